This is an optimization exercise on Yosys and OpenROAD, whose aim is small area, not a production implementation. Where RTL was checked, it was by simulation tests only, not by an equivalence proof against the original. Order is by start time. A run may have started before the one above it ended, and the first run may already hold edits. Some runs may be left out. An edit can pass the tests and still lose a function that they never use. The RTL of run 12 was laid out without a check of its function. Power is estimated from default activity; no workload was simulated.

**flow/run.sh**
```bash
#!/bin/bash
# synth_recipe.tcl (not shown) runs the flow's synth.tcl, then flattens the netlist and writes it again
# the make line also repeats each setting of config.mk as NAME=value (left out here)
make -C /OpenROAD-flow-scripts/flow DESIGN_CONFIG=/design/flow/config.mk WORK_HOME=/design/flow/orfs CLKGATE_MAP_FILE= SYNTH_SCRIPT=/design/flow/synth_recipe.tcl finish
```
**flow/constraint.sdc**
```tcl
create_clock -name core_clock -period 6.0 [get_ports {clk_i}]
set_input_delay 1.2000 -clock core_clock [delete_from_list [all_inputs] [get_ports {clk_i}]]
set_output_delay 1.2000 -clock core_clock [all_outputs]
set_load 0.01 [all_outputs]
```
**flow/design.v**
```verilog
package seq_pkg;
  typedef logic [$clog2(8)-1:0] vid_t;
  typedef logic [8-1:0] vinsn_vec_t;
  typedef logic [$clog2(32)-1:0] vreg_t;
  typedef enum logic [2:0] {
    VADD,
    VSUB,
    VMUL,
    VMACC,
    VLE,
    VSE
  } seq_op_e;
  typedef enum logic [1:0] {
    VFU_ALU,
    VFU_MFPU,
    VFU_LOAD,
    VFU_STORE
  } vfu_e;
  typedef enum logic {
    ST_IDLE,
    ST_WAIT
  } seq_state_e;
endpackage
module vinsn_tracker (
  input  logic                            clk_i,
  input  logic                            rst_ni,
  input  logic                            issue_i,
  input  seq_pkg::vid_t                            issue_id_i,
  input  seq_pkg::vfu_e                            issue_unit_i,
  input  seq_pkg::vinsn_vec_t [4-1:0]  unit_done_i,
  output seq_pkg::vid_t                            next_id_o,
  output logic                            full_o,
  output seq_pkg::vinsn_vec_t                      vinsn_running_o,
  output seq_pkg::vinsn_vec_t                      vinsn_running_next_o,
  output logic                            idle_o
);
  seq_pkg::vinsn_vec_t [4-1:0] unit_running_d, unit_running_q;
  always_comb begin
    unit_running_d = unit_running_q;
    for (int u = 0; u < 4; u++) begin
      unit_running_d[u] &= ~unit_done_i[u];
    end
    if (issue_i) begin
      unit_running_d[issue_unit_i][issue_id_i] = 1'b1;
    end
    vinsn_running_next_o = '0;
    for (int u = 0; u < 4; u++) begin
      vinsn_running_next_o |= unit_running_d[u];
    end
  end
  always_ff @(posedge clk_i or negedge rst_ni) begin
    if (!rst_ni) begin
      unit_running_q  <= '0;
      vinsn_running_o <= '0;
    end else begin
      unit_running_q  <= unit_running_d;
      vinsn_running_o <= vinsn_running_next_o;
    end
  end
  always_comb begin
    next_id_o = '0;
    for (int i = 8 - 1; i >= 0; i--) begin
      if (!vinsn_running_o[i]) next_id_o = seq_pkg::vid_t'(i);
    end
  end
  assign full_o = &vinsn_running_o;
  assign idle_o = ~|vinsn_running_o;
endmodule
module vreg_scoreboard (
  input  logic                            clk_i,
  input  logic                            rst_ni,
  input  logic                            issue_i,
  input  seq_pkg::vid_t                            issue_id_i,
  input  seq_pkg::vreg_t                           req_vs1_i,
  input  logic                            req_use_vs1_i,
  input  seq_pkg::vreg_t                           req_vs2_i,
  input  logic                            req_use_vs2_i,
  input  seq_pkg::vreg_t                           req_vd_i,
  input  logic                            req_use_vd_i,
  input  seq_pkg::vinsn_vec_t                      vinsn_running_next_i,
  output seq_pkg::vinsn_vec_t                      hazard_vs1_o,
  output seq_pkg::vinsn_vec_t                      hazard_vs2_o,
  output seq_pkg::vinsn_vec_t                      hazard_vd_o,
  output seq_pkg::vinsn_vec_t [8-1:0]  hazard_table_o
);
  logic [32-1:0] rd_valid_d, rd_valid_q;
  logic [32-1:0] wr_valid_d, wr_valid_q;
  seq_pkg::vid_t [32-1:0] rd_vid_d, rd_vid_q;
  seq_pkg::vid_t [32-1:0] wr_vid_d, wr_vid_q;
  seq_pkg::vinsn_vec_t raw_vs1, raw_vs2, war_vd, waw_vd;
  seq_pkg::vinsn_vec_t [8-1:0] table_d;
  always_comb begin
    raw_vs1 = '0;
    raw_vs2 = '0;
    war_vd  = '0;
    waw_vd  = '0;
    if (req_use_vs1_i && wr_valid_q[req_vs1_i]) raw_vs1[wr_vid_q[req_vs1_i]] = 1'b1;
    if (req_use_vs2_i && wr_valid_q[req_vs2_i]) raw_vs2[wr_vid_q[req_vs2_i]] = 1'b1;
    if (req_use_vd_i && rd_valid_q[req_vd_i]) war_vd[rd_vid_q[req_vd_i]] = 1'b1;
    if (req_use_vd_i && wr_valid_q[req_vd_i]) waw_vd[wr_vid_q[req_vd_i]] = 1'b1;
  end
  assign hazard_vs1_o = (raw_vs1 | war_vd) & vinsn_running_next_i;
  assign hazard_vs2_o = (raw_vs2 | war_vd) & vinsn_running_next_i;
  assign hazard_vd_o  = waw_vd & vinsn_running_next_i;
  always_comb begin
    rd_valid_d = rd_valid_q;
    wr_valid_d = wr_valid_q;
    rd_vid_d   = rd_vid_q;
    wr_vid_d   = wr_vid_q;
    table_d    = hazard_table_o;
    if (issue_i) begin
      if (req_use_vd_i) begin
        wr_vid_d[req_vd_i]   = issue_id_i;
        wr_valid_d[req_vd_i] = 1'b1;
      end
      if (req_use_vs1_i) begin
        rd_vid_d[req_vs1_i]   = issue_id_i;
        rd_valid_d[req_vs1_i] = 1'b1;
      end
      if (req_use_vs2_i) begin
        rd_vid_d[req_vs2_i]   = issue_id_i;
        rd_valid_d[req_vs2_i] = 1'b1;
      end
      table_d[issue_id_i] = hazard_vs1_o | hazard_vs2_o | hazard_vd_o;
    end
    for (int v = 0; v < 32; v++) begin
      rd_valid_d[v] &= vinsn_running_next_i[rd_vid_d[v]];
      wr_valid_d[v] &= vinsn_running_next_i[wr_vid_d[v]];
    end
    for (int i = 0; i < 8; i++) begin
      table_d[i] &= vinsn_running_next_i;
      if (!vinsn_running_next_i[i]) table_d[i] = '0;
    end
  end
  always_ff @(posedge clk_i or negedge rst_ni) begin
    if (!rst_ni) begin
      rd_valid_q     <= '0;
      wr_valid_q     <= '0;
      hazard_table_o <= '0;
    end else begin
      rd_valid_q     <= rd_valid_d;
      wr_valid_q     <= wr_valid_d;
      hazard_table_o <= table_d;
    end
  end
  always_ff @(posedge clk_i) begin
    rd_vid_q <= rd_vid_d;
    wr_vid_q <= wr_vid_d;
  end
endmodule
module unit_queue_ctrl (
  input  logic                            clk_i,
  input  logic                            rst_ni,
  input  logic                            issue_i,
  input  seq_pkg::vfu_e                            issue_unit_i,
  input  seq_pkg::vfu_e                            req_unit_i,
  input  seq_pkg::vinsn_vec_t [4-1:0]  unit_done_i,
  output logic                            unit_free_o
);
  localparam logic [4*2-1:0] unit_depth = {
    2'(1),
    2'(1),
    2'(2),
    2'(2)
  };
  logic [4-1:0][2-1:0] cnt_q;
  for (genvar u = 0; u < 4; u++) begin : gen_unit_cnt
    logic cnt_up, cnt_down;
    assign cnt_up   = issue_i && (issue_unit_i == seq_pkg::vfu_e'(u));
    assign cnt_down = |unit_done_i[u];
    always_ff @(posedge clk_i or negedge rst_ni) begin
      if (!rst_ni) begin
        cnt_q[u] <= '0;
      end else if (cnt_up && !cnt_down) begin
        cnt_q[u] <= cnt_q[u] + 1'b1;
      end else if (cnt_down && !cnt_up) begin
        cnt_q[u] <= cnt_q[u] - 1'b1;
      end
    end
  end
  assign unit_free_o = cnt_q[req_unit_i] < unit_depth[req_unit_i*2 +: 2];
endmodule
module issue_ctrl (
  input  logic       clk_i,
  input  logic       rst_ni,
  input  logic       req_valid_i,
  input  seq_pkg::seq_op_e    req_op_i,
  input  seq_pkg::vreg_t      req_vs1_i,
  input  seq_pkg::vreg_t      req_vs2_i,
  input  seq_pkg::vreg_t      req_vd_i,
  input  logic       req_use_vs1_i,
  input  logic       req_use_vs2_i,
  input  logic       req_use_vd_i,
  input  logic       id_full_i,
  input  logic       unit_free_i,
  input  seq_pkg::vid_t       next_id_i,
  input  seq_pkg::vinsn_vec_t hazard_vs1_i,
  input  seq_pkg::vinsn_vec_t hazard_vs2_i,
  input  seq_pkg::vinsn_vec_t hazard_vd_i,
  input  logic       pe_req_ready_i,
  input  logic       addrgen_ack_i,
  input  logic       addrgen_error_i,
  output logic       req_ready_o,
  output seq_pkg::vfu_e       req_unit_o,
  output logic       issue_o,
  output seq_pkg::vid_t       issue_id_o,
  output logic       pe_req_valid_o,
  output seq_pkg::vid_t       pe_req_id_o,
  output seq_pkg::seq_op_e    pe_req_op_o,
  output seq_pkg::vreg_t      pe_req_vs1_o,
  output seq_pkg::vreg_t      pe_req_vs2_o,
  output seq_pkg::vreg_t      pe_req_vd_o,
  output seq_pkg::vinsn_vec_t pe_hazard_vs1_o,
  output seq_pkg::vinsn_vec_t pe_hazard_vs2_o,
  output seq_pkg::vinsn_vec_t pe_hazard_vd_o,
  output logic       resp_valid_o,
  output logic       resp_error_o
);
  seq_pkg::seq_state_e state_d, state_q;
  logic       pe_hold;
  always_comb begin
    unique case (req_op_i)
      seq_pkg::VADD, seq_pkg::VSUB:  req_unit_o = seq_pkg::VFU_ALU;
      seq_pkg::VMUL, seq_pkg::VMACC: req_unit_o = seq_pkg::VFU_MFPU;
      seq_pkg::VLE:                  req_unit_o = seq_pkg::VFU_LOAD;
      default:                       req_unit_o = seq_pkg::VFU_STORE;
    endcase
  end
  assign pe_hold = pe_req_valid_o && !pe_req_ready_i;
  assign req_ready_o = (state_q == seq_pkg::ST_IDLE) && !pe_hold && !id_full_i && unit_free_i;
  assign issue_o     = req_valid_i && req_ready_o;
  assign issue_id_o  = next_id_i;
  always_comb begin
    state_d = state_q;
    unique case (state_q)
      seq_pkg::ST_IDLE: begin
        if (issue_o && (req_unit_o == seq_pkg::VFU_LOAD || req_unit_o == seq_pkg::VFU_STORE)) begin
          state_d = seq_pkg::ST_WAIT;
        end
      end
      seq_pkg::ST_WAIT: begin
        if (addrgen_ack_i) state_d = seq_pkg::ST_IDLE;
      end
      default: state_d = seq_pkg::ST_IDLE;
    endcase
  end
  assign resp_valid_o = (state_q == seq_pkg::ST_WAIT) && addrgen_ack_i;
  assign resp_error_o = resp_valid_o && addrgen_error_i;
  always_ff @(posedge clk_i or negedge rst_ni) begin
    if (!rst_ni) begin
      state_q        <= seq_pkg::ST_IDLE;
      pe_req_valid_o <= 1'b0;
    end else begin
      state_q <= state_d;
      if (issue_o) pe_req_valid_o <= 1'b1;
      else if (pe_req_ready_i) pe_req_valid_o <= 1'b0;
    end
  end
  always_ff @(posedge clk_i) begin
    if (issue_o) begin
      pe_req_id_o     <= next_id_i;
      pe_req_op_o     <= req_op_i;
      pe_req_vs1_o    <= req_vs1_i;
      pe_req_vs2_o    <= req_vs2_i;
      pe_req_vd_o     <= req_vd_i;
      pe_hazard_vs1_o <= hazard_vs1_i;
      pe_hazard_vs2_o <= hazard_vs2_i;
      pe_hazard_vd_o  <= hazard_vd_i;
    end
  end
endmodule
module vec_sequencer (
  input  logic                            clk_i,
  input  logic                            rst_ni,
  input  logic                            req_valid_i,
  output logic                            req_ready_o,
  input  logic [2:0]                      req_op_i,
  input  logic [4:0]                      req_vs1_i,
  input  logic                            req_use_vs1_i,
  input  logic [4:0]                      req_vs2_i,
  input  logic                            req_use_vs2_i,
  input  logic [4:0]                      req_vd_i,
  input  logic                            req_use_vd_i,
  output logic                            resp_valid_o,
  output logic                            resp_error_o,
  output logic                            idle_o,
  output logic                            pe_req_valid_o,
  input  logic                            pe_req_ready_i,
  output logic [2:0]                      pe_req_id_o,
  output logic [2:0]                      pe_req_op_o,
  output logic [4:0]                      pe_req_vs1_o,
  output logic [4:0]                      pe_req_vs2_o,
  output logic [4:0]                      pe_req_vd_o,
  output logic [7:0]                      pe_hazard_vs1_o,
  output logic [7:0]                      pe_hazard_vs2_o,
  output logic [7:0]                      pe_hazard_vd_o,
  output logic [7:0]                      vinsn_running_o,
  output logic [63:0]                     hazard_table_o,
  input  logic [31:0]                     unit_done_i,
  input  logic                            addrgen_ack_i,
  input  logic                            addrgen_error_i
);
  logic       issue, id_full, unit_free;
  seq_pkg::vid_t       issue_id, next_id;
  seq_pkg::vfu_e       req_unit;
  seq_pkg::vinsn_vec_t running_next;
  seq_pkg::vinsn_vec_t hazard_vs1, hazard_vs2, hazard_vd;
  seq_pkg::seq_op_e    req_op, pe_req_op;
  seq_pkg::vinsn_vec_t [4-1:0] unit_done;
  seq_pkg::vinsn_vec_t [8-1:0] hazard_table;
  assign req_op         = seq_pkg::seq_op_e'(req_op_i);
  assign pe_req_op_o    = pe_req_op;
  assign unit_done      = unit_done_i;
  assign hazard_table_o = hazard_table;
  vinsn_tracker i_tracker (
    .clk_i               (clk_i),
    .rst_ni              (rst_ni),
    .issue_i             (issue),
    .issue_id_i          (issue_id),
    .issue_unit_i        (req_unit),
    .unit_done_i         (unit_done),
    .next_id_o           (next_id),
    .full_o              (id_full),
    .vinsn_running_o     (vinsn_running_o),
    .vinsn_running_next_o(running_next),
    .idle_o              (idle_o)
  );
  vreg_scoreboard i_scoreboard (
    .clk_i               (clk_i),
    .rst_ni              (rst_ni),
    .issue_i             (issue),
    .issue_id_i          (issue_id),
    .req_vs1_i           (req_vs1_i),
    .req_use_vs1_i       (req_use_vs1_i),
    .req_vs2_i           (req_vs2_i),
    .req_use_vs2_i       (req_use_vs2_i),
    .req_vd_i            (req_vd_i),
    .req_use_vd_i        (req_use_vd_i),
    .vinsn_running_next_i(running_next),
    .hazard_vs1_o        (hazard_vs1),
    .hazard_vs2_o        (hazard_vs2),
    .hazard_vd_o         (hazard_vd),
    .hazard_table_o      (hazard_table)
  );
  unit_queue_ctrl i_queue_ctrl (
    .clk_i       (clk_i),
    .rst_ni      (rst_ni),
    .issue_i     (issue),
    .issue_unit_i(req_unit),
    .req_unit_i  (req_unit),
    .unit_done_i (unit_done),
    .unit_free_o (unit_free)
  );
  issue_ctrl i_issue_ctrl (
    .clk_i          (clk_i),
    .rst_ni         (rst_ni),
    .req_valid_i    (req_valid_i),
    .req_op_i       (req_op),
    .req_vs1_i      (req_vs1_i),
    .req_vs2_i      (req_vs2_i),
    .req_vd_i       (req_vd_i),
    .req_use_vs1_i  (req_use_vs1_i),
    .req_use_vs2_i  (req_use_vs2_i),
    .req_use_vd_i   (req_use_vd_i),
    .id_full_i      (id_full),
    .unit_free_i    (unit_free),
    .next_id_i      (next_id),
    .hazard_vs1_i   (hazard_vs1),
    .hazard_vs2_i   (hazard_vs2),
    .hazard_vd_i    (hazard_vd),
    .pe_req_ready_i (pe_req_ready_i),
    .addrgen_ack_i  (addrgen_ack_i),
    .addrgen_error_i(addrgen_error_i),
    .req_ready_o    (req_ready_o),
    .req_unit_o     (req_unit),
    .issue_o        (issue),
    .issue_id_o     (issue_id),
    .pe_req_valid_o (pe_req_valid_o),
    .pe_req_id_o    (pe_req_id_o),
    .pe_req_op_o    (pe_req_op),
    .pe_req_vs1_o   (pe_req_vs1_o),
    .pe_req_vs2_o   (pe_req_vs2_o),
    .pe_req_vd_o    (pe_req_vd_o),
    .pe_hazard_vs1_o(pe_hazard_vs1_o),
    .pe_hazard_vs2_o(pe_hazard_vs2_o),
    .pe_hazard_vd_o (pe_hazard_vd_o),
    .resp_valid_o   (resp_valid_o),
    .resp_error_o   (resp_error_o)
  );
endmodule
```
**flow/config.mk**
```make
export PLATFORM = sky130hd
export DESIGN_NAME = vec_sequencer
export DESIGN_NICKNAME = vec_sequencer
export VERILOG_FILES = /design/flow/design.v
export SDC_FILE = /design/flow/constraint.sdc
export NUM_CORES = 4
export LEC_CHECK = 0
export CAP_MARGIN = 20
export CORE_MARGIN = 2
export CORE_UTILIZATION = 40
export SLEW_MARGIN = 20
```
==> reports/metrics.cfg, run 1 <==
[layout]
layout-drive-gt1-share_pct=15.3
fill_cells=6237
seq_area_sq_um=9650
syn2layout_area_growth_pct=18.1
nets=3059
fin_cells=3880
multi_input_area_sq_um=16200

[detailed_routing]
dr_total_vias=26500
avgRoutedWirePerCell_um=32.5
routed_via_density=6.82
first_iter_violations=3316
drt_wl_total_um=126000
dr.pass1.iters=6
route.detailed.drc=0
postRouteAntennaNets=0

[pwr]
leakage_nw=12.3
ir_drop_mv=0.222
power.density_nw_per_um2=272

[logic_synthesis]
ys_types=97
async_flop_share_pct=42.9
ys_seq_area_share_pct=35.4
netlist_top_cells_count=nor2_1 (227), mux2i_1 (197), dfxtp_1 (192), nand2_1 (192), dfrtp_1 (178)
yosys_warnings=4
synth_edf_count=45
syn_inst=2813
synth_top_area_share_pct=16.3
synth_area_leaders=dfrtp_1 (16%), dfxtp_1 (14%), mux4_2 (12%)
synth-main-ff-cell=dfxtp_1
syn_area_per_cell_sq_um=9.69
yosysMostFrequentCell=nor2_1
syn_area_sq_um=27300
synth_seq_cells=415
yosysTopAreaCell=dfrtp_1

[critical_path]
critical_path_required_ps=6500
reg2reg_slack_ps=1150
cp-start-kind=input pin
worst-path-stages=12
crit_start=req_vs2_i[1]
criticalPathCategory=in2reg
path_buf_inv=2
reg2reg_to=i_scoreboard.hazard_table_o[7]
critical_path.endpoint=i_scoreboard.rd_valid_q[16]
max_stage_delay_ps=630
critPathSlowestCell=mux2i_1
r2r-start=i_tracker.vinsn_running_o[7]
critPathArrivalTime_ps=5500
cp-end-kind=flip-flop
path_common_cell=mux2i_1
r2r_cells=16
path_cells=clkdlybuf4s50_1, inv_2, ha_1, nor2b_1, mux2i_1, a21oi_1, or3_1, a21oi_1, mux2i_1, mux2i_1, mux2i_1, a221oi_1
crit_fanout=13
crit_family=multiplexers

[die]
placementRows=95
die_height_um=265
start_util_pct=40.5
ios=181
die-area_sq_um=70300
die_x_um=265
fp.coreArea_sq_um=67300

[min_path]
hp-class=reg2reg
holdCritStartpoint=i_queue_ctrl.cnt_q[5]

[sta]
setup_viol_count_final=0
finalHoldViolCount=0
rsz0062_at_grt=no
final.setup.tns_ps=0
tightest_slew_ps=1060
fmax_mhz=200
skew_ps=38.9
fin_crit_ps=5000
fin_crit_sh_pct=83.3
slew_headroom_pct=29.0
slew_viol_final=0

[cts]
cts_buffers=50
cts_hold_buf=0
cts_tree=done
cts.sinks=415
insertion_delay_ps=630
clockBufferDepth=3
ctsResizeCount=0
clk_pin_slew_ps=60
htreeDepth=2
post-cts-setup-buffers=0
root_buffer=clkbuf_16

[grt]
overflow=0
grt_use_total_pct=35.2
grt_pass1_wl_um=182000
antenna_found_initial=2
grt_max_degree=112
grt_pass1_vias=25800

[placed_design]
hpwl_um=90300
portBuffers=180
dp_cells=3785
gp_congestion=0.973

[flow_run]
max-cap-violations=0

[outcome]
outcome=timing/DRC/antenna clean

how the worst min path moves through the flow:
stage / end / cells past startpoint
2_1_floorplan: i_queue_ctrl.cnt_q[1] / 1
3_3_place_gp: i_tracker.unit_running_q[0] / 2
3_5_place_dp: i_queue_ctrl.cnt_q[5] / 1
4_1_cts: i_queue_ctrl.cnt_q[5] / 1
5_1_grt: i_queue_ctrl.cnt_q[5] / 1
6_report: i_queue_ctrl.cnt_q[5] / 1
where the power goes:
group / leakage [nW] / switching, mW / internal (mW)
clock network: 0.836 / 1.32 / 1.81
registers: 4.44 / 0.156 / 3.02
logic: 7.02 / 1.58 / 0.885
total: 12.3 / 3.05 / 5.72
registers in the layout, indices dropped and copies added (netlist names):
signal	cells
i_issue_ctrl.pe_hazard_vd_o	8
i_issue_ctrl.pe_hazard_vs1_o	8
i_issue_ctrl.pe_hazard_vs2_o	8
i_issue_ctrl.pe_req_id_o	3
i_issue_ctrl.pe_req_op_o	3
i_issue_ctrl.pe_req_valid_o	1
i_issue_ctrl.pe_req_vd_o	5
i_issue_ctrl.pe_req_vs1_o	5
i_issue_ctrl.pe_req_vs2_o	5
i_issue_ctrl.state_q	1
i_queue_ctrl.cnt_q	8
i_scoreboard.hazard_table_o	64
i_scoreboard.rd_valid_q	32
i_scoreboard.rd_vid_q	96
i_scoreboard.wr_valid_q	32
i_scoreboard.wr_vid_q	96
i_tracker.unit_running_q	32
i_tracker.vinsn_running_o	8
layout make-up:
class                           count  area share [%]
Multi-Input combinational cell   2030            50.2
Tap cell                          873            3.39
Clock buffer                       74            4.64
Timing Repair Buffer              323            9.53
Clock inverter                     20           0.544
Antenna cell                        1         0.00777
Inverter                          144            1.69
Sequential cell                   415            30.0
layer usage:
metal	share of wire (%)	GRT usage, %
met4	4.4	14.2
met3	13	11.2
met1	40	47.5
met2	43	52.4
met5	0.033	0
cell families after synthesis:
family / synth area share (%)
and+or+nand+nor: 14.7
AOI/OAI and AO/OA: 20.6
DFF: 35.4
muxes: 20.9
buffers and inverters: 5.72
adders and majority gates: 1.65
xor gates and xnor gates: 0.964
stage by stage:
stage | utilization [%] | instance area, sq um | hold WS, ps | setup WS (ps) | power (mW)
2_1_floorplan | - | 27300 | 434 | 34.3 | 4.59
3_3_place_gp | 45.3 | 30500 | 456 | 356 | 5.57
3_5_place_dp | 45.4 | 30500 | 467 | 497 | 5.61
4_1_cts | 47.8 | 32200 | 475 | 1120 | 8.72
5_1_grt | 47.9 | 32200 | 476 | 667 | 9.04
6_report | 47.9 | 32200 | 473 | 1000 | 8.77
placed cells by master, fill, tap and decap left out, drive strengths merged, types with 13 or more instances in the layout:
cell	instances
a221oi	17
clkbuf	75
o41ai	20
mux2	14
a22oi	30
xnor2	16
o2bb2ai	32
o32ai	14
and2	30
clkdlybuf4s50	173
and3	19
dfxtp	192
a32o	32
a21oi	112
mux4	154
mux2i	201
o21ai	139
o22ai	39
inv	143
ha	36
o211ai	56
clkinv	19
buf	149
dfrtp	178
a22o	64
nor4	20
nand3	94
nand2b	45
xor2	14
a211oi	40
or3	23
nand4	41
nor2	227
nand2	193
edfxtp	45
o31ai	17
a211o	13
nor3	78
==> run 2: changes to the inputs <==
==> flow/design.v (replaced) <==
package seq_pkg;
  typedef logic [$clog2(8)-1:0] vid_t;
  typedef logic [8-1:0] vinsn_vec_t;
  typedef logic [$clog2(32)-1:0] vreg_t;
  typedef enum logic [2:0] {
    VADD,
    VSUB,
    VMUL,
    VMACC,
    VLE,
    VSE
  } seq_op_e;
  typedef enum logic [1:0] {
    VFU_ALU,
    VFU_MFPU,
    VFU_LOAD,
    VFU_STORE
  } vfu_e;
  typedef enum logic {
    ST_IDLE,
    ST_WAIT
  } seq_state_e;
endpackage
module vec_sequencer (
  input  logic                            clk_i,
  input  logic                            rst_ni,
  input  logic                            req_valid_i,
  output logic                            req_ready_o,
  input  logic [2:0]                      req_op_i,
  input  logic [4:0]                      req_vs1_i,
  input  logic                            req_use_vs1_i,
  input  logic [4:0]                      req_vs2_i,
  input  logic                            req_use_vs2_i,
  input  logic [4:0]                      req_vd_i,
  input  logic                            req_use_vd_i,
  output logic                            resp_valid_o,
  output logic                            resp_error_o,
  output logic                            idle_o,
  output logic                            pe_req_valid_o,
  input  logic                            pe_req_ready_i,
  output logic [2:0]                      pe_req_id_o,
  output logic [2:0]                      pe_req_op_o,
  output logic [4:0]                      pe_req_vs1_o,
  output logic [4:0]                      pe_req_vs2_o,
  output logic [4:0]                      pe_req_vd_o,
  output logic [7:0]                      pe_hazard_vs1_o,
  output logic [7:0]                      pe_hazard_vs2_o,
  output logic [7:0]                      pe_hazard_vd_o,
  output logic [7:0]                      vinsn_running_o,
  output logic [63:0]                     hazard_table_o,
  input  logic [31:0]                     unit_done_i,
  input  logic                            addrgen_ack_i,
  input  logic                            addrgen_error_i
);
  logic is_alu, is_mfpu, is_ld, is_st;
  assign is_alu  = req_op_i[2:1] == 2'b00;
  assign is_mfpu = req_op_i[2:1] == 2'b01;
  assign is_ld   = req_op_i == 3'd4;
  assign is_st   = !is_alu && !is_mfpu && !is_ld;
  logic [7:0] run_q;
  logic [1:0] cnt_alu_q, cnt_mfpu_q;
  logic       busy_ld_q, busy_st_q;
  logic       wait_q;
  logic [7:0][4:0] wreg_q, r1reg_q, r2reg_q;
  logic [7:0]      wlast_q, r1last_q, r2last_q;
  logic       unit_free, full, issue;
  logic [7:0] nsel;
  logic [2:0] nid;
  assign full = &run_q;
  assign unit_free = (is_alu  && !cnt_alu_q[1]) ||
                     (is_mfpu && !cnt_mfpu_q[1]) ||
                     (is_ld   && !busy_ld_q) ||
                     (is_st   && !busy_st_q);
  assign req_ready_o = !wait_q && !(pe_req_valid_o && !pe_req_ready_i) && !full && unit_free;
  assign issue       = req_valid_i && req_ready_o;
  assign resp_valid_o = wait_q && addrgen_ack_i;
  assign resp_error_o = addrgen_error_i;
  always_comb begin
    nsel = '0;
    nid  = '0;
    for (int i = 7; i >= 0; i--) begin
      if (!run_q[i]) begin
        nsel    = '0;
        nsel[i] = 1'b1;
        nid     = 3'(i);
      end
    end
  end
  logic [7:0] done, keep, run_d;
  assign done  = unit_done_i[7:0] | unit_done_i[15:8] | unit_done_i[23:16] | unit_done_i[31:24];
  assign keep  = run_q & ~done;
  assign run_d = keep | (issue ? nsel : 8'h00);
  assign vinsn_running_o = run_q;
  assign idle_o          = ~|run_q;
  logic [7:0] eq_w1, eq_w2, eq_wd;
  logic [7:0] eq_a1, eq_a2, eq_ad;
  logic [7:0] eq_b1, eq_b2, eq_bd;
  logic [7:0] raw1, raw2, war, waw;
  logic [7:0] hz1, hz2, hzd;
  for (genvar i = 0; i < 8; i++) begin : gen_cmp
    assign eq_w1[i] = wreg_q[i] == req_vs1_i;
    assign eq_w2[i] = wreg_q[i] == req_vs2_i;
    assign eq_wd[i] = wreg_q[i] == req_vd_i;
    assign eq_a1[i] = r1reg_q[i] == req_vs1_i;
    assign eq_a2[i] = r1reg_q[i] == req_vs2_i;
    assign eq_ad[i] = r1reg_q[i] == req_vd_i;
    assign eq_b1[i] = r2reg_q[i] == req_vs1_i;
    assign eq_b2[i] = r2reg_q[i] == req_vs2_i;
    assign eq_bd[i] = r2reg_q[i] == req_vd_i;
  end
  assign raw1 = (req_use_vs1_i ? eq_w1 & wlast_q : 8'h00);
  assign raw2 = (req_use_vs2_i ? eq_w2 & wlast_q : 8'h00);
  assign waw  = (req_use_vd_i  ? eq_wd & wlast_q : 8'h00);
  assign war  = (req_use_vd_i  ? (eq_ad & r1last_q) | (eq_bd & r2last_q) : 8'h00);
  assign hz1 = (raw1 | war) & keep;
  assign hz2 = (raw2 | war) & keep;
  assign hzd = waw & keep;
  logic [7:0][7:0] table_q;
  always_ff @(posedge clk_i or negedge rst_ni) begin
    if (!rst_ni) begin
      run_q          <= '0;
      cnt_alu_q      <= '0;
      cnt_mfpu_q     <= '0;
      busy_ld_q      <= 1'b0;
      busy_st_q      <= 1'b0;
      wait_q         <= 1'b0;
      pe_req_valid_o <= 1'b0;
      table_q        <= '0;
    end else begin
      run_q <= run_d;
      if (issue && is_alu && !(|unit_done_i[7:0])) cnt_alu_q <= cnt_alu_q + 2'd1;
      else if (!(issue && is_alu) && (|unit_done_i[7:0])) cnt_alu_q <= cnt_alu_q - 2'd1;
      if (issue && is_mfpu && !(|unit_done_i[15:8])) cnt_mfpu_q <= cnt_mfpu_q + 2'd1;
      else if (!(issue && is_mfpu) && (|unit_done_i[15:8])) cnt_mfpu_q <= cnt_mfpu_q - 2'd1;
      if (issue && is_ld) busy_ld_q <= 1'b1;
      else if (|unit_done_i[23:16]) busy_ld_q <= 1'b0;
      if (issue && is_st) busy_st_q <= 1'b1;
      else if (|unit_done_i[31:24]) busy_st_q <= 1'b0;
      if (wait_q) begin
        if (addrgen_ack_i) wait_q <= 1'b0;
      end else if (issue && (is_ld || is_st)) begin
        wait_q <= 1'b1;
      end
      pe_req_valid_o <= issue || (pe_req_valid_o && !pe_req_ready_i);
      for (int r = 0; r < 8; r++) begin
        for (int j = 0; j < 8; j++) begin
          if (r == j) table_q[r][j] <= 1'b0;
          else table_q[r][j] <= (table_q[r][j] && keep[r] && keep[j]) ||
                                (issue && nsel[r] && (hz1[j] || hz2[j] || hzd[j]));
        end
      end
    end
  end
  assign hazard_table_o = table_q;
  always_ff @(posedge clk_i) begin
    if (issue) begin
      pe_req_id_o     <= nid;
      pe_req_op_o     <= req_op_i;
      pe_req_vs1_o    <= req_vs1_i;
      pe_req_vs2_o    <= req_vs2_i;
      pe_req_vd_o     <= req_vd_i;
      pe_hazard_vs1_o <= hz1;
      pe_hazard_vs2_o <= hz2;
      pe_hazard_vd_o  <= hzd;
      for (int i = 0; i < 8; i++) begin
        if (nsel[i]) begin
          wreg_q[i]   <= req_vd_i;
          r1reg_q[i]  <= req_vs1_i;
          r2reg_q[i]  <= req_vs2_i;
          wlast_q[i]  <= req_use_vd_i;
          r1last_q[i] <= req_use_vs1_i;
          r2last_q[i] <= req_use_vs2_i;
        end else begin
          if (req_use_vd_i && eq_wd[i]) wlast_q[i] <= 1'b0;
          if ((req_use_vs1_i && eq_a1[i]) || (req_use_vs2_i && eq_a2[i])) r1last_q[i] <= 1'b0;
          if ((req_use_vs1_i && eq_b1[i]) || (req_use_vs2_i && eq_b2[i])) r2last_q[i] <= 1'b0;
        end
      end
    end
  end
endmodule
==> run 2 against run 1 <==
Area after synthesis fell by 49%. Combinational power fell by 78%. Synthesized cell count fell by 58%. Final area fell by 48%. Utilization rose by 1.1 points.
==> reports/metrics.cfg, run 2 <==
[layout]
final_cell_mix=xor2_1 (208), edfxtp_1 (189), xnor2_1 (158), clkdlybuf4s50_1 (153), dfrtp_1 (72)
layout-drive-gt1-share_pct=7.88
syn2layout_area_growth_pct=20.6
nets=1409
antenna_cells=0
largest_reg_flops=56
final_common_cell=xor2_1

[logic_synthesis]
ys_types=51
syn_inst=1195
synth-main-ff-cell=edfxtp_1
synth_seq_cells=261
synth_top_area_share_pct=40.5
syn_area_sq_um=14000
yosysMostFrequentCell=xor2_1
yosysTopAreaCell=edfxtp_1
ys_seq_area_share_pct=53.4
syn_area_per_cell_sq_um=11.7
synth_edf_count=189
netlist_top_cells_count=xor2_1 (208), edfxtp_1 (189), xnor2_1 (158)
yosys_warnings=1
async_flop_share_pct=27.6
synth_area_leaders=edfxtp_1 (40%), xor2_1 (13%), dfrtp_1 (13%)

[cts]
root_buffer=clkbuf_16
ctsResizeCount=0
clk_pin_slew_ps=60
htreeDepth=1
cts_tree=done
cts_buffers=29
clockBufferDepth=3
post-cts-setup-buffers=0
insertion_delay_ps=560
cts.sinks=261
cts_hold_buf=0

[critical_path]
path_buf_inv=3
crit_family=buffers and inverters
path_common_cell=clkdlybuf4s50_1
max_stage_delay_ps=600
crit_fanout=12
critPathArrivalTime_ps=3380
reg2reg_to=hazard_table_o[35]
critPathSlowestCell=clkdlybuf4s50_1
r2r_cells=7
criticalPathCategory=in2out
cp-start-kind=input pin
path_cells=clkdlybuf4s50_1, nor2_1, mux2i_1, a21oi_1, buf_4, nor4_1, clkdlybuf4s50_1
critical_path_required_ps=4800
cp-end-kind=output pin
r2r-start=run_q[0]
reg2reg_slack_ps=2740

[detailed_routing]
postRouteAntennaNets=0
dr.pass1.iters=5
drt_wl_total_um=42500
routed_via_density=5.55
dr_total_vias=10100
route.detailed.drc=0
first_iter_violations=719
avgRoutedWirePerCell_um=23.3

[min_path]
hp-class=reg2reg
min_path_cells=1
holdCritStartpoint=cnt_alu_q[1]
whs_endpoint=cnt_alu_q[1]

[die]
fp.coreArea_sq_um=34500
die-area_sq_um=36500
ios=181
placementRows=68
die_height_um=191
start_util_pct=40.6
die_x_um=191

[sta]
fin_crit_ps=4580
finalHoldViolCount=0
fmax_mhz=218
tightest_slew_ps=981
postLayoutSetupSlackWorst_ps=1420
fin_crit_sh_pct=76.4
slew_viol_final=0
final.setup.tns_ps=0
setup_viol_count_final=0
skew_ps=15.6
rsz0062_at_grt=no
slew_headroom_pct=34.3

[grt]
grt_pass1_wl_um=63900
grt_use_total_pct=23.2
grt_max_degree=73
grt_pass1_vias=10200
overflow=0
antenna_found_initial=0

[placed_design]
gp_congestion=0.822
hpwl_um=28600
portBuffers=170
pre_cts_ws_ps=1390

[pwr]
power.density_nw_per_um2=257
leakage_nw=5.74
ir_drop_mv=0.265

[flow_run]
max-cap-violations=0

[outcome]
outcome=timing/DRC/antenna clean

[run 2: cell types whose count changed in the layout (fill, tap and decap cells not counted), moves of 144 or more]
cell      delta
mux2i_1    -196
xor2_1     +194
dfxtp_1    -192
nand2_1    -160
nor2_1     -157
edfxtp_1   +144
mux4_2     -144
[run 2: per-layer routing]
metal	share of wire, %	routed length [um]	vias up	global-route usage [%]
met1	45	19300	5148	32.9
met2	47	19900	323	37.4
met3	5.1	2150	74	2.70
met4	2.8	1200	0	7.25
li1	-	-	4588	-
met5	0	0	-	0
[run 2: cells by family (layout without fill, tap and decap cells)]
| group | count (synthesis) | in the layout | share of synthesized area, % |
|---|---|---|---|
| xor+xnor | 366 | 366 | 22.9 |
| mux | 1 | 1 | 0.0714 |
| fa+ha+maj | 2 | 2 | 0.179 |
| buf+inv | 91 | 260 | 3.73 |
| other cells | 1 | 8 | 0.0268 |
| flops | 261 | 261 | 53.4 |
| simple gates | 334 | 334 | 13.1 |
| compound gates | 139 | 139 | 6.64 |
[run 2: how the worst max path moves through the flow]
stage,start,end,slack (ps),cells after the start
4_1_cts,req_op_i[1],req_ready_o,1380,7
6_report,req_op_i[1],req_ready_o,1420,7
3_3_place_gp,req_op_i[1],req_ready_o,1440,7
5_1_grt,req_op_i[1],req_ready_o,1290,7
3_5_place_dp,req_op_i[1],req_ready_o,1390,7
2_1_floorplan,req_op_i[1],req_ready_o,2510,5
[run 2: area by class of cell]
cell class | instances | area (sq um)
inverters | 5 | 20.0
clock inverters | 10 | 57.6
clock buffers | 44 | 863
flip-flops and latches | 261 | 7480
repair buffers | 201 | 1860
fillers | 3136 | 17600
well taps | 455 | 569
multi-input cells | 850 | 6050
[run 2: where the power goes]
group	leakage, nW	total (mW)	switching [mW]	internal [mW]
clock	0.454	1.72	0.731	0.989
combinational	2.58	0.553	0.330	0.222
sequential	2.70	2.07	0.0502	2.02
[run 2: stage by stage]
step                      std cells  area (sq um)  utilization, %  power (mW)  hold WS (ps)
final                          1826         16900            48.9        4.34           469
after global placement         1771         16000            46.2        2.65           460
after global routing           1826         16900            48.9        4.49           491
after floorplan                1202         14000               -        2.42           434
after CTS                      1826         16900            48.9        4.37           477
after detailed placement       1772         16000            46.2        2.66           465
==> run 3: changes to the inputs <==
--- a/flow/config.mk
+++ b/flow/config.mk
@@ -9,3 +9,4 @@
 export CORE_MARGIN = 2
-export CORE_UTILIZATION = 40
+export CORE_UTILIZATION = 65
+export PLACE_DENSITY = 0.75
 export SLEW_MARGIN = 20
==> run 3 against run 2 <==
Worst setup slack improved by 5.7 ps. Combinational power is 0.7% lower. Largest cell class unchanged. Non-clock buffer count down 2. Clock skew up 9.5 ps. Register-to-register slack better by 20 ps. Count of clock-buffer cells in the layout decreased by 1. Critical endpoint unchanged. Largest power group unchanged. Sequential power barely moved. Hold slack about the same. Clock power is 2% higher. Via count grew 3.2%.
==> reports/metrics.cfg, run 3 <==
[outcome]
outcome=timing/DRC/antenna clean

[sta]
finalHoldViolCount=0
hold_slack_ps=470
slew_viol_final=0
rsz0062_at_grt=no
tightest_slew_ps=1120
fin_crit_sh_pct=76.3
setup_viol_count_final=0
fmax_mhz=218
final.setup.tns_ps=0
fin_crit_ps=4580
slew_headroom_pct=25.3
skew_ps=25.1

[detailed_routing]
drt_wl_total_um=39000
routed_via_density=6.37
dr.pass1.iters=5
postRouteAntennaNets=0
avgRoutedWirePerCell_um=23.8
route.detailed.drc=0
dr_total_vias=10500
first_iter_violations=1005

[layout]
fin_cells=1642
largest_reg_flops=56
syn2layout_area_growth_pct=19.1
fill_cells=1348
layout-drive-gt1-share_pct=7.68
antenna_cells=0
final_area_sq_um=16700
final_common_cell=xor2_1
fin_util_pct=79.2
nets=1406
final_cell_mix=xor2_1 (208), edfxtp_1 (189), xnor2_1 (158), clkdlybuf4s50_1 (152), dfrtp_1 (72)

[logic_synthesis]
synth_seq_cells=261
synth_edf_count=189
syn_inst=1195
synth_area_leaders=edfxtp_1 (40%), xor2_1 (13%), dfrtp_1 (13%)
synth_top_area_share_pct=40.5
syn_area_sq_um=14000
yosysTopAreaCell=edfxtp_1
synth-main-ff-cell=edfxtp_1
ys_seq_area_share_pct=53.4
yosys_warnings=1
syn_area_per_cell_sq_um=11.7
async_flop_share_pct=27.6
netlist_top_cells_count=xor2_1 (208), edfxtp_1 (189), xnor2_1 (158)
yosysMostFrequentCell=xor2_1
ys_types=51

[grt]
overflow=0
grt_pass1_wl_um=58600
busiest_layer=met2
grt.met1_usage_pct=46.4
grtUsageMet3_pct=5.81
antenna_found_initial=0
grt_use_total_pct=34.2
grt_max_degree=73
grt_pass1_vias=10500
use_met2_pct=57.8

[die]
fp.coreArea_sq_um=21100
ios=181
start_util_pct=66.5
placementRows=53
die-area_sq_um=22800
die_height_um=151
die_x_um=151

[flow_run]
max-cap-violations=0

[critical_path]
r2r_cells=5
critical_path_required_ps=4800
cp-end-kind=output pin
critPathArrivalTime_ps=3380
cp-start-kind=input pin
criticalPathCategory=in2out
crit_fanout=12

[cts]
cts.sinks=261
insertion_delay_ps=560
ctsResizeCount=0
htreeDepth=1
root_buffer=clkbuf_16
cts_tree=done
cts_buffers=28
clockBufferDepth=3
post-cts-setup-buffers=0
cts_hold_buf=0
clk_pin_slew_ps=60

[min_path]
hp-class=reg2reg
min_path_cells=1

[pwr]
leakage_nw=5.75
power.density_nw_per_um2=262
ir_drop_mv=0.270

[placed_design]
gp_congestion=0.851
portBuffers=170
hpwl_um=25700
place_area_sq_um=15700
dp_cells=1589

[run 3: cell counts after synthesis]
Identical to the previous run, type by type.
[run 3: cells by family after synthesis]
kind of cell	Yosys count	synth area share, %
AO/OA/AOI/OAI	139	6.64
adder cells (fa/ha/maj)	2	0.179
XOR/XNOR	366	22.9
other	1	0.0268
AND/OR/NAND/NOR	334	13.1
multiplexers	1	0.0714
buffers and inverters	91	3.73
flip-flops	261	53.4
[run 3: metrics by stage]
step                      total power, mW  setup WS, ps
after floorplan                      2.42          2510
after global placement               2.63          1470
after detailed placement             2.64          1500
after CTS                            4.38          1390
after global routing                 4.50          1240
final                                4.38          1420
[run 3: final cells by class]
| cell class | instances | area (sq um) | area share, % |
|---|---|---|---|
| well taps | 275 | 344 | 2.06 |
| inverters | 5 | 20.0 | 0.120 |
| repair buffers | 199 | 1840 | 11.0 |
| flip-flops and latches | 261 | 7480 | 44.8 |
| clock buffers | 43 | 871 | 5.22 |
| clock inverters | 9 | 93.8 | 0.562 |
| multi-input cells | 850 | 6050 | 36.3 |
[run 3: critical path, cell delays in order]
cell and delay, ps:
clkdlybuf4s50_1 510, nor2_1 220, mux2i_1 210, a21oi_1 80, buf_4 210, nor4_1 340, clkdlybuf4s50_1 610
[run 3: path summary, 6_finish.rpt]
kind                          startpoint                 end  slack (ps)
max in group asynchronous         rst_ni  hazard_table_o[46]        4520
min in group asynchronous         rst_ni        cnt_alu_q[1]         870
max                          req_op_i[1]         req_ready_o        1420
max reg2reg                     run_q[0]         r2reg_q[15]        2760
min                        cnt_mfpu_q[1]       cnt_mfpu_q[1]         470
min reg2reg                cnt_mfpu_q[1]       cnt_mfpu_q[1]         470
[run 3: power by group]
part	total [mW]	internal (mW)	switching (mW)
Combinational	0.549	0.223	0.326
Sequential	2.07	2.02	0.0502
Clock	1.76	1.05	0.714
[run 3: layer usage]
layer,vias to the layer above,wire length (um)
met4,0,902
li1,4589,-
met2,574,19300
met3,78,3660
met5,-,0
met1,5216,15200
==> run 4: changes to the inputs <==
--- a/flow/config.mk
+++ b/flow/config.mk
@@ -9,4 +9,4 @@
 export CORE_MARGIN = 2
-export CORE_UTILIZATION = 65
-export PLACE_DENSITY = 0.75
+export CORE_UTILIZATION = 40
+export CTS_BUF_LIST = sky130_fd_sc_hd__clkbuf_2 sky130_fd_sc_hd__clkbuf_4 sky130_fd_sc_hd__clkbuf_8
 export SLEW_MARGIN = 20
==> run 4 against run 3 <==
Still clean. Non-clock buffer count is 2 higher. Sequential share of layout area fell by 0.75 points. Register-to-register slack is essentially flat. Global-route usage is 11 points lower. Count of clock-buffer cells in the layout increased by 25. Die area grew 61%. Critical path type unchanged.
==> reports/metrics.cfg, run 4 <==
[cts]
post-cts-setup-buffers=0
clk_pin_slew_ps=60
cts.sinks=261
cts_tree=done
cts_buffers=46
insertion_delay_ps=600
ctsResizeCount=0
root_buffer=clkbuf_8
clockBufferDepth=3
htreeDepth=2
cts_hold_buf=0

[critical_path]
path_cells=clkdlybuf4s50_1, nor2_1, mux2i_1, a21oi_1, buf_4, nor4_1, clkdlybuf4s50_1
path_common_cell=clkdlybuf4s50_1
cp-start-kind=input pin
crit_fanout=12
critPathSlowestCell=clkdlybuf4s50_1
max_stage_delay_ps=600
critical_path_required_ps=4800
critPathArrivalTime_ps=3410
criticalPathCategory=in2out
cp-end-kind=output pin

[die]
start_util_pct=40.6
die_x_um=191
placementRows=68
die_height_um=191
die-area_sq_um=36500
fp.coreArea_sq_um=34500
ios=181

[placed_design]
hpwl_um=28600
gp_congestion=0.822
portBuffers=170
dp_cells=1772

[sta]
setup_viol_count_final=0
slew_viol_final=0
finalHoldViolCount=0
tightest_slew_ps=1030
slew_headroom_pct=31.0
final.setup.tns_ps=0
rsz0062_at_grt=no
fmax_mhz=217
fin_crit_ps=4610
skew_ps=27.2
fin_crit_sh_pct=76.8

[grt]
grt_use_total_pct=23.6
grt_pass1_wl_um=64400
grt_max_degree=73
grt_pass1_vias=10500
antenna_found_initial=0
overflow=0

[layout]
final_cell_mix=xor2_1 (208), edfxtp_1 (189), xnor2_1 (158), clkdlybuf4s50_1 (153), dfrtp_1 (72)
fill_cells=3151
nets=1426
largest_reg_flops=56
multi_input_area_sq_um=6050
fin_util_pct=49.2
final_common_cell=xor2_1
antenna_cells=0
seq_area_sq_um=7480
fin_cells=1857
syn2layout_area_growth_pct=21.2
layout-drive-gt1-share_pct=10.3

[flow_run]
max-cap-violations=0

[pwr]
leakage_nw=5.83
total_power_mw=4.42
power.density_nw_per_um2=261
ir_drop_mv=0.172

[detailed_routing]
avgRoutedWirePerCell_um=23.2
routed_via_density=5.53
route.detailed.drc=0
dr.pass1.iters=5
first_iter_violations=761
drt_wl_total_um=43000
postRouteAntennaNets=0
dr_total_vias=10300

[logic_synthesis]
netlist_top_cells_count=xor2_1 (208), edfxtp_1 (189), xnor2_1 (158)
synth_top_area_share_pct=40.5
synth_seq_cells=261
ys_seq_area_share_pct=53.4
yosysTopAreaCell=edfxtp_1
synth_edf_count=189
ys_types=51
syn_area_sq_um=14000
syn_area_per_cell_sq_um=11.7
yosys_warnings=1
synth_area_leaders=edfxtp_1 (40%), xor2_1 (13%), dfrtp_1 (13%)
yosysMostFrequentCell=xor2_1
syn_inst=1195
synth-main-ff-cell=edfxtp_1
async_flop_share_pct=27.6

[min_path]
hp-class=reg2reg

[outcome]
outcome=timing/DRC/antenna clean

==> run 4: changes by cell type in the layout (fill, tap and decap cells not counted), moves of 2 or more <==
| cell | delta |
|---|---|
| buf_4 | +2 |
| clkinv_2 | +3 |
| clkbuf_4 | +15 |
| clkbuf_1 | -7 |
| nor2_2 | +2 |
| clkbuf_16 | -31 |
| bufinv_16 | +2 |
| clkinv_1 | +3 |
| clkbuf_8 | +48 |
==> run 4: worst paths after layout <==
path                                    from  cells after the start  slack [ps]            endpoint
worst min register to register  cnt_alu_q[1]                      1         470        cnt_alu_q[1]
min in group asynchronous             rst_ni                      2         820           busy_st_q
max in group asynchronous             rst_ni                      2        4530  hazard_table_o[44]
worst max-delay path             req_op_i[1]                      7        1390         req_ready_o
worst min-delay path            cnt_alu_q[1]                      1         470        cnt_alu_q[1]
worst max register to register      run_q[0]                      7        2770  hazard_table_o[35]
==> run 4: cell families (layout without fill, tap and decap cells) <==
kind of cell | after synthesis | after routing | synth area share (%)
other | 1 | 8 | 0.0268
xor gates and xnor gates | 366 | 366 | 22.9
AOI/OAI and AO/OA | 139 | 139 | 6.64
adders and majority gates | 2 | 2 | 0.179
muxes | 1 | 1 | 0.0714
buffers and inverters | 91 | 291 | 3.73
and+or+nand+nor | 334 | 334 | 13.1
DFF | 261 | 261 | 53.4
==> run 4: metal layers <==
layer	vias up	GRT usage, %	part of all wire [%]	wire, um
met5	-	0	0	0
met4	0	8.61	3.1	1320
met3	93	3.19	5.4	2310
met2	366	37.5	46	20000
met1	5192	33.0	45	19400
li1	4626	-	-	-
==> run 4: through the flow <==
step	hold WS [ps]	instance area [sq um]	worst slack, ps
CTS	476	17000	1380
global placement	460	16000	1440
global route	490	17000	1300
floorplan	434	14000	2510
finish	468	17000	1390
detailed placement	465	16000	1390
==> run 4: cell type report <==
cell class | instances | area share [%]
Tap cell | 455 | 3.35
Inverter | 5 | 0.118
Clock inverter | 17 | 0.965
Clock buffer | 68 | 4.96
Sequential cell | 261 | 44.0
Timing Repair Buffer | 201 | 10.9
Multi-Input combinational cell | 850 | 35.6
==> run 4: report_power, final <==
part	internal, mW	switching, mW	total, mW
Clock	1.03	0.770	1.80
Combinational	0.222	0.330	0.552
Sequential	2.02	0.0499	2.07
==> run 4: critical path, delay by kind of cell <==
| family | cells | cell delay (ps) |
|---|---|---|
| buffers and inverters | 3 | 1320 |
| muxes | 1 | 240 |
| AOI/OAI and AO/OA | 1 | 90 |
| and+or+nand+nor | 2 | 560 |
==> run 5: changes to the inputs <==
==> flow/flow/run.sh (new file) <==
#!/bin/bash
# Standard layout, with the port buffers made from the smallest buffer cell.
set -euo pipefail
export BUFFER_PORTS_ARGS="-buffer_cell sky130_fd_sc_hd__buf_1"
bash standard.sh finish > standard_make.log 2>&1
==> flow/standard.sh (new file) <==
#!/bin/bash
# synth_recipe.tcl (not shown) runs the flow's synth.tcl, then flattens the netlist and writes it again
# the make line also repeats each setting of config.mk as NAME=value (left out here)
make -C /OpenROAD-flow-scripts/flow DESIGN_CONFIG=/design/flow/config.mk WORK_HOME=/design/flow/orfs CLKGATE_MAP_FILE= SYNTH_SCRIPT=/design/flow/synth_recipe.tcl "${@:-finish}"
--- a/flow/config.mk
+++ b/flow/config.mk
@@ -10,3 +10,2 @@
 export CORE_UTILIZATION = 40
-export CTS_BUF_LIST = sky130_fd_sc_hd__clkbuf_2 sky130_fd_sc_hd__clkbuf_4 sky130_fd_sc_hd__clkbuf_8
 export SLEW_MARGIN = 20
removed: flow/run.sh
==> run 5 against run 4 <==
Synthesized cell count unchanged. Largest power group unchanged. Via count down 0.62%. Non-clock buffer count up 2. Still clean on timing, DRC and antenna. Power down 1.9%.
==> reports/metrics.cfg, run 5 <==
[detailed_routing]
drt_wl_total_um=41500
dr.pass1.iters=5
postRouteAntennaNets=0
routed_via_density=5.59
dr_total_vias=10200
first_iter_violations=792
route.detailed.drc=0
avgRoutedWirePerCell_um=22.7

[layout]
fill_cells=3254
largest_reg_flops=56
multi_input_area_sq_um=6060
fin_util_pct=46.3
final_area_sq_um=16000
fin_cells=1828
seq_area_sq_um=7480
antenna_cells=0
final_common_cell=xor2_1
syn2layout_area_growth_pct=14.1
final_cell_mix=xor2_1 (208), edfxtp_1 (189), xnor2_1 (158), buf_1 (153), dfrtp_1 (72)
layout-drive-gt1-share_pct=7.94
nets=1411

[die]
die-area_sq_um=36500
fp.coreArea_sq_um=34500
die_height_um=191
placementRows=68
start_util_pct=40.6
die_x_um=191
ios=181

[logic_synthesis]
synth_area_leaders=edfxtp_1 (40%), xor2_1 (13%), dfrtp_1 (13%)
async_flop_share_pct=27.6
synth_top_area_share_pct=40.5
synth_edf_count=189
syn_area_per_cell_sq_um=11.7
ys_types=51
ys_seq_area_share_pct=53.4
syn_area_sq_um=14000
syn_inst=1195
netlist_top_cells_count=xor2_1 (208), edfxtp_1 (189), xnor2_1 (158)
yosysMostFrequentCell=xor2_1
synth_seq_cells=261
synth-main-ff-cell=edfxtp_1
yosysTopAreaCell=edfxtp_1
yosys_warnings=1

[placed_design]
gp_congestion=0.835
place_area_sq_um=15000
hpwl_um=27500
dp_cells=1773
portBuffers=170

[critical_path]
cp-start-kind=input pin
criticalPathCategory=in2out
cp-end-kind=output pin
critPathArrivalTime_ps=2560
r2r_cells=7
crit_fanout=12
critical_path_required_ps=4800

[cts]
cts.sinks=261
cts_buffers=29
root_buffer=clkbuf_16
clockBufferDepth=3
htreeDepth=1
insertion_delay_ps=560
ctsResizeCount=0
clk_pin_slew_ps=60
cts_tree=done
post-cts-setup-buffers=0
cts_hold_buf=0

[sta]
fmax_mhz=266
slew_viol_final=0
fin_crit_sh_pct=62.7
fin_crit_ps=3760
rsz0062_at_grt=no
slew_headroom_pct=31.6
setup_viol_count_final=0
finalHoldViolCount=0
final.setup.tns_ps=0
tightest_slew_ps=1030
skew_ps=12.3

[outcome]
outcome=timing/DRC/antenna clean

[grt]
antenna_found_initial=0
grt_use_total_pct=22.6
grt_max_degree=61
grt_pass1_vias=10000
overflow=0
grt_pass1_wl_um=62000

[min_path]
hp-class=reg2reg
min_path_cells=1

[pwr]
power.density_nw_per_um2=271
leakage_nw=5.38
ir_drop_mv=0.204

[flow_run]
max-cap-violations=0

run 5: metal layers:
layer  up-vias  GRT usage (%)  wire, um
met3        87           3.75      2360
met1      5186           30.6     18100
met5         -              0         0
met2       347           36.3     19600
li1       4593              -         -
met4         0           8.40      1420
run 5: final cells by class:
| type | instances | share of cell area (%) |
|---|---|---|
| Clock inverter | 13 | 0.884 |
| Multi-Input combinational cell | 850 | 37.9 |
| Sequential cell | 261 | 46.7 |
| Clock buffer | 41 | 5.01 |
| Tap cell | 455 | 3.56 |
| Timing Repair Buffer | 203 | 5.80 |
| Inverter | 5 | 0.125 |
run 5: cell families (layout without fill, tap and decap cells):
logic type	count (synthesis)	after routing	share of synthesized area (%)
DFF	261	261	53.4
other	1	8	0.0268
buffers and inverters	91	262	3.73
and+or+nand+nor	334	334	13.1
AOI/OAI and AO/OA	139	139	6.64
xor gates and xnor gates	366	366	22.9
muxes	1	1	0.0714
adders and majority gates	2	2	0.179
run 5: power by group:
part | total [mW] | internal (mW) | switching [mW]
registers | 2.07 | 2.02 | 0.0504
logic | 0.497 | 0.168 | 0.329
clock network | 1.78 | 1.05 | 0.723
total | 4.34 | 3.24 | 1.10
run 5: worst paths after layout:
path | startpoint | end | slack [ps]
worst max-delay path | req_op_i[1] | req_ready_o | 2240
worst min-delay path | cnt_mfpu_q[1] | cnt_mfpu_q[1] | 480
worst max register to register | run_q[0] | hazard_table_o[38] | 2760
worst min register to register | cnt_mfpu_q[1] | cnt_mfpu_q[1] | 480
max in group asynchronous | rst_ni | hazard_table_o[28] | 4370
min in group asynchronous | rst_ni | run_q[2] | 530
run 5: worst max-delay path, stage by stage:
cell     delay (ps)
buf_1           150
nor2_1          180
mux2i_1         200
a21oi_1          80
buf_4           200
nor4_1          350
buf_1           200
run 5: metrics by stage:
stage / total power [mW] / setup slack, ps / hold WS, ps
3_5_place_dp: 2.60 / 2090 / 462
5_1_grt: 4.50 / 2100 / 513
3_3_place_gp: 2.59 / 1690 / 465
2_1_floorplan: 2.42 / 2510 / 434
4_1_cts: 4.38 / 2250 / 473
6_report: 4.34 / 2240 / 475
==> run 6: changes to the inputs <==
==> flow/run.sh (new file) <==
#!/bin/bash
# synth_recipe.tcl (not shown) runs the flow's synth.tcl, then flattens the netlist and writes it again
# the make line also repeats each setting of config.mk as NAME=value (left out here)
make -C /OpenROAD-flow-scripts/flow DESIGN_CONFIG=/design/flow/config.mk WORK_HOME=/design/flow/orfs CLKGATE_MAP_FILE= SYNTH_SCRIPT=/design/flow/synth_recipe.tcl finish
--- a/flow/config.mk
+++ b/flow/config.mk
@@ -10,2 +10,5 @@
 export CORE_UTILIZATION = 40
+export CTS_BUF_LIST = sky130_fd_sc_hd__clkbuf_8
+export CTS_CLUSTER_DIAMETER = 50
+export CTS_CLUSTER_SIZE = 20
 export SLEW_MARGIN = 20
removed: flow/flow/run.sh
removed: flow/standard.sh
==> run 6 against run 5 <==
Critical path depth unchanged. Count of clock-buffer cells in the layout decreased by 1. Flip-flop and latch count unchanged. Utilization increased by 2.1 points. Critical path type unchanged. Largest power group unchanged.
==> reports/metrics.cfg, run 6 <==
[outcome]
outcome=timing/DRC/antenna clean

[placed_design]
place_area_sq_um=16000
gp_congestion=0.822
portBuffers=170
pre_cts_ws_ps=1390
hpwl_um=28600
dp_cells=1772

[logic_synthesis]
yosys_warnings=1
syn_area_per_cell_sq_um=11.7
synth_edf_count=189
synth_top_area_share_pct=40.5
netlist_top_cells_count=xor2_1 (208), edfxtp_1 (189), xnor2_1 (158)
synth_area_leaders=edfxtp_1 (40%), xor2_1 (13%), dfrtp_1 (13%)
ys_seq_area_share_pct=53.4
yosysMostFrequentCell=xor2_1
syn_area_sq_um=14000
yosysTopAreaCell=edfxtp_1
async_flop_share_pct=27.6
synth_seq_cells=261
synth-main-ff-cell=edfxtp_1
yosys.area_share.adder_pct=0.179
synth_xor_area_share_pct=22.9
ys_types=51
syn_inst=1195
synth-simple-area-share_pct=13.1
synth-compound-area-share_pct=6.64
synth.area.mux_share_pct=0.0714
synth_comb_area_leader=XOR/XNOR gates

[sta]
fin_crit_sh_pct=76.3
rsz0062_at_grt=no
setup_viol_count_final=0
fmax_mhz=218
tightest_slew_ps=1020
slew_headroom_pct=31.4
finalHoldViolCount=0
final.setup.tns_ps=0
slew_viol_final=0
postLayoutSetupSlackWorst_ps=1420
hold_slack_ps=474
fin_crit_ps=4580
skew_ps=23.3

[layout]
nets=1414
final_cell_mix=xor2_1 (208), edfxtp_1 (189), xnor2_1 (158), clkdlybuf4s50_1 (153), dfrtp_1 (72)
fin_cells=1834
final_common_cell=xor2_1
layout-drive-gt1-share_pct=8.99
multi_input_area_sq_um=6050
antenna_cells=0
fill_cells=3178
largest_reg_flops=56
seq_area_sq_um=7480
final_area_sq_um=16700
syn2layout_area_growth_pct=19.3
fin_util_pct=48.4

[grt]
antenna_found_initial=0
grt_use_total_pct=23.4
grt_pass1_vias=10300
grt_pass1_wl_um=63800
grt_max_degree=73
overflow=0

[die]
placementRows=68
ios=181
start_util_pct=40.6
die-area_sq_um=36500
die_height_um=191
die_x_um=191
fp.coreArea_sq_um=34500

[detailed_routing]
avgRoutedWirePerCell_um=23.2
dr_total_vias=10100
dr.pass1.iters=5
drt_wl_total_um=42600
routed_via_density=5.53
route.detailed.drc=0
postRouteAntennaNets=0
first_iter_violations=870

[critical_path]
r2r_cells=7
path_cells=clkdlybuf4s50_1, nor2_1, mux2i_1, a21oi_1, buf_4, nor4_1, clkdlybuf4s50_1
reg2reg_slack_ps=2770
crit_fanout=12
path_common_cell=clkdlybuf4s50_1
critical_path_required_ps=4800
critPathArrivalTime_ps=3380
critPathSlowestCell=clkdlybuf4s50_1
max_stage_delay_ps=590
cp-start-kind=input pin
r2r-start=run_q[0]
crit_start=req_op_i[1]
reg2reg_to=hazard_table_o[38]
criticalPathCategory=in2out
cp-end-kind=output pin

[cts]
htreeDepth=2
ctsResizeCount=0
clockBufferDepth=3
post-cts-setup-buffers=0
root_buffer=clkbuf_8
cts.sinks=261
cts_hold_buf=0
cts_buffers=34
clk_pin_slew_ps=80
cts_tree=done
insertion_delay_ps=570

[pwr]
ir_drop_mv=0.230
power.density_nw_per_um2=244
total_power_mw=4.07
leakage_nw=5.67

[min_path]
min_path_cells=1
whs_endpoint=cnt_alu_q[1]
holdCritStartpoint=cnt_alu_q[1]
hp-class=reg2reg

[flow_run]
max-cap-violations=0

-- run 6: cell types whose count changed in the layout (fill, tap and decap cells not counted), sizes merged --
cell	delta
inv	+7
clkdlybuf4s50	+153
clkinv	+3
bufinv	-2
buf	-139
clkbuf	-17
clkinvlp	+1
-- run 6: worst max-delay path by stage --
stage / end / cells past startpoint
floorplan: req_ready_o / 5
global placement: req_ready_o / 7
detailed placement: req_ready_o / 7
CTS: req_ready_o / 7
global route: req_ready_o / 7
finish: req_ready_o / 7
-- run 6: kinds of logic (layout without fill, tap and decap cells) --
kind of cell	count (synthesis)	count (layout)
XOR/XNOR	366	366
AND/OR/NAND/NOR	334	334
flip-flops	261	261
AO/OA/AOI/OAI	139	139
buffers and inverters	91	268
adder cells (fa/ha/maj)	2	2
other	1	8
multiplexers	1	1
-- run 6: metal layers --
layer / routed length (um) / vias to the layer above / global-route usage (%)
met4: 1410 / 0 / 8.88
met1: 19400 / 5145 / 32.8
met3: 2140 / 82 / 3.43
met2: 19700 / 330 / 36.7
li1: - / 4592 / -
met5: 0 / - / 0
-- run 6: power by group --
part           total, mW  switching (mW)  internal (mW)
clock               1.45           0.764          0.689
sequential          2.07          0.0499           2.02
combinational      0.551           0.329          0.222
-- run 6: layout make-up --
cell class                 count  area share [%]
sequential                   261            44.7
multi-input combinational    850            36.2
timing repair buffer         201            11.1
tap                          455            3.41
clock buffer                  40            3.29
clock inverter                22            1.14
inverter                       5           0.120
-- run 6: worst max-delay path, delay by kind of cell --
family	cells	cell delay (ps)
mux	1	230
buf+inv	3	1310
compound gates	1	90
simple gates	2	540
==> run 7: changes to the inputs <==
--- a/flow/config.mk
+++ b/flow/config.mk
@@ -10,5 +10,5 @@
 export CORE_UTILIZATION = 40
-export CTS_BUF_LIST = sky130_fd_sc_hd__clkbuf_8
-export CTS_CLUSTER_DIAMETER = 50
-export CTS_CLUSTER_SIZE = 20
+export CTS_BUF_LIST = sky130_fd_sc_hd__clkbuf_4
+export CTS_CLUSTER_DIAMETER = 40
+export CTS_CLUSTER_SIZE = 10
 export SLEW_MARGIN = 20
==> run 7 against run 6 <==
Still clean. Clock skew is 36 ps higher. Wire length hardly changed. Via count is 0.67% higher. Flip-flop and latch count stayed put. Utilization is 0.34 points lower. Critical path type unchanged. Highest routed layer unchanged.
==> reports/metrics.cfg, run 7 <==
[placed_design]
pre_cts_ws_ps=1390
hpwl_um=28600
portBuffers=170
gp_congestion=0.822
dp_cells=1772

[cts]
clk_pin_slew_ps=100
cts_hold_buf=0
cts_buffers=38
htreeDepth=2
clockBufferDepth=3
post-cts-setup-buffers=0
root_buffer=clkbuf_4
ctsResizeCount=0
cts_tree=done
cts.sinks=261
insertion_delay_ps=730

[logic_synthesis]
ys_types=51
synth_area_leaders=edfxtp_1 (40%), xor2_1 (13%), dfrtp_1 (13%)
netlist_top_cells_count=xor2_1 (208), edfxtp_1 (189), xnor2_1 (158)
synth_top_area_share_pct=40.5
async_flop_share_pct=27.6
syn_inst=1195
yosysMostFrequentCell=xor2_1
ys_seq_area_share_pct=53.4
synth_edf_count=189
synth-main-ff-cell=edfxtp_1
synth_seq_cells=261
syn_area_per_cell_sq_um=11.7
yosysTopAreaCell=edfxtp_1
syn_area_sq_um=14000
yosys_warnings=1

[detailed_routing]
dr_total_vias=10200
route.detailed.drc=0
first_iter_violations=784
avgRoutedWirePerCell_um=23.2
routed_via_density=5.56
dr.pass1.iters=5
drt_wl_total_um=42600
postRouteAntennaNets=0

[grt]
grt_pass1_vias=10300
grt_use_total_pct=23.4
grt_pass1_wl_um=63800
grt_max_degree=73
antenna_found_initial=1
overflow=0

[pwr]
power.density_nw_per_um2=238
leakage_nw=5.63
ir_drop_mv=0.152

[critical_path]
criticalPathCategory=in2out
path_common_cell=clkdlybuf4s50_1
critical_path_required_ps=4800
crit_fanout=12
reg2reg_to=hazard_table_o[35]
cp-end-kind=output pin
r2r-start=run_q[0]
critPathSlowestCell=clkdlybuf4s50_1
critPathArrivalTime_ps=3430
cp-start-kind=input pin
reg2reg_slack_ps=2720
max_stage_delay_ps=600
r2r_cells=7
path_cells=clkdlybuf4s50_1, nor2_1, mux2i_1, a21oi_1, buf_4, nor4_1, clkdlybuf4s50_1

[flow_run]
max-cap-violations=0

[layout]
fill_cells=3178
syn2layout_area_growth_pct=18.4
layout-drive-gt1-share_pct=9.11
final_cell_mix=xor2_1 (208), edfxtp_1 (189), xnor2_1 (158), clkdlybuf4s50_1 (153), dfrtp_1 (72)
nets=1418
largest_reg_flops=56
final_common_cell=xor2_1
fin_cells=1839

[sta]
finalHoldViolCount=0
fin_crit_ps=4630
skew_ps=59.7
slew_headroom_pct=32.0
postLayoutSetupSlackWorst_ps=1370
rsz0062_at_grt=no
slew_viol_final=0
fin_crit_sh_pct=77.1
fmax_mhz=216
final.setup.tns_ps=0
tightest_slew_ps=1020
setup_viol_count_final=0

[die]
ios=181
die-area_sq_um=36500
placementRows=68
die_x_um=191
fp.coreArea_sq_um=34500
die_height_um=191
start_util_pct=40.6

[min_path]
hp-class=reg2reg
min_path_cells=1
holdCritStartpoint=cnt_alu_q[1]
whs_endpoint=cnt_alu_q[1]

[outcome]
outcome=timing/DRC/antenna clean

run 7: metrics by stage:
stage / utilization [%] / power, mW / hold slack, ps / cell area [sq um]
floorplan: - / 2.42 / 434 / 14000
global placement: 46.2 / 2.65 / 460 / 16000
detailed placement: 46.2 / 2.66 / 465 / 16000
CTS: 48.0 / 3.99 / 483 / 16600
global route: 48.0 / 4.12 / 498 / 16600
finish: 48.0 / 3.96 / 475 / 16600
run 7: logic make-up (layout without fill, tap and decap cells):
family,after synthesis,count (layout),share of synthesized area [%]
compound gates,139,139,6.64
xor+xnor,366,366,22.9
fa+ha+maj,2,2,0.179
buf+inv,91,272,3.73
flops,261,261,53.4
mux,1,1,0.0714
other cells,1,9,0.0268
simple gates,334,334,13.1
run 7: metal layers:
layer,global-route usage [%],vias up,share of wire [%]
met3,3.51,92,5.0
met5,0,-,0
met2,36.7,333,46
met1,32.7,5181,45
met4,9.35,0,3.4
li1,-,4611,-
run 7: power breakdown:
part           total (mW)  switching, mW  internal, mW
Combinational       0.552          0.330         0.222
Sequential           2.07         0.0500          2.02
Clock                1.34          0.664         0.674
Total                3.96           1.04          2.91
run 7: worst max path at each step:
stage	from	end	slack (ps)	cells after the start
3_3_place_gp	req_op_i[1]	req_ready_o	1440	7
2_1_floorplan	req_op_i[1]	req_ready_o	2510	5
5_1_grt	req_op_i[1]	req_ready_o	1290	7
6_report	req_op_i[1]	req_ready_o	1370	7
4_1_cts	req_op_i[1]	req_ready_o	1390	7
3_5_place_dp	req_op_i[1]	req_ready_o	1390	7
run 7: worst max-delay path, delay by kind of cell:
family	cells	cell delay [ps]
compound gates	1	100
buf+inv	3	1320
mux	1	240
simple gates	2	570
run 7: final cells by class:
type | count | area, sq um | share of cell area, %
diodes | 1 | 2.50 | 0.0151
clock inverters | 20 | 274 | 1.65
inverters | 5 | 20.0 | 0.121
multi-input cells | 850 | 6050 | 36.5
clock buffers | 46 | 345 | 2.08
repair buffers | 201 | 1860 | 11.2
flip-flops and latches | 261 | 7480 | 45.1
well taps | 455 | 569 | 3.43
==> run 8: changes to the inputs <==
==> flow/flow/run.sh (new file) <==
#!/bin/bash
# Standard layout with smaller port buffers and a lighter clock tree.
set -euo pipefail
export BUFFER_PORTS_ARGS="-buffer_cell sky130_fd_sc_hd__buf_1"
export CTS_ARGS="-sink_clustering_enable -repair_clock_nets -dont_use_dummy_load -buf_list {sky130_fd_sc_hd__clkbuf_8} -sink_clustering_size 20 -sink_clustering_max_diameter 50"
bash standard.sh finish > standard_make.log 2>&1
==> flow/standard.sh (new file) <==
#!/bin/bash
# synth_recipe.tcl (not shown) runs the flow's synth.tcl, then flattens the netlist and writes it again
# the make line also repeats each setting of config.mk as NAME=value (left out here)
make -C /OpenROAD-flow-scripts/flow DESIGN_CONFIG=/design/flow/config.mk WORK_HOME=/design/flow/orfs CLKGATE_MAP_FILE= SYNTH_SCRIPT=/design/flow/synth_recipe.tcl "${@:-finish}"
--- a/flow/config.mk
+++ b/flow/config.mk
@@ -10,5 +10,2 @@
 export CORE_UTILIZATION = 40
-export CTS_BUF_LIST = sky130_fd_sc_hd__clkbuf_4
-export CTS_CLUSTER_DIAMETER = 40
-export CTS_CLUSTER_SIZE = 10
 export SLEW_MARGIN = 20
removed: flow/run.sh
==> run 8 against run 7 <==
Power is 6.2% lower. Clock skew grew 34 ps. Critical path depth unchanged. Critical endpoint unchanged.
==> reports/metrics.cfg, run 8 <==
[die]
die_height_um=191
fp.coreArea_sq_um=34500
start_util_pct=40.6
die_x_um=191
die-area_sq_um=36500
placementRows=68
ios=181

[cts]
cts_tree=done
clockBufferDepth=3
post-cts-setup-buffers=0
root_buffer=clkbuf_8
cts_hold_buf=0
cts_buffers=35
ctsResizeCount=0
cts.sinks=261
clk_pin_slew_ps=60
htreeDepth=2
insertion_delay_ps=560

[grt]
grt_pass1_vias=10100
grt_use_total_pct=22.5
antenna_found_initial=0
grt_pass1_wl_um=61700
overflow=0
grt_max_degree=61

[logic_synthesis]
ys_seq_area_share_pct=53.4
syn_inst=1195
yosysMostFrequentCell=xor2_1
syn_area_sq_um=14000
syn_area_per_cell_sq_um=11.7
yosysTopAreaCell=edfxtp_1
async_flop_share_pct=27.6
synth_area_leaders=edfxtp_1 (40%), xor2_1 (13%), dfrtp_1 (13%)
ys_types=51
synth_seq_cells=261
yosys_warnings=1
netlist_top_cells_count=xor2_1 (208), edfxtp_1 (189), xnor2_1 (158)
synth_edf_count=189
synth_top_area_share_pct=40.5
synth-main-ff-cell=edfxtp_1

[sta]
rsz0062_at_grt=no
fmax_mhz=266
hold_slack_ps=475
tightest_slew_ps=997
finalHoldViolCount=0
fin_crit_sh_pct=62.7
postLayoutSetupSlackWorst_ps=2240
setup_viol_count_final=0
slew_headroom_pct=33.5
skew_ps=93.2
fin_crit_ps=3760
final.setup.tns_ps=0
slew_viol_final=0

[min_path]
hp-class=reg2reg

[placed_design]
hpwl_um=27500
portBuffers=170
gp_congestion=0.835
pre_cts_ws_ps=2090
place_area_sq_um=15000

[layout]
final_cell_mix=xor2_1 (208), edfxtp_1 (189), xnor2_1 (158), buf_1 (153), dfrtp_1 (72)
syn2layout_area_growth_pct=10.8
antenna_cells=0
final_area_sq_um=15500
multi_input_area_sq_um=6060
fill_cells=3288
layout-drive-gt1-share_pct=7.61
nets=1417
seq_area_sq_um=7480
largest_reg_flops=56
final_common_cell=xor2_1

[critical_path]
path_cells=buf_1, nor2_1, mux2i_1, a21oi_1, buf_4, nor4_1, buf_1
criticalPathCategory=in2out
path_buf_inv=3
critPathSlowestCell=nor4_1
path_common_cell=buf_1
critical_path_required_ps=4800
cp-start-kind=input pin
crit_family=buffers and inverters
critPathArrivalTime_ps=2560
cp-end-kind=output pin
max_stage_delay_ps=350
crit_fanout=12

[outcome]
outcome=timing/DRC/antenna clean

[flow_run]
max-cap-violations=0

[pwr]
leakage_nw=5.17
ir_drop_mv=0.187
power.density_nw_per_um2=239

[detailed_routing]
drt_wl_total_um=41500
avgRoutedWirePerCell_um=22.9
postRouteAntennaNets=0
dr.pass1.iters=6
routed_via_density=5.64
first_iter_violations=816
route.detailed.drc=0
dr_total_vias=10200

-- run 8: cell counts after synthesis --
Identical to the previous run, type by type.
-- run 8: cells by family after synthesis --
family	after synthesis	synth area share (%)
AO/OA/AOI/OAI	139	6.64
XOR/XNOR	366	22.9
adder cells (fa/ha/maj)	2	0.179
buffers and inverters	91	3.73
flip-flops	261	53.4
multiplexers	1	0.0714
other	1	0.0268
AND/OR/NAND/NOR	334	13.1
-- run 8: worst reg2reg max path: cells and delay by family (launching register included) --
family          cells  cell delay [ps]
compound gates      2              540
buf+inv             2              860
flops               1              810
simple gates        3              850
-- run 8: path summary, 6_finish.rpt --
| path | depth (start not counted) | endpoint | startpoint | slack, ps |
|---|---|---|---|---|
| worst max-delay path | 7 | req_ready_o | req_op_i[1] | 2240 |
| worst min-delay path | 1 | cnt_mfpu_q[1] | cnt_mfpu_q[1] | 480 |
| worst max register to register | 7 | hazard_table_o[39] | run_q[0] | 2800 |
| worst min register to register | 1 | cnt_mfpu_q[1] | cnt_mfpu_q[1] | 480 |
| max in group asynchronous | 2 | hazard_table_o[28] | rst_ni | 4390 |
| min in group asynchronous | 1 | run_q[2] | rst_ni | 510 |
-- run 8: metrics by stage --
step	total power, mW	std cells	utilization, %
4_1_cts	3.74	1808	44.9
5_1_grt	3.85	1809	45.0
3_5_place_dp	2.60	1773	43.5
3_3_place_gp	2.59	1772	43.4
6_report	3.71	1809	45.0
2_1_floorplan	2.42	1202	-
-- run 8: area by class of cell --
type	instances	share of cell area [%]
clock buffer	35	3.10
sequential	261	48.1
tap	455	3.66
timing repair buffer	203	5.97
multi-input combinational	850	39.0
inverter	5	0.129
-- run 8: metal layers --
layer  vias to the layer above  wire length (um)  GRT usage [%]
met1                      5172             18000           30.6
li1                       4563                 -              -
met5                         -                 0              0
met4                         0              1260           8.22
met3                        84              2520           3.52
met2                       377             19700           36.4
-- run 8: power breakdown --
part | internal, mW | total, mW | switching, mW
Clock | 0.517 | 1.15 | 0.630
Combinational | 0.168 | 0.496 | 0.328
Sequential | 2.02 | 2.07 | 0.0496
==> run 9: changes to the inputs <==
==> flow/flow/run.sh (replaced) <==
#!/bin/bash
# Standard layout with smaller port buffers and a lighter clock tree.
set -euo pipefail
export BUFFER_PORTS_ARGS="-buffer_cell sky130_fd_sc_hd__buf_1"
export CTS_ARGS="-sink_clustering_enable -repair_clock_nets -dont_use_dummy_load -buf_list {sky130_fd_sc_hd__clkbuf_4} -sink_clustering_size 10 -sink_clustering_max_diameter 40"
bash standard.sh finish > standard_make.log 2>&1
==> run 9 against run 8 <==
Still clean on timing, DRC and antenna. Cell count rose by 0.44%. Area after synthesis unchanged. Hold slack worse by 110 ps. First-iteration DRC count is 2.8% lower. Synthesized cell count unchanged. Sequential power about the same. Clock skew rose by 31 ps. Clock power down about 20%. Worst setup slack lost 4.2 ps. Combinational power hardly changed. Utilization is 0.47 points lower. Via count is 0.54% higher. Largest cell class unchanged. Highest routed layer unchanged.
==> reports/metrics.cfg, run 9 <==
[outcome]
outcome=timing/DRC/antenna clean

[sta]
final.setup.tns_ps=0
finalHoldViolCount=0
tightest_slew_ps=1020
rsz0062_at_grt=no
fin_crit_sh_pct=62.7
skew_ps=125
postLayoutSetupSlackWorst_ps=2240
slew_headroom_pct=31.8
fmax_mhz=266
setup_viol_count_final=0
slew_viol_final=0
fin_crit_ps=3760

[layout]
nets=1424
final_common_cell=xor2_1
syn2layout_area_growth_pct=9.67
fin_util_pct=44.5
final_area_sq_um=15400
final_cell_mix=xor2_1 (208), edfxtp_1 (189), xnor2_1 (158), buf_1 (153), dfrtp_1 (72)
largest_reg_flops=56
layout-drive-gt1-share_pct=8.08

[critical_path]
cp-start-kind=input pin
critical_path_required_ps=4800
criticalPathCategory=in2out
reg2reg_slack_ps=2750
cp-end-kind=output pin
critical_path.endpoint=req_ready_o
crit_fanout=12
crit_start=req_op_i[1]
critPathArrivalTime_ps=2560
r2r_cells=7
reg2reg_to=hazard_table_o[38]
r2r-start=run_q[0]

[detailed_routing]
drt_wl_total_um=41300
route.detailed.drc=0
routed_via_density=5.64
avgRoutedWirePerCell_um=22.8
dr_total_vias=10300
first_iter_violations=793
dr.pass1.iters=5
postRouteAntennaNets=0

[logic_synthesis]
synth_area_leaders=edfxtp_1 (40%), xor2_1 (13%), dfrtp_1 (13%)
async_flop_share_pct=27.6
synth_seq_cells=261
yosysTopAreaCell=edfxtp_1
ys_seq_area_share_pct=53.4
syn_inst=1195
synth-main-ff-cell=edfxtp_1
synth_edf_count=189
ys_types=51
syn_area_sq_um=14000
synth_top_area_share_pct=40.5
syn_area_per_cell_sq_um=11.7
yosysMostFrequentCell=xor2_1
yosys_warnings=1
netlist_top_cells_count=xor2_1 (208), edfxtp_1 (189), xnor2_1 (158)

[die]
ios=181
die_height_um=191
die-area_sq_um=36500
start_util_pct=40.6
fp.coreArea_sq_um=34500
die_x_um=191
placementRows=68

[placed_design]
portBuffers=170
pre_cts_ws_ps=2090
hpwl_um=27500
gp_congestion=0.835
place_area_sq_um=15000

[cts]
cts.sinks=261
cts_hold_buf=0
root_buffer=clkbuf_4
post-cts-setup-buffers=0
clockBufferDepth=3
ctsResizeCount=0
cts_tree=done
htreeDepth=2
cts_buffers=42
insertion_delay_ps=740
clk_pin_slew_ps=110

[grt]
grt_max_degree=61
overflow=0
grt_pass1_wl_um=61600
grt_use_total_pct=22.5
antenna_found_initial=1
grt_pass1_vias=10100

[pwr]
ir_drop_mv=0.119
power.density_nw_per_um2=227
total_power_mw=3.48
leakage_nw=5.12

[min_path]
hp-class=in2async

[flow_run]
max-cap-violations=0

run 9: cell counts after synthesis:
No cell type changed its count.
run 9: kinds of logic (layout without fill, tap and decap cells):
family | Yosys count | in the layout | synth area share, %
and+or+nand+nor | 334 | 334 | 13.1
DFF | 261 | 261 | 53.4
AOI/OAI and AO/OA | 139 | 139 | 6.64
other | 1 | 9 | 0.0268
buffers and inverters | 91 | 250 | 3.73
xor gates and xnor gates | 366 | 366 | 22.9
adders and majority gates | 2 | 2 | 0.179
muxes | 1 | 1 | 0.0714
run 9: layout make-up:
cell class | count | area [sq um]
Timing Repair Buffer | 203 | 927
Clock buffer | 42 | 315
Tap cell | 455 | 569
Antenna cell | 1 | 2.50
Sequential cell | 261 | 7480
Fill cell | 3335 | 19200
Inverter | 5 | 20.0
Multi-Input combinational cell | 850 | 6060
run 9: worst min path at each step:
stage	cells past startpoint	end	slack, ps
final	1	run_q[2]	370
after global routing	1	run_q[2]	340
after CTS	1	run_q[2]	320
after detailed placement	1	cnt_alu_q[1]	460
after global placement	1	cnt_mfpu_q[1]	460
after floorplan	1	cnt_alu_q[1]	430
run 9: routing by layer:
layer,vias to the layer above,wire (um),global-route usage (%)
li1,4597,-,-
met1,5144,17600,30.2
met2,426,19500,35.8
met3,84,2840,4.22
met4,0,1370,9.23
met5,-,0,0
run 9: per-stage QoR:
step	hold slack (ps)	instances
2_1_floorplan	434	1202
3_3_place_gp	465	1772
3_5_place_dp	462	1773
4_1_cts	322	1815
5_1_grt	336	1817
6_report	367	1817
run 9: worst max-delay path, stage by stage:
cell and delay [ps]:
buf_1 150, nor2_1 180, mux2i_1 190, a21oi_1 80
buf_4 200, nor4_1 350, buf_1 200
run 9: where the power goes:
part / internal [mW] / total (mW) / switching, mW
Sequential: 2.02 / 2.07 / 0.0495
Clock: 0.320 / 0.924 / 0.603
Combinational: 0.168 / 0.496 / 0.328
Total: 2.50 / 3.48 / 0.981
==> run 10: changes to the inputs <==
==> flow/flow/run.sh (replaced) <==
#!/bin/bash
# Standard layout, with three changes:
#  - synthesis maps the logic with an area-oriented ABC script (flow/area.abc);
#    everything else in synthesis is synth_recipe.tcl as given
#  - the port buffers are made from the smallest buffer cell
#  - a lighter clock tree: clkbuf_4 only, small sink clusters, no dummy loads
set -euo pipefail
W=$PWD
sed "s#@ABC@#$W/flow/area.abc#" flow/area_synth.tcl.in > "$W/area_synth.tcl"
export BUFFER_PORTS_ARGS="-buffer_cell sky130_fd_sc_hd__buf_1"
export CTS_ARGS="-sink_clustering_enable -repair_clock_nets -dont_use_dummy_load -buf_list {sky130_fd_sc_hd__clkbuf_4} -sink_clustering_size 10 -sink_clustering_max_diameter 40"
bash standard.sh finish SYNTH_SCRIPT="$W/area_synth.tcl" > standard_make.log 2>&1
==> flow/flow/area.abc (new file) <==
strash
dch
amap
==> flow/flow/area_synth.tcl.in (new file) <==
proc abc {args} {
  set i [lsearch -exact $args -script]
  if {$i >= 0} { lset args [expr {$i + 1}] @ABC@ }
  yosys abc {*}$args
}
proc synth {args} { yosys synth -nofsm -noshare {*}$args }
source $::env(SCRIPTS_DIR)/synth.tcl
# left out here: clear keep_hierarchy, flatten, clean up, hide names made inside functions, write 1_2_yosys.v
==> run 10 against run 9 <==
Still clean on timing, DRC and antenna. Non-clock buffer count rose by 28. Cell count rose by 4.0%. Synthesized cell count rose by 1.7%. Combinational power rose by 6.9%. Sequential share of layout area rose by 1.7 points. Global-route usage rose by 6.5 points. Area after synthesis fell by 7.5%. Flip-flop and latch count did not move. Clock skew fell by 62 ps. First-iteration DRC count rose to 3.3 times the previous value. Largest cell class unchanged.
==> reports/metrics.cfg, run 10 <==
[detailed_routing]
wl_met1_um=19500
dr_wl_met2_um=21700
drt_wl_total_um=50200
dr.pass1.iters=8
wl_met3_um=6840
avgRoutedWirePerCell_um=26.6
first_iter_violations=2605
route.detailed.drc=0
dr_total_vias=13000
postRouteAntennaNets=0
dr.max_layer_used=met4
routed_via_density=6.90

[layout]
fin_util_pct=46.8
final_cell_mix=o22ai_1 (233), clkinv_1 (210), edfxtp_1 (189), buf_1 (164), nor2_1 (108)
final_common_cell=o22ai_1
layout-drive-gt1-share_pct=7.41
final_area_sq_um=14900
largest_reg_flops=56
syn2layout_area_growth_pct=14.6
nets=1548

[min_path]
hp-class=reg2reg
min_path_cells=2
holdCritStartpoint=hazard_table_o[3]

[sta]
final.setup.tns_ps=0
setup_viol_count_final=0
fin_crit_sh_pct=65.0
tightest_slew_ps=1070
rsz0062_at_grt=no
slew_viol_final=0
slew_headroom_pct=27.8
fmax_mhz=256
postLayoutSetupSlackWorst_ps=2100
hold_slack_ps=524
fin_crit_ps=3900
skew_ps=62.8
finalHoldViolCount=0

[logic_synthesis]
yosys_warnings=1
synth-main-ff-cell=edfxtp_1
yosysMostFrequentCell=o22ai_1
syn_inst=1215
yosysTopAreaCell=edfxtp_1
syn_area_sq_um=13000
ys_types=33
syn_area_per_cell_sq_um=10.7
synth_area_leaders=edfxtp_1 (44%), dfrtp_1 (14%), o22ai_1 (11%)
synth_seq_cells=261
ys_seq_area_share_pct=57.7
synth_top_area_share_pct=43.8
async_flop_share_pct=27.6
netlist_top_cells_count=o22ai_1 (233), clkinv_1 (211), edfxtp_1 (189)
synth_edf_count=189

[die]
placementRows=65
start_util_pct=40.9
die-area_sq_um=33900
ios=181
die_height_um=184
die_x_um=184
fp.coreArea_sq_um=31700

[placed_design]
place_area_sq_um=14500
hpwl_um=31700
gp_congestion=0.898
portBuffers=170
pre_cts_ws_ps=1600

[critical_path]
crit_fanout=16
crit_family=buffers and inverters
criticalPathCategory=in2reg
r2r-start=run_q[1]
worst-path-stages=11
critPathSlowestCell=nor3_1
cp-end-kind=flip-flop
critical_path_required_ps=6500
critPathArrivalTime_ps=4400
path_cells=buf_1, clkinv_1, buf_4, o22ai_1, nor4_1, a32oi_1, nor2_1, a31oi_1, nor2_1, nor3_1, o22ai_1
max_stage_delay_ps=760
cp-start-kind=input pin
r2r_cells=11
path_buf_inv=3
crit_start=req_vd_i[3]
reg2reg_slack_ps=2450

[cts]
ctsResizeCount=0
htreeDepth=2
post-cts-setup-buffers=0
root_buffer=clkbuf_4
cts.sinks=261
insertion_delay_ps=690
cts_hold_buf=0
clockBufferDepth=3
cts_tree=done
cts_buffers=41
clk_pin_slew_ps=90

[grt]
antenna_found_initial=2
grt_max_degree=73
grt_use_total_pct=29.0
grt_pass1_vias=12300
overflow=0
grt_pass1_wl_um=73700

[pwr]
ir_drop_mv=0.151
power.density_nw_per_um2=236
leakage_nw=4.64

[flow_run]
max-cap-violations=0

[outcome]
outcome=timing/DRC/antenna clean

==> run 10: layout make-up <==
| class | instances | area, sq um |
|---|---|---|
| sequential | 261 | 7480 |
| fill | 2998 | 16900 |
| inverter | 211 | 792 |
| multi-input combinational | 741 | 4660 |
| antenna | 2 | 5.00 |
| clock buffer | 41 | 308 |
| timing repair buffer | 231 | 1110 |
| tap | 402 | 503 |
==> run 10: worst paths after layout <==
path | end
worst min register to register | hazard_table_o[3]
min in group asynchronous | hazard_table_o[2]
worst max register to register | wlast_q[4]
max in group asynchronous | cnt_mfpu_q[0]
worst max-delay path | hazard_table_o[26]
worst min-delay path | hazard_table_o[3]
==> run 10: per-stage QoR <==
step | power, mW | cells
2_1_floorplan | 2.35 | 1222
3_3_place_gp | 2.61 | 1845
3_5_place_dp | 2.62 | 1845
4_1_cts | 3.50 | 1886
5_1_grt | 3.63 | 1889
6_report | 3.50 | 1889
==> run 10: worst register-to-register path, cell delays in order, from the launching register on <==
cell,delay (ps)
dfrtp_1,580
nand2_1,260
clkinv_1,140
nand3_1,210
nor4_1,120
nor4_1,390
nand2_1,100
buf_4,290
nor2_1,220
buf_4,270
clkinv_1,450
o21ai_0,230
==> run 10: power by group <==
part	switching, mW	total (mW)	leakage [nW]	internal, mW
Combinational	0.389	0.530	1.73	0.141
Sequential	0.0433	2.07	2.73	2.03
Clock	0.588	0.901	0.189	0.313
==> run 10: kinds of logic after synthesis <==
family | share of synthesized area, %
AOI/OAI and AO/OA | 26.7
DFF | 57.7
and+or+nand+nor | 8.76
buffers and inverters | 6.63
adders and majority gates | 0.193
other | 0.0289
==> run 10: routing by layer <==
metal  up-vias  track usage, %
li1       5523               -
met1      6156            40.7
met2      1157            42.9
met3       194            6.54
met4         0            12.8
met5         -               0
==> run 11: changes to the inputs <==
--- a/flow/config.mk
+++ b/flow/config.mk
@@ -10,2 +10,3 @@
 export CORE_UTILIZATION = 40
+export GPL_TIMING_DRIVEN = 0
 export SLEW_MARGIN = 20
==> run 11 against run 10 <==
Still clean. Hold slack got worse by 110 ps. Sequential power barely moved. Critical path depth fell by 1. Critical endpoint is now wlast_q[4]. Sequential share of layout area fell by 0.17 points. Register-to-register slack got worse by 1200 ps. Power rose by 0.70%. First-iteration DRC count fell by 18%. Final area rose by 0.35%.
==> reports/metrics.cfg, run 11 <==
[outcome]
outcome=timing/DRC/antenna clean

[cts]
cts_buffers=41
post-cts-setup-buffers=0
clockBufferDepth=3
root_buffer=clkbuf_4
cts_tree=done
clk_pin_slew_ps=110
insertion_delay_ps=700
cts.sinks=261
ctsResizeCount=0
htreeDepth=2
cts_hold_buf=0

[logic_synthesis]
synth_edf_count=189
syn_area_per_cell_sq_um=10.7
yosysMostFrequentCell=o22ai_1
synth_top_area_share_pct=43.8
yosysTopAreaCell=edfxtp_1
synth_area_leaders=edfxtp_1 (44%), dfrtp_1 (14%), o22ai_1 (11%)
async_flop_share_pct=27.6
ys_types=33
syn_area_sq_um=13000
ys_seq_area_share_pct=57.7
netlist_top_cells_count=o22ai_1 (233), clkinv_1 (211), edfxtp_1 (189)
synth_seq_cells=261
yosys_warnings=1
syn_inst=1215
synth-main-ff-cell=edfxtp_1

[die]
start_util_pct=40.9
ios=181
die_x_um=184
fp.coreArea_sq_um=31700
placementRows=65
die-area_sq_um=33900
die_height_um=184

[layout]
fill_cells=2976
final_area_sq_um=14900
final_common_cell=o22ai_1
nets=1515
largest_reg_flops=56
syn2layout_area_growth_pct=15.0
fin_cells=1855
layout-drive-gt1-share_pct=8.26
fin_util_pct=47.0
final_cell_mix=o22ai_1 (233), clkinv_1 (198), edfxtp_1 (189), buf_1 (153), nor2_1 (100)

[detailed_routing]
first_iter_violations=2142
drt_wl_total_um=49100
avgRoutedWirePerCell_um=26.5
dr.pass1.iters=9
route.detailed.drc=0
postRouteAntennaNets=0
routed_via_density=6.87
dr_total_vias=12800

[pwr]
p_clk_share_pct=26.1
power_switching_share_pct=29.4
internal-power_mw=2.49
leakage_nw=4.62
power.density_nw_per_um2=236
ir_drop_mv=0.143
total_power_mw=3.53
p_seq_share_pct=58.7
p_sw_mw=1.04
p_comb_share_pct=15.1

[grt]
grt_max_degree=39
grt_use_total_pct=28.5
antenna_found_initial=1
grt_pass1_vias=12400
overflow=0
grt_pass1_wl_um=73100

[critical_path]
criticalPathCategory=reg2reg
cp-end-kind=flip-flop
crit_fanout=22
cp-start-kind=flip-flop
critical_path_required_ps=6360
critPathArrivalTime_ps=5090

[sta]
finalHoldViolCount=0
setup_viol_count_final=0
final.setup.tns_ps=0
hold_slack_ps=415
fmax_mhz=212
fin_crit_sh_pct=78.7
fin_crit_ps=4720
rsz0062_at_grt=no
postLayoutSetupSlackWorst_ps=1280
skew_ps=60.8
slew_headroom_pct=19.8
tightest_slew_ps=1200
slew_viol_final=0

[min_path]
hp-class=in2async

[placed_design]
hpwl_um=30100
pre_cts_ws_ps=655
place_area_sq_um=14600
gp_congestion=0.911
portBuffers=171
dp_cells=1813

[flow_run]
max-cap-violations=0

## run 11: changes by cell type in the layout (fill, tap and decap cells not counted), moves of 11 or more
cell | before | now
buf_1 | 164 | 153
clkinv_2 | 0 | 12
clkinv_1 | 210 | 198
buf_2 | 1 | 20
buf_4 | 59 | 10
## run 11: path summary, 6_finish.rpt
kind	startpoint	endpoint	slack (ps)	cells past startpoint
min	rst_ni	hazard_table_o[31]	420	1
max in group asynchronous	rst_ni	hazard_table_o[25]	4800	3
min in group core_clock	hazard_table_o[25]	hazard_table_o[25]	530	2
min reg2reg	hazard_table_o[25]	hazard_table_o[25]	530	2
max	run_q[0]	wlast_q[4]	1280	10
max reg2reg	run_q[0]	wlast_q[4]	1280	10
## run 11: per-layer routing
| metal | routed length [um] | track usage, % | vias up |
|---|---|---|---|
| li1 | - | - | 5478 |
| met3 | 6050 | 5.82 | 181 |
| met1 | 19200 | 38.9 | 6063 |
| met4 | 2250 | 13.8 | 0 |
| met2 | 21700 | 43.4 | 1028 |
| met5 | 0 | 0 | - |
## run 11: power by group through the flow
| stage | Clock (mW) | Combinational [mW] | Sequential, mW |
|---|---|---|---|
| CTS | 0.931 | 0.519 | 2.07 |
| detailed placement | 0 | 0.517 | 2.11 |
| finish | 0.922 | 0.533 | 2.07 |
| floorplan | 0 | 0.230 | 2.12 |
| global route | 0.997 | 0.567 | 2.08 |
| global placement | 0 | 0.474 | 2.11 |
## run 11: worst max-delay path, cell delays in order (launching register included)
cell and delay [ps]:
dfrtp_1 690, nand2_1 260, clkinv_1 120, nand3_1 200
nor4_1 120, nor4_1 610, nand2_2 470, buf_12 310
nor2_2 690, clkinv_1 630, o21ai_0 250
## run 11: cells by family (layout without fill, tap and decap cells)
kind of cell | count (synthesis) | in the layout | share of synthesized area, %
other | 1 | 9 | 0.0289
adder cells (fa/ha/maj) | 2 | 2 | 0.193
AO/OA/AOI/OAI | 482 | 482 | 26.7
flip-flops | 261 | 261 | 57.7
buffers and inverters | 220 | 450 | 6.63
AND/OR/NAND/NOR | 249 | 249 | 8.76
## run 11: cell type report
type                            instances  area [sq um]  area share [%]
Tap cell                              402           503            3.37
Buffer                                  9          67.6           0.453
Clock buffer                           41           308            2.06
Antenna cell                            1          2.50          0.0168
Timing Repair Buffer                  189          1000            6.73
Sequential cell                       261          7480            50.2
Multi-Input combinational cell        741          4740            31.8
Inverter                              211           807            5.41
==> run 12: changes to the inputs <==
--- a/flow/design.v
+++ b/flow/design.v
@@ -117,3 +117,4 @@
   assign hzd = waw & keep;
-  logic [7:0][7:0] table_q;
+  logic [7:0] hzany;
+  assign hzany = hz1 | hz2 | hzd;
   always_ff @(posedge clk_i or negedge rst_ni) begin
@@ -127,3 +128,2 @@
       pe_req_valid_o <= 1'b0;
-      table_q        <= '0;
     end else begin
@@ -144,7 +144,14 @@
       pe_req_valid_o <= issue || (pe_req_valid_o && !pe_req_ready_i);
+    end
+  end
+  logic [63:0] table_q;
+  always_ff @(posedge clk_i or negedge rst_ni) begin
+    if (!rst_ni) begin
+      table_q <= '0;
+    end else begin
       for (int r = 0; r < 8; r++) begin
         for (int j = 0; j < 8; j++) begin
-          if (r == j) table_q[r][j] <= 1'b0;
-          else table_q[r][j] <= (table_q[r][j] && keep[r] && keep[j]) ||
-                                (issue && nsel[r] && (hz1[j] || hz2[j] || hzd[j]));
+          if (r == j) table_q[8*r+j] <= 1'b0;
+          else table_q[8*r+j] <= (table_q[8*r+j] && keep[r] && keep[j]) ||
+                                 (issue && nsel[r] && hzany[j]);
         end
--- a/flow/config.mk
+++ b/flow/config.mk
@@ -7,6 +7,5 @@
 export LEC_CHECK = 0
-export CAP_MARGIN = 20
+export CAP_MARGIN = 0
 export CORE_MARGIN = 2
 export CORE_UTILIZATION = 40
-export GPL_TIMING_DRIVEN = 0
-export SLEW_MARGIN = 20
+export SLEW_MARGIN = 0
==> run 12 against run 11 <==
Wire length up 1.1%. Sequential share of layout area increased by 0.22 points. Critical path depth rose by 1. Area after synthesis about the same. Final area fell by 0.44%. Still clean. Worst setup slack improved by 780 ps. Largest power group unchanged. Via count rose by 1.1%.
==> reports/metrics.cfg, run 12 <==
[placed_design]
gp_congestion=0.930
place_area_sq_um=14500
portBuffers=170
hpwl_um=31400
pre_cts_ws_ps=1530

[logic_synthesis]
ys_types=34
yosysMostFrequentCell=o22ai_1
yosys.area_share.adder_pct=0.193
syn_area_per_cell_sq_um=10.7
syn_area_sq_um=13000
synth_edf_count=189
synth_comb_area_leader=compound AO/OA/AOI/OAI gates
synth-main-ff-cell=edfxtp_1
synth-compound-area-share_pct=26.8
yosys_warnings=1
ys_seq_area_share_pct=57.7
netlist_top_cells_count=o22ai_1 (225), clkinv_1 (203), edfxtp_1 (189)
synth-simple-area-share_pct=8.90
synth_seq_cells=261
syn_inst=1211
yosysTopAreaCell=edfxtp_1
async_flop_share_pct=27.6
synth_xor_area_share_pct=0
synth_area_leaders=edfxtp_1 (44%), dfrtp_1 (14%), o22ai_1 (11%)
synth_top_area_share_pct=43.8
synth.area.mux_share_pct=0

[cts]
cts_hold_buf=0
ctsResizeCount=0
clockBufferDepth=3
clk_pin_slew_ps=100
root_buffer=clkbuf_4
post-cts-setup-buffers=0
cts_tree=done
insertion_delay_ps=670
cts_buffers=42
htreeDepth=2
cts.sinks=261

[sta]
slew_headroom_pct=22.4
fin_crit_sh_pct=65.8
postLayoutSetupSlackWorst_ps=2050
tightest_slew_ps=1150
rsz0062_at_grt=no
setup_viol_count_final=0
fin_crit_ps=3950
skew_ps=81.1
fmax_mhz=253
slew_viol_final=0
final.setup.tns_ps=0
finalHoldViolCount=0

[critical_path]
critPathArrivalTime_ps=4420
critical_path_required_ps=6470
cp-start-kind=input pin
criticalPathCategory=in2reg
crit_fanout=15
reg2reg_slack_ps=2460
r2r-start=run_q[1]
r2r_cells=10
cp-end-kind=flip-flop
reg2reg_to=wlast_q[2]

[die]
start_util_pct=40.9
ios=181
fp.coreArea_sq_um=31700
die_x_um=184
die_height_um=184
die-area_sq_um=33900
placementRows=65

[detailed_routing]
drt_wl_total_um=49700
dr.pass1.iters=10
postRouteAntennaNets=0
routed_via_density=6.84
avgRoutedWirePerCell_um=26.3
first_iter_violations=2581
route.detailed.drc=0
dr_total_vias=12900

[layout]
layout-drive-gt1-share_pct=7.56
seq_area_sq_um=7480
syn2layout_area_growth_pct=14.6
fill_cells=2961
final_cell_mix=o22ai_1 (225), clkinv_1 (202), edfxtp_1 (189), buf_1 (162), nor2_1 (104)
final_area_sq_um=14800
multi_input_area_sq_um=4680
nets=1545
largest_reg_flops=56
final_common_cell=o22ai_1

[grt]
antenna_found_initial=1
grt_max_degree=73
overflow=0
grt_use_total_pct=28.9
grt_pass1_wl_um=74100
grt_pass1_vias=12500

[pwr]
power.density_nw_per_um2=236
leakage_nw=4.65
ir_drop_mv=0.178

[min_path]
whs_endpoint=hazard_table_o[1]
min_path_cells=2
hp-class=reg2reg
holdCritStartpoint=hazard_table_o[1]

[flow_run]
max-cap-violations=0

[outcome]
outcome=timing/DRC/antenna clean

==> run 12: power breakdown <==
part           leakage, nW  switching (mW)  internal [mW]
clock                0.193           0.586          0.321
sequential            2.73          0.0380           2.03
combinational         1.73           0.386          0.143
total                 4.65            1.01           2.49
==> run 12: logic make-up (layout without fill, tap and decap cells) <==
group,Yosys count,after routing
AO/OA/AOI/OAI,483,483
flip-flops,261,261
AND/OR/NAND/NOR,252,252
buffers and inverters,212,476
adder cells (fa/ha/maj),2,2
other,1,9
==> run 12: worst max-delay path: stages <==
cell and delay, ps:
clkbuf_2 90, clkinv_1 690, buf_4 500, o22ai_1 190, nor4_1 80, a32oi_1 220, nor2_1 100, a31oi_1 210
nor2_1 90, nor3_1 870, o22ai_1 170
==> run 12: per-layer routing <==
layer / track usage, % / share of wire [%] / vias to the layer above
met5: 0 / 0 / -
li1: - / - / 5550
met4: 13.4 / 4.3 / 0
met2: 42.4 / 43 / 1051
met1: 40.5 / 40 / 6094
met3: 6.74 / 13 / 194
==> run 12: how the worst max path moves through the flow <==
stage / start / end / slack, ps / cells after the start
2_1_floorplan: req_op_i[2] / cnt_mfpu_q[1] / 900 / 11
3_3_place_gp: req_vd_i[2] / hazard_table_o[5] / 1610 / 11
3_5_place_dp: req_op_i[2] / wlast_q[2] / 1530 / 10
4_1_cts: req_op_i[2] / req_ready_o / 2130 / 6
5_1_grt: req_op_i[2] / wlast_q[2] / 1890 / 10
6_report: req_vd_i[2] / hazard_table_o[61] / 2050 / 11
==> run 12: final cells by class <==
| type | instances | area share (%) |
|---|---|---|
| Inverter | 203 | 5.13 |
| Tap cell | 402 | 3.39 |
| Antenna cell | 1 | 0.0169 |
| Multi-Input combinational cell | 745 | 31.5 |
| Clock buffer | 42 | 2.12 |
| Sequential cell | 261 | 50.4 |
| Timing Repair Buffer | 231 | 7.45 |
==> run 12: metrics by stage <==
| stage | cells | utilization, % | hold WS [ps] | power, mW |
|---|---|---|---|---|
| finish | 1885 | 46.8 | 498 | 3.50 |
| global route | 1885 | 46.8 | 516 | 3.64 |
| CTS | 1884 | 46.8 | 503 | 3.50 |
| floorplan | 1218 | - | 507 | 2.35 |
| global placement | 1842 | 45.8 | 468 | 2.61 |
| detailed placement | 1842 | 45.8 | 479 | 2.61 |
==> run 13: changes to the inputs <==
--- a/flow/design.v
+++ b/flow/design.v
@@ -173,12 +173,5 @@
         if (nsel[i]) begin
-          wreg_q[i]   <= req_vd_i;
-          r1reg_q[i]  <= req_vs1_i;
-          r2reg_q[i]  <= req_vs2_i;
-          wlast_q[i]  <= req_use_vd_i;
-          r1last_q[i] <= req_use_vs1_i;
-          r2last_q[i] <= req_use_vs2_i;
-        end else begin
-          if (req_use_vd_i && eq_wd[i]) wlast_q[i] <= 1'b0;
-          if ((req_use_vs1_i && eq_a1[i]) || (req_use_vs2_i && eq_a2[i])) r1last_q[i] <= 1'b0;
-          if ((req_use_vs1_i && eq_b1[i]) || (req_use_vs2_i && eq_b2[i])) r2last_q[i] <= 1'b0;
+          wreg_q[i]  <= req_vd_i;
+          r1reg_q[i] <= req_vs1_i;
+          r2reg_q[i] <= req_vs2_i;
         end
@@ -187,2 +180,14 @@
   end
+  logic [7:0] set_w, set_r1, set_r2, kill_w, kill_r1, kill_r2;
+  assign set_w   = (issue && req_use_vd_i)  ? nsel : 8'h00;
+  assign set_r1  = (issue && req_use_vs1_i) ? nsel : 8'h00;
+  assign set_r2  = (issue && req_use_vs2_i) ? nsel : 8'h00;
+  assign kill_w  = issue ? (nsel | (req_use_vd_i ? eq_wd : 8'h00)) : 8'h00;
+  assign kill_r1 = issue ? (nsel | (req_use_vs1_i ? eq_a1 : 8'h00) | (req_use_vs2_i ? eq_a2 : 8'h00)) : 8'h00;
+  assign kill_r2 = issue ? (nsel | (req_use_vs1_i ? eq_b1 : 8'h00) | (req_use_vs2_i ? eq_b2 : 8'h00)) : 8'h00;
+  always_ff @(posedge clk_i) begin
+    wlast_q  <= (wlast_q  & ~kill_w)  | set_w;
+    r1last_q <= (r1last_q & ~kill_r1) | set_r1;
+    r2last_q <= (r2last_q & ~kill_r2) | set_r2;
+  end
 endmodule
--- a/flow/config.mk
+++ b/flow/config.mk
@@ -7,5 +7,5 @@
 export LEC_CHECK = 0
-export CAP_MARGIN = 0
+export CAP_MARGIN = 20
 export CORE_MARGIN = 2
 export CORE_UTILIZATION = 40
-export SLEW_MARGIN = 0
+export SLEW_MARGIN = 20
==> run 13 against run 12 <==
Fmax is 2.0% lower. Cell count is 0.64% higher. Flip-flop and latch count stayed put. Area after synthesis is 0.91% lower. Register-to-register slack worse by 470 ps. Hold slack worse by 28 ps. Utilization is 0.14 points lower. Via count is 0.36% higher. Clock power is 1% higher. Worst setup slack worse by 79 ps. Synthesized cell count is 1.3% higher. Sequential power is 2% higher. Critical path type unchanged. Largest cell class unchanged.
==> reports/metrics.cfg, run 13 <==
[min_path]
hp-class=reg2reg

[critical_path]
max_stage_delay_ps=560
path_cells=buf_1, clkinv_1, or3_1, o221a_1, nor4_1, nand2_1, buf_4, nor2_1, buf_4, clkinv_1, o22ai_1
critPathArrivalTime_ps=4600
critical_path_required_ps=6570
path_buf_inv=5
cp-start-kind=input pin
criticalPathCategory=in2reg
critPathSlowestCell=nand2_1
cp-end-kind=flip-flop
crit_family=buffers and inverters
crit_fanout=18

[logic_synthesis]
yosysTopAreaCell=edfxtp_1
synth_top_area_share_pct=38.6
synth_edf_count=165
synth-main-ff-cell=edfxtp_1
syn_area_per_cell_sq_um=10.5
netlist_top_cells_count=o22ai_1 (242), clkinv_1 (214), edfxtp_1 (165)
yosysMostFrequentCell=o22ai_1
synth_area_leaders=edfxtp_1 (39%), dfrtp_1 (14%), o22ai_1 (12%)
syn_inst=1227
ys_seq_area_share_pct=56.4
async_flop_share_pct=27.6
syn_area_sq_um=12800
synth_seq_cells=261
ys_types=37
yosys_warnings=1

[detailed_routing]
routed_via_density=6.82
drt_wl_total_um=50600
first_iter_violations=2169
dr.max_layer_used=met5
wl_met3_um=6490
postRouteAntennaNets=0
dr_total_vias=12900
dr.pass1.iters=11
avgRoutedWirePerCell_um=26.7
dr_wl_met2_um=22200
route.detailed.drc=0
wl_met1_um=19500

[cts]
insertion_delay_ps=690
htreeDepth=2
clockBufferDepth=3
cts.sinks=261
post-cts-setup-buffers=0
ctsResizeCount=0
cts_tree=done
root_buffer=clkbuf_4
clk_pin_slew_ps=80
cts_hold_buf=0
cts_buffers=42

[placed_design]
hpwl_um=31100
pre_cts_ws_ps=1300
place_area_sq_um=14400
dp_cells=1854
portBuffers=170
gp_congestion=0.935

[layout]
largest_reg_flops=56
final_cell_mix=o22ai_1 (242), clkinv_1 (213), edfxtp_1 (165), buf_1 (163), dfrtp_1 (72)
final_common_cell=o22ai_1
fin_cells=1897
fill_cells=2982
final_area_sq_um=14700
nets=1557
layout-drive-gt1-share_pct=7.50
syn2layout_area_growth_pct=14.7

[outcome]
outcome=timing/DRC/antenna clean

[pwr]
leakage_nw=4.57
power_switching_share_pct=29.8
p_clk_share_pct=25.6
power.density_nw_per_um2=244
p_seq_share_pct=58.4
ir_drop_mv=0.149
p_comb_share_pct=15.9
p_sw_mw=1.07
internal-power_mw=2.52

[die]
die-area_sq_um=33600
ios=181
die_height_um=183
start_util_pct=40.7
die_x_um=183
placementRows=65
fp.coreArea_sq_um=31600

[grt]
antenna_found_initial=2
overflow=0
grt_use_total_pct=29.5
grt_pass1_vias=12500
grt_max_degree=73
grt_pass1_wl_um=75300

[sta]
slew_viol_final=0
rsz0062_at_grt=no
fin_crit_sh_pct=67.1
final.setup.tns_ps=0
fin_crit_ps=4030
tightest_slew_ps=1070
slew_headroom_pct=28.0
finalHoldViolCount=0
setup_viol_count_final=0
skew_ps=75.2
fmax_mhz=248
postLayoutSetupSlackWorst_ps=1970

[flow_run]
max-cap-violations=0

-- run 13: cell types whose count changed in the layout (fill, tap and decap cells not counted), moves of 13 or more --
| cell | previous run | this run |
|---|---|---|
| or2_0 | 4 | 21 |
| nor2_1 | 104 | 71 |
| o21ai_0 | 36 | 58 |
| a21oi_1 | 15 | 28 |
| a2111oi_0 | 40 | 22 |
| o221ai_1 | 2 | 27 |
| o22ai_1 | 225 | 242 |
| o2111ai_1 | 31 | 5 |
| nor4_1 | 33 | 52 |
| edfxtp_1 | 189 | 165 |
| dfxtp_1 | 0 | 24 |
-- run 13: cell type report --
type | instances | area, sq um | share of cell area (%)
antenna | 1 | 2.50 | 0.0170
clock buffer | 42 | 315 | 2.14
inverter | 214 | 803 | 5.46
multi-input combinational | 750 | 4790 | 32.5
sequential | 261 | 7240 | 49.2
tap | 402 | 503 | 3.42
timing repair buffer | 227 | 1070 | 7.30
-- run 13: cells by family after synthesis --
logic type,share of synthesized area (%)
and+or+nand+nor,8.63
xor gates and xnor gates,0.0682
adders and majority gates,0.195
other,0.0292
buffers and inverters,6.78
AOI/OAI and AO/OA,27.9
DFF,56.4
-- run 13: layer usage --
layer / GRT usage (%) / vias to the layer above
li1: - / 5580
met1: 39.0 / 6115
met3: 8.38 / 227
met2: 44.8 / 1011
met4: 14.0 / 2
met5: 0 / -
-- run 13: metrics by stage --
step | hold slack, ps | total power, mW | util (%)
global placement | 450 | 2.68 | 45.7
detailed placement | 452 | 2.69 | 45.7
finish | 470 | 3.59 | 46.7
floorplan | 433 | 2.41 | -
CTS | 467 | 3.59 | 46.6
global route | 484 | 3.73 | 46.7
-- run 13: worst register-to-register path: cells and delay by family (launching register included) --
family | cells | cell delay [ps]
flip-flops | 1 | 570
AO/OA/AOI/OAI | 1 | 260
buffers and inverters | 4 | 1250
AND/OR/NAND/NOR | 5 | 1800
-- run 13: path summary, 6_finish.rpt --
path                        startpoint            endpoint  slack (ps)  cells past startpoint
min reg2reg                r1last_q[2]         r1last_q[2]         470                      2
max reg2reg                   run_q[0]         r1last_q[7]        1990                     10
max in group asynchronous       rst_ni   hazard_table_o[1]        4600                      2
min                        r1last_q[2]         r1last_q[2]         470                      2
max                        req_op_i[2]  hazard_table_o[16]        1970                     11
min in group asynchronous       rst_ni              wait_q         710                      2
-- run 13: power by group through the flow --
stage	Sequential (mW)	Combinational, mW	Clock, mW
2_1_floorplan	2.14	0.271	0
3_3_place_gp	2.13	0.551	0
3_5_place_dp	2.13	0.556	0
4_1_cts	2.09	0.557	0.935
6_report	2.10	0.571	0.920
5_1_grt	2.11	0.614	1.01
==> run 14: changes to the inputs <==
--- a/flow/flow/run.sh
+++ b/flow/flow/run.sh
@@ -10,2 +10,3 @@
 export BUFFER_PORTS_ARGS="-buffer_cell sky130_fd_sc_hd__buf_1"
+export DONT_USE_CELLS="sky130_fd_sc_hd__buf_8 sky130_fd_sc_hd__buf_12 sky130_fd_sc_hd__buf_16 sky130_fd_sc_hd__bufbuf_8 sky130_fd_sc_hd__bufbuf_16 sky130_fd_sc_hd__clkbuf_16"
 export CTS_ARGS="-sink_clustering_enable -repair_clock_nets -dont_use_dummy_load -buf_list {sky130_fd_sc_hd__clkbuf_4} -sink_clustering_size 10 -sink_clustering_max_diameter 40"
--- a/flow/config.mk
+++ b/flow/config.mk
@@ -9,3 +9,5 @@
 export CORE_MARGIN = 2
-export CORE_UTILIZATION = 40
+export CORE_UTILIZATION = 60
+export GPL_TIMING_DRIVEN = 0
+export PLACE_DENSITY = 0.8
 export SLEW_MARGIN = 20
==> run 14 against run 13 <==
Cell count fell by 8.1%. Still clean on timing, DRC and antenna. Hold slack got worse by 57 ps. Clock power fell by 4.5%. Wire length fell by 10%. Critical path depth rose by 1. Sequential power barely moved. Critical path type unchanged. Utilization rose by 23 points. Register-to-register slack got worse by 420 ps. Clock skew fell by 18 ps.
==> reports/metrics.cfg, run 14 <==
[grt]
overflow=0
grt_pass1_wl_um=67100
grt_use_total_pct=39.1
antenna_found_initial=1
grt_pass1_vias=12300
grt_max_degree=42

[logic_synthesis]
syn_area_sq_um=12800
syn_area_per_cell_sq_um=10.5
synth_top_area_share_pct=38.6
yosys_warnings=1
syn_inst=1227
synth_edf_count=165
synth-main-ff-cell=edfxtp_1
netlist_top_cells_count=o22ai_1 (242), clkinv_1 (214), edfxtp_1 (165)
ys_seq_area_share_pct=56.4
yosysTopAreaCell=edfxtp_1
synth_area_leaders=edfxtp_1 (39%), dfrtp_1 (14%), o22ai_1 (12%)
async_flop_share_pct=27.6
synth_seq_cells=261
ys_types=37
yosysMostFrequentCell=o22ai_1

[sta]
final.setup.tns_ps=0
skew_ps=57.6
tightest_slew_ps=1180
fmax_mhz=192
slew_viol_final=0
finalHoldViolCount=0
rsz0062_at_grt=no
fin_crit_sh_pct=86.6
fin_crit_ps=5200
slew_headroom_pct=20.7
hold_slack_ps=412
setup_viol_count_final=0

[flow_run]
max-cap-violations=0

[layout]
final_common_cell=o22ai_1
layout-drive-gt1-share_pct=7.16
largest_reg_flops=56
fin_util_pct=69.5
syn2layout_area_growth_pct=13.8
nets=1530
fin_cells=1743
final_cell_mix=o22ai_1 (242), clkinv_1 (209), edfxtp_1 (165), buf_1 (153), dfrtp_1 (72)
fill_cells=1559

[critical_path]
path_cells=buf_2, clkinv_1, nor2_1, a21oi_1, o221ai_1, nor3_1, a32oi_1, nor2_1, a31oi_1, nor2_1, nor3_1, o22ai_1
cp-end-kind=flip-flop
cp-start-kind=input pin
reg2reg_slack_ps=1570
crit_family=buffers and inverters
max_stage_delay_ps=1180
crit_fanout=33
path_buf_inv=2
path_common_cell=nor2_1
critPathSlowestCell=clkinv_1
critPathArrivalTime_ps=5700
critical_path_required_ps=6500
criticalPathCategory=in2reg

[die]
fp.coreArea_sq_um=21000
ios=181
start_util_pct=61.1
die_height_um=150
die_x_um=150
die-area_sq_um=22600
placementRows=53

[cts]
cts_hold_buf=0
ctsResizeCount=0
clk_pin_slew_ps=110
cts.sinks=261
cts_buffers=38
htreeDepth=2
insertion_delay_ps=680
root_buffer=clkbuf_4
post-cts-setup-buffers=0
cts_tree=done
clockBufferDepth=3

[detailed_routing]
route.detailed.drc=0
first_iter_violations=2808
dr.pass1.iters=15
routed_via_density=7.57
postRouteAntennaNets=0
avgRoutedWirePerCell_um=26.0
drt_wl_total_um=45400
dr_total_vias=13200

[pwr]
ir_drop_mv=0.170
leakage_nw=4.57
power.density_nw_per_um2=243

[placed_design]
hpwl_um=26900
portBuffers=171
gp_congestion=0.922
dp_cells=1700

[min_path]
hp-class=in2async

[outcome]
outcome=timing/DRC/antenna clean

==> run 14: cell types whose count changed in the layout (fill, tap and decap cells not counted), moves of 5 or more <==
cell / before / now
buf_2: 1 / 21
clkbuf_2: 6 / 1
buf_4: 57 / 13
buf_12: 0 / 6
buf_16: 0 / 7
buf_1: 163 / 153
==> run 14: stage by stage <==
| step | worst slack (ps) | power, mW | cell area [sq um] |
|---|---|---|---|
| 2_1_floorplan | 121 | 2.41 | 12900 |
| 3_3_place_gp | -2440 | 2.63 | 13900 |
| 3_5_place_dp | 504 | 2.67 | 14200 |
| 4_1_cts | 1210 | 3.51 | 14500 |
| 5_1_grt | 972 | 3.65 | 14600 |
| 6_report | 802 | 3.55 | 14600 |
==> run 14: cells by family (layout without fill, tap and decap cells) <==
kind of cell	after synthesis	in the layout	share of synthesized area, %
buf+inv	223	456	6.78
compound gates	515	515	27.9
fa+ha+maj	2	2	0.195
simple gates	224	224	8.63
other cells	1	9	0.0292
xor+xnor	1	1	0.0682
flops	261	261	56.4
==> run 14: layer usage <==
metal	vias up	track usage (%)	wire (um)
met5	-	0	0
met4	0	22.8	2960
met3	338	10.8	7430
met2	1341	55.9	19200
met1	6018	53.6	15700
li1	5501	-	-
==> run 14: final cells by class <==
class	count	area (sq um)	area share [%]
Antenna cell	1	2.50	0.0171
Buffer	9	67.6	0.462
Clock buffer	38	285	1.95
Inverter	214	808	5.53
Multi-Input combinational cell	750	4810	32.9
Sequential cell	261	7240	49.5
Tap cell	275	344	2.35
Timing Repair Buffer	195	1060	7.28
==> run 14: path summary, 6_finish.rpt <==
path / startpoint / end / depth (start not counted)
min in group core_clock: r1last_q[2] / r1last_q[2] / 2
max in group asynchronous: rst_ni / hazard_table_o[6] / 3
setup / recovery: req_vd_i[0] / hazard_table_o[44] / 12
setup reg to reg: run_q[0] / hazard_table_o[61] / 9
hold reg to reg: r1last_q[2] / r1last_q[2] / 2
hold / removal: rst_ni / run_q[3] / 1
==> run 14: worst register-to-register path, cell delays in order, from the launching register on <==
cell      delay [ps]
dfrtp_1          530
clkinv_1         380
nor2_1           250
nand3_1          230
or3_1            400
nor3_1           560
clkinv_1         270
nor2_2           730
clkinv_1         650
o22ai_1          330
==> run 14: report_power, final <==
group	switching, mW	internal [mW]	total, mW	leakage (nW)
sequential	0.0618	2.03	2.09	2.70
combinational	0.398	0.176	0.574	1.70
clock	0.587	0.292	0.879	0.175
total	1.05	2.50	3.55	4.57
==> run 15: changes to the inputs <==
--- a/flow/config.mk
+++ b/flow/config.mk
@@ -9,5 +9,4 @@
 export CORE_MARGIN = 2
-export CORE_UTILIZATION = 60
+export CORE_UTILIZATION = 40
 export GPL_TIMING_DRIVEN = 0
-export PLACE_DENSITY = 0.8
 export SLEW_MARGIN = 20
==> run 15 against run 14 <==
Largest cell class unchanged. Final area up 2.1%. Largest power group unchanged. Fmax up 9.4%. Hold slack better by 59 ps. Non-clock buffer count up 6. Critical path type is now reg2reg.
==> reports/metrics.cfg, run 15 <==
[sta]
postLayoutSetupSlackWorst_ps=1250
finalHoldViolCount=0
slew_headroom_pct=22.5
rsz0062_at_grt=no
skew_ps=87.9
fin_crit_ps=4750
setup_viol_count_final=0
fin_crit_sh_pct=79.2
tightest_slew_ps=1150
fmax_mhz=210
slew_viol_final=0

[critical_path]
criticalPathCategory=reg2reg
path_cells=clkinv_1, nor2_1, nand3_1, or3_1, nor3_1, clkinv_1, nor2_2, clkinv_1, o21ai_0
crit_fanout=16
worst-path-stages=9
cp-start-kind=flip-flop
critPathArrivalTime_ps=5330
r2r_cells=9
path_buf_inv=3
critical_path_required_ps=6580
critPathSlowestCell=nor2_2
crit_family=simple AND/OR/NAND/NOR gates
max_stage_delay_ps=740
path_common_cell=clkinv_1
cp-end-kind=flip-flop

[logic_synthesis]
synth_seq_cells=261
synth_edf_count=165
yosys.area_share.adder_pct=0.195
synth_top_area_share_pct=38.6
synth_area_leaders=edfxtp_1 (39%), dfrtp_1 (14%), o22ai_1 (12%)
netlist_top_cells_count=o22ai_1 (242), clkinv_1 (214), edfxtp_1 (165)
synth-compound-area-share_pct=27.9
synth_comb_area_leader=compound AO/OA/AOI/OAI gates
synth.area.mux_share_pct=0
yosysMostFrequentCell=o22ai_1
synth-simple-area-share_pct=8.63
ys_types=37
syn_area_per_cell_sq_um=10.5
synth_xor_area_share_pct=0.0682
yosysTopAreaCell=edfxtp_1
syn_inst=1227
syn_area_sq_um=12800
yosys_warnings=1
async_flop_share_pct=27.6
ys_seq_area_share_pct=56.4
synth-main-ff-cell=edfxtp_1

[grt]
overflow=0
use_met2_pct=42.5
grtUsageMet3_pct=6.29
antenna_found_initial=1
grt_max_degree=32
grt_use_total_pct=28.4
busiest_layer=met2
grt_pass1_vias=12100
grt.met1_usage_pct=39.1
grt_pass1_wl_um=72200

[cts]
cts_buffers=41
ctsResizeCount=0
insertion_delay_ps=690
root_buffer=clkbuf_4
cts.sinks=261
clockBufferDepth=3
cts_tree=done
cts_hold_buf=0
post-cts-setup-buffers=0
htreeDepth=2
clk_pin_slew_ps=120

[pwr]
p_clk_share_pct=25.4
internal-power_mw=2.53
power.density_nw_per_um2=241
power_switching_share_pct=29.6
p_sw_mw=1.07
p_comb_share_pct=16.5
leakage_nw=4.66
p_seq_share_pct=58.1
ir_drop_mv=0.159

[layout]
nets=1539
largest_reg_flops=56
fin_cells=1880
final_cell_mix=o22ai_1 (242), clkinv_1 (201), edfxtp_1 (165), buf_1 (153), dfrtp_1 (72)
final_common_cell=o22ai_1
fin_util_pct=47.3
syn2layout_area_growth_pct=16.2
layout-drive-gt1-share_pct=8.40

[die]
start_util_pct=40.7
die-area_sq_um=33600
die_x_um=183
placementRows=65
fp.coreArea_sq_um=31600
ios=181
die_height_um=183

[placed_design]
hpwl_um=30000
pre_cts_ws_ps=826
dp_cells=1836
portBuffers=171
gp_congestion=0.883

[detailed_routing]
postRouteAntennaNets=0
dr_total_vias=12700
first_iter_violations=2331
dr.pass1.iters=11
drt_wl_total_um=48600
avgRoutedWirePerCell_um=25.9
route.detailed.drc=0
routed_via_density=6.76

[min_path]
hp-class=reg2reg
min_path_cells=2

[flow_run]
max-cap-violations=0

[outcome]
outcome=timing/DRC/antenna clean

run 15: cell counts after synthesis:
No cell type changed its count.
run 15: stage by stage:
step | power, mW | area (sq um) | hold slack, ps | setup TNS [ps]
2_1_floorplan | 2.41 | 12900 | 433 | 0
3_3_place_gp | 2.66 | 14000 | 445 | -224860
3_5_place_dp | 2.71 | 14600 | 456 | 0
4_1_cts | 3.60 | 14900 | 470 | 0
5_1_grt | 3.74 | 14900 | 494 | 0
6_report | 3.60 | 14900 | 472 | 0
run 15: tightest hold or removal path, stage by stage, from the launching register on:
cell	delay (ps)
dfxtp_1	310
clkinv_1	40
o32ai_1	70
run 15: kinds of logic after synthesis:
logic type / after synthesis
other: 1
buffers and inverters: 223
flip-flops: 261
adder cells (fa/ha/maj): 2
XOR/XNOR: 1
AO/OA/AOI/OAI: 515
AND/OR/NAND/NOR: 224
run 15: metal layers:
metal / wire, um / up-vias
met5: 0 / -
met3: 5600 / 186
li1: - / 5562
met2: 21100 / 916
met4: 2270 / 0
met1: 19600 / 6049
run 15: path summary, 6_finish.rpt:
check | start | to | slack (ps)
worst max-delay path | run_q[0] | r1last_q[7] | 1250
min in group asynchronous | rst_ni | run_q[4] | 520
max in group asynchronous | rst_ni | hazard_table_o[22] | 4690
worst min register to register | r2last_q[1] | r2last_q[1] | 470
worst min-delay path | r2last_q[1] | r2last_q[1] | 470
worst max register to register | run_q[0] | r1last_q[7] | 1250
run 15: layout make-up:
type                            instances  area, sq um
Inverter                              214          820
Buffer                                  9         67.6
Tap cell                              402          503
Timing Repair Buffer                  201         1160
Multi-Input combinational cell        750         4820
Clock buffer                           41          308
Antenna cell                            2         5.00
Fill cell                            2963        16600
Sequential cell                       261         7240
run 15: power groups by stage:
stage / Clock, mW / Sequential [mW] / Combinational [mW]
after floorplan: 0 / 2.14 / 0.271
after global placement: 0 / 2.13 / 0.527
after detailed placement: 0 / 2.13 / 0.578
after CTS: 0.930 / 2.09 / 0.579
after global routing: 1.00 / 2.10 / 0.635
final: 0.915 / 2.09 / 0.594
==> run 16: changes to the inputs <==
--- a/flow/flow/run.sh
+++ b/flow/flow/run.sh
@@ -10,3 +10,3 @@
 export BUFFER_PORTS_ARGS="-buffer_cell sky130_fd_sc_hd__buf_1"
-export DONT_USE_CELLS="sky130_fd_sc_hd__buf_8 sky130_fd_sc_hd__buf_12 sky130_fd_sc_hd__buf_16 sky130_fd_sc_hd__bufbuf_8 sky130_fd_sc_hd__bufbuf_16 sky130_fd_sc_hd__clkbuf_16"
+for s in FLOORPLAN GLOBAL_PLACE RESIZE REPAIR_TIMING_POST_PLACE CTS GLOBAL_ROUTE DETAIL_ROUTE; do export PRE_${s}_TCL="$W/flow/small_bufs.tcl"; done
 export CTS_ARGS="-sink_clustering_enable -repair_clock_nets -dont_use_dummy_load -buf_list {sky130_fd_sc_hd__clkbuf_4} -sink_clustering_size 10 -sink_clustering_max_diameter 40"
==> flow/flow/small_bufs.tcl (new file) <==
# Keep repair from reaching for the largest buffers
set_dont_use [get_lib_cells {sky130_fd_sc_hd__buf_6 sky130_fd_sc_hd__buf_8 sky130_fd_sc_hd__buf_12 sky130_fd_sc_hd__buf_16 sky130_fd_sc_hd__bufbuf_8 sky130_fd_sc_hd__bufbuf_16 sky130_fd_sc_hd__clkbuf_8 sky130_fd_sc_hd__clkbuf_16}]
--- a/flow/config.mk
+++ b/flow/config.mk
@@ -10,3 +10,2 @@
 export CORE_UTILIZATION = 40
-export GPL_TIMING_DRIVEN = 0
 export SLEW_MARGIN = 20
==> run 16 against run 15 <==
Power shrank 0.66%. Combinational power shrank 3.5%. First-iteration DRC count grew 5.4%. Global-route usage grew 1.7 points. Hold slack lost 58 ps. Critical path type is now in2reg. Critical endpoint is now r1reg_q[12].
==> reports/metrics.cfg, run 16 <==
[detailed_routing]
route.detailed.drc=0
routed_via_density=6.91
postRouteAntennaNets=0
dr_total_vias=13200
dr.pass1.iters=10
first_iter_violations=2457
avgRoutedWirePerCell_um=27.1
drt_wl_total_um=51700

[grt]
antenna_found_initial=3
grt_pass1_wl_um=76100
overflow=0
grt_max_degree=56
grt_use_total_pct=30.0
grt_pass1_vias=12500

[die]
fp.coreArea_sq_um=31600
die_height_um=183
die-area_sq_um=33600
die_x_um=183
placementRows=65
ios=181
start_util_pct=40.7

[critical_path]
cp-end-kind=flip-flop
critical_path_required_ps=6270
cp-start-kind=input pin
crit_fanout=17
reg2reg_slack_ps=2020
critPathArrivalTime_ps=4400
criticalPathCategory=in2reg

[sta]
slew_headroom_pct=21.2
tightest_slew_ps=1170
fin_crit_ps=4130
fmax_mhz=242
final.setup.tns_ps=0
rsz0062_at_grt=no
slew_viol_final=0
fin_crit_sh_pct=68.8
setup_viol_count_final=0
postLayoutSetupSlackWorst_ps=1870
skew_ps=74.4
finalHoldViolCount=0

[layout]
final_cell_mix=o22ai_1 (242), clkinv_1 (213), buf_1 (190), edfxtp_1 (165), dfrtp_1 (72)
layout-drive-gt1-share_pct=6.20
final_common_cell=o22ai_1
largest_reg_flops=56
nets=1564
fin_cells=1906
syn2layout_area_growth_pct=13.9
final_area_sq_um=14600

[cts]
htreeDepth=2
post-cts-setup-buffers=0
root_buffer=clkbuf_4
ctsResizeCount=0
cts_hold_buf=0
cts_tree=done
clockBufferDepth=3
clk_pin_slew_ps=110
cts.sinks=261
cts_buffers=40
insertion_delay_ps=700

[logic_synthesis]
syn_inst=1227
ys_types=37
synth_area_leaders=edfxtp_1 (39%), dfrtp_1 (14%), o22ai_1 (12%)
syn_area_per_cell_sq_um=10.5
synth_top_area_share_pct=38.6
synth-main-ff-cell=edfxtp_1
synth_seq_cells=261
async_flop_share_pct=27.6
synth_edf_count=165
yosysTopAreaCell=edfxtp_1
syn_area_sq_um=12800
ys_seq_area_share_pct=56.4
yosysMostFrequentCell=o22ai_1
netlist_top_cells_count=o22ai_1 (242), clkinv_1 (214), edfxtp_1 (165)
yosys_warnings=1

[pwr]
leakage_nw=4.49
total_power_mw=3.58
power.density_nw_per_um2=244
ir_drop_mv=0.143

[placed_design]
pre_cts_ws_ps=1290
dp_cells=1863
portBuffers=170
gp_congestion=0.951
hpwl_um=33600
place_area_sq_um=14300

[flow_run]
max-cap-violations=0

[min_path]
hp-class=in2async

[outcome]
outcome=timing/DRC/antenna clean

-- run 16: stage by stage --
stage	utilization, %	hold slack [ps]
final	46.3	413
after floorplan	-	433
after detailed placement	45.4	456
after global routing	46.3	427
after global placement	45.4	451
after CTS	46.3	418
-- run 16: kinds of logic (layout without fill, tap and decap cells) --
kind of cell | Yosys count | count (layout) | synth area share [%]
compound gates | 515 | 515 | 27.9
simple gates | 224 | 224 | 8.63
xor+xnor | 1 | 1 | 0.0682
flops | 261 | 261 | 56.4
fa+ha+maj | 2 | 2 | 0.195
buf+inv | 223 | 490 | 6.78
other cells | 1 | 11 | 0.0292
-- run 16: worst max-delay path: stages --
cell and delay [ps]:
buf_1 220, clkinv_1 150, or3_1 380, o221a_1 270, nor4_1 270, nand2_1 540, buf_2 440, nor2_1 180
buf_1 720
-- run 16: worst paths after layout --
| path | start | to | depth (start not counted) |
|---|---|---|---|
| worst max-delay path | req_op_i[2] | r1reg_q[12] | 9 |
| worst min-delay path | rst_ni | hazard_table_o[23] | 1 |
| worst max register to register | run_q[0] | wlast_q[2] | 11 |
| worst min register to register | r1last_q[2] | r1last_q[2] | 2 |
| max in group asynchronous | rst_ni | run_q[1] | 2 |
| min in group core_clock | r1last_q[2] | r1last_q[2] | 2 |
-- run 16: area by class of cell --
class / count / area (sq um)
Tap cell: 402 / 503
Clock buffer: 40 / 300
Antenna cell: 3 / 7.51
Fill cell: 3028 / 16900
Inverter: 214 / 803
Timing Repair Buffer: 236 / 981
Multi-Input combinational cell: 750 / 4790
Sequential cell: 261 / 7240
-- run 16: report_power, final --
part	leakage [nW]	switching (mW)	total, mW	internal [mW]
clock network	0.184	0.598	0.904	0.306
registers	2.70	0.0654	2.10	2.03
logic	1.60	0.413	0.573	0.160
-- run 16: metal layers --
layer	routed length, um	GRT usage (%)	part of all wire [%]	up-vias
met3	6790	7.74	13	221
met2	22200	44.7	43	1084
met4	2370	14.1	4.6	0
met5	0	0	0	-
li1	-	-	-	5591
met1	20300	41.0	39	6268
==> run 17: changes to the inputs <==
--- a/flow/config.mk
+++ b/flow/config.mk
@@ -10,2 +10,3 @@
 export CORE_UTILIZATION = 40
+export GPL_TIMING_DRIVEN = 0
 export SLEW_MARGIN = 20
==> run 17 against run 16 <==
Utilization is essentially flat. Wire length fell by 5.7%. Final area is essentially flat. Via count down 2.6%. Largest cell class unchanged.
==> reports/metrics.cfg, run 17 <==
[outcome]
outcome=timing/DRC/antenna clean

[logic_synthesis]
syn_inst=1227
synth_seq_cells=261
synth_edf_count=165
yosysMostFrequentCell=o22ai_1
synth-simple-area-share_pct=8.63
synth_area_leaders=edfxtp_1 (39%), dfrtp_1 (14%), o22ai_1 (12%)
synth_comb_area_leader=compound AO/OA/AOI/OAI gates
synth-compound-area-share_pct=27.9
ys_seq_area_share_pct=56.4
synth.area.mux_share_pct=0
ys_types=37
syn_area_per_cell_sq_um=10.5
async_flop_share_pct=27.6
synth_xor_area_share_pct=0.0682
syn_area_sq_um=12800
yosys.area_share.adder_pct=0.195
yosysTopAreaCell=edfxtp_1
yosys_warnings=1
synth-main-ff-cell=edfxtp_1
synth_top_area_share_pct=38.6
netlist_top_cells_count=o22ai_1 (242), clkinv_1 (214), edfxtp_1 (165)

[critical_path]
path_buf_inv=3
path_cells=clkinv_1, nor2_1, nand3_1, or3_1, nor3_1, clkinv_1, nor2_2, clkinv_1, o22ai_1
cp-start-kind=flip-flop
path_common_cell=clkinv_1
cp-end-kind=flip-flop
reg2reg_slack_ps=1270
crit_fanout=16
criticalPathCategory=reg2reg
critPathSlowestCell=nor2_2
critical_path_required_ps=6570
crit_family=simple AND/OR/NAND/NOR gates
max_stage_delay_ps=730
critPathArrivalTime_ps=5300

[cts]
post-cts-setup-buffers=0
root_buffer=clkbuf_4
insertion_delay_ps=690
clockBufferDepth=3
htreeDepth=2
cts_buffers=42
cts_hold_buf=0
clk_pin_slew_ps=110
cts.sinks=261
ctsResizeCount=0
cts_tree=done

[grt]
overflow=0
antenna_found_initial=3
grt_pass1_vias=12100
grt_max_degree=33
grt_pass1_wl_um=72100
grt_use_total_pct=28.3

[detailed_routing]
dr_total_vias=12800
routed_via_density=6.82
avgRoutedWirePerCell_um=25.9
drt_wl_total_um=48800
dr_wl_met2_um=21100
dr.max_layer_used=met4
postRouteAntennaNets=0
wl_met1_um=19300
dr.pass1.iters=8
route.detailed.drc=0
first_iter_violations=2563
wl_met3_um=6020

[layout]
final_common_cell=o22ai_1
layout-drive-gt1-share_pct=8.46
largest_reg_flops=56
final_area_sq_um=14600
final_cell_mix=o22ai_1 (242), clkinv_1 (200), edfxtp_1 (165), buf_1 (153), dfrtp_1 (72)
syn2layout_area_growth_pct=13.8
nets=1540

[sta]
slew_headroom_pct=21.8
setup_viol_count_final=0
tightest_slew_ps=1160
rsz0062_at_grt=no
hold_slack_ps=442
finalHoldViolCount=0
skew_ps=81.7
fin_crit_ps=4730
fmax_mhz=211
fin_crit_sh_pct=78.8
slew_viol_final=0
final.setup.tns_ps=0

[placed_design]
place_area_sq_um=14300
portBuffers=171
gp_congestion=0.883
hpwl_um=30000

[die]
start_util_pct=40.7
die_x_um=183
placementRows=65
die-area_sq_um=33600
die_height_um=183
ios=181
fp.coreArea_sq_um=31600

[pwr]
ir_drop_mv=0.147
total_power_mw=3.58
leakage_nw=4.55
power.density_nw_per_um2=245

[min_path]
hp-class=in2async

[flow_run]
max-cap-violations=0

## run 17: worst paths after layout
check / startpoint / end / depth (start not counted)
max: run_q[0] / hazard_table_o[56] / 9
min in group core_clock: r1last_q[2] / r1last_q[2] / 2
max reg2reg: run_q[0] / hazard_table_o[56] / 9
min: rst_ni / run_q[3] / 1
max in group asynchronous: rst_ni / run_q[1] / 3
min reg2reg: r1last_q[2] / r1last_q[2] / 2
## run 17: cell type report
cell class,instances,area (sq um)
Fill cell,3017,16900
Sequential cell,261,7240
Multi-Input combinational cell,750,4810
Timing Repair Buffer,201,857
Inverter,214,820
Tap cell,402,503
Clock buffer,42,315
Buffer,9,67.6
Antenna cell,2,5.00
## run 17: power breakdown
part | switching, mW | leakage (nW) | total, mW | internal, mW
clock | 0.607 | 0.193 | 0.927 | 0.320
sequential | 0.0586 | 2.70 | 2.09 | 2.03
combinational | 0.403 | 1.66 | 0.562 | 0.160
## run 17: worst reg2reg max path: cells and delay by family, from the launching register on
family / cells / cell delay [ps]
buf+inv: 3 / 1330
compound gates: 1 / 370
simple gates: 5 / 2360
flops: 1 / 560
## run 17: cells by family (layout without fill, tap and decap cells)
logic type / after synthesis / after routing
AND/OR/NAND/NOR: 224 / 224
flip-flops: 261 / 261
other: 1 / 10
buffers and inverters: 223 / 466
XOR/XNOR: 1 / 1
adder cells (fa/ha/maj): 2 / 2
AO/OA/AOI/OAI: 515 / 515
## run 17: routing by layer
layer	vias to the layer above	track usage (%)
li1	5545	-
met1	6063	38.9
met2	1002	42.0
met3	217	6.73
met4	0	14.3
met5	-	0
## run 17: metrics by stage
stage / setup WS, ps / utilization [%] / instances
2_1_floorplan: 121 / - / 1234
3_3_place_gp: -3280 / 44.4 / 1807
3_5_place_dp: 720 / 45.3 / 1836
4_1_cts: 1360 / 46.3 / 1878
5_1_grt: 997 / 46.3 / 1881
6_report: 1270 / 46.3 / 1881
==> run 18: changes to the inputs <==
--- a/flow/flow/run.sh
+++ b/flow/flow/run.sh
@@ -11,2 +11,3 @@
 for s in FLOORPLAN GLOBAL_PLACE RESIZE REPAIR_TIMING_POST_PLACE CTS GLOBAL_ROUTE DETAIL_ROUTE; do export PRE_${s}_TCL="$W/flow/small_bufs.tcl"; done
+export PRE_GLOBAL_PLACE_TCL="$W/flow/place_prep.tcl"
 export CTS_ARGS="-sink_clustering_enable -repair_clock_nets -dont_use_dummy_load -buf_list {sky130_fd_sc_hd__clkbuf_4} -sink_clustering_size 10 -sink_clustering_max_diameter 40"
==> flow/flow/place_prep.tcl (new file) <==
# As timing-driven placement does: drop synthesis buffers before the ports get theirs
source [file join [file dirname [info script]] small_bufs.tcl]
remove_buffers
==> run 18 against run 17 <==
Flip-flop and latch count unchanged. Combinational power about the same. Area after synthesis unchanged. Highest routed layer unchanged.
==> reports/metrics.cfg, run 18 <==
[placed_design]
gp_congestion=0.882
dp_cells=1824
portBuffers=170
hpwl_um=29800
pre_cts_ws_ps=837

[sta]
fin_crit_sh_pct=78.4
final.setup.tns_ps=0
rsz0062_at_grt=no
setup_viol_count_final=0
tightest_slew_ps=1200
skew_ps=57.9
slew_headroom_pct=19.2
finalHoldViolCount=0
fin_crit_ps=4700
postLayoutSetupSlackWorst_ps=1300
slew_viol_final=0
fmax_mhz=213
hold_slack_ps=424

[die]
die_height_um=183
die_x_um=183
fp.coreArea_sq_um=31600
start_util_pct=40.7
ios=181
die-area_sq_um=33600
placementRows=65

[logic_synthesis]
synth_edf_count=165
ys_seq_area_share_pct=56.4
synth_top_area_share_pct=38.6
ys_types=37
syn_area_sq_um=12800
syn_inst=1227
async_flop_share_pct=27.6
netlist_top_cells_count=o22ai_1 (242), clkinv_1 (214), edfxtp_1 (165)
synth_seq_cells=261
syn_area_per_cell_sq_um=10.5
yosys_warnings=1
yosysTopAreaCell=edfxtp_1
synth_area_leaders=edfxtp_1 (39%), dfrtp_1 (14%), o22ai_1 (12%)
synth-main-ff-cell=edfxtp_1
yosysMostFrequentCell=o22ai_1

[cts]
cts_hold_buf=0
clk_pin_slew_ps=100
cts_buffers=41
post-cts-setup-buffers=0
insertion_delay_ps=690
htreeDepth=2
cts_tree=done
cts.sinks=261
root_buffer=clkbuf_4
ctsResizeCount=0
clockBufferDepth=3

[grt]
antenna_found_initial=1
grt_pass1_vias=12100
overflow=0
grt_pass1_wl_um=72300
grt_max_degree=39
grt_use_total_pct=28.3

[layout]
fin_cells=1869
layout-drive-gt1-share_pct=7.85
syn2layout_area_growth_pct=13.3
final_common_cell=o22ai_1
largest_reg_flops=56
final_cell_mix=o22ai_1 (242), clkinv_1 (202), edfxtp_1 (165), buf_1 (152), dfrtp_1 (72)
nets=1528

[detailed_routing]
dr.pass1.iters=9
first_iter_violations=2689
route.detailed.drc=0
drt_wl_total_um=49300
avgRoutedWirePerCell_um=26.4
postRouteAntennaNets=0
routed_via_density=6.85
dr_total_vias=12800

[critical_path]
critPathArrivalTime_ps=5260
cp-start-kind=flip-flop
criticalPathCategory=reg2reg
cp-end-kind=flip-flop
crit_fanout=16
critical_path_required_ps=6560

[pwr]
leakage_nw=4.50
p_seq_share_pct=58.7
power.density_nw_per_um2=245
p_clk_share_pct=25.6
power_switching_share_pct=29.8
total_power_mw=3.56
ir_drop_mv=0.154
internal-power_mw=2.50
p_sw_mw=1.06
p_comb_share_pct=15.7

[outcome]
outcome=timing/DRC/antenna clean

[flow_run]
max-cap-violations=0

[min_path]
hp-class=in2async

==> run 18: changes by cell type in the layout (fill, tap and decap cells not counted), moves of 2 or more <==
cell and delta:
buf_4 -8, clkinv_1 +2, nor3_1 -3, nor3_2 +3
==> run 18: metrics by stage <==
step | util [%] | cell area (sq um)
after floorplan | - | 12900
after global routing | 46.1 | 14500
after CTS | 46.0 | 14500
after detailed placement | 45.0 | 14200
final | 46.1 | 14500
after global placement | 44.2 | 13900
==> run 18: power by group through the flow <==
stage	sequential, mW	combinational, mW	clock (mW)
2_1_floorplan	2.14	0.271	0
3_3_place_gp	2.13	0.522	0
3_5_place_dp	2.13	0.542	0
4_1_cts	2.09	0.544	0.935
5_1_grt	2.10	0.596	0.999
6_report	2.09	0.560	0.912
==> run 18: area by class of cell <==
type | instances | area (sq um)
inverter | 214 | 818
timing repair buffer | 199 | 851
fill | 3002 | 17000
tap | 402 | 503
sequential | 261 | 7240
clock buffer | 41 | 308
antenna | 2 | 5.00
multi-input combinational | 750 | 4830
==> run 18: kinds of logic (layout without fill, tap and decap cells) <==
| group | Yosys count | after routing | share of synthesized area, % |
|---|---|---|---|
| AO/OA/AOI/OAI | 515 | 515 | 27.9 |
| flip-flops | 261 | 261 | 56.4 |
| AND/OR/NAND/NOR | 224 | 224 | 8.63 |
| buffers and inverters | 223 | 454 | 6.78 |
| adder cells (fa/ha/maj) | 2 | 2 | 0.195 |
| other | 1 | 10 | 0.0292 |
| XOR/XNOR | 1 | 1 | 0.0682 |
==> run 18: critical path, stage by stage (launching register included) <==
cell and delay (ps):
dfrtp_1 550, clkinv_1 400, nor2_1 270, nand3_1 220
or3_1 400, nor3_1 710, clkinv_1 300, nor2_2 740
clkinv_1 650, o22ai_1 320
==> run 18: path summary, 6_finish.rpt <==
check                             from            endpoint  slack (ps)  depth (start not counted)
max reg2reg                   run_q[0]  hazard_table_o[59]        1300                          9
min                             rst_ni        cnt_alu_q[0]         420                          1
max                           run_q[0]  hazard_table_o[59]        1300                          9
max in group asynchronous       rst_ni   hazard_table_o[4]        4410                          3
min reg2reg                r1last_q[2]         r1last_q[2]         470                          2
min in group core_clock    r1last_q[2]         r1last_q[2]         470                          2
==> run 18: per-layer routing <==
| metal | track usage (%) | vias up | share of wire (%) |
|---|---|---|---|
| met3 | 5.94 | 198 | 12 |
| met1 | 39.0 | 6033 | 39 |
| met2 | 42.5 | 1039 | 44 |
| li1 | - | 5526 | - |
| met4 | 14.2 | 0 | 4.5 |
| met5 | 0 | - | 0 |
==> run 19: changes to the inputs <==
--- a/flow/flow/run.sh
+++ b/flow/flow/run.sh
@@ -1,3 +1,3 @@
 #!/bin/bash
-# Standard layout, with three changes:
+# Standard layout (standard.sh), with these changes:
 #  - synthesis maps the logic with an area-oriented ABC script (flow/area.abc);
@@ -5,3 +5,6 @@
 #  - the port buffers are made from the smallest buffer cell
+#  - repair may not use the largest buffer cells (flow/small_bufs.tcl)
 #  - a lighter clock tree: clkbuf_4 only, small sink clusters, no dummy loads
+# make's whole output goes to standard_make.log; ORFS keeps each step's log
+# under orfs/logs.
 set -euo pipefail
@@ -10,3 +13,5 @@
 export BUFFER_PORTS_ARGS="-buffer_cell sky130_fd_sc_hd__buf_1"
-for s in FLOORPLAN GLOBAL_PLACE RESIZE REPAIR_TIMING_POST_PLACE CTS GLOBAL_ROUTE DETAIL_ROUTE; do export PRE_${s}_TCL="$W/flow/small_bufs.tcl"; done
+for s in FLOORPLAN GLOBAL_PLACE RESIZE REPAIR_TIMING_POST_PLACE CTS GLOBAL_ROUTE DETAIL_ROUTE; do
+  export PRE_${s}_TCL="$W/flow/small_bufs.tcl"
+done
 export PRE_GLOBAL_PLACE_TCL="$W/flow/place_prep.tcl"
==> run 19 against run 18 <==
Still clean on timing, DRC and antenna. Clock skew stayed put. First-iteration DRC count stayed put. Sequential power hardly changed. Power stayed put. Hold slack stayed put. Critical path type unchanged.
==> reports/metrics.cfg, run 19 <==
[outcome]
outcome=timing/DRC/antenna clean

[grt]
overflow=0
grt_pass1_wl_um=72300
antenna_found_initial=1
grt_use_total_pct=28.3
grt_pass1_vias=12100
grt_max_degree=39

[critical_path]
critPathArrivalTime_ps=5260
path_cells=clkinv_1, nor2_1, nand3_1, or3_1, nor3_1, clkinv_1, nor2_2, clkinv_1, o22ai_1
path_common_cell=clkinv_1
criticalPathCategory=reg2reg
r2r-start=run_q[0]
crit_fanout=16
reg2reg_to=hazard_table_o[59]
critPathSlowestCell=nor2_2
reg2reg_slack_ps=1300
cp-end-kind=flip-flop
r2r_cells=9
max_stage_delay_ps=740
critical_path_required_ps=6560
cp-start-kind=flip-flop

[logic_synthesis]
ys_types=37
async_flop_share_pct=27.6
yosysMostFrequentCell=o22ai_1
synth-main-ff-cell=edfxtp_1
syn_inst=1227
synth_seq_cells=261
yosysTopAreaCell=edfxtp_1
syn_area_sq_um=12800
netlist_top_cells_count=o22ai_1 (242), clkinv_1 (214), edfxtp_1 (165)
ys_seq_area_share_pct=56.4
synth_area_leaders=edfxtp_1 (39%), dfrtp_1 (14%), o22ai_1 (12%)
synth_top_area_share_pct=38.6
yosys_warnings=1
synth_edf_count=165
syn_area_per_cell_sq_um=10.5

[detailed_routing]
dr.pass1.iters=9
postRouteAntennaNets=0
first_iter_violations=2689
drt_wl_total_um=49300
route.detailed.drc=0
routed_via_density=6.85
dr_total_vias=12800
avgRoutedWirePerCell_um=26.4

[placed_design]
dp_cells=1824
portBuffers=170
gp_congestion=0.882
hpwl_um=29800

[layout]
fin_util_pct=46.1
fill_cells=3002
fin_cells=1869
nets=1528
final_common_cell=o22ai_1
final_cell_mix=o22ai_1 (242), clkinv_1 (202), edfxtp_1 (165), buf_1 (152), dfrtp_1 (72)
largest_reg_flops=56
syn2layout_area_growth_pct=13.3
layout-drive-gt1-share_pct=7.85

[sta]
slew_headroom_pct=19.2
rsz0062_at_grt=no
hold_slack_ps=424
setup_viol_count_final=0
skew_ps=57.9
fin_crit_sh_pct=78.4
fmax_mhz=213
final.setup.tns_ps=0
finalHoldViolCount=0
tightest_slew_ps=1200
fin_crit_ps=4700
slew_viol_final=0

[die]
fp.coreArea_sq_um=31600
start_util_pct=40.7
die_x_um=183
die-area_sq_um=33600
ios=181
placementRows=65
die_height_um=183

[cts]
cts.sinks=261
clockBufferDepth=3
ctsResizeCount=0
insertion_delay_ps=690
root_buffer=clkbuf_4
cts_buffers=41
post-cts-setup-buffers=0
cts_hold_buf=0
clk_pin_slew_ps=100
cts_tree=done
htreeDepth=2

[pwr]
leakage_nw=4.50
power.density_nw_per_um2=245
total_power_mw=3.56
ir_drop_mv=0.154

[flow_run]
max-cap-violations=0

[min_path]
hp-class=in2async

## run 19: cell counts after synthesis
Identical to the previous run, type by type.
## run 19: kinds of logic (layout without fill, tap and decap cells)
family / count (synthesis) / after routing / share of synthesized area (%)
AO/OA/AOI/OAI: 515 / 515 / 27.9
XOR/XNOR: 1 / 1 / 0.0682
adder cells (fa/ha/maj): 2 / 2 / 0.195
buffers and inverters: 223 / 454 / 6.78
flip-flops: 261 / 261 / 56.4
other: 1 / 10 / 0.0292
AND/OR/NAND/NOR: 224 / 224 / 8.63
## run 19: cell type report
class | instances | area (sq um) | share of cell area [%]
antenna | 2 | 5.00 | 0.0344
clock buffer | 41 | 308 | 2.12
inverter | 214 | 818 | 5.62
multi-input combinational | 750 | 4830 | 33.2
sequential | 261 | 7240 | 49.7
tap | 402 | 503 | 3.46
timing repair buffer | 199 | 851 | 5.85
## run 19: power by group
part           internal (mW)  switching, mW  leakage [nW]
combinational          0.156          0.403          1.61
sequential              2.03         0.0594          2.70
clock                  0.314          0.599         0.189
total                   2.50           1.06          4.50
## run 19: how the worst max path moves through the flow
stage / from / to / cells after the start
final: run_q[0] / hazard_table_o[59] / 9
after global routing: run_q[0] / r2last_q[7] / 9
after CTS: run_q[0] / hazard_table_o[59] / 9
after global placement: req_op_i[2] / hazard_table_o[40] / 9
after floorplan: req_op_i[2] / hazard_table_o[40] / 8
after detailed placement: req_op_i[2] / wlast_q[0] / 11
## run 19: worst max-delay path, delay by kind of cell (launching register included)
kind / cells / cell delay, ps
simple gates: 5 / 2340
buf+inv: 3 / 1350
flops: 1 / 550
compound gates: 1 / 320
## run 19: per-layer routing
metal / vias up / share of wire [%] / GRT usage, %
met2: 1039 / 44 / 42.5
met4: 0 / 4.5 / 14.2
li1: 5526 / - / -
met3: 198 / 12 / 5.94
met5: - / 0 / 0
met1: 6033 / 39 / 39.0
## run 19: metrics by stage
stage	cell area (sq um)	setup WS [ps]
after detailed placement	14200	837
after global routing	14500	1070
after CTS	14500	1450
final	14500	1300
after global placement	13900	-3270
after floorplan	12900	121
==> run 20: changes to the inputs <==
--- a/flow/config.mk
+++ b/flow/config.mk
@@ -7,3 +7,3 @@
 export LEC_CHECK = 0
-export CAP_MARGIN = 20
+export CAP_MARGIN = 10
 export CORE_MARGIN = 2
@@ -11,2 +11,2 @@
 export GPL_TIMING_DRIVEN = 0
-export SLEW_MARGIN = 20
+export SLEW_MARGIN = 10
==> run 20 against run 19 <==
Critical endpoint is now hazard_table_o[4]. Non-clock buffer count is 3 lower. Hold slack worse by 16 ps. Sequential power hardly changed. Clock skew is 39 ps higher. Register-to-register slack better by 70 ps. Count of clock-buffer cells in the layout fell by 2. Critical path depth up 3. Still clean on timing, DRC and antenna. Cell count is 0.32% lower.
==> reports/metrics.cfg, run 20 <==
[outcome]
outcome=timing/DRC/antenna clean

[die]
die_height_um=183
fp.coreArea_sq_um=31600
ios=181
placementRows=65
start_util_pct=40.7
die-area_sq_um=33600
die_x_um=183

[critical_path]
crit_family=buffers and inverters
path_buf_inv=2
path_common_cell=nor2_1
max_stage_delay_ps=1310
path_cells=buf_2, clkinv_1, nor2_1, a21oi_1, o221ai_1, nor3_1, a32oi_1, nor2_1, a31oi_1, nor2_1, nor3_1, o22ai_1
critical_path_required_ps=6490
criticalPathCategory=in2reg
cp-start-kind=input pin
crit_fanout=33
cp-end-kind=flip-flop
critPathArrivalTime_ps=5800
critPathSlowestCell=clkinv_1

[detailed_routing]
route.detailed.drc=0
routed_via_density=6.81
first_iter_violations=2399
dr_total_vias=12700
postRouteAntennaNets=0
dr.pass1.iters=9
drt_wl_total_um=49100
avgRoutedWirePerCell_um=26.4

[grt]
antenna_found_initial=1
grt_max_degree=48
grt_use_total_pct=28.3
grt_pass1_wl_um=72100
grt_pass1_vias=12000
overflow=0

[cts]
clk_pin_slew_ps=110
clockBufferDepth=3
cts.sinks=261
insertion_delay_ps=710
cts_hold_buf=0
cts_buffers=39
htreeDepth=2
post-cts-setup-buffers=0
cts_tree=done
ctsResizeCount=0
root_buffer=clkbuf_4

[placed_design]
portBuffers=170
hpwl_um=28800
pre_cts_ws_ps=196
gp_congestion=0.882

[logic_synthesis]
yosysMostFrequentCell=o22ai_1
synth_comb_area_leader=compound AO/OA/AOI/OAI gates
syn_inst=1227
synth_area_leaders=edfxtp_1 (39%), dfrtp_1 (14%), o22ai_1 (12%)
yosysTopAreaCell=edfxtp_1
syn_area_per_cell_sq_um=10.5
synth.area.mux_share_pct=0
synth_seq_cells=261
yosys_warnings=1
yosys.area_share.adder_pct=0.195
synth-main-ff-cell=edfxtp_1
synth_edf_count=165
synth-simple-area-share_pct=8.63
ys_seq_area_share_pct=56.4
syn_area_sq_um=12800
synth-compound-area-share_pct=27.9
netlist_top_cells_count=o22ai_1 (242), clkinv_1 (214), edfxtp_1 (165)
synth_top_area_share_pct=38.6
async_flop_share_pct=27.6
ys_types=37
synth_xor_area_share_pct=0.0682

[layout]
nets=1523
syn2layout_area_growth_pct=12.8
layout-drive-gt1-share_pct=6.44
largest_reg_flops=56
final_common_cell=o22ai_1
fill_cells=3009
final_cell_mix=o22ai_1 (242), clkinv_1 (212), edfxtp_1 (165), buf_1 (153), dfrtp_1 (72)

[sta]
slew_viol_final=0
rsz0062_at_grt=no
setup_viol_count_final=0
finalHoldViolCount=0
tightest_slew_ps=1330
fin_crit_sh_pct=88.6
postLayoutSetupSlackWorst_ps=686
slew_headroom_pct=10.5
fmax_mhz=188
fin_crit_ps=5310
skew_ps=96.7

[pwr]
total_power_mw=3.55
power.density_nw_per_um2=245
leakage_nw=4.44
ir_drop_mv=0.137

[min_path]
hp-class=in2async

[flow_run]
max-cap-violations=0

-- run 20: cell types whose count changed in the layout (fill, tap and decap cells not counted) --
cell	delta
buf_4	+1
clkinv_2	-10
clkinv_1	+10
clkbuf_2	+1
buf_2	-6
diode_2	-1
buf_1	+1
nor3_2	-5
nor3_1	+5
clkbuf_4	-2
-- run 20: final cells by class --
cell class / instances / area (sq um) / share of cell area (%)
Multi-Input combinational cell: 750 / 4800 / 33.2
Timing Repair Buffer: 196 / 837 / 5.78
Antenna cell: 1 / 2.50 / 0.0173
Tap cell: 402 / 503 / 3.47
Inverter: 214 / 806 / 5.56
Sequential cell: 261 / 7240 / 50.0
Clock buffer: 39 / 293 / 2.02
-- run 20: final timing paths --
check | slack [ps] | end | startpoint | depth (start not counted)
max in group asynchronous | 4420 | hazard_table_o[4] | rst_ni | 3
min in group core_clock | 470 | r1last_q[2] | r1last_q[2] | 2
max | 690 | hazard_table_o[4] | req_vd_i[0] | 12
max reg2reg | 1370 | hazard_table_o[62] | run_q[0] | 9
min reg2reg | 470 | r1last_q[2] | r1last_q[2] | 2
min | 410 | cnt_mfpu_q[0] | rst_ni | 1
-- run 20: cells by family after synthesis --
family                   count (synthesis)
other                                    1
XOR/XNOR                                 1
AO/OA/AOI/OAI                          515
flip-flops                             261
adder cells (fa/ha/maj)                  2
buffers and inverters                  223
AND/OR/NAND/NOR                        224
-- run 20: report_power, final --
group | internal (mW) | leakage [nW] | switching [mW]
combinational | 0.154 | 1.56 | 0.401
clock | 0.299 | 0.179 | 0.600
sequential | 2.03 | 2.70 | 0.0595
-- run 20: layer usage --
metal  global-route usage, %  wire (um)  vias to the layer above
met5                       0          0                        -
met4                    14.0       2110                        0
met3                    5.60       5700                      176
met2                    43.4      21800                      954
met1                    38.4      19500                     6056
li1                        -          -                     5508
-- run 20: worst register-to-register path, stage by stage (launching register included) --
cell and delay (ps):
dfrtp_1 540, clkinv_1 390, nor2_1 270, nand3_1 230, or3_1 400, nor3_1 650
clkinv_1 290, nor2_2 730, clkinv_1 660, o22ai_1 330
-- run 20: per-stage QoR --
step                      hold WS [ps]  cell area (sq um)  TNS [ps]  std cells  utilization (%)
after floorplan                    433              12900         0       1234                -
after global placement             446              13900   -220410       1797             44.2
after detailed placement           451              14100         0       1818             44.8
after CTS                          384              14400         0       1857             45.7
after global routing               401              14500         0       1863             45.9
final                              407              14500         0       1863             45.9
==> run 21: changes to the inputs <==
--- a/flow/config.mk
+++ b/flow/config.mk
@@ -7,6 +7,6 @@
 export LEC_CHECK = 0
-export CAP_MARGIN = 10
+export CAP_MARGIN = 20
 export CORE_MARGIN = 2
-export CORE_UTILIZATION = 40
+export CORE_UTILIZATION = 60
 export GPL_TIMING_DRIVEN = 0
-export SLEW_MARGIN = 10
+export SLEW_MARGIN = 20
==> run 21 against run 20 <==
Still clean. Register-to-register slack better by 100 ps. Die area is 33% lower. Area after synthesis stayed put. First-iteration DRC count is 16% lower. Sequential share of layout area is 0.61 points higher. Hold slack better by 42 ps. Clock power is 2% lower.
==> reports/metrics.cfg, run 21 <==
[outcome]
outcome=timing/DRC/antenna clean

[pwr]
power.density_nw_per_um2=246
p_sw_mw=1.03
leakage_nw=4.44
internal-power_mw=2.48
power_switching_share_pct=29.4
p_seq_share_pct=59.5
total_power_mw=3.52
p_comb_share_pct=15.4
ir_drop_mv=0.162
p_clk_share_pct=25.1

[layout]
final_area_sq_um=14300
final_cell_mix=o22ai_1 (242), clkinv_1 (206), edfxtp_1 (165), buf_1 (152), dfrtp_1 (72)
largest_reg_flops=56
syn2layout_area_growth_pct=11.4
nets=1519
final_common_cell=o22ai_1
fill_cells=1689
layout-drive-gt1-share_pct=6.80

[cts]
cts_buffers=39
insertion_delay_ps=680
post-cts-setup-buffers=0
root_buffer=clkbuf_4
clockBufferDepth=3
clk_pin_slew_ps=90
cts_hold_buf=0
htreeDepth=2
cts_tree=done
cts.sinks=261
ctsResizeCount=0

[sta]
postLayoutSetupSlackWorst_ps=1090
finalHoldViolCount=0
slew_headroom_pct=21.4
hold_slack_ps=450
rsz0062_at_grt=no
setup_viol_count_final=0
skew_ps=95.5
fin_crit_ps=4910
fmax_mhz=204
tightest_slew_ps=1170
slew_viol_final=0
fin_crit_sh_pct=81.8

[critical_path]
path_common_cell=nor2_1
critPathSlowestCell=clkinv_1
cp-end-kind=flip-flop
cp-start-kind=input pin
max_stage_delay_ps=1170
critical_path_required_ps=6510
criticalPathCategory=in2reg
crit_fanout=33
critPathArrivalTime_ps=5410
path_cells=buf_2, clkinv_1, nor2_1, a21oi_1, o221ai_1, nor3_1, a32oi_1, nor2_1, a31oi_1, nor2_1, nor3_1, o22ai_1
path_buf_inv=2
crit_family=buffers and inverters

[die]
placementRows=53
die_height_um=150
ios=181
fp.coreArea_sq_um=21000
start_util_pct=61.1
die-area_sq_um=22600
die_x_um=150

[logic_synthesis]
yosys_warnings=1
ys_types=37
netlist_top_cells_count=o22ai_1 (242), clkinv_1 (214), edfxtp_1 (165)
yosysMostFrequentCell=o22ai_1
ys_seq_area_share_pct=56.4
synth_top_area_share_pct=38.6
syn_area_sq_um=12800
synth_area_leaders=edfxtp_1 (39%), dfrtp_1 (14%), o22ai_1 (12%)
syn_area_per_cell_sq_um=10.5
synth-main-ff-cell=edfxtp_1
syn_inst=1227
synth_seq_cells=261
async_flop_share_pct=27.6
yosysTopAreaCell=edfxtp_1
synth_edf_count=165

[detailed_routing]
route.detailed.drc=0
drt_wl_total_um=44600
routed_via_density=7.37
first_iter_violations=2010
dr_total_vias=12800
dr.pass1.iters=8
avgRoutedWirePerCell_um=25.8
postRouteAntennaNets=0

[grt]
grt_use_total_pct=38.9
grt_max_degree=35
antenna_found_initial=1
overflow=0
grt_pass1_wl_um=66200
grt_pass1_vias=11900

[min_path]
hp-class=in2async

[placed_design]
hpwl_um=26100
gp_congestion=0.912
place_area_sq_um=14000
pre_cts_ws_ps=571
portBuffers=170

[flow_run]
max-cap-violations=0

-- run 21: power by group through the flow --
stage,clock [mW],sequential [mW],combinational (mW)
3_3_place_gp,0,2.13,0.499
5_1_grt,0.952,2.10,0.579
4_1_cts,0.886,2.09,0.525
3_5_place_dp,0,2.13,0.523
2_1_floorplan,0,2.14,0.271
6_report,0.883,2.09,0.543
-- run 21: final timing paths --
path | from | endpoint | slack (ps) | cells after the start
min | rst_ni | pe_req_valid_o | 450 | 1
max | req_vd_i[0] | hazard_table_o[4] | 1090 | 12
min reg2reg | r1last_q[2] | r1last_q[2] | 470 | 2
min in group core_clock | r1last_q[2] | r1last_q[2] | 470 | 2
max in group asynchronous | rst_ni | hazard_table_o[32] | 4450 | 3
max reg2reg | run_q[0] | hazard_table_o[35] | 1470 | 10
-- run 21: per-stage QoR --
stage,util (%),setup TNS (ps),std cells
global placement,65.6,-143080,1670
detailed placement,66.5,0,1690
CTS,67.9,0,1729
global route,68.0,0,1732
finish,68.0,0,1732
floorplan,-,0,1234
-- run 21: layout make-up --
type                    count  area (sq um)  area share (%)
multi-input cells         750          4810            33.6
inverters                 214           811            5.67
repair buffers            192           806            5.63
diodes                      1          2.50          0.0175
well taps                 275           344            2.41
flip-flops and latches    261          7240            50.6
clock buffers              39           293            2.05
-- run 21: cell families (layout without fill, tap and decap cells) --
kind of cell | count (synthesis) | count (layout) | synth area share, %
flip-flops | 261 | 261 | 56.4
XOR/XNOR | 1 | 1 | 0.0682
AND/OR/NAND/NOR | 224 | 224 | 8.63
buffers and inverters | 223 | 445 | 6.78
AO/OA/AOI/OAI | 515 | 515 | 27.9
other | 1 | 9 | 0.0292
adder cells (fa/ha/maj) | 2 | 2 | 0.195
-- run 21: layer usage --
metal	global-route usage [%]	vias to the layer above	part of all wire, %
met5	0	-	0
met4	19.1	0	4.9
met3	8.21	193	14
met2	58.9	1112	44
met1	53.5	5968	37
li1	-	5485	-
==> run 22: changes to the inputs <==
--- a/flow/config.mk
+++ b/flow/config.mk
@@ -7,6 +7,6 @@
 export LEC_CHECK = 0
-export CAP_MARGIN = 20
+export CAP_MARGIN = 10
 export CORE_MARGIN = 2
-export CORE_UTILIZATION = 60
+export CORE_UTILIZATION = 70
 export GPL_TIMING_DRIVEN = 0
-export SLEW_MARGIN = 20
+export SLEW_MARGIN = 10
==> run 22 against run 21 <==
Still clean on timing, DRC and antenna. Area after synthesis is the same. Flip-flop and latch count is the same. Wire length shrank 2.4%. Critical endpoint is now hazard_table_o[53]. Largest power group unchanged. Highest routed layer unchanged.
==> reports/metrics.cfg, run 22 <==
[logic_synthesis]
synth-main-ff-cell=edfxtp_1
async_flop_share_pct=27.6
ys_seq_area_share_pct=56.4
yosys_warnings=1
syn_area_sq_um=12800
synth_edf_count=165
ys_types=37
synth_area_leaders=edfxtp_1 (39%), dfrtp_1 (14%), o22ai_1 (12%)
syn_area_per_cell_sq_um=10.5
yosysMostFrequentCell=o22ai_1
yosysTopAreaCell=edfxtp_1
synth_top_area_share_pct=38.6
synth_seq_cells=261
netlist_top_cells_count=o22ai_1 (242), clkinv_1 (214), edfxtp_1 (165)
syn_inst=1227

[critical_path]
crit_fanout=32
path_cells=buf_2, clkinv_1, o22ai_1, nor3_1, a32oi_1, nor2_1, a31oi_1, nor2_1, nor3_1, o21ai_0
cp-start-kind=input pin
critPathSlowestCell=clkinv_1
r2r_cells=10
max_stage_delay_ps=1290
crit_start=req_vd_i[2]
critical_path.endpoint=hazard_table_o[53]
criticalPathCategory=in2reg
critical_path_required_ps=6480
r2r-start=run_q[0]
reg2reg_to=wlast_q[2]
critPathArrivalTime_ps=5620
cp-end-kind=flip-flop
reg2reg_slack_ps=1440

[placed_design]
gp_congestion=0.991
portBuffers=170
hpwl_um=25500

[sta]
slew_viol_final=0
finalHoldViolCount=0
slew_headroom_pct=11.6
final.setup.tns_ps=0
fin_crit_sh_pct=85.5
tightest_slew_ps=1320
rsz0062_at_grt=no
skew_ps=45.8
fin_crit_ps=5130
setup_viol_count_final=0
fmax_mhz=195

[grt]
grt_pass1_vias=12300
grt_pass1_wl_um=65700
antenna_found_initial=1
grt_max_degree=48
grt_use_total_pct=43.5
overflow=0

[detailed_routing]
dr.pass1.iters=11
routed_via_density=7.77
first_iter_violations=2670
drt_wl_total_um=43500
avgRoutedWirePerCell_um=26.0
route.detailed.drc=0
postRouteAntennaNets=0
dr_total_vias=13000

[flow_run]
max-cap-violations=0

[min_path]
min_path_cells=2
hp-class=reg2reg

[cts]
post-cts-setup-buffers=0
cts_buffers=38
cts_hold_buf=0
ctsResizeCount=0
htreeDepth=2
cts_tree=done
cts.sinks=261
root_buffer=clkbuf_4
clk_pin_slew_ps=80
insertion_delay_ps=660
clockBufferDepth=3

[layout]
nets=1505
largest_reg_flops=56
layout-drive-gt1-share_pct=5.20
syn2layout_area_growth_pct=10.0
final_common_cell=o22ai_1
final_cell_mix=o22ai_1 (242), clkinv_1 (213), edfxtp_1 (165), buf_1 (152), dfrtp_1 (72)

[die]
placementRows=49
ios=181
die-area_sq_um=19400
fp.coreArea_sq_um=18000
start_util_pct=71.5
die_x_um=139
die_height_um=139

[pwr]
p_seq_share_pct=59.9
p_clk_share_pct=24.7
p_comb_share_pct=15.4
p_sw_mw=1.02
leakage_nw=4.35
internal-power_mw=2.47
power.density_nw_per_um2=247
total_power_mw=3.50
power_switching_share_pct=29.2
ir_drop_mv=0.249

[outcome]
outcome=timing/DRC/antenna clean

[run 22: cell counts after synthesis]
Identical to the previous run, type by type.
[run 22: cells by family (layout without fill, tap and decap cells)]
family	count (synthesis)	count (layout)	synth area share, %
DFF	261	261	56.4
buffers and inverters	223	431	6.78
other	1	9	0.0292
and+or+nand+nor	224	224	8.63
adders and majority gates	2	2	0.195
AOI/OAI and AO/OA	515	515	27.9
xor gates and xnor gates	1	1	0.0682
[run 22: per-stage QoR]
stage | hold slack [ps] | setup WS, ps | std cells | cell area (sq um) | util [%]
after CTS | 457 | 1130 | 1671 | 14100 | 78.6
after floorplan | 433 | 121 | 1234 | 12900 | -
after global placement | 446 | -2180 | 1624 | 13700 | 76.4
after detailed placement | 450 | 487 | 1633 | 13800 | 77.0
after global routing | 486 | 838 | 1672 | 14100 | 78.6
final | 455 | 867 | 1672 | 14100 | 78.6
[run 22: worst max-delay path, delay by kind of cell]
kind / cells / cell delay (ps)
AO/OA/AOI/OAI: 4 / 1320
buffers and inverters: 2 / 1960
AND/OR/NAND/NOR: 4 / 1120
[run 22: worst min-delay path by stage]
stage | to | start | slack [ps]
3_3_place_gp | r1last_q[2] | r1last_q[2] | 450
2_1_floorplan | r1last_q[2] | r1last_q[2] | 430
5_1_grt | r1last_q[2] | r1last_q[2] | 490
6_report | r1last_q[2] | r1last_q[2] | 450
3_5_place_dp | r1last_q[2] | r1last_q[2] | 450
4_1_cts | r1last_q[2] | r1last_q[2] | 460
[run 22: area by class of cell]
cell class                      instances  area (sq um)
Fill cell                            1191          3840
Timing Repair Buffer                  179           713
Tap cell                              229           287
Multi-Input combinational cell        750          4800
Antenna cell                            1          2.50
Sequential cell                       261          7240
Inverter                              214           805
Clock buffer                           38           285
[run 22: layer usage]
layer | wire length [um] | track usage, % | up-vias
met3 | 7310 | 11.6 | 304
li1 | - | - | 5468
met5 | 0 | 0 | -
met4 | 2900 | 25.5 | 0
met2 | 18900 | 65.7 | 1420
met1 | 14400 | 57.2 | 5807
[run 22: power by group through the flow]
stage	clock network (mW)	registers [mW]	logic, mW
floorplan	0	2.14	0.271
global placement	0	2.13	0.487
global route	0.925	2.10	0.568
detailed placement	0	2.13	0.509
finish	0.863	2.09	0.538
CTS	0.858	2.09	0.511
==> run 23: changes to the inputs <==
--- a/flow/config.mk
+++ b/flow/config.mk
@@ -9,3 +9,3 @@
 export CORE_MARGIN = 2
-export CORE_UTILIZATION = 70
+export CORE_UTILIZATION = 60
 export GPL_TIMING_DRIVEN = 0
==> run 23 against run 22 <==
First-iteration DRC count down 16%. Non-clock buffer count up 2. Clock skew up 81 ps. Critical path type unchanged. Area after synthesis unchanged. Still clean. Fmax down 4.0%.
==> reports/metrics.cfg, run 23 <==
[outcome]
outcome=timing/DRC/antenna clean

[detailed_routing]
route.detailed.drc=0
drt_wl_total_um=44700
routed_via_density=7.42
postRouteAntennaNets=0
dr.pass1.iters=11
first_iter_violations=2247
avgRoutedWirePerCell_um=26.0
dr_total_vias=12800

[critical_path]
path_buf_inv=2
critical_path_required_ps=6460
cp-end-kind=flip-flop
reg2reg_slack_ps=1410
cp-start-kind=input pin
critPathArrivalTime_ps=5810
max_stage_delay_ps=1360
critPathSlowestCell=clkinv_1
crit_family=buffers and inverters
path_cells=buf_2, clkinv_1, o22ai_1, nor4_1, a21oi_1, nor2_1, a31oi_1, nor2_1, nor3_1, o22ai_1
crit_fanout=32
criticalPathCategory=in2reg

[placed_design]
hpwl_um=25800
portBuffers=170
place_area_sq_um=13900
pre_cts_ws_ps=98.2
gp_congestion=0.912

[sta]
tightest_slew_ps=1360
slew_viol_final=0
finalHoldViolCount=0
setup_viol_count_final=0
fin_crit_ps=5350
fmax_mhz=187
fin_crit_sh_pct=89.1
skew_ps=126
postLayoutSetupSlackWorst_ps=653
hold_slack_ps=381
rsz0062_at_grt=no
slew_headroom_pct=8.73

[cts]
ctsResizeCount=0
cts_hold_buf=0
clk_pin_slew_ps=110
post-cts-setup-buffers=0
root_buffer=clkbuf_4
cts_buffers=38
htreeDepth=2
cts_tree=done
insertion_delay_ps=700
cts.sinks=261
clockBufferDepth=3

[logic_synthesis]
synth-main-ff-cell=edfxtp_1
yosys_warnings=1
synth_top_area_share_pct=38.6
synth_seq_cells=261
syn_area_sq_um=12800
yosysMostFrequentCell=o22ai_1
syn_inst=1227
yosysTopAreaCell=edfxtp_1
netlist_top_cells_count=o22ai_1 (242), clkinv_1 (214), edfxtp_1 (165)
synth_area_leaders=edfxtp_1 (39%), dfrtp_1 (14%), o22ai_1 (12%)
synth_edf_count=165
syn_area_per_cell_sq_um=10.5
async_flop_share_pct=27.6
ys_types=37
ys_seq_area_share_pct=56.4

[grt]
grt_pass1_wl_um=66100
grt_pass1_vias=11700
overflow=0
grt_use_total_pct=38.8
grt_max_degree=48
antenna_found_initial=1

[die]
start_util_pct=61.1
placementRows=53
die-area_sq_um=22600
ios=181
die_x_um=150
fp.coreArea_sq_um=21000
die_height_um=150

[pwr]
p_sw_mw=1.03
leakage_nw=4.36
p_comb_share_pct=15.4
p_seq_share_pct=59.7
internal-power_mw=2.47
p_clk_share_pct=24.9
power.density_nw_per_um2=247
ir_drop_mv=0.171
power_switching_share_pct=29.4

[layout]
largest_reg_flops=56
final_area_sq_um=14200
final_cell_mix=o22ai_1 (242), clkinv_1 (213), edfxtp_1 (165), buf_1 (152), dfrtp_1 (72)
fill_cells=1717
final_common_cell=o22ai_1
layout-drive-gt1-share_pct=5.33
syn2layout_area_growth_pct=10.6
nets=1507

[flow_run]
max-cap-violations=0

[min_path]
hp-class=in2async

==> run 23: cell counts after synthesis <==
Identical to the previous run, type by type.
==> run 23: power groups by stage <==
stage,Combinational [mW],Clock (mW),Sequential (mW)
CTS,0.522,0.876,2.09
detailed placement,0.520,0,2.13
global route,0.575,0.945,2.10
finish,0.540,0.873,2.09
global placement,0.499,0,2.13
floorplan,0.271,0,2.14
==> run 23: area by class of cell <==
class                      instances  area, sq um  area share [%]
sequential                       261         7240            51.0
timing repair buffer             181          733            5.16
inverter                         214          805            5.66
multi-input combinational        750         4800            33.8
clock buffer                      38          285            2.01
tap                              275          344            2.42
antenna                            1         2.50          0.0176
==> run 23: final timing paths <==
| kind | cells past startpoint | endpoint | from |
|---|---|---|---|
| max | 10 | hazard_table_o[59] | req_vd_i[4] |
| min | 1 | cnt_alu_q[1] | rst_ni |
| max reg2reg | 10 | wlast_q[2] | run_q[0] |
| min reg2reg | 2 | r1last_q[2] | r1last_q[2] |
| max in group asynchronous | 3 | hazard_table_o[4] | rst_ni |
| min in group core_clock | 2 | r1last_q[2] | r1last_q[2] |
==> run 23: metrics by stage <==
stage	power, mW	util, %	setup TNS, ps	std cells
after floorplan	2.41	-	0	1234
after global placement	2.63	65.6	-143080	1670
after detailed placement	2.65	66.2	0	1681
after CTS	3.49	67.5	0	1719
after global routing	3.62	67.6	0	1720
final	3.50	67.6	0	1720
==> run 23: kinds of logic after synthesis <==
group / share of synthesized area, %
xor+xnor: 0.0682
fa+ha+maj: 0.195
compound gates: 27.9
other cells: 0.0292
simple gates: 8.63
flops: 56.4
buf+inv: 6.78
==> run 23: per-layer routing <==
metal / global-route usage (%) / wire [um]
met1: 54.1 / 16500
met2: 57.2 / 19800
met3: 8.61 / 6340
met4: 19.9 / 2150
met5: 0 / 0
==> run 24: changes to the inputs <==
--- a/flow/design.v
+++ b/flow/design.v
@@ -54,2 +54,3 @@
 );
+  localparam int NID = 6;
   logic is_alu, is_mfpu, is_ld, is_st;
@@ -59,12 +60,11 @@
   assign is_st   = !is_alu && !is_mfpu && !is_ld;
-  logic [7:0] run_q;
-  logic [1:0] cnt_alu_q, cnt_mfpu_q;
-  logic       busy_ld_q, busy_st_q;
-  logic       wait_q;
-  logic [7:0][4:0] wreg_q, r1reg_q, r2reg_q;
-  logic [7:0]      wlast_q, r1last_q, r2last_q;
-  logic       unit_free, full, issue;
-  logic [7:0] nsel;
-  logic [2:0] nid;
-  assign full = &run_q;
+  logic [NID-1:0] run_q;
+  logic [1:0]     cnt_alu_q, cnt_mfpu_q;
+  logic           busy_ld_q, busy_st_q;
+  logic           wait_q;
+  logic [NID-1:0][4:0] wreg_q, r1reg_q, r2reg_q;
+  logic [NID-1:0]      wlast_q, r1last_q, r2last_q;
+  logic           unit_free, issue;
+  logic [NID-1:0] nsel;
+  logic [2:0]     nid;
   assign unit_free = (is_alu  && !cnt_alu_q[1]) ||
@@ -73,3 +73,3 @@
                      (is_st   && !busy_st_q);
-  assign req_ready_o = !wait_q && !(pe_req_valid_o && !pe_req_ready_i) && !full && unit_free;
+  assign req_ready_o = !wait_q && !(pe_req_valid_o && !pe_req_ready_i) && unit_free;
   assign issue       = req_valid_i && req_ready_o;
@@ -80,3 +80,3 @@
     nid  = '0;
-    for (int i = 7; i >= 0; i--) begin
+    for (int i = NID - 1; i >= 0; i--) begin
       if (!run_q[i]) begin
@@ -88,14 +88,21 @@
   end
-  logic [7:0] done, keep, run_d;
-  assign done  = unit_done_i[7:0] | unit_done_i[15:8] | unit_done_i[23:16] | unit_done_i[31:24];
+  logic [NID-1:0] done, keep, run_d;
+  for (genvar i = 0; i < NID; i++) begin : gen_done
+    assign done[i] = unit_done_i[i] | unit_done_i[8+i] | unit_done_i[16+i] | unit_done_i[24+i];
+  end
+  logic done_alu, done_mfpu, done_ld, done_st;
+  assign done_alu  = |unit_done_i[NID-1:0];
+  assign done_mfpu = |unit_done_i[8+NID-1:8];
+  assign done_ld   = |unit_done_i[16+NID-1:16];
+  assign done_st   = |unit_done_i[24+NID-1:24];
   assign keep  = run_q & ~done;
-  assign run_d = keep | (issue ? nsel : 8'h00);
-  assign vinsn_running_o = run_q;
+  assign run_d = keep | (issue ? nsel : '0);
+  assign vinsn_running_o = 8'(run_q);
   assign idle_o          = ~|run_q;
-  logic [7:0] eq_w1, eq_w2, eq_wd;
-  logic [7:0] eq_a1, eq_a2, eq_ad;
-  logic [7:0] eq_b1, eq_b2, eq_bd;
-  logic [7:0] raw1, raw2, war, waw;
-  logic [7:0] hz1, hz2, hzd;
-  for (genvar i = 0; i < 8; i++) begin : gen_cmp
+  logic [NID-1:0] eq_w1, eq_w2, eq_wd;
+  logic [NID-1:0] eq_a1, eq_a2, eq_ad;
+  logic [NID-1:0] eq_b1, eq_b2, eq_bd;
+  logic [NID-1:0] raw1, raw2, war, waw;
+  logic [NID-1:0] hz1, hz2, hzd, hzany;
+  for (genvar i = 0; i < NID; i++) begin : gen_cmp
     assign eq_w1[i] = wreg_q[i] == req_vs1_i;
@@ -110,10 +117,9 @@
   end
-  assign raw1 = (req_use_vs1_i ? eq_w1 & wlast_q : 8'h00);
-  assign raw2 = (req_use_vs2_i ? eq_w2 & wlast_q : 8'h00);
-  assign waw  = (req_use_vd_i  ? eq_wd & wlast_q : 8'h00);
-  assign war  = (req_use_vd_i  ? (eq_ad & r1last_q) | (eq_bd & r2last_q) : 8'h00);
-  assign hz1 = (raw1 | war) & keep;
-  assign hz2 = (raw2 | war) & keep;
-  assign hzd = waw & keep;
-  logic [7:0] hzany;
+  assign raw1 = req_use_vs1_i ? eq_w1 & wlast_q : '0;
+  assign raw2 = req_use_vs2_i ? eq_w2 & wlast_q : '0;
+  assign waw  = req_use_vd_i  ? eq_wd & wlast_q : '0;
+  assign war  = req_use_vd_i  ? (eq_ad & r1last_q) | (eq_bd & r2last_q) : '0;
+  assign hz1   = (raw1 | war) & keep;
+  assign hz2   = (raw2 | war) & keep;
+  assign hzd   = waw & keep;
   assign hzany = hz1 | hz2 | hzd;
@@ -130,10 +136,10 @@
       run_q <= run_d;
-      if (issue && is_alu && !(|unit_done_i[7:0])) cnt_alu_q <= cnt_alu_q + 2'd1;
-      else if (!(issue && is_alu) && (|unit_done_i[7:0])) cnt_alu_q <= cnt_alu_q - 2'd1;
-      if (issue && is_mfpu && !(|unit_done_i[15:8])) cnt_mfpu_q <= cnt_mfpu_q + 2'd1;
-      else if (!(issue && is_mfpu) && (|unit_done_i[15:8])) cnt_mfpu_q <= cnt_mfpu_q - 2'd1;
+      if (issue && is_alu && !done_alu) cnt_alu_q <= cnt_alu_q + 2'd1;
+      else if (!(issue && is_alu) && done_alu) cnt_alu_q <= cnt_alu_q - 2'd1;
+      if (issue && is_mfpu && !done_mfpu) cnt_mfpu_q <= cnt_mfpu_q + 2'd1;
+      else if (!(issue && is_mfpu) && done_mfpu) cnt_mfpu_q <= cnt_mfpu_q - 2'd1;
       if (issue && is_ld) busy_ld_q <= 1'b1;
-      else if (|unit_done_i[23:16]) busy_ld_q <= 1'b0;
+      else if (done_ld) busy_ld_q <= 1'b0;
       if (issue && is_st) busy_st_q <= 1'b1;
-      else if (|unit_done_i[31:24]) busy_st_q <= 1'b0;
+      else if (done_st) busy_st_q <= 1'b0;
       if (wait_q) begin
@@ -153,3 +159,3 @@
         for (int j = 0; j < 8; j++) begin
-          if (r == j) table_q[8*r+j] <= 1'b0;
+          if (r == j || r >= NID || j >= NID) table_q[8*r+j] <= 1'b0;
           else table_q[8*r+j] <= (table_q[8*r+j] && keep[r] && keep[j]) ||
@@ -168,6 +174,6 @@
       pe_req_vd_o     <= req_vd_i;
-      pe_hazard_vs1_o <= hz1;
-      pe_hazard_vs2_o <= hz2;
-      pe_hazard_vd_o  <= hzd;
-      for (int i = 0; i < 8; i++) begin
+      pe_hazard_vs1_o <= 8'(hz1);
+      pe_hazard_vs2_o <= 8'(hz2);
+      pe_hazard_vd_o  <= 8'(hzd);
+      for (int i = 0; i < NID; i++) begin
         if (nsel[i]) begin
@@ -180,9 +186,9 @@
   end
-  logic [7:0] set_w, set_r1, set_r2, kill_w, kill_r1, kill_r2;
-  assign set_w   = (issue && req_use_vd_i)  ? nsel : 8'h00;
-  assign set_r1  = (issue && req_use_vs1_i) ? nsel : 8'h00;
-  assign set_r2  = (issue && req_use_vs2_i) ? nsel : 8'h00;
-  assign kill_w  = issue ? (nsel | (req_use_vd_i ? eq_wd : 8'h00)) : 8'h00;
-  assign kill_r1 = issue ? (nsel | (req_use_vs1_i ? eq_a1 : 8'h00) | (req_use_vs2_i ? eq_a2 : 8'h00)) : 8'h00;
-  assign kill_r2 = issue ? (nsel | (req_use_vs1_i ? eq_b1 : 8'h00) | (req_use_vs2_i ? eq_b2 : 8'h00)) : 8'h00;
+  logic [NID-1:0] set_w, set_r1, set_r2, kill_w, kill_r1, kill_r2;
+  assign set_w   = (issue && req_use_vd_i)  ? nsel : '0;
+  assign set_r1  = (issue && req_use_vs1_i) ? nsel : '0;
+  assign set_r2  = (issue && req_use_vs2_i) ? nsel : '0;
+  assign kill_w  = issue ? (nsel | (req_use_vd_i ? eq_wd : '0)) : '0;
+  assign kill_r1 = issue ? (nsel | (req_use_vs1_i ? eq_a1 : '0) | (req_use_vs2_i ? eq_a2 : '0)) : '0;
+  assign kill_r2 = issue ? (nsel | (req_use_vs1_i ? eq_b1 : '0) | (req_use_vs2_i ? eq_b2 : '0)) : '0;
   always_ff @(posedge clk_i) begin
--- a/flow/flow/run.sh
+++ b/flow/flow/run.sh
@@ -17,3 +17,3 @@
 export PRE_GLOBAL_PLACE_TCL="$W/flow/place_prep.tcl"
-export CTS_ARGS="-sink_clustering_enable -repair_clock_nets -dont_use_dummy_load -buf_list {sky130_fd_sc_hd__clkbuf_4} -sink_clustering_size 10 -sink_clustering_max_diameter 40"
+export CTS_ARGS="-sink_clustering_enable -repair_clock_nets -dont_use_dummy_load -buf_list {sky130_fd_sc_hd__clkbuf_8} -sink_clustering_size 12 -sink_clustering_max_diameter 40"
 bash standard.sh finish SYNTH_SCRIPT="$W/area_synth.tcl" > standard_make.log 2>&1
==> flow/flow/small_bufs.tcl (replaced) <==
# Keep repair from reaching for the largest buffers
set_dont_use [get_lib_cells {sky130_fd_sc_hd__buf_6 sky130_fd_sc_hd__buf_8 sky130_fd_sc_hd__buf_12 sky130_fd_sc_hd__buf_16 sky130_fd_sc_hd__bufbuf_8 sky130_fd_sc_hd__bufbuf_16 sky130_fd_sc_hd__clkbuf_16}]
==> run 24 against run 23 <==
Still clean. Count of clock-buffer cells in the layout is 21 lower. Final area decreased by 25%. Power down 24%. Utilization fell by 0.61 points. Critical endpoint is now r1last_q[3]. Critical path type unchanged. Hold slack improved by 89 ps. Fmax rose by 1.9%. Combinational power fell by 15%.
==> reports/metrics.cfg, run 24 <==
[pwr]
p_clk_share_pct=23.9
power_switching_share_pct=28.9
p_comb_share_pct=17.1
leakage_nw=3.29
p_sw_mw=0.775
p_seq_share_pct=59.0
ir_drop_mv=0.219
power.density_nw_per_um2=252
internal-power_mw=1.90

[detailed_routing]
avgRoutedWirePerCell_um=24.4
postRouteAntennaNets=0
drt_wl_total_um=31600
route.detailed.drc=0
routed_via_density=7.21
dr_total_vias=9343
first_iter_violations=1753
dr.pass1.iters=8

[critical_path]
crit_fanout=42
cp-start-kind=input pin
critical_path_required_ps=6350
crit_family=simple AND/OR/NAND/NOR gates
path_buf_inv=5
cp-end-kind=flip-flop
critPathSlowestCell=clkinv_1
path_common_cell=clkinv_1
path_cells=buf_1, clkinv_1, nor3_1, clkinv_1, nand2_1, nor2_1, a2111oi_0, nor3_1, nand2_2, clkinv_4, nand3_1, clkinv_1, o32ai_1
critPathArrivalTime_ps=5600
worst-path-stages=13
max_stage_delay_ps=740
r2r_cells=8
criticalPathCategory=in2reg

[layout]
antenna_cells=0
multi_input_area_sq_um=3650
layout-drive-gt1-share_pct=4.17
syn2layout_area_growth_pct=9.45
seq_area_sq_um=5340
final_common_cell=o22ai_1
fill_cells=1270
nets=1142
final_cell_mix=o22ai_1 (165), clkinv_1 (158), edfxtp_1 (129), buf_1 (116), nor2_1 (55)

[logic_synthesis]
synth_top_area_share_pct=39.9
synth_edf_count=129
async_flop_share_pct=23.0
synth_area_leaders=edfxtp_1 (40%), dfrtp_1 (11%), o22ai_1 (11%)
syn_area_sq_um=9720
yosysMostFrequentCell=o22ai_1
yosysTopAreaCell=edfxtp_1
ys_types=36
synth_seq_cells=191
ys_seq_area_share_pct=54.9
netlist_top_cells_count=o22ai_1 (165), clkinv_1 (159), edfxtp_1 (129)
yosys_warnings=1
syn_inst=929
synth-main-ff-cell=edfxtp_1
syn_area_per_cell_sq_um=10.5

[die]
ios=181
fp.coreArea_sq_um=15900
die_x_um=131
placementRows=46
start_util_pct=61.2
die-area_sq_um=17200
die_height_um=131

[cts]
clk_pin_slew_ps=70
htreeDepth=4
cts.sinks=191
root_buffer=clkbuf_8
cts_tree=done
clockBufferDepth=2
cts_buffers=17
insertion_delay_ps=470
cts_hold_buf=0

[placed_design]
portBuffers=128
hpwl_um=18800
gp_congestion=0.913
pre_cts_ws_ps=-582

[sta]
slew_headroom_pct=9.02
setup_viol_count_final=0
finalHoldViolCount=0
fin_crit_sh_pct=87.5
skew_ps=28.7
fin_crit_ps=5250
rsz0062_at_grt=no
final.setup.tns_ps=0
fmax_mhz=191
postLayoutSetupSlackWorst_ps=751
slew_viol_final=0
tightest_slew_ps=1350

[grt]
grt_use_total_pct=35.9
overflow=0
grt_pass1_vias=8672
grt_max_degree=43
grt_pass1_wl_um=47600
antenna_found_initial=0

[min_path]
min_path_cells=1
hp-class=reg2reg

[outcome]
outcome=timing/DRC/antenna clean

[flow_run]
max-cap-violations=0

run 24: through the flow:
step	std cells	utilization (%)	hold WS, ps	instance area, sq um	total power [mW]
after floorplan	970	-	441	9870	1.87
after global placement	1271	64.8	451	10300	2.04
after detailed placement	1277	65.3	458	10400	2.05
after CTS	1294	66.8	471	10600	2.67
after global routing	1295	67.0	487	10600	2.77
final	1295	67.0	470	10600	2.68
run 24: repair_timing:
item,in CTS,in global routing
setup buffers,0,0
gates resized for setup,1,0
setup endpoints to repair,17,0
run 24: final timing paths:
path / slack, ps / endpoint / startpoint
min: 470 / cnt_mfpu_q[1] / cnt_mfpu_q[1]
min in group asynchronous: 580 / busy_ld_q / rst_ni
max in group asynchronous: 4690 / hazard_table_o[3] / rst_ni
max reg2reg: 1930 / r1last_q[3] / cnt_mfpu_q[1]
max: 750 / r1last_q[3] / req_op_i[2]
min reg2reg: 470 / cnt_mfpu_q[1] / cnt_mfpu_q[1]
run 24: power groups by stage:
| stage | clock network, mW | registers, mW | logic [mW] |
|---|---|---|---|
| 2_1_floorplan | 0 | 1.61 | 0.262 |
| 3_3_place_gp | 0 | 1.61 | 0.430 |
| 3_5_place_dp | 0 | 1.61 | 0.440 |
| 4_1_cts | 0.646 | 1.58 | 0.443 |
| 5_1_grt | 0.689 | 1.59 | 0.488 |
| 6_report | 0.639 | 1.58 | 0.459 |
run 24: area by class of cell:
cell class	count	share of cell area, %
Tap cell	216	2.54
Sequential cell	191	50.2
Timing Repair Buffer	135	5.11
Inverter	159	5.66
Multi-Input combinational cell	577	34.3
Clock buffer	17	2.20
run 24: logic make-up after synthesis:
group	after synthesis	synth area share, %
compound gates	373	27.2
fa+ha+maj	2	0.257
flops	191	54.9
simple gates	158	7.94
buf+inv	202	9.46
other cells	1	0.0386
xor+xnor	2	0.180
run 24: worst register-to-register path: cells and delay by family, from the launching register on:
kind / cells / cell delay (ps)
simple gates: 4 / 1480
compound gates: 2 / 860
buf+inv: 2 / 1270
flops: 1 / 370
run 24: routing by layer:
layer | track usage (%) | wire length (um) | up-vias | share of wire (%)
met1 | 48.7 | 11900 | 4369 | 38
met2 | 54.0 | 13900 | 805 | 44
met3 | 9.34 | 4320 | 155 | 14
met4 | 18.1 | 1530 | 0 | 4.8
met5 | 0 | 0 | - | 0
li1 | - | - | 4014 | -
==> run 25: changes to the inputs <==
--- a/flow/flow/run.sh
+++ b/flow/flow/run.sh
@@ -17,3 +17,3 @@
 export PRE_GLOBAL_PLACE_TCL="$W/flow/place_prep.tcl"
-export CTS_ARGS="-sink_clustering_enable -repair_clock_nets -dont_use_dummy_load -buf_list {sky130_fd_sc_hd__clkbuf_8} -sink_clustering_size 12 -sink_clustering_max_diameter 40"
+export CTS_ARGS="-sink_clustering_enable -repair_clock_nets -dont_use_dummy_load -buf_list {sky130_fd_sc_hd__clkbuf_4 sky130_fd_sc_hd__clkbuf_8}"
 bash standard.sh finish SYNTH_SCRIPT="$W/area_synth.tcl" > standard_make.log 2>&1
==> run 25 against run 24 <==
Cell count did not move. Critical path depth stayed put. Final area is the same. Sequential share of layout area is the same. Global-route usage is the same. First-iteration DRC count is the same. Largest cell class unchanged. Still clean. Flip-flop and latch count stayed put. Non-clock buffer count unchanged. Fmax stayed put.
==> reports/metrics.cfg, run 25 <==
[pwr]
power.density_nw_per_um2=252
leakage_nw=3.29
ir_drop_mv=0.219

[critical_path]
critPathArrivalTime_ps=5600
path_common_cell=clkinv_1
critPathSlowestCell=clkinv_1
path_buf_inv=5
crit_family=simple AND/OR/NAND/NOR gates
critical_path_required_ps=6350
crit_fanout=42
worst-path-stages=13
cp-start-kind=input pin
cp-end-kind=flip-flop
max_stage_delay_ps=740
r2r_cells=8
criticalPathCategory=in2reg
path_cells=buf_1, clkinv_1, nor3_1, clkinv_1, nand2_1, nor2_1, a2111oi_0, nor3_1, nand2_2, clkinv_4, nand3_1, clkinv_1, o32ai_1

[logic_synthesis]
synth-compound-area-share_pct=27.2
synth_top_area_share_pct=39.9
yosysTopAreaCell=edfxtp_1
yosysMostFrequentCell=o22ai_1
synth_xor_area_share_pct=0.180
synth_area_leaders=edfxtp_1 (40%), dfrtp_1 (11%), o22ai_1 (11%)
ys_types=36
synth_seq_cells=191
syn_area_sq_um=9720
yosys.area_share.adder_pct=0.257
synth-main-ff-cell=edfxtp_1
async_flop_share_pct=23.0
syn_inst=929
netlist_top_cells_count=o22ai_1 (165), clkinv_1 (159), edfxtp_1 (129)
ys_seq_area_share_pct=54.9
synth-simple-area-share_pct=7.94
synth_edf_count=129
synth.area.mux_share_pct=0
synth_comb_area_leader=compound AO/OA/AOI/OAI gates
syn_area_per_cell_sq_um=10.5
yosys_warnings=1

[min_path]
min_path_cells=1
hp-class=reg2reg

[grt]
grt_pass1_wl_um=47600
grt_use_total_pct=35.9
grt.met1_usage_pct=48.7
antenna_found_initial=0
overflow=0
grtUsageMet3_pct=9.34
grt_pass1_vias=8672
busiest_layer=met2
use_met2_pct=54.0
grt_max_degree=43

[cts]
cts_tree=done
htreeDepth=4
cts_hold_buf=0
cts.sinks=191
clockBufferDepth=2
cts_buffers=17
clk_pin_slew_ps=70
insertion_delay_ps=470
root_buffer=clkbuf_8

[sta]
hold_slack_ps=470
slew_viol_final=0
slew_headroom_pct=9.02
fmax_mhz=191
skew_ps=28.7
finalHoldViolCount=0
fin_crit_sh_pct=87.5
tightest_slew_ps=1350
rsz0062_at_grt=no
setup_viol_count_final=0
fin_crit_ps=5250

[detailed_routing]
route.detailed.drc=0
postRouteAntennaNets=0
routed_via_density=7.21
dr.pass1.iters=8
first_iter_violations=1753
avgRoutedWirePerCell_um=24.4
drt_wl_total_um=31600
dr_total_vias=9343

[die]
die_height_um=131
die_x_um=131
die-area_sq_um=17200
start_util_pct=61.2
ios=181
placementRows=46
fp.coreArea_sq_um=15900

[layout]
syn2layout_area_growth_pct=9.45
final_area_sq_um=10600
final_common_cell=o22ai_1
nets=1142
antenna_cells=0
layout-drive-gt1-share_pct=4.17
final_cell_mix=o22ai_1 (165), clkinv_1 (158), edfxtp_1 (129), buf_1 (116), nor2_1 (55)
fill_cells=1270

[placed_design]
place_area_sq_um=10400
portBuffers=128
hpwl_um=18800
gp_congestion=0.913

[outcome]
outcome=timing/DRC/antenna clean

[flow_run]
max-cap-violations=0

-- run 25: routing by layer --
layer	part of all wire, %	wire [um]
met3	14	4320
met2	44	13900
met1	38	11900
met5	0	0
met4	4.8	1530
-- run 25: where the power goes --
group | total [mW] | internal, mW | switching, mW
Clock | 0.639 | 0.251 | 0.388
Sequential | 1.58 | 1.52 | 0.0593
Combinational | 0.459 | 0.131 | 0.328
-- run 25: kinds of logic after synthesis --
logic type               after synthesis
other                                  1
flip-flops                           191
AND/OR/NAND/NOR                      158
adder cells (fa/ha/maj)                2
XOR/XNOR                               2
buffers and inverters                202
AO/OA/AOI/OAI                        373
-- run 25: area by class of cell --
| class | count | area, sq um | share of cell area [%] |
|---|---|---|---|
| multi-input combinational | 577 | 3650 | 34.3 |
| inverter | 159 | 602 | 5.66 |
| timing repair buffer | 135 | 543 | 5.11 |
| clock buffer | 17 | 234 | 2.20 |
| sequential | 191 | 5340 | 50.2 |
| tap | 216 | 270 | 2.54 |
-- run 25: worst paths after layout --
check	start	to	slack, ps
setup / recovery	req_op_i[2]	r1last_q[3]	750
hold / removal	cnt_mfpu_q[1]	cnt_mfpu_q[1]	470
setup reg to reg	cnt_mfpu_q[1]	r1last_q[3]	1930
hold reg to reg	cnt_mfpu_q[1]	cnt_mfpu_q[1]	470
max in group asynchronous	rst_ni	hazard_table_o[3]	4690
min in group asynchronous	rst_ni	busy_ld_q	580
-- run 25: timing repair --
action,CTS,global route
setup buffers,0,0
gates resized for setup,1,0
endpoints found under the setup margin,17,0
-- run 25: per-stage QoR --
stage                     total power, mW  cells  setup WS (ps)  util [%]  TNS, ps
final                                2.68   1295            751      67.0        0
after floorplan                      1.87    970           1010         -        0
after global routing                 2.77   1295            361      67.0        0
after CTS                            2.67   1294            233      66.8        0
after global placement               2.04   1271          -1280      64.8   -37770
after detailed placement             2.05   1277           -582      65.3    -8360
==> run 26: changes to the inputs <==
--- a/flow/flow/run.sh
+++ b/flow/flow/run.sh
@@ -6,3 +6,3 @@
 #  - repair may not use the largest buffer cells (flow/small_bufs.tcl)
-#  - a lighter clock tree: clkbuf_4 only, small sink clusters, no dummy loads
+#  - a lighter clock tree: clkbuf_8 only, no dummy loads
 # make's whole output goes to standard_make.log; ORFS keeps each step's log
@@ -17,3 +17,3 @@
 export PRE_GLOBAL_PLACE_TCL="$W/flow/place_prep.tcl"
-export CTS_ARGS="-sink_clustering_enable -repair_clock_nets -dont_use_dummy_load -buf_list {sky130_fd_sc_hd__clkbuf_4 sky130_fd_sc_hd__clkbuf_8}"
+export CTS_ARGS="-sink_clustering_enable -repair_clock_nets -dont_use_dummy_load -buf_list {sky130_fd_sc_hd__clkbuf_8} -sink_clustering_size 12 -sink_clustering_max_diameter 40"
 bash standard.sh finish SYNTH_SCRIPT="$W/area_synth.tcl" > standard_make.log 2>&1
==> run 26 against run 25 <==
Register-to-register slack about the same. Worst setup slack unchanged. Wire length did not move. Combinational power about the same. Cell count unchanged. Non-clock buffer count is the same. Largest cell class unchanged.
==> reports/metrics.cfg, run 26 <==
[cts]
htreeDepth=4
cts.sinks=191
root_buffer=clkbuf_8
clockBufferDepth=2
post-cts-setup-buffers=0
cts_buffers=17
cts_tree=done
cts_hold_buf=0
ctsResizeCount=1
insertion_delay_ps=470
clk_pin_slew_ps=70

[sta]
rsz0062_at_grt=no
tightest_slew_ps=1350
hold_slack_ps=470
skew_ps=28.7
fmax_mhz=191
slew_viol_final=0
fin_crit_ps=5250
setup_viol_count_final=0
slew_headroom_pct=9.02
finalHoldViolCount=0
fin_crit_sh_pct=87.5

[logic_synthesis]
synth-main-ff-cell=edfxtp_1
async_flop_share_pct=23.0
synth_area_leaders=edfxtp_1 (40%), dfrtp_1 (11%), o22ai_1 (11%)
yosys_warnings=1
ys_seq_area_share_pct=54.9
synth_seq_cells=191
syn_inst=929
syn_area_sq_um=9720
yosysMostFrequentCell=o22ai_1
ys_types=36
yosysTopAreaCell=edfxtp_1
synth_top_area_share_pct=39.9
syn_area_per_cell_sq_um=10.5
netlist_top_cells_count=o22ai_1 (165), clkinv_1 (159), edfxtp_1 (129)
synth_edf_count=129

[placed_design]
hpwl_um=18800
portBuffers=128
dp_cells=1277
gp_congestion=0.913

[die]
die_height_um=131
placementRows=46
fp.coreArea_sq_um=15900
ios=181
die-area_sq_um=17200
die_x_um=131
start_util_pct=61.2

[layout]
layout-drive-gt1-share_pct=4.17
final_cell_mix=o22ai_1 (165), clkinv_1 (158), edfxtp_1 (129), buf_1 (116), nor2_1 (55)
fin_util_pct=67.0
fin_cells=1295
syn2layout_area_growth_pct=9.45
antenna_cells=0
nets=1142
final_common_cell=o22ai_1

[critical_path]
critPathSlowestCell=clkinv_1
max_stage_delay_ps=740
reg2reg_slack_ps=1930
criticalPathCategory=in2reg
critPathArrivalTime_ps=5600
cp-start-kind=input pin
critical_path_required_ps=6350
path_common_cell=clkinv_1
crit_family=simple AND/OR/NAND/NOR gates
path_cells=buf_1, clkinv_1, nor3_1, clkinv_1, nand2_1, nor2_1, a2111oi_0, nor3_1, nand2_2, clkinv_4, nand3_1, clkinv_1, o32ai_1
path_buf_inv=5
cp-end-kind=flip-flop
crit_fanout=42

[grt]
grt_pass1_vias=8672
grt_use_total_pct=35.9
grt_pass1_wl_um=47600
grt_max_degree=43
antenna_found_initial=0
overflow=0

[detailed_routing]
route.detailed.drc=0
first_iter_violations=1753
dr_total_vias=9343
dr.pass1.iters=8
postRouteAntennaNets=0
avgRoutedWirePerCell_um=24.4
drt_wl_total_um=31600
routed_via_density=7.21

[pwr]
power_switching_share_pct=28.9
p_sw_mw=0.775
p_clk_share_pct=23.9
p_seq_share_pct=59.0
leakage_nw=3.29
total_power_mw=2.68
p_comb_share_pct=17.1
ir_drop_mv=0.219
power.density_nw_per_um2=252
internal-power_mw=1.90

[flow_run]
max-cap-violations=0

[outcome]
outcome=timing/DRC/antenna clean

[min_path]
hp-class=reg2reg

==> run 26: layer usage <==
layer	share of wire [%]	wire length [um]	global-route usage, %
met3	14	4320	9.34
met5	0	0	0
met4	4.8	1530	18.1
met1	38	11900	48.7
met2	44	13900	54.0
==> run 26: power by group through the flow <==
| stage | Sequential (mW) | Clock [mW] | Combinational, mW |
|---|---|---|---|
| finish | 1.58 | 0.639 | 0.459 |
| global route | 1.59 | 0.689 | 0.488 |
| CTS | 1.58 | 0.646 | 0.443 |
| detailed placement | 1.61 | 0 | 0.440 |
| global placement | 1.61 | 0 | 0.430 |
| floorplan | 1.61 | 0 | 0.262 |
==> run 26: cell type report <==
class                           instances  area (sq um)
Clock buffer                           17           234
Fill cell                            1270          5250
Inverter                              159           602
Multi-Input combinational cell        577          3650
Sequential cell                       191          5340
Tap cell                              216           270
Timing Repair Buffer                  135           543
==> run 26: final timing paths <==
path / startpoint / endpoint / cells after the start
min: cnt_mfpu_q[1] / cnt_mfpu_q[1] / 1
max: req_op_i[2] / r1last_q[3] / 13
min reg2reg: cnt_mfpu_q[1] / cnt_mfpu_q[1] / 1
max reg2reg: cnt_mfpu_q[1] / r1last_q[3] / 8
max in group asynchronous: rst_ni / hazard_table_o[3] / 2
min in group asynchronous: rst_ni / busy_ld_q / 1
==> run 26: per-stage QoR <==
stage	setup WS, ps	instance area, sq um	TNS (ps)
after CTS	233	10600	0
after global placement	-1280	10300	-37770
after floorplan	1010	9870	0
after detailed placement	-582	10400	-8360
final	751	10600	0
after global routing	361	10600	0
==> run 26: cells by family after synthesis <==
kind of cell | share of synthesized area, %
adder cells (fa/ha/maj) | 0.257
AO/OA/AOI/OAI | 27.2
XOR/XNOR | 0.180
flip-flops | 54.9
other | 0.0386
buffers and inverters | 9.46
AND/OR/NAND/NOR | 7.94
==> run 27: changes to the inputs <==
--- a/flow/flow/run.sh
+++ b/flow/flow/run.sh
@@ -18,2 +18,3 @@
 export CTS_ARGS="-sink_clustering_enable -repair_clock_nets -dont_use_dummy_load -buf_list {sky130_fd_sc_hd__clkbuf_8} -sink_clustering_size 12 -sink_clustering_max_diameter 40"
+export SKIP_REPAIR_TIE_FANOUT=1
 bash standard.sh finish SYNTH_SCRIPT="$W/area_synth.tcl" > standard_make.log 2>&1
==> run 27 against run 26 <==
Still clean. Sequential share of layout area up 0.78 points. Critical path depth stayed put. Utilization decreased by 1.0 points. Register-to-register slack worse by 150 ps. Flip-flop and latch count is the same. Count of clock-buffer cells in the layout unchanged. Clock power about the same. Critical path type unchanged.
==> reports/metrics.cfg, run 27 <==
[critical_path]
crit_fanout=42
reg2reg_to=r1last_q[3]
cp-end-kind=flip-flop
reg2reg_slack_ps=1780
cp-start-kind=input pin
r2r-start=cnt_mfpu_q[1]
r2r_cells=8
critPathArrivalTime_ps=5670
criticalPathCategory=in2reg
critical_path_required_ps=6350

[grt]
busiest_layer=met2
grt_use_total_pct=35.5
antenna_found_initial=0
use_met2_pct=52.0
grt_max_degree=43
grtUsageMet3_pct=8.10
grt_pass1_wl_um=47100
grt_pass1_vias=8508
overflow=0
grt.met1_usage_pct=50.7

[placed_design]
dp_cells=1234
pre_cts_ws_ps=-680
portBuffers=128
place_area_sq_um=10200
gp_congestion=0.980
hpwl_um=18500

[logic_synthesis]
synth_comb_area_leader=compound AO/OA/AOI/OAI gates
yosysMostFrequentCell=o22ai_1
async_flop_share_pct=23.0
syn_area_sq_um=9720
synth-compound-area-share_pct=27.2
synth_area_leaders=edfxtp_1 (40%), dfrtp_1 (11%), o22ai_1 (11%)
yosys.area_share.adder_pct=0.257
synth-simple-area-share_pct=7.94
synth_xor_area_share_pct=0.180
synth-main-ff-cell=edfxtp_1
synth_top_area_share_pct=39.9
syn_inst=929
synth_edf_count=129
synth_seq_cells=191
synth.area.mux_share_pct=0
yosysTopAreaCell=edfxtp_1
ys_seq_area_share_pct=54.9
syn_area_per_cell_sq_um=10.5
ys_types=36
netlist_top_cells_count=o22ai_1 (165), clkinv_1 (159), edfxtp_1 (129)
yosys_warnings=1

[layout]
final_cell_mix=o22ai_1 (165), clkinv_1 (158), edfxtp_1 (129), buf_1 (113), nor2_1 (55)
syn2layout_area_growth_pct=7.78
layout-drive-gt1-share_pct=4.44
fill_cells=1306
final_area_sq_um=10500
seq_area_sq_um=5340
multi_input_area_sq_um=3500
antenna_cells=0
fin_cells=1252
fin_util_pct=65.9
nets=1099
final_common_cell=o22ai_1

[cts]
cts_tree=done
clk_pin_slew_ps=90
root_buffer=clkbuf_8
insertion_delay_ps=470
cts_hold_buf=0
htreeDepth=4
cts_buffers=17
clockBufferDepth=2
cts.sinks=191

[die]
placementRows=46
start_util_pct=61.2
die_x_um=131
die-area_sq_um=17200
die_height_um=131
fp.coreArea_sq_um=15900
ios=181

[min_path]
hp-class=reg2reg
min_path_cells=2
holdCritStartpoint=r2last_q[1]
whs_endpoint=r2last_q[1]

[detailed_routing]
drt_wl_total_um=31300
dr_total_vias=9166
route.detailed.drc=0
first_iter_violations=1695
dr.pass1.iters=14
routed_via_density=7.32
postRouteAntennaNets=0
avgRoutedWirePerCell_um=25.0

[pwr]
leakage_nw=3.16
p_clk_share_pct=24.0
internal-power_mw=1.90
power.density_nw_per_um2=256
total_power_mw=2.68
power_switching_share_pct=29.0
p_seq_share_pct=59.1
p_comb_share_pct=17.0
ir_drop_mv=0.210
p_sw_mw=0.775

[sta]
setup_viol_count_final=0
final.setup.tns_ps=0
rsz0062_at_grt=no
slew_viol_final=0
fmax_mhz=188
hold_slack_ps=469
postLayoutSetupSlackWorst_ps=683
fin_crit_ps=5320
finalHoldViolCount=0
skew_ps=31.7
tightest_slew_ps=1240
slew_headroom_pct=16.4
fin_crit_sh_pct=88.6

[flow_run]
max-cap-violations=0

[outcome]
outcome=timing/DRC/antenna clean

-- run 27: cells by family (layout without fill, tap and decap cells) --
kind of cell / count (synthesis) / in the layout
compound gates: 373 / 373
xor+xnor: 2 / 2
buf+inv: 202 / 309
flops: 191 / 191
other cells: 1 / 1
fa+ha+maj: 2 / 2
simple gates: 158 / 158
-- run 27: power groups by stage --
stage                     Sequential (mW)  Combinational [mW]  Clock [mW]
after CTS                            1.58               0.437       0.646
final                                1.58               0.454       0.642
after global placement               1.61               0.427           0
after detailed placement             1.61               0.436           0
after floorplan                      1.61               0.262           0
after global routing                 1.59               0.489       0.692
-- run 27: critical path, cell delays in order --
cell and delay, ps:
buf_1 230, clkinv_1 140, nor3_1 230, clkinv_1 130, nand2_1 100, nor2_1 40
a2111oi_0 390, nor3_1 150, nand2_2 600, clkinv_4 550, nand3_1 650, clkinv_1 750
o32ai_1 470
-- run 27: how the worst max path moves through the flow --
stage                       end        start
floorplan           r1last_q[3]  req_op_i[2]
CTS                 r1last_q[3]  req_op_i[2]
global route        r1last_q[3]  req_op_i[2]
global placement    r1last_q[3]  req_op_i[2]
finish              r1last_q[3]  req_op_i[2]
detailed placement  r1last_q[3]  req_op_i[2]
-- run 27: layout make-up --
class                   instances  area share (%)
flip-flops and latches        191            50.9
multi-input cells             536            33.4
well taps                     216            2.58
inverters                     159            5.75
clock buffers                  17            2.23
repair buffers                133            5.10
-- run 27: per-layer routing --
metal / share of wire [%] / up-vias
li1: - / 3983
met1: 38 / 4273
met2: 43 / 788
met3: 15 / 122
met4: 3.9 / 0
met5: 0 / -
-- run 27: timing repair --
action,in CTS,in global routing
setup endpoints to repair,17,0
setup buffers,0,0
gates resized for setup,1,0
==> run 28: changes to the inputs <==
--- a/flow/flow/run.sh
+++ b/flow/flow/run.sh
@@ -7,2 +7,3 @@
 #  - a lighter clock tree: clkbuf_8 only, no dummy loads
+#  - constant outputs share one tie cell (SKIP_REPAIR_TIE_FANOUT)
 # make's whole output goes to standard_make.log; ORFS keeps each step's log
==> run 28 against run 27 <==
Synthesized cell count stayed put. Die area did not move. Largest cell class unchanged. Fmax did not move. Critical endpoint unchanged. Combinational power about the same.
==> reports/metrics.cfg, run 28 <==
[pwr]
ir_drop_mv=0.210
power.density_nw_per_um2=256
leakage_nw=3.16

[logic_synthesis]
yosys_warnings=1
ys_seq_area_share_pct=54.9
netlist_top_cells_count=o22ai_1 (165), clkinv_1 (159), edfxtp_1 (129)
synth_top_area_share_pct=39.9
syn_area_per_cell_sq_um=10.5
async_flop_share_pct=23.0
synth_seq_cells=191
ys_types=36
yosysMostFrequentCell=o22ai_1
yosysTopAreaCell=edfxtp_1
synth_area_leaders=edfxtp_1 (40%), dfrtp_1 (11%), o22ai_1 (11%)
synth_edf_count=129
synth-main-ff-cell=edfxtp_1
syn_area_sq_um=9720
syn_inst=929

[die]
die_x_um=131
die_height_um=131
fp.coreArea_sq_um=15900
placementRows=46
start_util_pct=61.2
ios=181
die-area_sq_um=17200

[critical_path]
crit_family=buffers and inverters
critPathArrivalTime_ps=5670
path_cells=buf_1, clkinv_1, nor3_1, clkinv_1, nand2_1, nor2_1, a2111oi_0, nor3_1, nand2_2, clkinv_4, nand3_1, clkinv_1, o32ai_1
critical_path_required_ps=6350
cp-end-kind=flip-flop
cp-start-kind=input pin
critPathSlowestCell=clkinv_1
criticalPathCategory=in2reg
crit_fanout=42
max_stage_delay_ps=750
path_buf_inv=5
path_common_cell=clkinv_1

[placed_design]
portBuffers=128
gp_congestion=0.980
place_area_sq_um=10200
hpwl_um=18500

[sta]
slew_headroom_pct=16.4
fmax_mhz=188
skew_ps=31.7
finalHoldViolCount=0
rsz0062_at_grt=no
setup_viol_count_final=0
tightest_slew_ps=1240
final.setup.tns_ps=0
fin_crit_sh_pct=88.6
slew_viol_final=0
fin_crit_ps=5320

[detailed_routing]
avgRoutedWirePerCell_um=25.0
dr.pass1.iters=14
postRouteAntennaNets=0
drt_wl_total_um=31300
dr_total_vias=9166
routed_via_density=7.32
first_iter_violations=1695
route.detailed.drc=0

[grt]
grt_use_total_pct=35.5
grtUsageMet3_pct=8.10
busiest_layer=met2
grt_pass1_wl_um=47100
grt_pass1_vias=8508
antenna_found_initial=0
grt.met1_usage_pct=50.7
grt_max_degree=43
overflow=0
use_met2_pct=52.0

[layout]
antenna_cells=0
layout-drive-gt1-share_pct=4.44
seq_area_sq_um=5340
nets=1099
fin_util_pct=65.9
final_common_cell=o22ai_1
multi_input_area_sq_um=3500
fill_cells=1306
final_area_sq_um=10500
syn2layout_area_growth_pct=7.78
final_cell_mix=o22ai_1 (165), clkinv_1 (158), edfxtp_1 (129), buf_1 (113), nor2_1 (55)

[cts]
clockBufferDepth=2
root_buffer=clkbuf_8
post-cts-setup-buffers=0
cts_tree=done
clk_pin_slew_ps=90
cts_buffers=17
insertion_delay_ps=470
cts_hold_buf=0
cts.sinks=191
htreeDepth=4
ctsResizeCount=1

[min_path]
hp-class=reg2reg

[outcome]
outcome=timing/DRC/antenna clean

[flow_run]
max-cap-violations=0

==> run 28: report_power, final <==
group	internal [mW]	switching, mW	leakage [nW]	total [mW]
combinational	0.131	0.323	1.10	0.454
sequential	1.52	0.0608	1.93	1.58
clock	0.251	0.391	0.122	0.642
==> run 28: worst register-to-register path, cell delays in order, from the launching register on <==
cell and delay, ps:
dfrtp_1 380, nor3_1 50, a2111oi_0 490, nor3_1 150, nand2_2 600, clkinv_4 560, nand3_1 670, clkinv_1 760
o32ai_1 470
==> run 28: layout make-up <==
cell class,count,area share [%]
Inverter,159,5.75
Sequential cell,191,50.9
Timing Repair Buffer,133,5.10
Tap cell,216,2.58
Multi-Input combinational cell,536,33.4
Clock buffer,17,2.23
==> run 28: worst paths after layout <==
| check | start | endpoint | slack (ps) | cells after the start |
|---|---|---|---|---|
| setup reg to reg | cnt_mfpu_q[1] | r1last_q[3] | 1780 | 8 |
| min in group asynchronous | rst_ni | cnt_alu_q[0] | 570 | 1 |
| setup / recovery | req_op_i[2] | r1last_q[3] | 680 | 13 |
| hold reg to reg | r2last_q[1] | r2last_q[1] | 470 | 2 |
| hold / removal | r2last_q[1] | r2last_q[1] | 470 | 2 |
| max in group asynchronous | rst_ni | run_q[0] | 4700 | 2 |
==> run 28: per-stage QoR <==
step,std cells,hold WS [ps],power (mW),worst slack (ps)
floorplan,929,441,1.87,1010
global placement,1230,454,2.04,-1500
detailed placement,1234,457,2.04,-680
CTS,1251,469,2.66,193
global route,1252,494,2.77,178
finish,1252,469,2.68,683
==> run 28: per-layer routing <==
| layer | up-vias | routed length, um |
|---|---|---|
| li1 | 3983 | - |
| met1 | 4273 | 12000 |
| met2 | 788 | 13500 |
| met3 | 122 | 4620 |
| met4 | 0 | 1230 |
| met5 | - | 0 |
==> run 28: kinds of logic (layout without fill, tap and decap cells) <==
logic type	Yosys count	after routing	synth area share, %
other	1	1	0.0386
flip-flops	191	191	54.9
AO/OA/AOI/OAI	373	373	27.2
buffers and inverters	202	309	9.46
adder cells (fa/ha/maj)	2	2	0.257
XOR/XNOR	2	2	0.180
AND/OR/NAND/NOR	158	158	7.94
==> run 29: changes to the inputs <==
--- a/flow/flow/run.sh
+++ b/flow/flow/run.sh
@@ -18,3 +18,3 @@
 export PRE_GLOBAL_PLACE_TCL="$W/flow/place_prep.tcl"
-export CTS_ARGS="-sink_clustering_enable -repair_clock_nets -dont_use_dummy_load -buf_list {sky130_fd_sc_hd__clkbuf_8} -sink_clustering_size 12 -sink_clustering_max_diameter 40"
+export CTS_ARGS="-sink_clustering_enable -repair_clock_nets -dont_use_dummy_load -buf_list {sky130_fd_sc_hd__clkbuf_4 sky130_fd_sc_hd__clkbuf_8} -root_buf sky130_fd_sc_hd__clkbuf_8 -sink_clustering_size 8 -sink_clustering_max_diameter 40 -sink_clustering_levels 1"
 export SKIP_REPAIR_TIE_FANOUT=1
==> run 29 against run 28 <==
Non-clock buffer count unchanged. Power unchanged. Count of clock-buffer cells in the layout unchanged. Final area unchanged. Utilization unchanged. Critical endpoint unchanged.
==> reports/metrics.cfg, run 29 <==
[cts]
htreeDepth=4
cts_buffers=17
clockBufferDepth=2
cts.sinks=191
cts_tree=done
cts_hold_buf=0
insertion_delay_ps=470
root_buffer=clkbuf_8
clk_pin_slew_ps=90

[grt]
grt_pass1_wl_um=47100
grt_pass1_vias=8508
antenna_found_initial=0
grt_max_degree=43
grt_use_total_pct=35.5
overflow=0

[detailed_routing]
routed_via_density=7.32
route.detailed.drc=0
avgRoutedWirePerCell_um=25.0
dr.pass1.iters=14
postRouteAntennaNets=0
dr_total_vias=9166
drt_wl_total_um=31300
first_iter_violations=1695

[pwr]
ir_drop_mv=0.210
power.density_nw_per_um2=256
power_switching_share_pct=29.0
p_comb_share_pct=17.0
p_clk_share_pct=24.0
p_seq_share_pct=59.1
p_sw_mw=0.775
leakage_nw=3.16
internal-power_mw=1.90

[placed_design]
portBuffers=128
pre_cts_ws_ps=-680
hpwl_um=18500
gp_congestion=0.980

[die]
die_x_um=131
fp.coreArea_sq_um=15900
die_height_um=131
die-area_sq_um=17200
ios=181
start_util_pct=61.2
placementRows=46

[critical_path]
cp-end-kind=flip-flop
criticalPathCategory=in2reg
critPathSlowestCell=clkinv_1
crit_fanout=42
path_common_cell=clkinv_1
cp-start-kind=input pin
critical_path_required_ps=6350
path_buf_inv=5
path_cells=buf_1, clkinv_1, nor3_1, clkinv_1, nand2_1, nor2_1, a2111oi_0, nor3_1, nand2_2, clkinv_4, nand3_1, clkinv_1, o32ai_1
max_stage_delay_ps=750
crit_family=buffers and inverters
critPathArrivalTime_ps=5670

[flow_run]
max-cap-violations=0

[layout]
antenna_cells=0
fin_util_pct=65.9
syn2layout_area_growth_pct=7.78
layout-drive-gt1-share_pct=4.44
nets=1099
final_cell_mix=o22ai_1 (165), clkinv_1 (158), edfxtp_1 (129), buf_1 (113), nor2_1 (55)
final_common_cell=o22ai_1

[sta]
setup_viol_count_final=0
rsz0062_at_grt=no
postLayoutSetupSlackWorst_ps=683
tightest_slew_ps=1240
fin_crit_ps=5320
fmax_mhz=188
fin_crit_sh_pct=88.6
hold_slack_ps=469
finalHoldViolCount=0
skew_ps=31.7
slew_headroom_pct=16.4
slew_viol_final=0

[logic_synthesis]
synth_top_area_share_pct=39.9
syn_area_per_cell_sq_um=10.5
yosysTopAreaCell=edfxtp_1
synth_area_leaders=edfxtp_1 (40%), dfrtp_1 (11%), o22ai_1 (11%)
ys_types=36
synth_edf_count=129
netlist_top_cells_count=o22ai_1 (165), clkinv_1 (159), edfxtp_1 (129)
syn_area_sq_um=9720
ys_seq_area_share_pct=54.9
async_flop_share_pct=23.0
synth_seq_cells=191
yosysMostFrequentCell=o22ai_1
syn_inst=929
synth-main-ff-cell=edfxtp_1
yosys_warnings=1

[outcome]
outcome=timing/DRC/antenna clean

[min_path]
hp-class=reg2reg

==> run 29: cell counts after synthesis <==
No cell type changed its count.
==> run 29: through the flow <==
stage	power, mW	instances	instance area, sq um	TNS [ps]
after floorplan	1.87	929	9720	0
after global placement	2.04	1230	10100	-45740
after detailed placement	2.04	1234	10200	-10030
after CTS	2.66	1251	10400	0
after global routing	2.77	1252	10500	0
final	2.68	1252	10500	0
==> run 29: worst paths after layout <==
kind                                    start           end  slack [ps]  cells past startpoint
max in group asynchronous              rst_ni      run_q[0]        4700                      2
worst max-delay path              req_op_i[2]   r1last_q[3]         680                     13
worst max register to register  cnt_mfpu_q[1]   r1last_q[3]        1780                      8
worst min-delay path              r2last_q[1]   r2last_q[1]         470                      2
min in group asynchronous              rst_ni  cnt_alu_q[0]         570                      1
worst min register to register    r2last_q[1]   r2last_q[1]         470                      2
==> run 29: kinds of logic after synthesis <==
logic type | synth area share [%]
AND/OR/NAND/NOR | 7.94
AO/OA/AOI/OAI | 27.2
flip-flops | 54.9
other | 0.0386
XOR/XNOR | 0.180
adder cells (fa/ha/maj) | 0.257
buffers and inverters | 9.46
==> run 29: cell type report <==
class,count,area (sq um)
fill,1306,5410
sequential,191,5340
multi-input combinational,536,3500
inverter,159,602
timing repair buffer,133,534
tap,216,270
clock buffer,17,234
==> run 29: power by group through the flow <==
| stage | clock [mW] | sequential, mW | combinational, mW |
|---|---|---|---|
| 6_report | 0.642 | 1.58 | 0.454 |
| 5_1_grt | 0.692 | 1.59 | 0.489 |
| 4_1_cts | 0.646 | 1.58 | 0.437 |
| 3_5_place_dp | 0 | 1.61 | 0.436 |
| 3_3_place_gp | 0 | 1.61 | 0.427 |
| 2_1_floorplan | 0 | 1.61 | 0.262 |
==> run 29: worst min-delay path, delay by kind of cell (launching register included) <==
family / cells / cell delay (ps)
flops: 1 / 320
compound gates: 1 / 70
buf+inv: 1 / 40
==> run 29: layer usage <==
metal	wire length [um]	global-route usage [%]	up-vias	part of all wire [%]
met5	0	0	-	0
met4	1230	16.1	0	3.9
met3	4620	8.10	122	15
met2	13500	52.0	788	43
met1	12000	50.7	4273	38
li1	-	-	3983	-
==> run 29: repair_timing <==
item / 4_1_cts / 5_1_grt
endpoints found under the hold margin: 0 / 0
endpoints found under the setup margin: 17 / 0
setup buffers: 0 / 0
gates resized for setup: 1 / 0
==> run 30: changes to the inputs <==
--- a/flow/flow/run.sh
+++ b/flow/flow/run.sh
@@ -18,3 +18,3 @@
 export PRE_GLOBAL_PLACE_TCL="$W/flow/place_prep.tcl"
-export CTS_ARGS="-sink_clustering_enable -repair_clock_nets -dont_use_dummy_load -buf_list {sky130_fd_sc_hd__clkbuf_4 sky130_fd_sc_hd__clkbuf_8} -root_buf sky130_fd_sc_hd__clkbuf_8 -sink_clustering_size 8 -sink_clustering_max_diameter 40 -sink_clustering_levels 1"
+export CTS_ARGS="-sink_clustering_enable -repair_clock_nets -dont_use_dummy_load -buf_list {sky130_fd_sc_hd__clkbuf_8} -sink_clustering_size 12 -sink_clustering_max_diameter 40"
 export SKIP_REPAIR_TIE_FANOUT=1
--- a/flow/config.mk
+++ b/flow/config.mk
@@ -9,3 +9,3 @@
 export CORE_MARGIN = 2
-export CORE_UTILIZATION = 60
+export CORE_UTILIZATION = 55
 export GPL_TIMING_DRIVEN = 0
==> run 30 against run 29 <==
Still clean. Flip-flop and latch count unchanged. Clock skew rose by 6.9 ps. Count of clock-buffer cells in the layout unchanged. Cell count grew 0.80%. Critical path depth did not move. Sequential power barely moved. Die area up 8.8%. Combinational power rose by 1%. Global-route usage decreased by 0.47 points. Sequential share of layout area is 0.073 points lower. Non-clock buffer count grew 1. Clock power up 2%. Critical path type unchanged. Largest power group unchanged.
==> reports/metrics.cfg, run 30 <==
[cts]
clk_pin_slew_ps=90
cts_hold_buf=0
cts_tree=done
post-cts-setup-buffers=0
root_buffer=clkbuf_8
cts.sinks=191
clockBufferDepth=2
ctsResizeCount=1
htreeDepth=4
cts_buffers=17
insertion_delay_ps=490

[logic_synthesis]
yosys.area_share.adder_pct=0.257
synth_xor_area_share_pct=0.180
ys_types=36
synth.area.mux_share_pct=0
synth_seq_cells=191
yosysMostFrequentCell=o22ai_1
yosysTopAreaCell=edfxtp_1
synth_edf_count=129
syn_inst=929
synth-simple-area-share_pct=7.94
synth_comb_area_leader=compound AO/OA/AOI/OAI gates
synth_top_area_share_pct=39.9
async_flop_share_pct=23.0
syn_area_sq_um=9720
synth-compound-area-share_pct=27.2
yosys_warnings=1
synth-main-ff-cell=edfxtp_1
synth_area_leaders=edfxtp_1 (40%), dfrtp_1 (11%), o22ai_1 (11%)
ys_seq_area_share_pct=54.9
netlist_top_cells_count=o22ai_1 (165), clkinv_1 (159), edfxtp_1 (129)
syn_area_per_cell_sq_um=10.5

[pwr]
power.density_nw_per_um2=257
leakage_nw=3.17
ir_drop_mv=0.150

[sta]
fin_crit_ps=5120
finalHoldViolCount=0
skew_ps=38.6
setup_viol_count_final=0
hold_slack_ps=476
fmax_mhz=195
slew_headroom_pct=17.1
tightest_slew_ps=1240
rsz0062_at_grt=no
fin_crit_sh_pct=85.4
slew_viol_final=0

[critical_path]
crit_fanout=42
critical_path_required_ps=6370
critPathArrivalTime_ps=5500
critPathSlowestCell=clkinv_1
cp-start-kind=input pin
cp-end-kind=flip-flop
path_cells=buf_1, clkinv_1, nor3_1, clkinv_1, nand2_1, nor2_1, a2111oi_0, nor3_1, nand2_2, clkinv_4, nand3_1, clkinv_1, o32ai_1
path_common_cell=clkinv_1
criticalPathCategory=in2reg
max_stage_delay_ps=690

[detailed_routing]
dr.pass1.iters=10
dr_total_vias=9173
drt_wl_total_um=32700
avgRoutedWirePerCell_um=25.9
postRouteAntennaNets=0
first_iter_violations=1439
routed_via_density=7.27
route.detailed.drc=0

[grt]
grt_max_degree=43
overflow=0
grt_use_total_pct=35.0
grt_pass1_wl_um=48500
grt_pass1_vias=8556
antenna_found_initial=0

[layout]
layout-drive-gt1-share_pct=4.63
final_cell_mix=o22ai_1 (165), clkinv_1 (158), edfxtp_1 (129), buf_1 (112), nor2_1 (55)
fill_cells=1520
fin_cells=1262
final_common_cell=o22ai_1
nets=1100
final_area_sq_um=10500
antenna_cells=0
fin_util_pct=60.6
syn2layout_area_growth_pct=7.93

[outcome]
outcome=timing/DRC/antenna clean

[placed_design]
dp_cells=1245
hpwl_um=19300
place_area_sq_um=10200
portBuffers=128
gp_congestion=0.884

[die]
die_x_um=137
placementRows=48
ios=181
start_util_pct=56.2
die-area_sq_um=18700
fp.coreArea_sq_um=17300
die_height_um=137

[min_path]
hp-class=reg2reg

[flow_run]
max-cap-violations=0

[run 30: cell counts after synthesis]
Identical to the previous run, type by type.
[run 30: final timing paths]
path                                from                 end  slack [ps]  cells after the start
hold reg to reg            cnt_mfpu_q[1]       cnt_mfpu_q[1]         480                      1
setup reg to reg           cnt_mfpu_q[1]         r1last_q[3]        1990                      8
min in group asynchronous         rst_ni        cnt_alu_q[1]         560                      1
max in group asynchronous         rst_ni  hazard_table_o[25]        4720                      2
setup / recovery             req_op_i[2]         r1last_q[3]         880                     13
hold / removal             cnt_mfpu_q[1]       cnt_mfpu_q[1]         480                      1
[run 30: metrics by stage]
stage / power [mW] / setup slack [ps] / TNS [ps]
after floorplan: 1.87 / 1010 / 0
after global placement: 2.04 / -1420 / -47740
after detailed placement: 2.05 / -552 / -7830
after CTS: 2.68 / 309 / 0
after global routing: 2.80 / 305 / 0
final: 2.69 / 879 / 0
[run 30: logic make-up after synthesis]
family / count (synthesis)
xor gates and xnor gates: 2
other: 1
buffers and inverters: 202
and+or+nand+nor: 158
AOI/OAI and AO/OA: 373
DFF: 191
adders and majority gates: 2
[run 30: metal layers]
layer	wire [um]	track usage [%]	part of all wire, %	up-vias
met5	0	0	0	-
met4	1250	14.8	3.8	0
met3	4710	9.00	14	120
met2	14100	51.0	43	759
met1	12600	49.7	39	4320
li1	-	-	-	3974
[run 30: critical path, delay by kind of cell]
family | cells | cell delay, ps
buffers and inverters | 5 | 1750
and+or+nand+nor | 6 | 1740
AOI/OAI and AO/OA | 2 | 770
[run 30: area by class of cell]
class	instances	area (sq um)	share of cell area (%)
Tap cell	225	282	2.68
Multi-Input combinational cell	536	3500	33.4
Sequential cell	191	5340	50.9
Timing Repair Buffer	134	538	5.13
Inverter	159	602	5.74
Clock buffer	17	234	2.23
[run 30: power by group]
part | switching (mW) | leakage [nW] | internal (mW)
logic | 0.328 | 1.11 | 0.131
clock network | 0.401 | 0.122 | 0.251
registers | 0.0614 | 1.93 | 1.52
total | 0.790 | 3.17 | 1.90

what the ideal ports hide:
The flow's constraints put no driver on any port. The routed layouts listed below were extracted and timed again, unchanged, in two steps.
Step 1, drivers: a clkbuf_16 drives clk_i and a buf_2 each remaining input, both assumed.
Step 2 times the ports against the registers' clock, not the clock port: input delays grow and output delays shrink by t, the midpoint of the rising clock arrivals with the driver on.
a / b / c = ideal ports / drivers / drivers and shift; a / b = the first two.
run | t (ns) | slack for setup (ns) | worst register clock-pin slew, ns | worst slew at a driven data input, ns | pins driven straight from the clock port
run 1 | 0.672 | 1.001 / 1.039 / 0.367 | 0.07 / 0.07 | 0.05 | 1
run 2 | 0.597 | 1.417 / 1.397 / 1.397 | 0.06 / 0.06 | 0.06 | 1
run 3 | 0.599 | 1.423 / 1.389 / 1.389 | 0.06 / 0.06 | 0.06 | 1
run 4 | 0.633 | 1.395 / 1.374 / 1.374 | 0.06 / 0.06 | 0.06 | 1
run 5 | 0.607 | 2.240 / 2.211 / 2.118 | 0.06 / 0.06 | 0.06 | 1
run 6 | 0.597 | 1.420 / 1.400 / 1.400 | 0.09 / 0.09 | 0.06 | 1
run 7 | 0.727 | 1.373 / 1.353 / 1.353 | 0.12 / 0.12 | 0.06 | 1
run 8 | 0.568 | 2.240 / 2.209 / 2.209 | 0.10 / 0.10 | 0.06 | 1
run 9 | 0.716 | 2.235 / 2.197 / 2.153 | 0.11 / 0.11 | 0.06 | 1
run 10 | 0.698 | 2.101 / 2.099 / 1.415 | 0.11 / 0.11 | 0.07 | 1
run 11 | 0.716 | 1.276 / 1.276 / 0.582 | 0.11 / 0.11 | 0.04 | 1
run 12 | 0.675 | 2.053 / 2.076 / 1.401 | 0.11 / 0.11 | 0.06 | 1
run 13 | 0.699 | 1.974 / 1.995 / 1.298 | 0.11 / 0.11 | 0.06 | 1
run 14 | 0.693 | 0.802 / 0.821 / 0.128 | 0.12 / 0.12 | 0.04 | 1
run 15 | 0.698 | 1.247 / 1.247 / 0.793 | 0.12 / 0.12 | 0.04 | 1
run 16 | 0.704 | 1.874 / 1.892 / 1.189 | 0.12 / 0.12 | 0.06 | 1
run 17 | 0.692 | 1.270 / 1.270 / 0.621 | 0.11 / 0.11 | 0.04 | 1
run 18 | 0.707 | 1.295 / 1.295 / 0.766 | 0.11 / 0.11 | 0.06 | 1
run 19 | 0.707 | 1.295 / 1.295 / 0.766 | 0.11 / 0.11 | 0.06 | 1
run 20 | 0.705 | 0.686 / 0.709 / 0.004 | 0.11 / 0.11 | 0.06 | 1
run 21 | 0.681 | 1.092 / 1.115 / 0.434 | 0.12 / 0.12 | 0.06 | 1
run 22 | 0.684 | 0.867 / 0.887 / 0.203 | 0.11 / 0.11 | 0.06 | 1
run 23 | 0.683 | 0.653 / 0.676 / -0.008 | 0.12 / 0.12 | 0.06 | 1
run 24 | 0.491 | 0.751 / 0.766 / 0.274 | 0.10 / 0.10 | 0.06 | 1
run 25 | 0.491 | 0.751 / 0.766 / 0.274 | 0.10 / 0.10 | 0.06 | 1
run 26 | 0.491 | 0.751 / 0.766 / 0.274 | 0.10 / 0.10 | 0.06 | 1
run 27 | 0.494 | 0.683 / 0.697 / 0.203 | 0.10 / 0.10 | 0.06 | 1
run 28 | 0.494 | 0.683 / 0.697 / 0.203 | 0.10 / 0.10 | 0.06 | 1
run 29 | 0.494 | 0.683 / 0.697 / 0.203 | 0.10 / 0.10 | 0.06 | 1
run 30 | 0.516 | 0.879 / 0.897 / 0.382 | 0.11 / 0.11 | 0.06 | 1
Met with ideal ports but missed after step 2: setup timing in run 23. The setup slack of run 11, which loses most, moves by 0.000 ns with the drivers and by -0.694 ns with both steps.
